From an optimization exercise on the open Yosys and OpenROAD flow, aimed at a short achievable clock period and few clock cycles per item; shortcuts taken in it are not production practice. At most, simulation tests tie the RTL to the original design; equivalence was not proved. Order is by start time. A run may have started before the one above it ended, and the first run may already hold edits. The series may have gaps, and a smaller design here may also do less where the tests do not look. For run 4, only the layout was checked, not whether the RTL still works. No activity file was given, so power comes from the tool's default toggle rates.

==> design.v <==
`timescale 1ns/1ps
package isa_pkg;
    localparam int XLEN     = 32;
    localparam int NUM_REGS = 32;
    typedef logic [XLEN-1:0]             word_t;      
    typedef logic [$clog2(NUM_REGS)-1:0] reg_idx_t;   
    localparam word_t RESET_PC = '0;
    localparam logic [5:0] OP_SPECIAL = 6'b000000;    
    localparam logic [5:0] OP_BEQ     = 6'b000100;
    localparam logic [5:0] OP_ADDIU   = 6'b001001;
    localparam logic [5:0] OP_LUI     = 6'b001111;
    localparam logic [5:0] OP_LW      = 6'b100011;
    localparam logic [5:0] OP_SW      = 6'b101011;
    localparam logic [5:0] FN_ADDU = 6'b100001;
    localparam logic [5:0] FN_SUBU = 6'b100011;
    localparam logic [5:0] FN_AND  = 6'b100100;
    localparam logic [5:0] FN_OR   = 6'b100101;
    localparam logic [5:0] FN_SLT  = 6'b101010;
endpackage
`timescale 1ns/1ps
package pipe_pkg;
    typedef enum logic [2:0] {
        ALU_ADD,
        ALU_SUB,
        ALU_AND,
        ALU_OR,
        ALU_SLT,    
        ALU_LUI     
    } alu_op_t;
    typedef struct packed {
        logic           valid;
        logic [31:0] pc;
        logic [31:0] instr;
    } if_id_t;
    typedef struct packed {
        logic              valid;
        logic [31:0]    pc;
        alu_op_t           alu_op;
        logic [31:0]    src_a;        
        logic [31:0]    src_b;        
        logic [31:0]    imm;          
        logic [31:0]    store_data;
        logic [4:0] dst;
        logic              reg_write;
        logic              load;
        logic              store;
        logic              branch;
        logic              use_imm;
    } id_exe_t;
    typedef struct packed {
        logic              valid;
        logic [31:0]    pc;
        logic [31:0]    result;       
        logic [31:0]    store_data;
        logic [4:0] dst;
        logic              reg_write;
        logic              load;
        logic              store;
    } exe_mem_t;
    typedef struct packed {
        logic              valid;
        logic [31:0]    pc;
        logic [31:0]    result;
        logic [4:0] dst;
        logic              reg_write;
    } mem_wb_t;
    typedef struct packed {
        logic              we;
        logic [4:0] dst;
        logic [31:0]    value;
    } fwd_t;
    typedef struct packed {
        logic           enable;
        logic           write;
        logic [31:0] addr;
        logic [31:0] wdata;
    } dmem_req_t;
endpackage
`timescale 1ns/1ps
module fetch_stage (
    input  logic             aclk,
    input  logic             arst_n,
    input  logic             dep_stall,
    input  logic             branch_taken,
    input  logic [31:0]   branch_target,
    output logic [31:0]   inst_addr,
    input  logic [31:0]   inst_rdata,
    output pipe_pkg::if_id_t if_id
);
    logic [31:0] pc;
    assign inst_addr = pc;   
    always_ff @(posedge aclk or negedge arst_n) begin
        if (!arst_n) begin
            pc <= isa_pkg::RESET_PC;
        end else if (branch_taken) begin
            pc <= branch_target;
        end else if (!dep_stall) begin
            pc <= pc + 32'd4;
        end
    end
    always_ff @(posedge aclk or negedge arst_n) begin
        if (!arst_n) begin
            if_id <= '0;
        end else if (branch_taken) begin
            if_id <= '0;   
        end else if (!dep_stall) begin
            if_id.valid <= 1'b1;
            if_id.pc    <= pc;
            if_id.instr <= inst_rdata;
        end
    end
endmodule
`timescale 1ns/1ps
module reg_file (
    input  logic              aclk,
    input  logic              arst_n,
    input  logic [4:0] ra,
    input  logic [4:0] rb,
    output logic [31:0]    rdata_a,
    output logic [31:0]    rdata_b,
    input  pipe_pkg::fwd_t    wr
);
    logic [31:0] regs [isa_pkg::NUM_REGS];
    always_ff @(posedge aclk or negedge arst_n) begin
        if (!arst_n) begin
            for (int i = 0; i < isa_pkg::NUM_REGS; i++) begin
                regs[i] <= '0;
            end
        end else if (wr.we && wr.dst != '0) begin
            regs[wr.dst] <= wr.value;
        end
    end
    assign rdata_a = (ra == '0)                  ? '0       :
                     (wr.we && wr.dst == ra)     ? wr.value : regs[ra];
    assign rdata_b = (rb == '0)                  ? '0       :
                     (wr.we && wr.dst == rb)     ? wr.value : regs[rb];
endmodule
`timescale 1ns/1ps
module decode_stage (
    input  logic               aclk,
    input  logic               arst_n,
    input  pipe_pkg::if_id_t   if_id,
    input  pipe_pkg::exe_mem_t exe_mem,
    input  pipe_pkg::fwd_t     mem_fwd,
    input  pipe_pkg::fwd_t     wb_fwd,
    input  logic               branch_taken,
    output logic               dep_stall,
    output pipe_pkg::id_exe_t  id_exe
);
    logic [5:0]        opcode;
    logic [5:0]        funct;
    logic [4:0] rs;
    logic [4:0] rt;
    logic [4:0] rd;
    logic [31:0]    imm_sext;
    logic [31:0]    rf_a;
    logic [31:0]    rf_b;
    logic [31:0]    opnd_a;
    logic [31:0]    opnd_b;
    logic              uses_rs;
    logic              uses_rt;
    logic              exe_writes;
    pipe_pkg::id_exe_t id_exe_d;
    function automatic logic [31:0] pick_operand(
        input logic [4:0]  src,
        input logic [31:0]     rf_val,
        input pipe_pkg::exe_mem_t mem_stage,
        input pipe_pkg::fwd_t     mem_val,
        input pipe_pkg::fwd_t     wb_val
    );
        logic [31:0] val;
        val = rf_val;
        if (src == '0) begin
            val = '0;
        end else if (mem_stage.valid && mem_stage.reg_write && mem_stage.dst == src) begin
            val = mem_val.value;   
        end else if (wb_val.we && wb_val.dst == src) begin
            val = wb_val.value;
        end
        pick_operand = val;
    endfunction
    assign opcode   = if_id.instr[31:26];
    assign rs       = if_id.instr[25:21];
    assign rt       = if_id.instr[20:16];
    assign rd       = if_id.instr[15:11];
    assign funct    = if_id.instr[5:0];
    assign imm_sext = {{16{if_id.instr[15]}}, if_id.instr[15:0]};
    reg_file u_reg_file (
        .aclk    (aclk),
        .arst_n  (arst_n),
        .ra      (rs),
        .rb      (rt),
        .rdata_a (rf_a),
        .rdata_b (rf_b),
        .wr      (wb_fwd)
    );
    assign opnd_a = pick_operand(rs, rf_a, exe_mem, mem_fwd, wb_fwd);
    assign opnd_b = pick_operand(rt, rf_b, exe_mem, mem_fwd, wb_fwd);
    always_comb begin
        id_exe_d            = '0;
        id_exe_d.valid      = if_id.valid;
        id_exe_d.pc         = if_id.pc;
        id_exe_d.alu_op     = pipe_pkg::ALU_ADD;
        id_exe_d.src_a      = opnd_a;
        id_exe_d.src_b      = opnd_b;
        id_exe_d.imm        = imm_sext;
        id_exe_d.store_data = opnd_b;
        id_exe_d.dst        = rd;
        uses_rs             = 1'b0;
        uses_rt             = 1'b0;
        case (opcode)
            isa_pkg::OP_SPECIAL: begin
                uses_rs            = 1'b1;
                uses_rt            = 1'b1;
                id_exe_d.reg_write = 1'b1;
                case (funct)
                    isa_pkg::FN_ADDU: id_exe_d.alu_op = pipe_pkg::ALU_ADD;
                    isa_pkg::FN_SUBU: id_exe_d.alu_op = pipe_pkg::ALU_SUB;
                    isa_pkg::FN_AND:  id_exe_d.alu_op = pipe_pkg::ALU_AND;
                    isa_pkg::FN_OR:   id_exe_d.alu_op = pipe_pkg::ALU_OR;
                    isa_pkg::FN_SLT:  id_exe_d.alu_op = pipe_pkg::ALU_SLT;
                    default:          id_exe_d.reg_write = 1'b0;   
                endcase
            end
            isa_pkg::OP_ADDIU: begin
                uses_rs            = 1'b1;
                id_exe_d.dst       = rt;
                id_exe_d.reg_write = 1'b1;
                id_exe_d.use_imm   = 1'b1;
            end
            isa_pkg::OP_LUI: begin
                id_exe_d.alu_op    = pipe_pkg::ALU_LUI;
                id_exe_d.dst       = rt;
                id_exe_d.reg_write = 1'b1;
                id_exe_d.use_imm   = 1'b1;
            end
            isa_pkg::OP_LW: begin
                uses_rs            = 1'b1;
                id_exe_d.dst       = rt;
                id_exe_d.reg_write = 1'b1;
                id_exe_d.load      = 1'b1;
                id_exe_d.use_imm   = 1'b1;
            end
            isa_pkg::OP_SW: begin
                uses_rs            = 1'b1;
                uses_rt            = 1'b1;   
                id_exe_d.store     = 1'b1;
                id_exe_d.use_imm   = 1'b1;
            end
            isa_pkg::OP_BEQ: begin
                uses_rs            = 1'b1;
                uses_rt            = 1'b1;
                id_exe_d.branch    = 1'b1;
            end
            default: ;
        endcase
    end
    assign exe_writes = id_exe.valid && id_exe.reg_write && (id_exe.dst != '0);
    assign dep_stall  = if_id.valid && exe_writes &&
                        ((uses_rs && rs == id_exe.dst) || (uses_rt && rt == id_exe.dst));
    always_ff @(posedge aclk or negedge arst_n) begin
        if (!arst_n) begin
            id_exe <= '0;
        end else if (branch_taken || dep_stall) begin
            id_exe <= '0;   
        end else begin
            id_exe <= id_exe_d;
        end
    end
endmodule
`timescale 1ns/1ps
module execute_stage (
    input  logic               aclk,
    input  logic               arst_n,
    input  pipe_pkg::id_exe_t  id_exe,
    output logic               branch_taken,
    output logic [31:0]     branch_target,
    output pipe_pkg::exe_mem_t exe_mem
);
    logic [31:0] alu_b;
    logic [31:0] alu_out;
    logic           slt_bit;
    logic           operands_equal;
    assign alu_b   = id_exe.use_imm ? id_exe.imm : id_exe.src_b;
    assign slt_bit = $signed(id_exe.src_a) < $signed(alu_b);
    always_comb begin
        case (id_exe.alu_op)
            pipe_pkg::ALU_ADD: alu_out = id_exe.src_a + alu_b;
            pipe_pkg::ALU_SUB: alu_out = id_exe.src_a - alu_b;
            pipe_pkg::ALU_AND: alu_out = id_exe.src_a & alu_b;
            pipe_pkg::ALU_OR:  alu_out = id_exe.src_a | alu_b;
            pipe_pkg::ALU_SLT: alu_out = {{(isa_pkg::XLEN-1){1'b0}}, slt_bit};
            pipe_pkg::ALU_LUI: alu_out = {alu_b[15:0], 16'h0000};
            default:           alu_out = '0;
        endcase
    end
    assign operands_equal = (id_exe.src_a == id_exe.src_b);
    assign branch_taken   = id_exe.valid && id_exe.branch && operands_equal;
    assign branch_target  = id_exe.pc + 32'd4 + {id_exe.imm[29:0], 2'b00};
    always_ff @(posedge aclk or negedge arst_n) begin
        if (!arst_n) begin
            exe_mem <= '0;
        end else begin
            exe_mem.valid <= id_exe.valid;
            exe_mem.pc <= id_exe.pc;
            exe_mem.result <= alu_out;
            exe_mem.store_data <= id_exe.store_data;
            exe_mem.dst <= id_exe.dst;
            exe_mem.reg_write <= id_exe.reg_write;
            exe_mem.load <= id_exe.load;
            exe_mem.store <= id_exe.store;
        end
    end
endmodule
`timescale 1ns/1ps
module memory_stage (
    input  logic                aclk,
    input  logic                arst_n,
    input  pipe_pkg::exe_mem_t  exe_mem,
    output pipe_pkg::dmem_req_t dmem_req,
    input  logic [31:0]      dmem_rdata,
    output pipe_pkg::fwd_t      mem_fwd,
    output pipe_pkg::mem_wb_t   mem_wb
);
    logic [31:0] mem_value;
    assign dmem_req.enable = exe_mem.valid && (exe_mem.load || exe_mem.store);
    assign dmem_req.write  = exe_mem.valid && exe_mem.store;
    assign dmem_req.addr   = exe_mem.result;
    assign dmem_req.wdata  = exe_mem.store_data;
    assign mem_value = exe_mem.load ? dmem_rdata : exe_mem.result;
    assign mem_fwd.we    = exe_mem.valid && exe_mem.reg_write && (exe_mem.dst != '0);
    assign mem_fwd.dst   = exe_mem.dst;
    assign mem_fwd.value = mem_value;
    always_ff @(posedge aclk or negedge arst_n) begin
        if (!arst_n) begin
            mem_wb <= '0;
        end else begin
            mem_wb.valid <= exe_mem.valid;
            mem_wb.pc <= exe_mem.pc;
            mem_wb.result <= mem_value;
            mem_wb.dst <= exe_mem.dst;
            mem_wb.reg_write <= exe_mem.reg_write;
        end
    end
endmodule
`timescale 1ns/1ps
module mips_core_top (
    input  logic                aclk,
    input  logic                arst_n,
    output logic [31:0]      inst_addr,
    input  logic [31:0]      inst_rdata,
    output logic                dmem_en,
    output logic                dmem_we,
    output logic [31:0]         dmem_addr,
    output logic [31:0]         dmem_wdata,
    input  logic [31:0]      dmem_rdata,
    output logic [31:0]      debug_wb_pc,
    output logic [31:0]      debug_wb_rf_wdata,
    output logic [3:0]          debug_wb_rf_wen,
    output logic [4:0]   debug_wb_rf_wnum
);
    pipe_pkg::if_id_t   if_id;
    pipe_pkg::id_exe_t  id_exe;
    pipe_pkg::exe_mem_t exe_mem;
    pipe_pkg::mem_wb_t  mem_wb;
    pipe_pkg::fwd_t     mem_fwd;
    pipe_pkg::fwd_t     wb_fwd;     
    pipe_pkg::dmem_req_t dmem_req;
    logic               dep_stall;
    logic               branch_taken;
    logic [31:0]     branch_target;
    fetch_stage u_fetch_stage (
        .aclk          (aclk),
        .arst_n        (arst_n),
        .dep_stall     (dep_stall),
        .branch_taken  (branch_taken),
        .branch_target (branch_target),
        .inst_addr     (inst_addr),
        .inst_rdata    (inst_rdata),
        .if_id         (if_id)
    );
    decode_stage u_decode_stage (
        .aclk         (aclk),
        .arst_n       (arst_n),
        .if_id        (if_id),
        .exe_mem      (exe_mem),
        .mem_fwd      (mem_fwd),
        .wb_fwd       (wb_fwd),
        .branch_taken (branch_taken),
        .dep_stall    (dep_stall),
        .id_exe       (id_exe)
    );
    execute_stage u_execute_stage (
        .aclk          (aclk),
        .arst_n        (arst_n),
        .id_exe        (id_exe),
        .branch_taken  (branch_taken),
        .branch_target (branch_target),
        .exe_mem       (exe_mem)
    );
    memory_stage u_memory_stage (
        .aclk       (aclk),
        .arst_n     (arst_n),
        .exe_mem    (exe_mem),
        .dmem_req   (dmem_req),
        .dmem_rdata (dmem_rdata),
        .mem_fwd    (mem_fwd),
        .mem_wb     (mem_wb)
    );
    assign dmem_en    = dmem_req.enable;
    assign dmem_we    = dmem_req.write;
    assign dmem_addr  = dmem_req.addr;
    assign dmem_wdata = dmem_req.wdata;
    assign wb_fwd.we    = mem_wb.valid && mem_wb.reg_write && (mem_wb.dst != '0);
    assign wb_fwd.dst   = mem_wb.dst;
    assign wb_fwd.value = mem_wb.result;
    assign debug_wb_pc       = mem_wb.pc;
    assign debug_wb_rf_wdata = mem_wb.result;
    assign debug_wb_rf_wen   = wb_fwd.we ? 4'b1111 : 4'b0000;   
    assign debug_wb_rf_wnum  = mem_wb.dst;
endmodule
==> run.sh <==
#!/bin/bash
# synth_recipe.tcl (not shown) runs the flow's synth.tcl, then flattens the netlist and writes it again
# the make line also repeats each setting of config.mk as NAME=value (left out here)
make -C /OpenROAD-flow-scripts/flow DESIGN_CONFIG=/design/flow/config.mk WORK_HOME=/design/flow/orfs CLKGATE_MAP_FILE= SYNTH_SCRIPT=/design/flow/synth_recipe.tcl finish
==> config.mk <==
export PLATFORM = sky130hd
export DESIGN_NAME = mips_core_top
export DESIGN_NICKNAME = mips_core_top
export VERILOG_FILES = /design/flow/design.v
export SDC_FILE = /design/flow/constraint.sdc
export NUM_CORES = 4
export LEC_CHECK = 0
export CAP_MARGIN = 20
export CORE_MARGIN = 2
export CORE_UTILIZATION = 40
export SLEW_MARGIN = 20
==> constraint.sdc <==
create_clock -name core_clock -period 10.0 [get_ports {aclk}]
set_input_delay 2.0000 -clock core_clock [delete_from_list [all_inputs] [get_ports {aclk}]]
set_output_delay 2.0000 -clock core_clock [all_outputs]
set_load 0.01 [all_outputs]
==> results of run 1 <==
## Yosys cell counts, types with 17 or more instances
library cell  number
a221oi_1         161
nand3_1          119
a22oi_1          541
nor3_1           127
buf_4            136
xnor2_1           75
mux2i_1           98
a222oi_1          63
inv_1            114
nand2b_1          25
xor2_1            70
o21bai_1          17
a22o_1           155
ha_1             174
nand4_1          157
a211oi_1          78
o21ai_0           73
mux2_2          1031
a21o_1            31
and2_1            56
buf_2             42
a21oi_1          230
dfrtp_1         1391
buf_1             61
o22ai_1           25
nor2_1           375
nand2_1          101
nor4_1            52
nor2b_1           17
clkbuf_1         406
## layer usage
layer  part of all wire (%)  GRT usage [%]
met1                     37          42.30
met2                     42          49.18
met3                     13          13.24
met4                    7.5          21.19
met5                   0.13         0.8730
## path summary, 6_finish.rpt
kind | cells past startpoint | from | endpoint
max in group asynchronous | 3 | arst_n | u_decode_stage.u_reg_file.regs[18][7]$_DFFE_PN0P_
max reg2reg | 11 | u_decode_stage.id_exe[0]$_DFF_PN0_ | u_execute_stage.exe_mem[71]$_DFF_PN0_
min in group asynchronous | 1 | arst_n | u_execute_stage.exe_mem[49]$_DFF_PN0_
min reg2reg | 0 | u_execute_stage.exe_mem[103]$_DFF_PN0_ | u_memory_stage.mem_wb[69]$_DFF_PN0_
min | 0 | u_execute_stage.exe_mem[103]$_DFF_PN0_ | u_memory_stage.mem_wb[69]$_DFF_PN0_
max | 11 | u_decode_stage.id_exe[0]$_DFF_PN0_ | u_execute_stage.exe_mem[71]$_DFF_PN0_
## state kept, by name, indices dropped and copies added, names as in the netlist
name	cells
u_decode_stage.id_exe	126
u_decode_stage.u_reg_file.regs	992
u_execute_stage.exe_mem	105
u_fetch_stage.if_id	65
u_fetch_stage.pc	32
u_memory_stage.mem_wb	71
## power breakdown
part	internal [mW]	total, mW	leakage, nW	switching, mW
clock network	3.46	5.95	2.53	2.49
logic	0.468	1.27	15.4	0.801
registers	5.83	6.09	19.1	0.262
## through the flow
stage	utilization [%]	hold WS, ns	worst slack (ns)	power [mW]	cells
floorplan	-	0.3312	5.951	6.776	6174
global placement	42.74	0.3322	4.525	7.395	8285
detailed placement	42.76	0.3347	4.509	7.415	8287
CTS	45.71	0.3276	4.508	13.29	8549
global route	45.75	0.3554	4.174	13.67	8555
finish	45.77	0.3360	4.412	13.30	8569
## area by class of cell
cell class                      count  area, um2  share of cell area, %
Clock inverter                     65       1015                  1.260
Timing Repair Buffer              420       3849                  4.779
Tap cell                         2340       2928                  3.636
Antenna cell                       20      50.05                0.06215
Sequential cell                  1391      34820                  43.24
Inverter                          117      439.2                 0.5454
Multi-Input combinational cell   4019      33250                  41.28
Clock buffer                      197       4178                  5.188
## logic make-up after synthesis
family          synth area share [%]
compound gates                 15.29
flops                          49.20
mux                            17.86
simple gates                   7.832
buf+inv                        4.861
fa+ha+maj                      3.162
xor+xnor                       1.795
## worst max-delay path, cell delays in order, from the launching register on
cell and delay, ns:
dfrtp_1 1.02, clkinv_1 0.93, a21oi_1 0.47, ha_1 0.44
or3_4 0.49, or4b_4 0.52, o41ai_4 0.52, a31oi_2 0.24
nor4b_1 0.34, o31a_1 0.21, o311a_1 0.19, a22oi_1 0.07
==> flow_summary.ini, run 1 <==
[global_route]
antenna_found_initial = 28
grt_pass1_vias = 56400
grt_use_total_pct = 33.96
overflow = 0
grt_pass1_wl_um = 437100
grt_max_degree = 159

[clocking]
cts_buffers = 147
cts_tree = built
cts_hold_buf = 0
worstSkewPairLatency_ns = 0.83
htree_levels = 4
clk_pin_slew_worst_paths_ns = 0.07
post_cts_buffers = 0
cts_buffer_depth = 3
cts.repair.resized = 0
cts_root_buf = clkbuf_16
clock-sinks = 1391

[detailed_routing]
vias = 58710
ant_nets = 0
drtIter0Drc = 10430
wire_per_inst_um = 36.69
via_per_inst = 6.851
drcViolationCount = 0
totalWireLength_um = 314400
drt-pass1-iter-count = 13

[critical_path]
worstPathMaxFanout = 17
arrival_ns = 6.29
reg2reg_slack_ns = 4.41
critPathLaunchType = flip-flop
worstPathRequired_ns = 10.70
cp-end-kind = flip-flop
critical_path_class = reg2reg

[logic_synthesis]
yosysSeqAreaShare_pct = 49.20
yosysTopAreaCell = dfrtp_1
async_flop_share_pct = 100.0
syn_inst = 6174
synth_top_area_share_pct = 49.20
ys_warn_count = 6
synth.distinct_cells = 84
synth_edf_count = 0
synth_area_leaders = dfrtp_1 (49%), mux2_2 (16%), a22oi_1 (5.7%)
synthFlopType = dfrtp_1
ys_seq_elements = 1391
syn_area_per_cell_um2 = 11.46
synth_area_um2 = 70750

[finish]
final_nets = 6339
area_delta_synth_final_pct = 13.81
layout-drive-gt1-share_pct = 25.91
fill_cells = 15980
layout_common_cells = dfrtp_1 (1379), mux2_2 (1031), a22oi_1 (541)
layout_commonest_cell = dfrtp_1
final_cell_area_um2 = 80530

[placed_design]
gp_congestion = 0.9690
placed_cell_area_um2 = 75220
dpl.hpwl_um = 182700
io_buffers = 236

[sta]
report.final.setup_viol = 0
fin_crit_ns = 5.588
fin_skew_ns = 0.03156
rsz0062_at_grt = false
fmax_mhz = 178.9
worst_slew_pin_slew_ns = 1.289
finalHoldViolations = 0
finalCritPeriodShare_pct = 55.88
slew_violations = 0
slew-limit-headroom_pct = 13.41
tns_ns = 0

[die]
die_area_um2 = 180300
die_x_um = 424.6
die_h_um = 424.6
core_um2 = 175900
row_count = 154
ios = 237
start_util_pct = 40.22

[power_and_ir_drop]
p_per_area_nw_per_um2 = 165.2
p_leak_nw = 36.97
ir_worst_vdd_mv = 0.2007

[min_path]
hold_path.class = reg2reg

[outcome]
status = no timing/DRC/antenna violations

[run]
maxCapViolations = 0
Testbench counts, summed over its fixed seeds: cycles 66,045, instrs 47,475.
==> inputs of run 2 (changes only) <==
==> design.v (replaced) <==
`timescale 1ns/1ps
package isa_pkg;
    localparam int XLEN     = 32;
    localparam int NUM_REGS = 32;
    typedef logic [XLEN-1:0]             word_t;      
    typedef logic [$clog2(NUM_REGS)-1:0] reg_idx_t;   
    localparam word_t RESET_PC = '0;
    localparam logic [5:0] OP_SPECIAL = 6'b000000;    
    localparam logic [5:0] OP_BEQ     = 6'b000100;
    localparam logic [5:0] OP_ADDIU   = 6'b001001;
    localparam logic [5:0] OP_LUI     = 6'b001111;
    localparam logic [5:0] OP_LW      = 6'b100011;
    localparam logic [5:0] OP_SW      = 6'b101011;
    localparam logic [5:0] FN_ADDU = 6'b100001;
    localparam logic [5:0] FN_SUBU = 6'b100011;
    localparam logic [5:0] FN_AND  = 6'b100100;
    localparam logic [5:0] FN_OR   = 6'b100101;
    localparam logic [5:0] FN_SLT  = 6'b101010;
endpackage
`timescale 1ns/1ps
package pipe_pkg;
    typedef enum logic [2:0] {
        ALU_ADD,
        ALU_SUB,
        ALU_AND,
        ALU_OR,
        ALU_SLT,    
        ALU_LUI     
    } alu_op_t;
    typedef struct packed {
        logic           valid;
        logic [31:0] pc;
        logic [31:0] instr;
    } if_id_t;
    typedef struct packed {
        logic              valid;
        logic [31:0]    pc;
        alu_op_t           alu_op;
        logic [31:0]    src_a;        
        logic [31:0]    src_b;        
        logic [31:0]    imm;          
        logic [31:0]    store_data;
        logic [4:0] dst;
        logic              reg_write;
        logic              load;
        logic              store;
        logic              branch;
        logic              use_imm;
    } id_exe_t;
    typedef struct packed {
        logic              valid;
        logic [31:0]    pc;
        logic [31:0]    result;       
        logic [31:0]    store_data;
        logic [4:0] dst;
        logic              reg_write;
        logic              load;
        logic              store;
    } exe_mem_t;
    typedef struct packed {
        logic              valid;
        logic [31:0]    pc;
        logic [31:0]    result;
        logic [4:0] dst;
        logic              reg_write;
    } mem_wb_t;
    typedef struct packed {
        logic              we;
        logic [4:0] dst;
        logic [31:0]    value;
    } fwd_t;
    typedef struct packed {
        logic           enable;
        logic           write;
        logic [31:0] addr;
        logic [31:0] wdata;
    } dmem_req_t;
endpackage
`timescale 1ns/1ps
`timescale 1ns/1ps
module reg_file (
    input  logic        aclk,
    input  logic        arst_n,
    input  logic [4:0]  ra,
    input  logic [4:0]  rb,
    output logic [31:0] rdata_a,
    output logic [31:0] rdata_b,
    input  logic        we,      
    input  logic [4:0]  wdst,
    input  logic [31:0] wdata
);
    logic [31:0] regs [1:31];
    always_ff @(posedge aclk or negedge arst_n) begin
        if (!arst_n) begin
            for (int i = 1; i < 32; i++) begin
                regs[i] <= '0;
            end
        end else begin
            for (int i = 1; i < 32; i++) begin
                if (we && wdst == 5'(i)) regs[i] <= wdata;
            end
        end
    end
    logic [31:0] rview [32];
    always_comb begin
        rview[0] = '0;
        for (int i = 1; i < 32; i++) rview[i] = regs[i];
        rdata_a = rview[ra];
        rdata_b = rview[rb];
        if (we && wdst == ra && ra != '0) rdata_a = wdata;
        if (we && wdst == rb && rb != '0) rdata_b = wdata;
    end
endmodule
`timescale 1ns/1ps
`timescale 1ns/1ps
`timescale 1ns/1ps
`timescale 1ns/1ps
module mips_core_top (
    input  logic                aclk,
    input  logic                arst_n,
    output logic [31:0]      inst_addr,
    input  logic [31:0]      inst_rdata,
    output logic                dmem_en,
    output logic                dmem_we,
    output logic [31:0]         dmem_addr,
    output logic [31:0]         dmem_wdata,
    input  logic [31:0]      dmem_rdata,
    output logic [31:0]      debug_wb_pc,
    output logic [31:0]      debug_wb_rf_wdata,
    output logic [3:0]          debug_wb_rf_wen,
    output logic [4:0]   debug_wb_rf_wnum
);
    localparam int BTB_N = 4;
    logic [31:2] pc;                  
    logic        d_valid;
    logic [31:2] d_pc;
    logic [31:0] d_instr;
    logic        d_nseq;              
    logic        e_valid;             
    logic [31:2] e_pc;
    logic [31:0] e_a;
    logic [31:0] e_b;
    logic [31:0] e_sd;                
    logic [4:0]  e_dst;
    logic        e_we;                
    logic        e_load;
    logic        e_store;
    logic        e_branch;            
    logic        e_skip1;             
    logic [31:2] e_target;
    logic        e_sub;
    logic        e_r_and;
    logic        e_r_or;
    logic        e_r_slt;
    logic        e_a_m, e_a_w;        
    logic        e_b_m, e_b_w;        
    logic        e_s_m, e_s_w;        
    logic        m_we;
    logic [4:0]  m_dst;
    logic [31:2] m_pc;
    logic [31:0] m_result;
    logic [31:0] m_sd;
    logic        m_load;
    logic        m_en;
    logic        m_st;
    logic        w_we;
    logic [4:0]  w_dst;
    logic [31:2] w_pc;
    logic [31:0] w_result;
    logic        bt_v   [BTB_N];
    logic [31:2] bt_key [BTB_N];
    logic [31:2] bt_tgt [BTB_N];
    logic [$clog2(BTB_N)-1:0] bt_ptr;
    logic [31:0] x_a, x_b, x_sd, x_bb, x_sum, x_res;
    logic        x_slt, x_eq, x_taken, x_redirect, x_kill;
    assign x_a  = e_a_m ? m_result : (e_a_w ? w_result : e_a);
    assign x_b  = e_b_m ? m_result : (e_b_w ? w_result : e_b);
    assign x_sd = e_s_m ? m_result : (e_s_w ? w_result : e_sd);
    assign x_bb = x_b ^ {32{e_sub}};
    assign x_sum = x_a + x_bb + {31'd0, e_sub};
    assign x_slt = (x_a[31] ^ x_b[31]) ? x_a[31] : x_sum[31];
    always_comb begin
        if (e_r_and)      x_res = x_a & x_b;
        else if (e_r_or)  x_res = x_a | x_b;
        else if (e_r_slt) x_res = {31'd0, x_slt};
        else              x_res = x_sum;
    end
    assign x_eq       = (x_a == x_b);
    assign x_taken    = e_branch && x_eq;
    assign x_kill     = x_taken && e_skip1 && d_valid && !d_nseq;
    assign x_redirect = x_taken && !x_kill;
    logic [5:0]  op, fn;
    logic [4:0]  rs, rt, rd;
    logic [31:0] imm_s;
    logic        is_r, is_addiu, is_lui, is_lw, is_sw, is_beq, is_ub, is_cb;
    logic        r_ok, use_rs, use_rt, use_imm, dec_we;
    logic [4:0]  dec_dst;
    logic [31:0] rf_a, rf_b;
    logic        stall, d_go;
    logic        a_m, a_w, t_m, t_w;
    assign op    = d_instr[31:26];
    assign rs    = d_instr[25:21];
    assign rt    = d_instr[20:16];
    assign rd    = d_instr[15:11];
    assign fn    = d_instr[5:0];
    assign imm_s = {{16{d_instr[15]}}, d_instr[15:0]};
    assign is_r     = (op == isa_pkg::OP_SPECIAL);
    assign is_addiu = (op == isa_pkg::OP_ADDIU);
    assign is_lui   = (op == isa_pkg::OP_LUI);
    assign is_lw    = (op == isa_pkg::OP_LW);
    assign is_sw    = (op == isa_pkg::OP_SW);
    assign is_beq   = (op == isa_pkg::OP_BEQ);
    assign is_ub    = is_beq && (rs == rt);      
    assign is_cb    = is_beq && (rs != rt);
    assign r_ok     = is_r && (fn == isa_pkg::FN_ADDU || fn == isa_pkg::FN_SUBU ||
                               fn == isa_pkg::FN_AND  || fn == isa_pkg::FN_OR ||
                               fn == isa_pkg::FN_SLT);
    assign use_rs  = r_ok || is_addiu || is_lw || is_sw || is_cb;
    assign use_rt  = r_ok || is_sw || is_cb;
    assign use_imm = is_addiu || is_lui || is_lw || is_sw;
    assign dec_dst = is_r ? rd : rt;
    assign dec_we  = (r_ok || is_addiu || is_lui || is_lw) && (dec_dst != '0);
    reg_file u_reg_file (
        .aclk    (aclk),
        .arst_n  (arst_n),
        .ra      (rs),
        .rb      (rt),
        .rdata_a (rf_a),
        .rdata_b (rf_b),
        .we      (w_we),
        .wdst    (w_dst),
        .wdata   (w_result)
    );
    assign stall = d_valid && e_valid && e_load && e_we &&
                   ((use_rs && rs == e_dst) || (use_rt && rt == e_dst));
    assign a_m = e_we && (e_dst == rs);
    assign a_w = m_we && (m_dst == rs);
    assign t_m = e_we && (e_dst == rt);
    assign t_w = m_we && (m_dst == rt);
    assign d_go = d_valid && !stall && !x_redirect && !x_kill &&
                  (r_ok || is_addiu || is_lui || is_lw || is_sw || is_cb);
    always_ff @(posedge aclk or negedge arst_n) begin
        if (!arst_n) begin
            e_valid  <= 1'b0;
            e_we     <= 1'b0;
            e_load   <= 1'b0;
            e_store  <= 1'b0;
            e_branch <= 1'b0;
            e_skip1  <= 1'b0;
            e_dst    <= '0;
            e_sub    <= 1'b0;
            e_r_and  <= 1'b0;
            e_r_or   <= 1'b0;
            e_r_slt  <= 1'b0;
            e_a_m    <= 1'b0;
            e_a_w    <= 1'b0;
            e_b_m    <= 1'b0;
            e_b_w    <= 1'b0;
            e_s_m    <= 1'b0;
            e_s_w    <= 1'b0;
        end else begin
            e_valid  <= d_go;
            e_we     <= d_go && dec_we;
            e_load   <= d_go && is_lw;
            e_store  <= d_go && is_sw;
            e_branch <= d_go && is_cb;
            e_skip1  <= d_go && is_cb && (d_instr[15:0] == 16'd1) && !d_nseq;
            e_dst    <= dec_dst;
            e_sub    <= is_r && (fn == isa_pkg::FN_SUBU || fn == isa_pkg::FN_SLT);
            e_r_and  <= is_r && (fn == isa_pkg::FN_AND);
            e_r_or   <= is_r && (fn == isa_pkg::FN_OR);
            e_r_slt  <= is_r && (fn == isa_pkg::FN_SLT);
            e_a_m    <= use_rs && a_m;
            e_a_w    <= use_rs && !a_m && a_w;
            e_b_m    <= !use_imm && use_rt && t_m;
            e_b_w    <= !use_imm && use_rt && !t_m && t_w;
            e_s_m    <= use_rt && t_m;
            e_s_w    <= use_rt && !t_m && t_w;
        end
    end
    always_ff @(posedge aclk) begin
        e_pc     <= d_pc;
        e_a      <= is_lui ? '0 : rf_a;
        e_b      <= is_lui ? {d_instr[15:0], 16'h0000} : (use_imm ? imm_s : rf_b);
        e_sd     <= rf_b;
        e_target <= d_pc + 30'd1 + imm_s[29:0];
    end
    logic [31:2] pc_inc, f_tgt, bt_hit_tgt, pc_next;
    logic        f_ub, bt_hit;
    assign inst_addr = {pc, 2'b00};
    assign pc_inc    = pc + 30'd1;
    assign f_ub  = (inst_rdata[31:26] == isa_pkg::OP_BEQ) &&
                   (inst_rdata[25:21] == inst_rdata[20:16]);
    assign f_tgt = pc_inc + {{14{inst_rdata[15]}}, inst_rdata[15:0]};
    always_comb begin
        bt_hit     = 1'b0;
        bt_hit_tgt = pc_inc;
        for (int i = 0; i < BTB_N; i++) begin
            if (bt_v[i] && bt_key[i] == pc) begin
                bt_hit     = 1'b1;
                bt_hit_tgt = bt_tgt[i];
            end
        end
    end
    always_comb begin
        if (x_redirect)  pc_next = e_target;
        else if (stall)  pc_next = pc;
        else if (f_ub)   pc_next = f_tgt;
        else if (bt_hit) pc_next = bt_hit_tgt;
        else             pc_next = pc_inc;
    end
    always_ff @(posedge aclk or negedge arst_n) begin
        if (!arst_n) begin
            pc      <= '0;
            d_valid <= 1'b0;
            d_nseq  <= 1'b0;
            d_instr <= '0;
        end else begin
            pc <= pc_next;
            if (x_redirect) begin
                d_valid <= 1'b0;
            end else if (!stall) begin
                d_valid <= 1'b1;
                d_nseq  <= f_ub || bt_hit;
                d_instr <= inst_rdata;
            end
        end
    end
    always_ff @(posedge aclk) begin
        if (!stall) d_pc <= pc;
    end
    logic        bt_learn, bt_known;
    logic [31:2] bt_new_key;
    assign bt_new_key = d_pc - 30'd1;
    always_comb begin
        bt_known = 1'b0;
        for (int i = 0; i < BTB_N; i++) begin
            if (bt_v[i] && bt_key[i] == bt_new_key) bt_known = 1'b1;
        end
    end
    assign bt_learn = d_valid && is_ub && !x_redirect && !x_kill && !bt_known;
    always_ff @(posedge aclk or negedge arst_n) begin
        if (!arst_n) begin
            bt_ptr <= '0;
            for (int i = 0; i < BTB_N; i++) bt_v[i] <= 1'b0;
        end else if (bt_learn) begin
            bt_ptr         <= bt_ptr + 1'b1;
            bt_v[bt_ptr]   <= 1'b1;
        end
    end
    always_ff @(posedge aclk) begin
        if (bt_learn) begin
            bt_key[bt_ptr] <= bt_new_key;
            bt_tgt[bt_ptr] <= d_pc + 30'd1 + imm_s[29:0];
        end
    end
    always_ff @(posedge aclk or negedge arst_n) begin
        if (!arst_n) begin
            m_we   <= 1'b0;
            m_load <= 1'b0;
            m_en   <= 1'b0;
            m_st   <= 1'b0;
            m_dst  <= '0;
        end else begin
            m_we   <= e_we;
            m_load <= e_load;
            m_en   <= e_load || e_store;
            m_st   <= e_store;
            m_dst  <= e_dst;
        end
    end
    always_ff @(posedge aclk) begin
        m_pc     <= e_pc;
        m_result <= x_res;
        m_sd     <= x_sd;
    end
    assign dmem_en    = m_en;
    assign dmem_we    = m_st;
    assign dmem_addr  = m_result;
    assign dmem_wdata = m_sd;
    always_ff @(posedge aclk or negedge arst_n) begin
        if (!arst_n) begin
            w_we  <= 1'b0;
            w_dst <= '0;
        end else begin
            w_we  <= m_we;
            w_dst <= m_dst;
        end
    end
    always_ff @(posedge aclk) begin
        w_pc     <= m_pc;
        w_result <= m_load ? dmem_rdata : m_result;
    end
    assign debug_wb_pc       = {w_pc, 2'b00};
    assign debug_wb_rf_wdata = w_result;
    assign debug_wb_rf_wen   = {4{w_we}};
    assign debug_wb_rf_wnum  = w_dst;
endmodule
--- a/config.mk
+++ b/config.mk
@@ -5,7 +5,9 @@
 export SDC_FILE = /design/flow/constraint.sdc
 export NUM_CORES = 4
 export LEC_CHECK = 0
+export ABC_CLOCK_PERIOD_IN_PS = 3000
 export CAP_MARGIN = 20
 export CORE_MARGIN = 2
 export CORE_UTILIZATION = 40
+export SETUP_SLACK_MARGIN = 5
 export SLEW_MARGIN = 20
==> run 2 against run 1 <==
Clock skew up 0.067 ns. Non-clock buffer count up 63. Global-route usage up 1.3 points. Synthesized area up 18%. Core utilization up 0.60 points. Total power up 39%. Hold slack worse by 0.015 ns. Still clean. Sequential cell count up 289. Maximum frequency up 14%. Wire length up 22%. Via count up 22%. Synthesized cell count up 20%.
==> flow_summary.ini, run 2 <==
[outcome]
status = no timing/DRC/antenna violations

[clocking]
cts_tree = built
htree_levels = 4
cts_buffer_depth = 3
clock-sinks = 1680
cts_root_buf = clkbuf_16
clk_pin_slew_worst_paths_ns = 0.06
worstSkewPairLatency_ns = 0.90
cts_buffers = 179

[finish]
area_delta_synth_final_pct = 15.05
top_register = u_reg_file.regs
layout_common_cells = dfrtp_1 (1086), mux2_2 (1037), a22oi_1 (352)
final_nets = 7660
fill_cells = 18800
largest_reg_flops = 992
multi_input_area_um2 = 39580
layout_commonest_cell = dfrtp_1
layout-drive-gt1-share_pct = 23.45
largestRegisters = u_reg_file.regs (992), bt_key (120), bt_tgt (120)
regArea_um2 = 41850

[die]
core_um2 = 207500
die_area_um2 = 212800
die_h_um = 461.3
start_util_pct = 40.31
die_x_um = 461.3
ios = 237
row_count = 167

[detailed_routing]
vias = 71360
totalWireLength_um = 384900
drcViolationCount = 0
drt-pass1-iter-count = 10
drtIter0Drc = 13180
ant_nets = 0
via_per_inst = 6.870
wire_per_inst_um = 37.06

[critical_path]
worstPathMaxFanout = 11
arrival_ns = 5.40
critical_path_class = reg2reg
slowest_delay_ns = 0.68
reg2reg_to = bt_key[1][7]$_DFFE_PP_
worstPathRequired_ns = 10.51
r2r_start = d_pc[2]$_DFFE_PN_
cp_slowest_cell = nor2_2
reg2reg_slack_ns = 5.11
worstPathCellList = inv_1, ha_1, or4b_4, or3_1, xnor2_4, xor2_1, and4b_1, nand4_1, nor4_1, a221oi_1, nor2_1, nand3b_1, buf_4, nor2_2
critPathLaunchType = flip-flop
reg2reg_depth = 14
cp-end-kind = flip-flop

[sta]
fin_hold_ws_ns = 0.3212
tns_ns = 0
fin_skew_ns = 0.09846
rsz0062_at_grt = false
finalCritPeriodShare_pct = 48.91
fin_crit_ns = 4.891
slew_violations = 0
worst_slew_pin_slew_ns = 1.279
slew-limit-headroom_pct = 14.54
fmax_mhz = 204.5
finalHoldViolations = 0
report.final.setup_viol = 0

[power_and_ir_drop]
ir_worst_vdd_mv = 0.1910
p_leak_nw = 41.60
finalPower_mw = 18.47
p_per_area_nw_per_um2 = 192.0

[global_route]
grt_max_degree = 153
overflow = 0
grt_pass1_wl_um = 529700
antenna_found_initial = 15
grt_use_total_pct = 35.25
grt_pass1_vias = 68180

[logic_synthesis]
synth_area_um2 = 83640
ys_seq_elements = 1680
ys_top_cells_by_count = dfrtp_1 (1098), mux2_2 (1037), clkbuf_1 (464), nor2_1 (367), a22oi_1 (352)
ys_warn_count = 5
syn_area_per_cell_um2 = 11.33
async_flop_share_pct = 65.36
synth.distinct_cells = 96
yosysSeqAreaShare_pct = 50.01
synth.most_common_cell = dfrtp_1
synth_top_area_share_pct = 32.85
synth_edf_count = 270
syn_inst = 7382
synthFlopType = dfrtp_1
synth_area_leaders = dfrtp_1 (33%), mux2_2 (14%), edfxtp_1 (9.7%)
yosysTopAreaCell = dfrtp_1

[placed_design]
io_buffers = 232
gp_congestion = 0.9800
dpl.hpwl_um = 230400

[min_path]
min_from = m_pc[4]$_DFF_P_
min_path_cells = 0
hold_path.class = reg2reg
hold_path_end = w_pc[4]$_DFF_P_

[run]
maxCapViolations = 0
run 2: how the worst max path moves through the flow:
stage	from	to	slack (ns)	cells past startpoint
floorplan	d_pc[2]$_DFFE_PN_	bt_key[0][0]$_DFFE_PP_	4.79	15
global placement	d_pc[2]$_DFFE_PN_	bt_tgt[3][20]$_DFFE_PP_	3.83	14
detailed placement	d_pc[2]$_DFFE_PN_	bt_tgt[1][19]$_DFFE_PP_	3.69	14
CTS	e_b_w$_DFF_PN0_	pc[8]$_DFFE_PN0P_	5.01	13
global route	d_pc[2]$_DFFE_PN_	bt_key[1][23]$_DFFE_PP_	4.98	14
finish	d_pc[2]$_DFFE_PN_	bt_key[1][7]$_DFFE_PP_	5.11	14
run 2: cell families after synthesis:
family | share of synthesized area (%)
AO/OA/AOI/OAI | 15.06
flip-flops | 50.01
AND/OR/NAND/NOR | 8.671
multiplexers | 15.42
buffers and inverters | 3.746
XOR/XNOR | 4.638
adder cells (fa/ha/maj) | 2.447
other | 0.004484
run 2: area by class of cell:
class,instances,area share (%)
diodes,15,0.03901
clock buffers,259,5.517
clock inverters,72,0.9128
inverters,191,0.7451
multi-input cells,4898,41.13
flip-flops and latches,1680,43.49
well taps,2788,3.625
repair buffers,483,4.538
run 2: timing repair:
item / CTS / global route
setup endpoints to repair: 293 / 281
hold buffers: 0 / 0
setup buffers: 9 / 14
resized for setup: 18 / 20
pin swaps: 5 / 0
endpoints found under the hold margin: 0 / 0
gates cloned: 2 / 0
run 2: routing by layer:
layer	GRT usage, %	up-vias	wire length [um]
met2	50.39	6194	159900
met4	24.21	4	31970
li1	-	27780	-
met3	12.42	1729	51850
met5	0	-	60
met1	44.42	35650	141200
run 2: per-stage QoR:
step                      cell area (um2)  setup WS (ns)  instances  utilization, %
after floorplan                     83660          4.786       7385               -
after global placement              89580          3.825      10020           43.17
after detailed placement            89580          3.694      10020           43.18
after CTS                           95940          5.012      10360           46.24
after global routing                96190          4.983      10370           46.36
final                               96220          5.109      10390           46.38
run 2: critical path: cells and delay by family (launching register included):
kind	cells	cell delay [ns]
buf+inv	2	0.41
flops	1	0.46
simple gates	8	2.53
compound gates	1	0.30
fa+ha+maj	1	0.33
xor+xnor	2	0.46
run 2: where the power goes:
part           leakage, nW  total [mW]  switching [mW]  internal [mW]
clock network         3.03        7.03            3.05           3.98
logic                 18.5        3.52            2.32           1.20
registers             20.1        7.92           0.424           7.50
total                 41.6        18.5            5.79           12.7
Testbench counts for the RTL of run 2, summed over its fixed seeds: cycles 48,077, instrs 47,475.
==> inputs of run 3 (changes only) <==
--- a/config.mk
+++ b/config.mk
@@ -5,9 +5,7 @@
 export SDC_FILE = /design/flow/constraint.sdc
 export NUM_CORES = 4
 export LEC_CHECK = 0
-export ABC_CLOCK_PERIOD_IN_PS = 3000
 export CAP_MARGIN = 20
 export CORE_MARGIN = 2
 export CORE_UTILIZATION = 40
-export SETUP_SLACK_MARGIN = 5
 export SLEW_MARGIN = 20
==> run 3 against run 2 <==
Still clean. Non-clock buffer count is 18 lower. Cell area is 0.10% lower. Via count is 0.64% lower. First-iteration DRC count is 1.5% lower. Clock skew is 0.0098 ns lower. Register-to-register slack worse by 1.5 ns. Core utilization hardly changed. Total power is 1.2% higher. Critical path type unchanged. Largest cell class unchanged.
==> flow_summary.ini, run 3 <==
[outcome]
status = no timing/DRC/antenna violations

[die]
die_h_um = 461.3
die_area_um2 = 212800
die_x_um = 461.3
start_util_pct = 40.31
ios = 237
core_um2 = 207500
row_count = 167

[run]
maxCapViolations = 0

[critical_path]
r2r_start = d_pc[2]$_DFFE_PN_
reg2reg_depth = 14
arrival_ns = 6.88
cp-end-kind = flip-flop
reg2reg_slack_ns = 3.56
worstPathMaxFanout = 43
reg2reg_to = bt_tgt[3][18]$_DFFE_PP_
critical_path_class = reg2reg
worstPathRequired_ns = 10.44
critPathLaunchType = flip-flop

[finish]
layout-drive-gt1-share_pct = 23.07
largestRegisters = u_reg_file.regs (992), bt_key (120), bt_tgt (120)
largest_reg_flops = 992
layout_common_cells = dfrtp_1 (1089), mux2_2 (1037), a22oi_1 (352)
final_cell_area_um2 = 96130
top_register = u_reg_file.regs
area_delta_synth_final_pct = 14.93
utilization_pct = 46.33
final_cells = 10370
final_nets = 7640
layout_commonest_cell = dfrtp_1

[logic_synthesis]
ys_warn_count = 5
ys_seq_elements = 1680
async_flop_share_pct = 65.36
ys_top_cells_by_count = dfrtp_1 (1098), mux2_2 (1037), clkbuf_1 (464), nor2_1 (367), a22oi_1 (352)
synth_area_leaders = dfrtp_1 (33%), mux2_2 (14%), edfxtp_1 (9.7%)
synth_area_um2 = 83640
synth.most_common_cell = dfrtp_1
synthFlopType = dfrtp_1
syn_area_per_cell_um2 = 11.33
yosysTopAreaCell = dfrtp_1
yosysSeqAreaShare_pct = 50.01
syn_inst = 7382
synth_top_area_share_pct = 32.85
synth_edf_count = 270
synth.distinct_cells = 96

[global_route]
grt_pass1_wl_um = 536100
overflow = 0
antenna_found_initial = 17
grt_max_degree = 175
grt_use_total_pct = 35.74
grt_pass1_vias = 68220

[clocking]
cts_hold_buf = 0
post_cts_buffers = 0
worstSkewPairLatency_ns = 0.89
cts_buffer_depth = 3
cts_buffers = 179
htree_levels = 4
clock-sinks = 1680
cts.repair.resized = 0
cts_root_buf = clkbuf_16
cts_tree = built
clk_pin_slew_worst_paths_ns = 0.07

[sta]
report.final.setup_viol = 0
fin_hold_ws_ns = 0.3238
fin_crit_ns = 6.438
tns_ns = 0
finalHoldViolations = 0
worst_slew_pin_slew_ns = 1.341
slew-limit-headroom_pct = 9.934
finalCritPeriodShare_pct = 64.38
slew_violations = 0
fin_skew_ns = 0.08861
rsz0062_at_grt = false
fmax_mhz = 155.3

[detailed_routing]
wire_per_inst_um = 37.63
drcViolationCount = 0
drtIter0Drc = 12990
drt-pass1-iter-count = 13
totalWireLength_um = 390000
ant_nets = 0
vias = 70900
via_per_inst = 6.840

[placed_design]
dpl.hpwl_um = 235900
gp_congestion = 0.9974
io_buffers = 232
placed_cell_area_um2 = 89590
place_inst = 10020

[min_path]
min_path_cells = 0
hold_path.class = reg2reg
min_from = m_pc[31]$_DFF_P_
hold_path_end = w_pc[31]$_DFF_P_

[power_and_ir_drop]
p_leak_nw = 41.57
ir_worst_vdd_mv = 0.1911
p_per_area_nw_per_um2 = 194.4
## run 3: cell counts after synthesis
Identical to the previous run, type by type.
## run 3: layout make-up
class / instances / area (um2)
flip-flops and latches: 1680 / 41840
fillers: 18870 / 111400
inverters: 191 / 716.9
multi-input cells: 4896 / 39440
well taps: 2788 / 3488
clock inverters: 62 / 869.6
diodes: 10 / 25.02
repair buffers: 465 / 4188
clock buffers: 273 / 5555
## run 3: how the worst max path moves through the flow
stage / end / cells after the start / startpoint
after floorplan: bt_key[0][0]$_DFFE_PP_ / 15 / d_pc[2]$_DFFE_PN_
after global placement: bt_tgt[3][15]$_DFFE_PP_ / 14 / d_pc[2]$_DFFE_PN_
after detailed placement: bt_tgt[1][20]$_DFFE_PP_ / 14 / d_pc[2]$_DFFE_PN_
after CTS: bt_tgt[3][16]$_DFFE_PP_ / 14 / d_pc[2]$_DFFE_PN_
after global routing: bt_tgt[3][18]$_DFFE_PP_ / 14 / d_pc[2]$_DFFE_PN_
final: bt_tgt[3][18]$_DFFE_PP_ / 14 / d_pc[2]$_DFFE_PN_
## run 3: worst max-delay path, cell delays in order (launching register included)
cell	delay, ns
edfxtp_1	0.57
inv_1	0.25
ha_1	0.33
nor4b_4	0.45
nand4_1	0.77
or3_4	0.66
xnor2_4	0.30
xnor2_1	0.11
o2111ai_1	0.14
nor4_1	0.13
a221oi_1	0.29
nor2_1	0.11
nand3b_1	0.41
nor2_4	0.66
buf_4	0.70
## run 3: metrics by stage
stage | setup WS (ns) | power, mW
after floorplan | 3.844 | 9.761
after global placement | 3.843 | 11.42
after detailed placement | 3.775 | 11.43
after CTS | 3.688 | 18.60
after global routing | 3.353 | 19.18
final | 3.562 | 18.69
## run 3: power by group
group,total [mW],internal (mW),switching [mW]
Clock,7.24,4.20,3.04
Sequential,7.88,7.50,0.381
Combinational,3.57,1.20,2.37
## run 3: kinds of logic (layout without fill, tap and decap cells)
| family | Yosys count | after routing | synth area share, % |
|---|---|---|---|
| adders and majority gates | 162 | 162 | 2.447 |
| and+or+nand+nor | 1462 | 1462 | 8.671 |
| xor gates and xnor gates | 426 | 426 | 4.638 |
| other | 1 | 14 | 0.004484 |
| buffers and inverters | 809 | 991 | 3.746 |
| AOI/OAI and AO/OA | 1684 | 1684 | 15.06 |
| DFF | 1680 | 1680 | 50.01 |
| muxes | 1158 | 1158 | 15.42 |
## run 3: metal layers
metal	global-route usage, %	vias to the layer above	share of wire (%)
met2	51.40	6011	41
li1	-	27700	-
met1	45.00	35490	37
met5	0.5052	-	0.063
met4	24.27	20	8.4
met3	12.36	1674	14
==> inputs of run 4 (changes only) <==
--- a/design.v
+++ b/design.v
@@ -329,29 +329,35 @@
     always_ff @(posedge aclk) begin
         if (!stall) d_pc <= pc;
     end
-    logic        bt_learn, bt_known;
-    logic [31:2] bt_new_key;
-    assign bt_new_key = d_pc - 30'd1;
+    logic        l_v, bt_known;
+    logic [31:2] l_key, l_tgt;
+    always_ff @(posedge aclk or negedge arst_n) begin
+        if (!arst_n) l_v <= 1'b0;
+        else         l_v <= d_valid && is_ub && !x_redirect && !x_kill;
+    end
+    always_ff @(posedge aclk) begin
+        l_key <= d_pc - 30'd1;
+        l_tgt <= d_pc + 30'd1 + imm_s[29:0];
+    end
     always_comb begin
         bt_known = 1'b0;
         for (int i = 0; i < BTB_N; i++) begin
-            if (bt_v[i] && bt_key[i] == bt_new_key) bt_known = 1'b1;
+            if (bt_v[i] && bt_key[i] == l_key) bt_known = 1'b1;
         end
     end
-    assign bt_learn = d_valid && is_ub && !x_redirect && !x_kill && !bt_known;
     always_ff @(posedge aclk or negedge arst_n) begin
         if (!arst_n) begin
             bt_ptr <= '0;
             for (int i = 0; i < BTB_N; i++) bt_v[i] <= 1'b0;
-        end else if (bt_learn) begin
-            bt_ptr         <= bt_ptr + 1'b1;
-            bt_v[bt_ptr]   <= 1'b1;
+        end else if (l_v && !bt_known) begin
+            bt_ptr       <= bt_ptr + 1'b1;
+            bt_v[bt_ptr] <= 1'b1;
         end
     end
     always_ff @(posedge aclk) begin
-        if (bt_learn) begin
-            bt_key[bt_ptr] <= bt_new_key;
-            bt_tgt[bt_ptr] <= d_pc + 30'd1 + imm_s[29:0];
+        if (l_v && !bt_known) begin
+            bt_key[bt_ptr] <= l_key;
+            bt_tgt[bt_ptr] <= l_tgt;
         end
     end
     always_ff @(posedge aclk or negedge arst_n) begin
==> flow/run.sh (new file) <==
#!/bin/bash
# The standard layout, with setup repair aiming well past the clock
# constraint so the achieved period keeps shrinking below 10 ns.
cp standard.sh standard_sh.copy.log
cp config.mk config_mk.copy.log
export SETUP_SLACK_MARGIN=7
bash standard.sh > standard.log 2>&1
==> standard.sh (new file) <==
#!/bin/bash
# synth_recipe.tcl (not shown) runs the flow's synth.tcl, then flattens the netlist and writes it again
# the make line also repeats each setting of config.mk as NAME=value (left out here)
make -C /OpenROAD-flow-scripts/flow DESIGN_CONFIG=/design/flow/config.mk WORK_HOME=/design/flow/orfs CLKGATE_MAP_FILE= SYNTH_SCRIPT=/design/flow/synth_recipe.tcl "${@:-finish}"
--- a/config.mk
+++ b/config.mk
@@ -5,6 +5,7 @@
 export SDC_FILE = /design/flow/constraint.sdc
 export NUM_CORES = 4
 export LEC_CHECK = 0
+export ABC_CLOCK_PERIOD_IN_PS = 3000
 export CAP_MARGIN = 20
 export CORE_MARGIN = 2
 export CORE_UTILIZATION = 40
removed: run.sh
==> run 4 against run 3 <==
Maximum frequency grew 63%. Register-to-register slack better by 2.5 ns. Synthesized area down 0.46%. Via count rose by 6.6%. Total power grew 3.9%. Combinational power increased by 8.7%. Worst setup slack better by 2.5 ns. Cell count grew 5.7%. Critical endpoint is now pc[6]$_DFFE_PN0P_. Largest power group unchanged. Highest routed layer unchanged.
==> flow_summary.ini, run 4 <==
[power_and_ir_drop]
p_int_mw = 13.56
p_per_area_nw_per_um2 = 178.2
ir_worst_vdd_mv = 0.2020
swShare_pct = 30.22
seq_power_share_pct = 41.9
p_leak_nw = 47.94
p_comb_share_pct = 20.0
clock_power_share_pct = 38.1
power.switching_mw = 5.870

[logic_synthesis]
ys_top_cells_by_count = dfrtp_1 (1099), mux2_2 (1035), clkbuf_1 (421), a22oi_1 (383), dfxtp_1 (342)
yosysSeqAreaShare_pct = 51.00
async_flop_share_pct = 64.23
yosysTopAreaCell = dfrtp_1
synth_edf_count = 270
ys_seq_elements = 1711
syn_area_per_cell_um2 = 11.49
synth_top_area_share_pct = 33.03
synth_area_leaders = dfrtp_1 (33%), mux2_2 (14%), edfxtp_1 (9.7%)
syn_inst = 7247
synth.most_common_cell = dfrtp_1
synthFlopType = dfrtp_1
synth_area_um2 = 83250
ys_warn_count = 5
synth.distinct_cells = 87

[die]
die_h_um = 460.2
core_um2 = 207100
die_x_um = 460.2
die_area_um2 = 211800
start_util_pct = 40.20
ios = 237
row_count = 167

[detailed_routing]
vias = 75540
via_per_inst = 6.895
wire_per_inst_um = 38.79
drtIter0Drc = 14450
totalWireLength_um = 425000
drcViolationCount = 0
ant_nets = 0
drt-pass1-iter-count = 12

[sta]
fin_crit_ns = 3.945
report.final.setup_viol = 0
tns_ns = 0
worst_slew_pin_slew_ns = 1.290
finalCritPeriodShare_pct = 39.45
finalHoldViolations = 0
rsz0062_at_grt = true
slew_violations = 0
fin_skew_ns = 0.06639
fmax_mhz = 253.5
slew-limit-headroom_pct = 14.03

[placed_design]
io_buffers = 232
dpl.hpwl_um = 216300
placed_cell_area_um2 = 89350
gp_congestion = 0.9545

[critical_path]
worstPathMaxFanout = 8
critPathLaunchType = flip-flop
worstPathRequired_ns = 10.73
cp-end-kind = flip-flop
arrival_ns = 4.67
critical_path_class = reg2reg

[finish]
largestRegisters = u_reg_file.regs (992), bt_key (120), bt_tgt (120)
final_cell_area_um2 = 109000
area_delta_synth_final_pct = 30.95
layout_common_cells = dfrtp_1 (1047), mux2_2 (1035), buf_4 (569)
final_nets = 8212
layout-drive-gt1-share_pct = 40.79
top_register = u_reg_file.regs
layout_commonest_cell = dfrtp_1
fill_cells = 17300
largest_reg_flops = 992

[min_path]
hold_path.class = reg2reg

[global_route]
antenna_found_initial = 27
grt_max_degree = 142
overflow = 0
grt_pass1_vias = 71070
grt_use_total_pct = 37.67
grt_pass1_wl_um = 561900

[clocking]
cts_hold_buf = 0
clock-sinks = 1711
cts_root_buf = clkbuf_16
cts_tree = built
worstSkewPairLatency_ns = 0.88
cts_buffers = 184
htree_levels = 4
clk_pin_slew_worst_paths_ns = 0.06
cts_buffer_depth = 3

[outcome]
status = no timing/DRC/antenna violations

[run]
maxCapViolations = 0
run 4: cell types whose count changed after synthesis, sizes merged, moves of 17 or more:
| cell | change |
|---|---|
| nor3 | -18 |
| dfxtp | +30 |
| mux2i | +17 |
| xnor2 | +18 |
| nand2 | -27 |
| a221oi | -17 |
| nor2 | -32 |
| a22oi | +31 |
| buf | +46 |
| a21oi | +35 |
| clkbuf | -43 |
run 4: timing repair:
action / CTS / global route
cloned: 44 / 27
pin swaps: 211 / 273
setup buffers: 439 / 210
resized for setup: 1780 / 546
setup endpoints to repair: 1173 / 799
run 4: cell families (layout without fill, tap and decap cells):
family,count (synthesis),after routing,share of synthesized area [%]
AOI/OAI and AO/OA,1640,1640,14.63
xor gates and xnor gates,440,440,4.629
adders and majority gates,161,161,2.447
buffers and inverters,797,1689,3.887
DFF,1711,1711,51.00
muxes,1173,1173,15.67
other,1,26,0.004505
and+or+nand+nor,1324,1328,7.745
run 4: final cells by class:
class	count	area [um2]	area share, %
inverters	176	664.4	0.6094
flip-flops and latches	1711	42860	39.31
multi-input cells	4746	41940	38.47
clock buffers	276	5603	5.140
diodes	22	55.05	0.05050
clock inverters	71	914.6	0.8390
well taps	2788	3488	3.200
repair buffers	1166	13500	12.38
run 4: power groups by stage:
stage	logic, mW	clock network (mW)	registers, mW
2_1_floorplan	1.63	0	8.00
3_3_place_gp	2.61	0	8.33
3_5_place_dp	2.62	0	8.34
4_1_cts	3.49	7.38	8.14
5_1_grt	4.01	7.67	8.18
6_report	3.88	7.40	8.15
run 4: through the flow:
stage	setup WS, ns	hold slack, ns	power (mW)	cells	utilization [%]
5_1_grt	5.957	0.3281	19.85	10940	52.62
6_report	6.055	0.3249	19.43	10960	52.65
3_5_place_dp	4.781	0.3121	10.96	9867	43.15
3_3_place_gp	4.779	0.3128	10.95	9867	43.15
2_1_floorplan	5.868	0.3096	9.625	7250	-
4_1_cts	6.132	0.3257	19.01	10700	50.28
run 4: path summary, 6_finish.rpt:
kind | startpoint | end | slack (ns) | cells past startpoint
worst max register to register | e_b_w$_DFF_PN0_ | pc[6]$_DFFE_PN0P_ | 6.05 | 20
worst min register to register | e_pc[10]$_DFF_P_ | m_pc[10]$_DFF_P_ | 0.32 | 0
worst min-delay path | e_pc[10]$_DFF_P_ | m_pc[10]$_DFF_P_ | 0.32 | 0
worst max-delay path | e_b_w$_DFF_PN0_ | pc[6]$_DFFE_PN0P_ | 6.05 | 20
max in group asynchronous | arst_n | u_reg_file.regs[31][14]$_DFFE_PN0P_ | 7.21 | 3
min in group asynchronous | arst_n | d_instr[3]$_DFFE_PN0P_ | 1.13 | 1
run 4: worst max-delay path: stages, from the launching register on:
cell        delay [ns]
dfrtp_2           0.49
buf_12            0.16
buf_16            0.14
buf_6             0.12
buf_12            0.12
mux2i_2           0.13
nor2_1            0.16
a21oi_2           0.06
ha_1              0.32
nor4_4            0.26
nand4_1           0.20
nor4_2            0.30
buf_4             0.20
and2_4            0.18
buf_12            0.12
clkinvlp_4        0.11
buf_12            0.15
nand2_8           0.10
buf_12            0.13
a211oi_2          0.04
a311oi_1          0.28
run 4: layer usage:
metal  wire (um)  vias to the layer above  part of all wire [%]  global-route usage (%)
met5         376                        -                 0.088                 0.04592
met1      144700                    37500                    34                   45.40
met2      170900                     7031                    40                   53.35
met4       42140                       28                   9.9                   27.32
met3       66860                     2365                    16                   16.31
li1            -                    28620                     -                       -
==> inputs of run 5 (changes only) <==
--- a/design.v
+++ b/design.v
@@ -83,6 +83,8 @@
     input  logic        arst_n,
     input  logic [4:0]  ra,
     input  logic [4:0]  rb,
+    input  logic [31:0] ra_oh,   
+    input  logic [31:0] rb_oh,
     output logic [31:0] rdata_a,
     output logic [31:0] rdata_b,
     input  logic        we,      
@@ -101,12 +103,13 @@
             end
         end
     end
-    logic [31:0] rview [32];
     always_comb begin
-        rview[0] = '0;
-        for (int i = 1; i < 32; i++) rview[i] = regs[i];
-        rdata_a = rview[ra];
-        rdata_b = rview[rb];
+        rdata_a = '0;
+        rdata_b = '0;
+        for (int i = 1; i < 32; i++) begin
+            rdata_a = rdata_a | (regs[i] & {32{ra_oh[i]}});
+            rdata_b = rdata_b | (regs[i] & {32{rb_oh[i]}});
+        end
         if (we && wdst == ra && ra != '0) rdata_a = wdata;
         if (we && wdst == rb && rb != '0) rdata_b = wdata;
     end
@@ -136,6 +139,7 @@
     logic [31:2] d_pc;
     logic [31:0] d_instr;
     logic        d_nseq;              
+    logic [31:0] d_rs_oh, d_rt_oh;    
     logic        e_valid;             
     logic [31:2] e_pc;
     logic [31:0] e_a;
@@ -149,12 +153,14 @@
     logic        e_skip1;             
     logic [31:2] e_target;
     logic        e_sub;
+    logic        e_r_sum;
     logic        e_r_and;
     logic        e_r_or;
     logic        e_r_slt;
-    logic        e_a_m, e_a_w;        
-    logic        e_b_m, e_b_w;        
-    logic        e_s_m, e_s_w;        
+    logic        e_a_m, e_a_e;        
+    logic        e_b_m, e_b_e;        
+    logic        e_s_m;               
+    logic        e_s_l;               
     logic        m_we;
     logic [4:0]  m_dst;
     logic [31:2] m_pc;
@@ -166,26 +172,31 @@
     logic        w_we;
     logic [4:0]  w_dst;
     logic [31:2] w_pc;
-    logic [31:0] w_result;
+    logic [31:0] m_value;             
     logic        bt_v   [BTB_N];
     logic [31:2] bt_key [BTB_N];
     logic [31:2] bt_tgt [BTB_N];
     logic [$clog2(BTB_N)-1:0] bt_ptr;
-    logic [31:0] x_a, x_b, x_sd, x_bb, x_sum, x_res;
+    logic [31:0] x_a, x_sd, x_bb, x_sum, x_res;
+    logic [32:0] x_sum33;
     logic        x_slt, x_eq, x_taken, x_redirect, x_kill;
-    assign x_a  = e_a_m ? m_result : (e_a_w ? w_result : e_a);
-    assign x_b  = e_b_m ? m_result : (e_b_w ? w_result : e_b);
-    assign x_sd = e_s_m ? m_result : (e_s_w ? w_result : e_sd);
-    assign x_bb = x_b ^ {32{e_sub}};
-    assign x_sum = x_a + x_bb + {31'd0, e_sub};
-    assign x_slt = (x_a[31] ^ x_b[31]) ? x_a[31] : x_sum[31];
-    always_comb begin
-        if (e_r_and)      x_res = x_a & x_b;
-        else if (e_r_or)  x_res = x_a | x_b;
-        else if (e_r_slt) x_res = {31'd0, x_slt};
-        else              x_res = x_sum;
-    end
-    assign x_eq       = (x_a == x_b);
+    assign x_a  = ({32{e_a_m}} & m_result) | ({32{e_a_e}} & e_a);
+    assign x_bb = ({32{e_b_m}} & (m_result ^ {32{e_sub}})) |
+                  ({32{e_b_e}} & e_b);
+    assign x_sd = e_s_m ? m_result : e_sd;
+    assign x_sum33 = {x_a, 1'b1} + {x_bb, e_sub};
+    assign x_sum   = x_sum33[32:1];
+    assign x_slt = (x_a[31] == x_bb[31]) ? x_a[31] : x_sum[31];
+    assign x_res = ({32{e_r_sum}} & x_sum) |
+                   ({32{e_r_and}} & (x_a & x_bb)) |
+                   ({32{e_r_or}}  & (x_a | x_bb)) |
+                   {31'd0, e_r_slt & x_slt};
+    logic eq_me, eq_em, eq_ee;
+    assign eq_me = (m_result == e_b);
+    assign eq_em = (e_a == m_result);
+    assign eq_ee = (e_a == e_b);
+    assign x_eq = (e_a_m & e_b_m) | (e_a_m & e_b_e & eq_me) |
+                  (e_a_e & e_b_m & eq_em) | (e_a_e & e_b_e & eq_ee);
     assign x_taken    = e_branch && x_eq;
     assign x_kill     = x_taken && e_skip1 && d_valid && !d_nseq;
     assign x_redirect = x_taken && !x_kill;
@@ -196,7 +207,7 @@
     logic        r_ok, use_rs, use_rt, use_imm, dec_we;
     logic [4:0]  dec_dst;
     logic [31:0] rf_a, rf_b;
-    logic        stall, d_go;
+    logic        stall, d_go, dec_sub, use_rt_x;
     logic        a_m, a_w, t_m, t_w;
     assign op    = d_instr[31:26];
     assign rs    = d_instr[25:21];
@@ -219,24 +230,35 @@
     assign use_rt  = r_ok || is_sw || is_cb;
     assign use_imm = is_addiu || is_lui || is_lw || is_sw;
     assign dec_dst = is_r ? rd : rt;
+    assign dec_sub = is_r && (fn == isa_pkg::FN_SUBU || fn == isa_pkg::FN_SLT);
+    assign use_rt_x = r_ok || is_cb;     
     assign dec_we  = (r_ok || is_addiu || is_lui || is_lw) && (dec_dst != '0);
     reg_file u_reg_file (
         .aclk    (aclk),
         .arst_n  (arst_n),
         .ra      (rs),
         .rb      (rt),
+        .ra_oh   (d_rs_oh),
+        .rb_oh   (d_rt_oh),
         .rdata_a (rf_a),
         .rdata_b (rf_b),
         .we      (w_we),
         .wdst    (w_dst),
-        .wdata   (w_result)
+        .wdata   (w_rfd)
     );
     assign stall = d_valid && e_valid && e_load && e_we &&
-                   ((use_rs && rs == e_dst) || (use_rt && rt == e_dst));
+                   ((use_rs && rs == e_dst) || (use_rt_x && rt == e_dst));
     assign a_m = e_we && (e_dst == rs);
     assign a_w = m_we && (m_dst == rs);
     assign t_m = e_we && (e_dst == rt);
     assign t_w = m_we && (m_dst == rt);
+    logic [31:0] op_a, op_b;
+    assign op_a = a_w ? m_value : rf_a;
+    assign op_b = t_w ? m_value : rf_b;
+    logic        d_redir;
+    logic [31:2] d_tgt;
+    assign d_redir = d_valid && is_ub && !x_redirect && !x_kill;
+    assign d_tgt   = d_pc + 30'd1 + imm_s[29:0];
     assign d_go = d_valid && !stall && !x_redirect && !x_kill &&
                   (r_ok || is_addiu || is_lui || is_lw || is_sw || is_cb);
     always_ff @(posedge aclk or negedge arst_n) begin
@@ -249,15 +271,16 @@
             e_skip1  <= 1'b0;
             e_dst    <= '0;
             e_sub    <= 1'b0;
+            e_r_sum  <= 1'b0;
             e_r_and  <= 1'b0;
             e_r_or   <= 1'b0;
             e_r_slt  <= 1'b0;
             e_a_m    <= 1'b0;
-            e_a_w    <= 1'b0;
+            e_a_e    <= 1'b0;
             e_b_m    <= 1'b0;
-            e_b_w    <= 1'b0;
+            e_b_e    <= 1'b0;
             e_s_m    <= 1'b0;
-            e_s_w    <= 1'b0;
+            e_s_l    <= 1'b0;
         end else begin
             e_valid  <= d_go;
             e_we     <= d_go && dec_we;
@@ -266,32 +289,36 @@
             e_branch <= d_go && is_cb;
             e_skip1  <= d_go && is_cb && (d_instr[15:0] == 16'd1) && !d_nseq;
             e_dst    <= dec_dst;
-            e_sub    <= is_r && (fn == isa_pkg::FN_SUBU || fn == isa_pkg::FN_SLT);
+            e_sub    <= dec_sub;
+            e_r_sum  <= !(is_r && (fn == isa_pkg::FN_AND || fn == isa_pkg::FN_OR ||
+                                    fn == isa_pkg::FN_SLT));
             e_r_and  <= is_r && (fn == isa_pkg::FN_AND);
             e_r_or   <= is_r && (fn == isa_pkg::FN_OR);
             e_r_slt  <= is_r && (fn == isa_pkg::FN_SLT);
             e_a_m    <= use_rs && a_m;
-            e_a_w    <= use_rs && !a_m && a_w;
+            e_a_e    <= !(use_rs && a_m);
             e_b_m    <= !use_imm && use_rt && t_m;
-            e_b_w    <= !use_imm && use_rt && !t_m && t_w;
+            e_b_e    <= !(!use_imm && use_rt && t_m);
             e_s_m    <= use_rt && t_m;
-            e_s_w    <= use_rt && !t_m && t_w;
+            e_s_l    <= is_sw && t_m && e_load;
         end
     end
     always_ff @(posedge aclk) begin
         e_pc     <= d_pc;
-        e_a      <= is_lui ? '0 : rf_a;
-        e_b      <= is_lui ? {d_instr[15:0], 16'h0000} : (use_imm ? imm_s : rf_b);
-        e_sd     <= rf_b;
+        e_a      <= is_lui ? '0 : op_a;
+        e_b      <= is_lui ? {d_instr[15:0], 16'h0000} :
+                    (use_imm ? imm_s : (dec_sub ? ~op_b : op_b));
+        e_sd     <= op_b;
         e_target <= d_pc + 30'd1 + imm_s[29:0];
     end
-    logic [31:2] pc_inc, f_tgt, bt_hit_tgt, pc_next;
-    logic        f_ub, bt_hit;
-    assign inst_addr = {pc, 2'b00};
+    logic [31:2] pc_inc, bt_hit_tgt, pc_next;
+    logic        bt_hit;
+    logic [31:2] pc_o;
+    assign inst_addr = {pc_o, 2'b00};
+    always_ff @(posedge aclk) begin
+        pc_o <= arst_n ? pc_next : '0;
+    end
     assign pc_inc    = pc + 30'd1;
-    assign f_ub  = (inst_rdata[31:26] == isa_pkg::OP_BEQ) &&
-                   (inst_rdata[25:21] == inst_rdata[20:16]);
-    assign f_tgt = pc_inc + {{14{inst_rdata[15]}}, inst_rdata[15:0]};
     always_comb begin
         bt_hit     = 1'b0;
         bt_hit_tgt = pc_inc;
@@ -303,10 +330,10 @@
         end
     end
     always_comb begin
-        if (x_redirect)  pc_next = e_target;
-        else if (stall)  pc_next = pc;
-        else if (f_ub)   pc_next = f_tgt;
-        else if (bt_hit) pc_next = bt_hit_tgt;
+        if (x_redirect)   pc_next = e_target;
+        else if (d_redir) pc_next = d_tgt;
+        else if (stall)   pc_next = pc;
+        else if (bt_hit)  pc_next = bt_hit_tgt;
         else             pc_next = pc_inc;
     end
     always_ff @(posedge aclk or negedge arst_n) begin
@@ -317,27 +344,30 @@
             d_instr <= '0;
         end else begin
             pc <= pc_next;
-            if (x_redirect) begin
-                d_valid <= 1'b0;
-            end else if (!stall) begin
-                d_valid <= 1'b1;
-                d_nseq  <= f_ub || bt_hit;
+            if (x_redirect || d_redir) d_valid <= 1'b0;
+            else if (!stall)           d_valid <= 1'b1;
+            if (!stall) begin
+                d_nseq  <= bt_hit;
                 d_instr <= inst_rdata;
             end
         end
     end
     always_ff @(posedge aclk) begin
-        if (!stall) d_pc <= pc;
+        if (!stall) begin
+            d_pc    <= pc;
+            d_rs_oh <= 32'd1 << inst_rdata[25:21];
+            d_rt_oh <= 32'd1 << inst_rdata[20:16];
+        end
     end
     logic        l_v, bt_known;
     logic [31:2] l_key, l_tgt;
     always_ff @(posedge aclk or negedge arst_n) begin
         if (!arst_n) l_v <= 1'b0;
-        else         l_v <= d_valid && is_ub && !x_redirect && !x_kill;
+        else         l_v <= d_redir;
     end
     always_ff @(posedge aclk) begin
         l_key <= d_pc - 30'd1;
-        l_tgt <= d_pc + 30'd1 + imm_s[29:0];
+        l_tgt <= d_tgt;
     end
     always_comb begin
         bt_known = 1'b0;
@@ -360,29 +390,30 @@
             bt_tgt[bt_ptr] <= l_tgt;
         end
     end
+    logic [31:0] m_addr;
     always_ff @(posedge aclk or negedge arst_n) begin
         if (!arst_n) begin
             m_we   <= 1'b0;
             m_load <= 1'b0;
-            m_en   <= 1'b0;
-            m_st   <= 1'b0;
             m_dst  <= '0;
+            m_addr <= '0;
         end else begin
             m_we   <= e_we;
             m_load <= e_load;
-            m_en   <= e_load || e_store;
-            m_st   <= e_store;
             m_dst  <= e_dst;
+            m_addr <= x_res;
         end
     end
     always_ff @(posedge aclk) begin
+        m_en     <= e_load || e_store;
+        m_st     <= e_store;
         m_pc     <= e_pc;
         m_result <= x_res;
-        m_sd     <= x_sd;
+        m_sd     <= e_s_l ? dmem_rdata : x_sd;
     end
     assign dmem_en    = m_en;
     assign dmem_we    = m_st;
-    assign dmem_addr  = m_result;
+    assign dmem_addr  = m_addr;
     assign dmem_wdata = m_sd;
     always_ff @(posedge aclk or negedge arst_n) begin
         if (!arst_n) begin
@@ -393,12 +424,22 @@
             w_dst <= m_dst;
         end
     end
+    logic [31:0] w_rfd, w_data_o;
+    logic        w_we_o;
+    logic [4:0]  w_dst_o;
+    assign m_value = m_load ? dmem_rdata : m_result;
     always_ff @(posedge aclk) begin
         w_pc     <= m_pc;
-        w_result <= m_load ? dmem_rdata : m_result;
+        if (m_we) w_rfd <= m_value;
+        w_we_o   <= m_we;
+        w_dst_o  <= m_dst;
+    end
+    always_ff @(posedge aclk or negedge arst_n) begin
+        if (!arst_n) w_data_o <= '0;
+        else         w_data_o <= m_value;
     end
     assign debug_wb_pc       = {w_pc, 2'b00};
-    assign debug_wb_rf_wdata = w_result;
-    assign debug_wb_rf_wen   = {4{w_we}};
-    assign debug_wb_rf_wnum  = w_dst;
+    assign debug_wb_rf_wdata = w_data_o;
+    assign debug_wb_rf_wen   = {4{w_we_o}};
+    assign debug_wb_rf_wnum  = w_dst_o;
 endmodule
==> flow/run.sh (replaced) <==
#!/bin/bash
# The standard layout with one change:
#  - setup repair aims well past the 10 ns clock, so the achieved period
#    keeps shrinking;
cp standard.sh standard_sh.copy.log
cp config.mk config_mk.copy.log
export SETUP_SLACK_MARGIN=7
bash standard.sh > standard.log 2>&1
--- a/config.mk
+++ b/config.mk
@@ -8,5 +8,5 @@
 export ABC_CLOCK_PERIOD_IN_PS = 3000
 export CAP_MARGIN = 20
 export CORE_MARGIN = 2
-export CORE_UTILIZATION = 40
+export CORE_UTILIZATION = 50
 export SLEW_MARGIN = 20
==> run 5 against run 4 <==
Wire length down 3.8%. Synthesized area up 4.7%. Still clean on timing, DRC and antenna. Clock skew down 0.027 ns. Maximum frequency up 7.0%. Clock power up 3.1%. Non-clock buffer count down 355. Via count down 2.3%. Critical path depth down 4. Combinational power down 31%. Largest cell class unchanged. Highest routed layer unchanged. Cell area down 1.4%. Register-to-register slack better by 0.26 ns.
==> flow_summary.ini, run 5 <==
[finish]
multi_input_area_um2 = 41420
layout_common_cells = dfrtp_1 (1116), mux2_2 (1036), a22oi_1 (392)
largestRegisters = u_reg_file.regs (992), bt_key (120), bt_tgt (120)
top_register = u_reg_file.regs
regArea_um2 = 47240
fill_cells = 13790
layout_commonest_cell = dfrtp_1
layout-drive-gt1-share_pct = 36.30
area_delta_synth_final_pct = 23.32
final_cells = 10170
utilization_pct = 61.93
final_nets = 7828
final_cell_area_um2 = 107500
largest_reg_flops = 992

[global_route]
grt_pass1_vias = 68230
antenna_found_initial = 30
grt_pass1_wl_um = 541600
grt_max_degree = 154
overflow = 0
grt_use_total_pct = 43.06

[detailed_routing]
via_per_inst = 7.258
vias = 73840
drt-pass1-iter-count = 10
drtIter0Drc = 13510
drcViolationCount = 0
ant_nets = 0
totalWireLength_um = 409000
wire_per_inst_um = 40.20

[critical_path]
worstPathRequired_ns = 10.80
critPathLaunchType = flip-flop
cp_slowest_cell = dfrtp_2
reg2reg_depth = 16
worstPathMaxFanout = 7
arrival_ns = 4.49
critical_path_class = reg2reg
crit_path_frequent_cell = o211ai_1
slowest_delay_ns = 0.45
cp-end-kind = flip-flop
path_delay_family = compound AO/OA/AOI/OAI gates
reg2reg_slack_ns = 6.31
worstPathCellList = buf_12, bufbuf_16, xor2_1, a22o_2, ha_4, o21ai_4, o211ai_1, and2_4, a41o_1, a21oi_4, o211ai_1, a221oi_2, buf_4, o21ai_2, mux2_4, nand3_4
cp.depth = 16
path_buf_inv = 3

[die]
core_um2 = 173600
die_h_um = 421.6
row_count = 153
ios = 237
start_util_pct = 50.22
die_x_um = 421.6
die_area_um2 = 177800

[clocking]
cts_root_buf = clkbuf_16
clk_pin_slew_worst_paths_ns = 0.06
clock-sinks = 1874
cts_hold_buf = 0
cts_tree = built
htree_levels = 4
cts_buffer_depth = 3
worstSkewPairLatency_ns = 0.90
cts_buffers = 197

[logic_synthesis]
syn_inst = 7269
async_flop_share_pct = 62.01
synth.distinct_cells = 89
synth_edf_count = 364
yosysTopAreaCell = dfrtp_1
synth_top_area_share_pct = 33.35
synth_area_leaders = dfrtp_1 (33%), mux2_2 (14%), edfxtp_1 (13%)
yosysSeqAreaShare_pct = 53.87
synth_area_um2 = 87200
synthFlopType = dfrtp_1
ys_warn_count = 4
ys_top_cells_by_count = dfrtp_1 (1162), mux2_2 (1064), clkbuf_1 (487), a22oi_1 (399), edfxtp_1 (364)
syn_area_per_cell_um2 = 12.00
ys_seq_elements = 1874
synth.most_common_cell = dfrtp_1

[placed_design]
io_buffers = 232
place_inst = 9400
gp_congestion = 0.9926
placed_cell_area_um2 = 91950
dpl.hpwl_um = 224800

[outcome]
status = no timing/DRC/antenna violations

[sta]
fin_skew_ns = 0.03914
slew_violations = 0
rsz0062_at_grt = true
worst_slew_pin_slew_ns = 1.209
tns_ns = 0
report.final.setup_viol = 0
fin_crit_ns = 3.687
finalCritPeriodShare_pct = 36.87
finalHoldViolations = 0
fmax_mhz = 271.2
slew-limit-headroom_pct = 19.40

[power_and_ir_drop]
p_int_mw = 13.86
p_leak_nw = 46.93
ir_worst_vdd_mv = 0.2240
power.switching_mw = 5.460
seq_power_share_pct = 46.7
clock_power_share_pct = 39.5
p_comb_share_pct = 13.9
p_per_area_nw_per_um2 = 179.6
swShare_pct = 28.27

[run]
maxCapViolations = 0

[min_path]
min_path_cells = 0
hold_path.class = reg2reg
[run 5: cells by family (layout without fill, tap and decap cells)]
logic type | count (synthesis) | after routing | synth area share (%)
adder cells (fa/ha/maj) | 101 | 101 | 1.466
multiplexers | 1111 | 1111 | 14.28
buffers and inverters | 753 | 1306 | 3.425
AND/OR/NAND/NOR | 1286 | 1294 | 7.503
other | 1 | 20 | 0.004301
XOR/XNOR | 520 | 520 | 5.249
AO/OA/AOI/OAI | 1623 | 1623 | 14.20
flip-flops | 1874 | 1874 | 53.87
[run 5: power groups by stage]
stage                     clock network, mW  registers [mW]  logic, mW
after global placement                    0            9.14       1.84
after CTS                              7.63            8.98       2.39
after global routing                   7.95            9.03       2.77
after detailed placement                  0            9.15       1.84
after floorplan                           0            8.70       1.23
final                                  7.63            9.01       2.68
[run 5: metrics by stage]
stage	worst slack, ns	power [mW]	hold slack [ns]
after CTS	6.437	19.00	0.3237
after global placement	5.079	10.98	0.3114
after global routing	6.240	19.76	0.3290
final	6.313	19.32	0.3231
after floorplan	6.608	9.925	0.3096
after detailed placement	5.042	10.98	0.3121
[run 5: area by class of cell]
cell class | instances | area share (%)
repair buffers | 811 | 8.177
diodes | 16 | 0.03723
repair inverters | 2 | 0.01513
multi-input cells | 4653 | 38.51
flip-flops and latches | 1874 | 43.93
well taps | 2325 | 2.705
clock inverters | 87 | 0.7772
inverters | 122 | 0.4491
clock buffers | 284 | 5.393
[run 5: per-layer routing]
metal	GRT usage [%]	part of all wire, %
met2	60.72	41
met3	15.54	15
met1	56.60	37
met4	25.96	7.9
met5	0.1344	0.11
[run 5: worst paths after layout]
kind / start / end
worst max-delay path: e_sub$_DFF_PN0_ / m_addr[30]$_DFF_PN0_
worst min-delay path: e_pc[11]$_DFF_P_ / m_pc[11]$_DFF_P_
worst max register to register: e_sub$_DFF_PN0_ / m_addr[30]$_DFF_PN0_
worst min register to register: e_pc[11]$_DFF_P_ / m_pc[11]$_DFF_P_
max in group asynchronous: arst_n / u_reg_file.regs[22][26]$_DFFE_PN0P_
min in group asynchronous: arst_n / m_addr[6]$_DFF_PN0_
[run 5: repair_timing]
action                     4_1_cts  5_1_grt
pin swaps                      163      230
setup endpoints to repair     1278     1043
resized for setup             1432      464
gates cloned                    29       27
setup buffers                  188      134
Testbench counts for the RTL of run 5, summed over its fixed seeds: cycles 49,768, instrs 47,475.
==> inputs of run 6 (changes only) <==
--- a/design.v
+++ b/design.v
@@ -116,6 +116,37 @@
 endmodule
 `timescale 1ns/1ps
 `timescale 1ns/1ps
+module alu (
+    input  logic [31:0] m_result,     
+    input  logic [31:0] m_result_n,   
+    input  logic [31:0] e_a,
+    input  logic [31:0] e_b,          
+    input  logic        e_a_m,        
+    input  logic        e_a_e,        
+    input  logic        e_b_mp,       
+    input  logic        e_b_mn,       
+    input  logic        e_b_e,        
+    input  logic        e_sub,
+    input  logic        e_r_sum,
+    input  logic        e_r_and,
+    input  logic        e_r_or,
+    input  logic        e_r_slt,
+    output logic [31:0] x_res
+);
+    logic [31:0] x_a, x_bb, x_sum;
+    logic [32:0] x_sum33;
+    logic        x_slt;
+    assign x_a  = ({32{e_a_m}} & m_result) | ({32{e_a_e}} & e_a);
+    assign x_bb = ({32{e_b_mp}} & m_result) | ({32{e_b_mn}} & m_result_n) |
+                  ({32{e_b_e}} & e_b);
+    assign x_sum33 = {x_a, 1'b1} + {x_bb, e_sub};
+    assign x_sum   = x_sum33[32:1];
+    assign x_slt = (x_a[31] == x_bb[31]) ? x_a[31] : x_sum[31];
+    assign x_res = ({32{e_r_sum}} & x_sum) |
+                   ({32{e_r_and}} & (x_a & x_bb)) |
+                   ({32{e_r_or}}  & (x_a | x_bb)) |
+                   {31'd0, e_r_slt & x_slt};
+endmodule
 `timescale 1ns/1ps
 `timescale 1ns/1ps
 module mips_core_top (
@@ -159,12 +190,14 @@
     logic        e_r_slt;
     logic        e_a_m, e_a_e;        
     logic        e_b_m, e_b_e;        
+    logic        e_b_mp, e_b_mn;      
     logic        e_s_m;               
     logic        e_s_l;               
     logic        m_we;
     logic [4:0]  m_dst;
     logic [31:2] m_pc;
     logic [31:0] m_result;
+    logic [31:0] m_result_n;          
     logic [31:0] m_sd;
     logic        m_load;
     logic        m_en;
@@ -177,20 +210,26 @@
     logic [31:2] bt_key [BTB_N];
     logic [31:2] bt_tgt [BTB_N];
     logic [$clog2(BTB_N)-1:0] bt_ptr;
-    logic [31:0] x_a, x_sd, x_bb, x_sum, x_res;
-    logic [32:0] x_sum33;
-    logic        x_slt, x_eq, x_taken, x_redirect, x_kill;
-    assign x_a  = ({32{e_a_m}} & m_result) | ({32{e_a_e}} & e_a);
-    assign x_bb = ({32{e_b_m}} & (m_result ^ {32{e_sub}})) |
-                  ({32{e_b_e}} & e_b);
+    logic [31:0] x_sd, x_res;
+    logic        x_eq, x_taken, x_redirect, x_kill;
+    alu u_alu (
+        .m_result   (m_result),
+        .m_result_n (m_result_n),
+        .e_a        (e_a),
+        .e_b        (e_b),
+        .e_a_m      (e_a_m),
+        .e_a_e      (e_a_e),
+        .e_b_mp     (e_b_mp),
+        .e_b_mn     (e_b_mn),
+        .e_b_e      (e_b_e),
+        .e_sub      (e_sub),
+        .e_r_sum    (e_r_sum),
+        .e_r_and    (e_r_and),
+        .e_r_or     (e_r_or),
+        .e_r_slt    (e_r_slt),
+        .x_res      (x_res)
+    );
     assign x_sd = e_s_m ? m_result : e_sd;
-    assign x_sum33 = {x_a, 1'b1} + {x_bb, e_sub};
-    assign x_sum   = x_sum33[32:1];
-    assign x_slt = (x_a[31] == x_bb[31]) ? x_a[31] : x_sum[31];
-    assign x_res = ({32{e_r_sum}} & x_sum) |
-                   ({32{e_r_and}} & (x_a & x_bb)) |
-                   ({32{e_r_or}}  & (x_a | x_bb)) |
-                   {31'd0, e_r_slt & x_slt};
     logic eq_me, eq_em, eq_ee;
     assign eq_me = (m_result == e_b);
     assign eq_em = (e_a == m_result);
@@ -279,6 +318,8 @@
             e_a_e    <= 1'b0;
             e_b_m    <= 1'b0;
             e_b_e    <= 1'b0;
+            e_b_mp   <= 1'b0;
+            e_b_mn   <= 1'b0;
             e_s_m    <= 1'b0;
             e_s_l    <= 1'b0;
         end else begin
@@ -299,6 +340,8 @@
             e_a_e    <= !(use_rs && a_m);
             e_b_m    <= !use_imm && use_rt && t_m;
             e_b_e    <= !(!use_imm && use_rt && t_m);
+            e_b_mp   <= !use_imm && use_rt && t_m && !dec_sub;
+            e_b_mn   <= !use_imm && use_rt && t_m &&  dec_sub;
             e_s_m    <= use_rt && t_m;
             e_s_l    <= is_sw && t_m && e_load;
         end
@@ -409,6 +452,7 @@
         m_st     <= e_store;
         m_pc     <= e_pc;
         m_result <= x_res;
+        m_result_n <= ~x_res;
         m_sd     <= e_s_l ? dmem_rdata : x_sd;
     end
     assign dmem_en    = m_en;
--- a/config.mk
+++ b/config.mk
@@ -10,3 +10,4 @@
 export CORE_MARGIN = 2
 export CORE_UTILIZATION = 50
 export SLEW_MARGIN = 20
+export SYNTH_HIERARCHICAL = 1
==> run 6 against run 5 <==
Synthesized area is 1.1% higher. Sequential power down 1%. Register-to-register slack about the same. Worst setup slack got worse by 0.0065 ns. Hold slack got worse by 0.022 ns. Clock power hardly changed. Total power shrank 3.6%. Clock skew grew 0.012 ns.
==> flow_summary.ini, run 6 <==
[outcome]
status = no timing/DRC/antenna violations

[critical_path]
reg2reg_slack_ns = 6.31
worstPathCellList = buf_12, buf_16, a222oi_1, buf_4, inv_4, ha_4, and3_4, nand3_4, nor4_4, a22oi_2, buf_6, a41oi_4, o41ai_4, buf_4, or4_4, nand3_4, inv_2
critical_path_class = reg2reg
cp-end-kind = flip-flop
reg2reg_to = m_result_n[28]$_DFF_P_
slowest_delay_ns = 0.44
path_buf_inv = 7
r2r_start = e_b_mp$_DFF_PN0_
critPathLaunchType = flip-flop
path_delay_family = simple AND/OR/NAND/NOR gates
worstPathMaxFanout = 8
cp_slowest_cell = dfrtp_2
reg2reg_depth = 17
arrival_ns = 4.45
worstPathRequired_ns = 10.75

[sta]
fin_ws_ns = 6.306
slew-limit-headroom_pct = 10.33
finalHoldViolations = 0
finalCritPeriodShare_pct = 36.94
worst_slew_pin_slew_ns = 1.345
fmax_mhz = 270.7
rsz0062_at_grt = true
slew_violations = 0
fin_skew_ns = 0.05092
fin_crit_ns = 3.694
tns_ns = 0
report.final.setup_viol = 0

[min_path]
hold_path_end = m_pc[26]$_DFF_P_
min_path_cells = 0
hold_path.class = reg2reg
min_from = e_pc[26]$_DFF_P_

[finish]
utilization_pct = 59.23
area_delta_synth_final_pct = 18.08
fill_cells = 14340
largest_reg_flops = 992
layout_common_cells = dfrtp_1 (1119), mux2_2 (955), a22oi_1 (896)
final_cells = 10240
final_nets = 7893
top_register = u_reg_file.regs
largestRegisters = u_reg_file.regs (992), bt_key (120), bt_tgt (120)
layout_commonest_cell = dfrtp_1
layout-drive-gt1-share_pct = 30.53

[clocking]
htree_levels = 4
cts_tree = built
cts_buffers = 203
clk_pin_slew_worst_paths_ns = 0.06
clock-sinks = 1908
cts_buffer_depth = 3
cts_root_buf = clkbuf_16
worstSkewPairLatency_ns = 0.86

[die]
die_x_um = 423.9
die_area_um2 = 179700
row_count = 154
start_util_pct = 50.17
die_h_um = 423.9
ios = 237
core_um2 = 175700

[logic_synthesis]
synth_area_um2 = 88150
syn_inst = 7470
ys_warn_count = 10
syn_area_per_cell_um2 = 11.80

[power_and_ir_drop]
ir_worst_vdd_mv = 0.1665
p_leak_nw = 45.17
finalPower_mw = 18.62
p_per_area_nw_per_um2 = 178.9

[placed_design]
dpl.hpwl_um = 206500
place_inst = 9612
io_buffers = 232
gp_congestion = 1.029
dp_slack_ns = 5.551

[global_route]
grt_use_total_pct = 36.84
grt_max_degree = 178
antenna_found_initial = 15
overflow = 0
grt_pass1_vias = 67570
grt_pass1_wl_um = 480600

[detailed_routing]
drtIter0Drc = 9575
vias = 68670
totalWireLength_um = 341000
ant_nets = 0
via_per_inst = 6.706
drt-pass1-iter-count = 6
wire_per_inst_um = 33.30
drcViolationCount = 0

[run]
maxCapViolations = 0
run 6: final cells by class:
class	instances	area [um2]	share of cell area (%)
Timing Repair inverter	1	8.758	0.008414
Antenna cell	7	17.52	0.01683
Clock inverter	79	813.3	0.7813
Timing Repair Buffer	666	6136	5.895
Sequential cell	1908	47870	45.99
Clock buffer	293	5898	5.666
Inverter	173	686.9	0.6599
Tap cell	2340	2928	2.813
Multi-Input combinational cell	4773	39730	38.17
run 6: worst max-delay path by stage:
stage,startpoint,end,cells past startpoint
finish,e_b_mp$_DFF_PN0_,m_result_n[28]$_DFF_P_,17
global route,e_b_mp$_DFF_PN0_,m_result_n[28]$_DFF_P_,17
CTS,e_b_mp$_DFF_PN0_,m_result_n[26]$_DFF_P_,15
detailed placement,d_instr[23]$_DFFE_PN0N_,pc_o[19]$_SDFF_PN0_,11
global placement,w_dst[0]$_DFF_PN0_,e_b[27]$_DFF_P_,9
floorplan,l_key[16]$_DFF_P_,bt_key[0][0]$_DFFE_PP_,8
run 6: timing repair:
action,4_1_cts,5_1_grt
gates cloned,10,6
setup buffers,134,98
setup endpoints to repair,936,1018
pin swaps,121,113
resized for setup,1174,246
hold buffers,0,0
run 6: layer usage:
layer / global-route usage, % / up-vias / wire length [um]
met4: 24.21 / 8 / 26030
met1: 46.92 / 34900 / 128900
met5: 0.1075 / - / 54
li1: - / 28480 / -
met3: 8.649 / 1064 / 33170
met2: 56.20 / 4227 / 152900
run 6: worst reg2reg max path: cells and delay by family (launching register included):
family                   cells  cell delay [ns]
AO/OA/AOI/OAI                4             0.87
adder cells (fa/ha/maj)      1             0.27
buffers and inverters        7             0.84
flip-flops                   1             0.44
AND/OR/NAND/NOR              5             1.17
run 6: report_power, final:
part           internal (mW)  total, mW  switching (mW)  leakage (nW)
registers               8.38       8.90           0.520          22.8
clock network           4.38       7.64            3.25          3.29
logic                  0.910       2.09            1.18          19.1
run 6: through the flow:
stage / hold WS (ns) / area (um2)
2_1_floorplan: 0.3096 / 88390
3_3_place_gp: 0.3108 / 92620
3_5_place_dp: 0.3121 / 92710
4_1_cts: 0.3076 / 102100
6_report: 0.3012 / 104100
5_1_grt: 0.3171 / 104100
Testbench counts for the RTL of run 6, summed over its fixed seeds: cycles 49,768, instrs 47,475.
==> inputs of run 7 (changes only) <==
--- a/design.v
+++ b/design.v
@@ -77,6 +77,60 @@
     } dmem_req_t;
 endpackage
 `timescale 1ns/1ps
+module fetch_next (
+    input  logic [31:2] pc,
+    input  logic [31:0] inst_rdata,
+    input  logic        x_redirect,    
+    input  logic [31:2] e_target,
+    input  logic        d_redir,       
+    input  logic [31:2] d_tgt,
+    input  logic        stall,
+    input  logic        bt_hit,        
+    input  logic [31:2] bt_tgt,
+    output logic        f_ub,
+    output logic        f_short,
+    output logic [31:2] pc_next
+);
+    logic [5:0]  a, b, g, p, sum;
+    logic [6:0]  c;
+    logic [31:8] pc_hi_p, pc_hi_m, hi_c1, hi_c0;
+    logic [31:2] f_tgt, pc_inc, pc_seq;
+    assign f_ub    = (inst_rdata[31:26] == isa_pkg::OP_BEQ) &&
+                     (inst_rdata[25:21] == inst_rdata[20:16]);
+    assign f_short = (inst_rdata[15:5] == 11'h000) || (inst_rdata[15:5] == 11'h7ff);
+    assign a = pc[7:2];
+    assign b = inst_rdata[5:0];
+    assign g = a & b;
+    assign p = a ^ b;
+    assign c[0] = 1'b1;
+    assign c[1] = g[0] | p[0];
+    assign c[2] = g[1] | (p[1] & g[0]) | (p[1] & p[0]);
+    assign c[3] = g[2] | (p[2] & g[1]) | (p[2] & p[1] & g[0]) | (p[2] & p[1] & p[0]);
+    assign c[4] = g[3] | (p[3] & g[2]) | (p[3] & p[2] & g[1]) |
+                  (p[3] & p[2] & p[1] & g[0]) | (p[3] & p[2] & p[1] & p[0]);
+    assign c[5] = g[4] | (p[4] & g[3]) | (p[4] & p[3] & g[2]) |
+                  (p[4] & p[3] & p[2] & g[1]) | (p[4] & p[3] & p[2] & p[1] & g[0]) |
+                  (p[4] & p[3] & p[2] & p[1] & p[0]);
+    assign c[6] = g[5] | (p[5] & g[4]) | (p[5] & p[4] & g[3]) |
+                  (p[5] & p[4] & p[3] & g[2]) | (p[5] & p[4] & p[3] & p[2] & g[1]) |
+                  (p[5] & p[4] & p[3] & p[2] & p[1] & g[0]) |
+                  (p[5] & p[4] & p[3] & p[2] & p[1] & p[0]);
+    assign sum = p ^ c[5:0];
+    assign pc_hi_p = pc[31:8] + 24'd1;
+    assign pc_hi_m = pc[31:8] - 24'd1;
+    assign hi_c1   = inst_rdata[5] ? pc[31:8] : pc_hi_p;    
+    assign hi_c0   = inst_rdata[5] ? pc_hi_m  : pc[31:8];   
+    assign f_tgt   = {(c[6] ? hi_c1 : hi_c0), sum};
+    assign pc_inc  = pc + 30'd1;
+    assign pc_seq  = bt_hit ? bt_tgt : pc_inc;
+    always_comb begin
+        if (x_redirect)                  pc_next = e_target;
+        else if (d_redir)                pc_next = d_tgt;
+        else if (stall)                  pc_next = pc;
+        else if (f_ub)                   pc_next = f_tgt;
+        else                             pc_next = pc_seq;
+    end
+endmodule
 `timescale 1ns/1ps
 module reg_file (
     input  logic        aclk,
@@ -170,6 +224,7 @@
     logic [31:2] d_pc;
     logic [31:0] d_instr;
     logic        d_nseq;              
+    logic        d_fub;               
     logic [31:0] d_rs_oh, d_rt_oh;    
     logic        e_valid;             
     logic [31:2] e_pc;
@@ -296,7 +351,9 @@
     assign op_b = t_w ? m_value : rf_b;
     logic        d_redir;
     logic [31:2] d_tgt;
-    assign d_redir = d_valid && is_ub && !x_redirect && !x_kill;
+    logic        d_ub;
+    assign d_ub    = d_valid && is_ub && !x_redirect && !x_kill;
+    assign d_redir = d_ub && !d_fub;
     assign d_tgt   = d_pc + 30'd1 + imm_s[29:0];
     assign d_go = d_valid && !stall && !x_redirect && !x_kill &&
                   (r_ok || is_addiu || is_lui || is_lw || is_sw || is_cb);
@@ -354,17 +411,31 @@
         e_sd     <= op_b;
         e_target <= d_pc + 30'd1 + imm_s[29:0];
     end
-    logic [31:2] pc_inc, bt_hit_tgt, pc_next;
+    logic [31:2] bt_hit_tgt, pc_next;
     logic        bt_hit;
+    logic        f_ub, f_short;
+    fetch_next u_fetch_next (
+        .pc         (pc),
+        .inst_rdata (inst_rdata),
+        .x_redirect (x_redirect),
+        .e_target   (e_target),
+        .d_redir    (d_redir),
+        .d_tgt      (d_tgt),
+        .stall      (stall),
+        .bt_hit     (bt_hit),
+        .bt_tgt     (bt_hit_tgt),
+        .f_ub       (f_ub),
+        .f_short    (f_short),
+        .pc_next    (pc_next)
+    );
     logic [31:2] pc_o;
     assign inst_addr = {pc_o, 2'b00};
     always_ff @(posedge aclk) begin
         pc_o <= arst_n ? pc_next : '0;
     end
-    assign pc_inc    = pc + 30'd1;
     always_comb begin
         bt_hit     = 1'b0;
-        bt_hit_tgt = pc_inc;
+        bt_hit_tgt = bt_tgt[0];
         for (int i = 0; i < BTB_N; i++) begin
             if (bt_v[i] && bt_key[i] == pc) begin
                 bt_hit     = 1'b1;
@@ -372,25 +443,20 @@
             end
         end
     end
-    always_comb begin
-        if (x_redirect)   pc_next = e_target;
-        else if (d_redir) pc_next = d_tgt;
-        else if (stall)   pc_next = pc;
-        else if (bt_hit)  pc_next = bt_hit_tgt;
-        else             pc_next = pc_inc;
-    end
     always_ff @(posedge aclk or negedge arst_n) begin
         if (!arst_n) begin
             pc      <= '0;
             d_valid <= 1'b0;
             d_nseq  <= 1'b0;
+            d_fub   <= 1'b0;
             d_instr <= '0;
         end else begin
             pc <= pc_next;
             if (x_redirect || d_redir) d_valid <= 1'b0;
             else if (!stall)           d_valid <= 1'b1;
             if (!stall) begin
-                d_nseq  <= bt_hit;
+                d_nseq  <= f_ub || bt_hit;
+                d_fub   <= f_ub && f_short;
                 d_instr <= inst_rdata;
             end
         end
@@ -406,7 +472,7 @@
     logic [31:2] l_key, l_tgt;
     always_ff @(posedge aclk or negedge arst_n) begin
         if (!arst_n) l_v <= 1'b0;
-        else         l_v <= d_redir;
+        else         l_v <= d_ub;
     end
     always_ff @(posedge aclk) begin
         l_key <= d_pc - 30'd1;
@@ -476,12 +542,9 @@
         w_pc     <= m_pc;
         if (m_we) w_rfd <= m_value;
         w_we_o   <= m_we;
+        w_data_o <= m_value;
         w_dst_o  <= m_dst;
     end
-    always_ff @(posedge aclk or negedge arst_n) begin
-        if (!arst_n) w_data_o <= '0;
-        else         w_data_o <= m_value;
-    end
     assign debug_wb_pc       = {w_pc, 2'b00};
     assign debug_wb_rf_wdata = w_data_o;
     assign debug_wb_rf_wen   = {4{w_we_o}};
==> run 7 against run 6 <==
Critical endpoint is now m_addr[29]$_DFF_PN0_. Largest cell class unchanged. Non-clock buffer count rose by 193. First-iteration DRC count barely moved. Sequential cell count rose by 1. Highest routed layer unchanged.
==> flow_summary.ini, run 7 <==
[outcome]
status = no timing/DRC/antenna violations

[placed_design]
placed_cell_area_um2 = 94340
dpl.hpwl_um = 218300
io_buffers = 232
gp_congestion = 0.9805
dp_slack_ns = 4.632

[sta]
report.final.setup_viol = 0
slew_violations = 0
fmax_mhz = 261.3
fin_ws_ns = 6.172
finalCritPeriodShare_pct = 38.28
finalHoldViolations = 0
slew-limit-headroom_pct = 26.55
fin_crit_ns = 3.828
tns_ns = 0
fin_skew_ns = 0.04123
worst_slew_pin_slew_ns = 1.098
rsz0062_at_grt = true

[detailed_routing]
wire_per_inst_um = 33.79
via_per_inst = 6.706
vias = 71280
drtIter0Drc = 9581
totalWireLength_um = 359200
drcViolationCount = 0
drt-pass1-iter-count = 11
ant_nets = 0

[clocking]
cts_buffers = 202
cts_buffer_depth = 3
htree_levels = 4
clock-sinks = 1909
clk_pin_slew_worst_paths_ns = 0.06
cts_hold_buf = 0
worstSkewPairLatency_ns = 0.87
cts_root_buf = clkbuf_16
cts_tree = built

[global_route]
grt_pass1_vias = 67680
grt_pass1_wl_um = 492800
grt_use_total_pct = 37.55
grt_max_degree = 156
overflow = 0
antenna_found_initial = 19

[power_and_ir_drop]
finalPower_mw = 19.78
p_per_area_nw_per_um2 = 180.6
p_leak_nw = 46.94
ir_worst_vdd_mv = 0.1502

[logic_synthesis]
synth_area_um2 = 89350
syn_inst = 7619
syn_area_per_cell_um2 = 11.73
ys_warn_count = 11

[critical_path]
cp-end-kind = flip-flop
crit_path_frequent_cell = buf_6
worstPathCellList = buf_12, buf_16, buf_4, a222oi_1, inv_1, ha_4, a221oi_4, a21oi_4, buf_6, buf_6, nor4_4, o2111a_2, o31ai_4, nor4b_1, or3_4
path_delay_family = compound AO/OA/AOI/OAI gates
arrival_ns = 4.53
worstPathRequired_ns = 10.70
critPathLaunchType = flip-flop
reg2reg_slack_ns = 6.17
cp_slowest_cell = or3_4
worstPathMaxFanout = 6
slowest_delay_ns = 0.46
r2r_start = e_b_mp$_DFF_PN0_
critical_path_class = reg2reg
startpoint = e_b_mp$_DFF_PN0_
path_buf_inv = 6

[finish]
final_nets = 8274
fill_cells = 14080
layout_common_cells = dfrtp_1 (1083), mux2_2 (1009), a22oi_1 (898)
utilization_pct = 61.51
layout_commonest_cell = dfrtp_1
final_cell_area_um2 = 109500
largestRegisters = u_reg_file.regs (992), bt_key (120), bt_tgt (120)
area_delta_synth_final_pct = 22.57
top_register = u_reg_file.regs
layout-drive-gt1-share_pct = 34.77
largest_reg_flops = 992

[die]
die_area_um2 = 182100
start_util_pct = 50.19
core_um2 = 178000
row_count = 155
ios = 237
die_x_um = 426.7
die_h_um = 426.7

[run]
maxCapViolations = 0

[min_path]
hold_path.class = reg2reg
min_from = e_pc[29]$_DFF_P_
==> run 7: layer usage <==
layer	share of wire, %	track usage [%]
met1	39	50.82
met2	43	55.48
met3	12	9.918
met4	6.0	19.26
met5	0.027	0
==> run 7: worst paths after layout <==
check                                                    end  cells after the start
setup / recovery                        m_addr[29]$_DFF_PN0_                     15
hold / removal                              m_pc[29]$_DFF_P_                      0
setup reg to reg                        m_addr[29]$_DFF_PN0_                     15
hold reg to reg                             m_pc[29]$_DFF_P_                      0
max in group asynchronous  u_reg_file.regs[1][8]$_DFFE_PN0P_                      3
min in group asynchronous                m_addr[8]$_DFF_PN0_                      1
==> run 7: power breakdown <==
group / internal, mW / switching (mW) / total, mW
Clock: 4.33 / 3.27 / 7.61
Combinational: 1.31 / 1.77 / 3.08
Sequential: 8.45 / 0.641 / 9.09
Total: 14.1 / 5.68 / 19.8
==> run 7: timing repair <==
item	CTS	global route
resized for setup	1540	389
endpoints found under the setup margin	1282	965
gates cloned	21	37
pin swaps	168	181
setup buffers	266	106
==> run 7: stage by stage <==
stage               hold slack (ns)  std cells
CTS                          0.3223      10470
global placement             0.3118       9812
detailed placement           0.3121       9813
floorplan                    0.3096       7622
finish                       0.3213      10630
global route                 0.3288      10630
==> run 7: final cells by class <==
class | instances | area, um2 | area share (%)
tap | 2355 | 2947 | 2.691
timing repair inverter | 2 | 22.52 | 0.02056
inverter | 179 | 726.9 | 0.6638
clock inverter | 75 | 742.0 | 0.6775
sequential | 1909 | 47940 | 43.78
timing repair buffer | 859 | 8890 | 8.117
multi-input combinational | 4945 | 42270 | 38.60
clock buffer | 299 | 5954 | 5.437
antenna | 7 | 17.52 | 0.01599
Testbench counts for the RTL of run 7, summed over its fixed seeds: cycles 47,980, instrs 47,475.
==> inputs of run 8 (changes only) <==
--- a/design.v
+++ b/design.v
@@ -169,36 +169,55 @@
     end
 endmodule
 `timescale 1ns/1ps
+module alu_ctl_reg (
+    input  logic       aclk,
+    input  logic       arst_n,
+    input  logic [7:0] d,
+    output logic [7:0] q
+);
+    always_ff @(posedge aclk or negedge arst_n) begin
+        if (!arst_n) q <= '0;
+        else         q <= d;
+    end
+endmodule
 `timescale 1ns/1ps
 module alu (
     input  logic [31:0] m_result,     
     input  logic [31:0] m_result_n,   
     input  logic [31:0] e_a,
     input  logic [31:0] e_b,          
-    input  logic        e_a_m,        
-    input  logic        e_a_e,        
-    input  logic        e_b_mp,       
-    input  logic        e_b_mn,       
-    input  logic        e_b_e,        
+    input  logic [3:0]  e_a_m,        
+    input  logic [3:0]  e_a_e,        
+    input  logic [3:0]  e_b_mp,       
+    input  logic [3:0]  e_b_mn,       
+    input  logic [3:0]  e_b_e,        
     input  logic        e_sub,
-    input  logic        e_r_sum,
-    input  logic        e_r_and,
-    input  logic        e_r_or,
+    input  logic [3:0]  e_r_sum,
+    input  logic [3:0]  e_r_and,
+    input  logic [3:0]  e_r_or,
     input  logic        e_r_slt,
     output logic [31:0] x_res
 );
     logic [31:0] x_a, x_bb, x_sum;
+    logic [31:0] s_am, s_ae, s_bmp, s_bmn, s_be, s_sum, s_and, s_or;
     logic [32:0] x_sum33;
     logic        x_slt;
-    assign x_a  = ({32{e_a_m}} & m_result) | ({32{e_a_e}} & e_a);
-    assign x_bb = ({32{e_b_mp}} & m_result) | ({32{e_b_mn}} & m_result_n) |
-                  ({32{e_b_e}} & e_b);
+    assign s_am  = {{8{e_a_m[3]}},   {8{e_a_m[2]}},   {8{e_a_m[1]}},   {8{e_a_m[0]}}};
+    assign s_ae  = {{8{e_a_e[3]}},   {8{e_a_e[2]}},   {8{e_a_e[1]}},   {8{e_a_e[0]}}};
+    assign s_bmp = {{8{e_b_mp[3]}},  {8{e_b_mp[2]}},  {8{e_b_mp[1]}},  {8{e_b_mp[0]}}};
+    assign s_bmn = {{8{e_b_mn[3]}},  {8{e_b_mn[2]}},  {8{e_b_mn[1]}},  {8{e_b_mn[0]}}};
+    assign s_be  = {{8{e_b_e[3]}},   {8{e_b_e[2]}},   {8{e_b_e[1]}},   {8{e_b_e[0]}}};
+    assign s_sum = {{8{e_r_sum[3]}}, {8{e_r_sum[2]}}, {8{e_r_sum[1]}}, {8{e_r_sum[0]}}};
+    assign s_and = {{8{e_r_and[3]}}, {8{e_r_and[2]}}, {8{e_r_and[1]}}, {8{e_r_and[0]}}};
+    assign s_or  = {{8{e_r_or[3]}},  {8{e_r_or[2]}},  {8{e_r_or[1]}},  {8{e_r_or[0]}}};
+    assign x_a  = (s_am & m_result) | (s_ae & e_a);
+    assign x_bb = (s_bmp & m_result) | (s_bmn & m_result_n) | (s_be & e_b);
     assign x_sum33 = {x_a, 1'b1} + {x_bb, e_sub};
     assign x_sum   = x_sum33[32:1];
     assign x_slt = (x_a[31] == x_bb[31]) ? x_a[31] : x_sum[31];
-    assign x_res = ({32{e_r_sum}} & x_sum) |
-                   ({32{e_r_and}} & (x_a & x_bb)) |
-                   ({32{e_r_or}}  & (x_a | x_bb)) |
+    assign x_res = (s_sum & x_sum) |
+                   (s_and & (x_a & x_bb)) |
+                   (s_or  & (x_a | x_bb)) |
                    {31'd0, e_r_slt & x_slt};
 endmodule
 `timescale 1ns/1ps
@@ -272,15 +291,15 @@
         .m_result_n (m_result_n),
         .e_a        (e_a),
         .e_b        (e_b),
-        .e_a_m      (e_a_m),
-        .e_a_e      (e_a_e),
-        .e_b_mp     (e_b_mp),
-        .e_b_mn     (e_b_mn),
-        .e_b_e      (e_b_e),
+        .e_a_m      (c_a_m),
+        .e_a_e      (c_a_e),
+        .e_b_mp     (c_b_mp),
+        .e_b_mn     (c_b_mn),
+        .e_b_e      (c_b_e),
         .e_sub      (e_sub),
-        .e_r_sum    (e_r_sum),
-        .e_r_and    (e_r_and),
-        .e_r_or     (e_r_or),
+        .e_r_sum    (c_r_sum),
+        .e_r_and    (c_r_and),
+        .e_r_or     (c_r_or),
         .e_r_slt    (e_r_slt),
         .x_res      (x_res)
     );
@@ -355,6 +374,34 @@
     assign d_ub    = d_valid && is_ub && !x_redirect && !x_kill;
     assign d_redir = d_ub && !d_fub;
     assign d_tgt   = d_pc + 30'd1 + imm_s[29:0];
+    logic [7:0] ctl_d;
+    logic [7:0] ctl_q [4];
+    logic [3:0] c_a_m, c_a_e, c_b_mp, c_b_mn, c_b_e, c_r_sum, c_r_and, c_r_or;
+    assign ctl_d = {use_rs && a_m,
+                    !(use_rs && a_m),
+                    !use_imm && use_rt && t_m && !dec_sub,
+                    !use_imm && use_rt && t_m &&  dec_sub,
+                    !(!use_imm && use_rt && t_m),
+                    !(is_r && (fn == isa_pkg::FN_AND || fn == isa_pkg::FN_OR ||
+                               fn == isa_pkg::FN_SLT)),
+                    is_r && (fn == isa_pkg::FN_AND),
+                    is_r && (fn == isa_pkg::FN_OR)};
+    for (genvar k = 0; k < 4; k++) begin : g_ctl
+        alu_ctl_reg u_ctl (
+            .aclk   (aclk),
+            .arst_n (arst_n),
+            .d      (ctl_d),
+            .q      (ctl_q[k])
+        );
+        assign c_a_m[k]   = ctl_q[k][7];
+        assign c_a_e[k]   = ctl_q[k][6];
+        assign c_b_mp[k]  = ctl_q[k][5];
+        assign c_b_mn[k]  = ctl_q[k][4];
+        assign c_b_e[k]   = ctl_q[k][3];
+        assign c_r_sum[k] = ctl_q[k][2];
+        assign c_r_and[k] = ctl_q[k][1];
+        assign c_r_or[k]  = ctl_q[k][0];
+    end
     assign d_go = d_valid && !stall && !x_redirect && !x_kill &&
                   (r_ok || is_addiu || is_lui || is_lw || is_sw || is_cb);
     always_ff @(posedge aclk or negedge arst_n) begin
@@ -388,17 +435,16 @@
             e_skip1  <= d_go && is_cb && (d_instr[15:0] == 16'd1) && !d_nseq;
             e_dst    <= dec_dst;
             e_sub    <= dec_sub;
-            e_r_sum  <= !(is_r && (fn == isa_pkg::FN_AND || fn == isa_pkg::FN_OR ||
-                                    fn == isa_pkg::FN_SLT));
-            e_r_and  <= is_r && (fn == isa_pkg::FN_AND);
-            e_r_or   <= is_r && (fn == isa_pkg::FN_OR);
+            e_r_sum  <= ctl_d[2];
+            e_r_and  <= ctl_d[1];
+            e_r_or   <= ctl_d[0];
             e_r_slt  <= is_r && (fn == isa_pkg::FN_SLT);
-            e_a_m    <= use_rs && a_m;
-            e_a_e    <= !(use_rs && a_m);
+            e_a_m    <= ctl_d[7];
+            e_a_e    <= ctl_d[6];
             e_b_m    <= !use_imm && use_rt && t_m;
-            e_b_e    <= !(!use_imm && use_rt && t_m);
-            e_b_mp   <= !use_imm && use_rt && t_m && !dec_sub;
-            e_b_mn   <= !use_imm && use_rt && t_m &&  dec_sub;
+            e_b_e    <= ctl_d[3];
+            e_b_mp   <= ctl_d[5];
+            e_b_mn   <= ctl_d[4];
             e_s_m    <= use_rt && t_m;
             e_s_l    <= is_sw && t_m && e_load;
         end
==> run 8 against run 7 <==
Register-to-register slack better by 0.18 ns. Worst setup slack gained 0.18 ns. Global-route usage decreased by 1.4 points. Sequential cell count rose by 27. Combinational power increased by 2%. Total power grew 1.4%. Cell count increased by 0.15%. Critical path type unchanged.
==> flow_summary.ini, run 8 <==
[outcome]
status = no timing/DRC/antenna violations

[clocking]
htree_levels = 4
cts_tree = built
cts_buffer_depth = 3
cts_buffers = 204
clk_pin_slew_worst_paths_ns = 0.06
worstSkewPairLatency_ns = 0.87
cts_root_buf = clkbuf_16
cts_hold_buf = 0
clock-sinks = 1936

[die]
row_count = 155
die_x_um = 428.8
die_h_um = 428.8
start_util_pct = 50.45
ios = 237
core_um2 = 178800
die_area_um2 = 183800

[power_and_ir_drop]
ir_worst_vdd_mv = 0.1674
p_leak_nw = 47.32
p_per_area_nw_per_um2 = 182.4

[sta]
report.final.setup_viol = 0
fin_ws_ns = 6.352
fin_crit_ns = 3.648
worst_slew_pin_slew_ns = 1.157
finalCritPeriodShare_pct = 36.48
fmax_mhz = 274.1
slew_violations = 0
rsz0062_at_grt = true
tns_ns = 0
slew-limit-headroom_pct = 22.13
fin_hold_ws_ns = 0.3216
finalHoldViolations = 0
fin_skew_ns = 0.03782

[global_route]
grtUsageMet1_pct = 48.92
grt_pass1_vias = 68620
grt_max_degree = 180
grt_pass1_wl_um = 487600
overflow = 0
antenna_found_initial = 18
busiest_layer = met2
grt_use_total_pct = 36.13
use_met2_pct = 54.48
use_met3_pct = 8.161

[detailed_routing]
totalWireLength_um = 347800
vias = 71080
drcViolationCount = 0
ant_nets = 0
wire_per_inst_um = 32.67
drt-pass1-iter-count = 7
drtIter0Drc = 8873
via_per_inst = 6.677

[placed_design]
io_buffers = 232
dp_slack_ns = 4.321
gp_congestion = 0.9613
dpl.hpwl_um = 213400

[critical_path]
cp-end-kind = flip-flop
worstPathCellList = a222oi_1, inv_1, ha_4, and2_4, a221oi_4, a21oi_2, o311a_4, o311ai_4, a2111oi_4, or4_1, a31o_1
cp_slowest_cell = a222oi_1
worstPathMaxFanout = 8
reg2reg_depth = 11
worstPathRequired_ns = 10.71
critPathLaunchType = flip-flop
critical_path_class = reg2reg
slowest_delay_ns = 0.47
arrival_ns = 4.35
reg2reg_slack_ns = 6.35

[finish]
area_delta_synth_final_pct = 21.86
layout_common_cells = dfrtp_1 (1101), mux2_2 (1017), a22oi_1 (898)
top_register = u_reg_file.regs
layout-drive-gt1-share_pct = 34.83
layout_commonest_cell = dfrtp_1
largest_reg_flops = 992
final_nets = 8280
largestRegisters = u_reg_file.regs (992), bt_key (120), bt_tgt (120)

[min_path]
hold_path.class = reg2reg
min_path_cells = 0

[logic_synthesis]
synth_area_um2 = 90210
syn_inst = 7657
syn_area_per_cell_um2 = 11.78
ys_warn_count = 14

[run]
maxCapViolations = 0
run 8: cell type report:
type                            count  area (um2)
Antenna cell                        8       20.02
Clock buffer                      315        6176
Clock inverter                     70       635.6
Fill cell                       14130       68880
Inverter                          182       724.4
Multi-Input combinational cell   4935       42260
Sequential cell                  1936       48630
Tap cell                         2355        2947
Timing Repair Buffer              843        8507
Timing Repair inverter              2       25.02
run 8: per-stage QoR:
step	util, %	instances	instance area (um2)	total power, mW
after floorplan	-	7660	90720	10.26
after global placement	53.18	9824	95080	11.35
after detailed placement	53.18	9824	95090	11.37
after CTS	59.79	10500	106900	19.68
after global routing	61.47	10640	109900	20.59
final	61.48	10650	109900	20.05
run 8: what timing repair did:
item | CTS | global route
gates cloned | 24 | 18
setup buffers | 267 | 118
pin swaps | 170 | 179
gates resized for setup | 1495 | 399
setup endpoints to repair | 1256 | 944
run 8: power breakdown:
group | internal (mW) | total (mW) | switching, mW
combinational | 1.42 | 3.15 | 1.73
clock | 4.43 | 7.72 | 3.29
sequential | 8.56 | 9.18 | 0.620
run 8: routing by layer:
metal | routed length, um | vias up | part of all wire, %
li1 | - | 29640 | -
met1 | 138200 | 36210 | 40
met2 | 153200 | 4164 | 44
met3 | 35770 | 1059 | 10
met4 | 20580 | 10 | 5.9
met5 | 58 | - | 0.017
run 8: path summary, 6_finish.rpt:
path	end	from
worst max-delay path	m_result[31]$_DFF_P_	g_ctl[0].u_ctl.q[5]$_DFF_PN0_
max in group asynchronous	u_reg_file.regs[31][14]$_DFFE_PN0P_	arst_n
worst min-delay path	w_pc[26]$_DFF_P_	m_pc[26]$_DFF_P_
worst min register to register	w_pc[26]$_DFF_P_	m_pc[26]$_DFF_P_
worst max register to register	m_result[31]$_DFF_P_	g_ctl[0].u_ctl.q[5]$_DFF_PN0_
min in group asynchronous	m_addr[8]$_DFF_PN0_	arst_n
run 8: worst max-delay path, delay by kind of cell, from the launching register on:
kind / cells / cell delay [ns]
adders and majority gates: 1 / 0.25
and+or+nand+nor: 2 / 0.59
buffers and inverters: 1 / 0.15
AOI/OAI and AO/OA: 7 / 2.06
DFF: 1 / 0.46
Testbench counts for the RTL of run 8, summed over its fixed seeds: cycles 47,980, instrs 47,475.
==> inputs of run 9 (changes only) <==
--- a/config.mk
+++ b/config.mk
@@ -8,6 +8,6 @@
 export ABC_CLOCK_PERIOD_IN_PS = 3000
 export CAP_MARGIN = 20
 export CORE_MARGIN = 2
-export CORE_UTILIZATION = 50
+export CORE_UTILIZATION = 58
 export SLEW_MARGIN = 20
 export SYNTH_HIERARCHICAL = 1
==> run 9 against run 8 <==
Still clean on timing, DRC and antenna. Sequential share of layout area is 0.098 points higher. Wire length is 1.0% lower. Largest power group unchanged. Critical path depth is 5 higher.
==> flow_summary.ini, run 9 <==
[outcome]
status = no timing/DRC/antenna violations

[sta]
slew-limit-headroom_pct = 29.41
slew_violations = 0
fin_skew_ns = 0.04268
fin_ws_ns = 6.373
tns_ns = 0
worst_slew_pin_slew_ns = 1.059
report.final.setup_viol = 0
rsz0062_at_grt = true
fin_hold_ws_ns = 0.3040
fin_crit_ns = 3.627
finalHoldViolations = 0
fmax_mhz = 275.7
finalCritPeriodShare_pct = 36.27

[min_path]
min_from = e_pc[19]$_DFF_P_
hold_path.class = reg2reg
min_path_cells = 0
hold_path_end = m_pc[19]$_DFF_P_

[detailed_routing]
ant_nets = 0
drt-pass1-iter-count = 9
drtIter0Drc = 10800
drcViolationCount = 0
vias = 72580
wire_per_inst_um = 33.32
totalWireLength_um = 344200
via_per_inst = 7.025

[critical_path]
reg2reg_slack_ns = 6.37
worstPathRequired_ns = 10.68
r2r_start = g_ctl[0].u_ctl.q[5]$_DFF_PN0_
reg2reg_to = m_addr[27]$_DFF_PN0_
worstPathMaxFanout = 7
critPathLaunchType = flip-flop
reg2reg_depth = 16
critical_path_class = reg2reg
arrival_ns = 4.30
cp-end-kind = flip-flop

[finish]
final_cells = 10330
layout_commonest_cell = dfrtp_1
area_delta_synth_final_pct = 21.38
largest_reg_flops = 992
final_nets = 8281
fill_cells = 10780
top_register = u_reg_file.regs
final_cell_area_um2 = 109500
utilization_pct = 70.99
layout_common_cells = dfrtp_1 (1107), mux2_2 (1017), a22oi_1 (900)
layout-drive-gt1-share_pct = 34.33
largestRegisters = u_reg_file.regs (992), bt_key (120), bt_tgt (120)

[power_and_ir_drop]
p_int_mw = 14.45
seq_power_share_pct = 46.0
p_per_area_nw_per_um2 = 182.9
finalPower_mw = 20.03
p_comb_share_pct = 14.4
ir_worst_vdd_mv = 0.1631
power.switching_mw = 5.578
swShare_pct = 27.85
clock_power_share_pct = 39.6
p_leak_nw = 47.38

[die]
die_x_um = 398.4
start_util_pct = 58.49
row_count = 144
core_um2 = 154200
die_area_um2 = 158700
ios = 237
die_h_um = 398.4

[logic_synthesis]
synth_area_um2 = 90210
ys_warn_count = 14
syn_area_per_cell_um2 = 11.78
syn_inst = 7657

[placed_design]
gp_congestion = 0.9801
dp_slack_ns = 4.172
place_inst = 9521
dpl.hpwl_um = 211000
io_buffers = 232
placed_cell_area_um2 = 94780

[global_route]
overflow = 0
grt_max_degree = 178
grt_pass1_wl_um = 477700
grt_use_total_pct = 41.16
grt_pass1_vias = 68550
antenna_found_initial = 25

[clocking]
cts_buffers = 199
worstSkewPairLatency_ns = 0.84
cts_root_buf = clkbuf_16
htree_levels = 4
cts_hold_buf = 0
clk_pin_slew_worst_paths_ns = 0.06
clock-sinks = 1936
cts_buffer_depth = 3
cts_tree = built

[run]
maxCapViolations = 0
[run 9: cell types whose count changed in the layout (fill, tap and decap cells not counted), sizes merged, moves of 4 or more]
cell      before  now
buf          770  760
clkinvlp       1    6
bufinv         7   19
inv          191  195
clkinv        55   42
[run 9: layout make-up]
cell class	count	area [um2]	share of cell area, %
Sequential cell	1936	48550	44.34
Multi-Input combinational cell	4940	42160	38.50
Timing Repair Buffer	844	8458	7.725
Clock buffer	300	5981	5.462
Tap cell	2044	2557	2.336
Clock inverter	78	1031	0.9416
Inverter	182	728.2	0.6651
Timing Repair inverter	2	20.02	0.01828
Antenna cell	5	12.51	0.01143
[run 9: how the worst max path moves through the flow]
stage	slack (ns)	from	to	cells after the start
final	6.37	g_ctl[0].u_ctl.q[5]$_DFF_PN0_	m_addr[27]$_DFF_PN0_	16
after global placement	3.77	inst_rdata[16]	pc_o[30]$_SDFF_PN0_	11
after CTS	6.38	m_result[31]$_DFF_P_	pc_o[29]$_SDFF_PN0_	15
after detailed placement	4.17	inst_rdata[31]	pc_o[30]$_SDFF_PN0_	11
after floorplan	6.10	inst_rdata[29]	pc_o[29]$_SDFF_PN0_	8
after global routing	6.24	g_ctl[0].u_ctl.q[5]$_DFF_PN0_	m_result[31]$_DFF_P_	12
[run 9: layer usage]
layer,track usage [%],up-vias,part of all wire [%]
met4,19.10,18,5.7
met3,11.95,1132,13
met5,0,-,0.033
li1,-,29650,-
met2,59.98,5140,43
met1,56.85,36640,39
[run 9: power by group through the flow]
stage | clock network [mW] | logic [mW] | registers, mW
2_1_floorplan | 0 | 1.26 | 9.00
3_3_place_gp | 0 | 1.99 | 9.32
3_5_place_dp | 0 | 2.00 | 9.33
4_1_cts | 7.96 | 2.35 | 9.17
5_1_grt | 8.29 | 2.99 | 9.23
6_report | 7.93 | 2.88 | 9.21
[run 9: timing repair]
action	CTS	global route
setup buffers	196	174
resized for setup	1293	475
setup endpoints to repair	1410	976
endpoints found under the hold margin	0	0
gates cloned	21	33
pin swaps	104	146
[run 9: critical path, cell delays in order, from the launching register on]
cell and delay, ns:
dfrtp_2 0.46, buf_6 0.14, a222oi_1 0.33, buf_4 0.20, inv_4 0.04, ha_4 0.31
and3_4 0.25, nand3_1 0.13, a21oi_4 0.21, buf_6 0.12, buf_6 0.08, buf_6 0.10
nor4_4 0.04, o2111a_2 0.33, o31ai_4 0.25, xor2_1 0.11, a221o_1 0.37
==> inputs of run 10 (changes only) <==
--- a/design.v
+++ b/design.v
@@ -172,8 +172,8 @@
 module alu_ctl_reg (
     input  logic       aclk,
     input  logic       arst_n,
-    input  logic [7:0] d,
-    output logic [7:0] q
+    input  logic [6:0] d,
+    output logic [6:0] q
 );
     always_ff @(posedge aclk or negedge arst_n) begin
         if (!arst_n) q <= '0;
@@ -183,13 +183,11 @@
 `timescale 1ns/1ps
 module alu (
     input  logic [31:0] m_result,     
-    input  logic [31:0] m_result_n,   
     input  logic [31:0] e_a,
     input  logic [31:0] e_b,          
     input  logic [3:0]  e_a_m,        
     input  logic [3:0]  e_a_e,        
-    input  logic [3:0]  e_b_mp,       
-    input  logic [3:0]  e_b_mn,       
+    input  logic [3:0]  e_b_m,        
     input  logic [3:0]  e_b_e,        
     input  logic        e_sub,
     input  logic [3:0]  e_r_sum,
@@ -199,19 +197,18 @@
     output logic [31:0] x_res
 );
     logic [31:0] x_a, x_bb, x_sum;
-    logic [31:0] s_am, s_ae, s_bmp, s_bmn, s_be, s_sum, s_and, s_or;
+    logic [31:0] s_am, s_ae, s_bm, s_be, s_sum, s_and, s_or;
     logic [32:0] x_sum33;
     logic        x_slt;
     assign s_am  = {{8{e_a_m[3]}},   {8{e_a_m[2]}},   {8{e_a_m[1]}},   {8{e_a_m[0]}}};
     assign s_ae  = {{8{e_a_e[3]}},   {8{e_a_e[2]}},   {8{e_a_e[1]}},   {8{e_a_e[0]}}};
-    assign s_bmp = {{8{e_b_mp[3]}},  {8{e_b_mp[2]}},  {8{e_b_mp[1]}},  {8{e_b_mp[0]}}};
-    assign s_bmn = {{8{e_b_mn[3]}},  {8{e_b_mn[2]}},  {8{e_b_mn[1]}},  {8{e_b_mn[0]}}};
+    assign s_bm  = {{8{e_b_m[3]}},   {8{e_b_m[2]}},   {8{e_b_m[1]}},   {8{e_b_m[0]}}};
     assign s_be  = {{8{e_b_e[3]}},   {8{e_b_e[2]}},   {8{e_b_e[1]}},   {8{e_b_e[0]}}};
     assign s_sum = {{8{e_r_sum[3]}}, {8{e_r_sum[2]}}, {8{e_r_sum[1]}}, {8{e_r_sum[0]}}};
     assign s_and = {{8{e_r_and[3]}}, {8{e_r_and[2]}}, {8{e_r_and[1]}}, {8{e_r_and[0]}}};
     assign s_or  = {{8{e_r_or[3]}},  {8{e_r_or[2]}},  {8{e_r_or[1]}},  {8{e_r_or[0]}}};
     assign x_a  = (s_am & m_result) | (s_ae & e_a);
-    assign x_bb = (s_bmp & m_result) | (s_bmn & m_result_n) | (s_be & e_b);
+    assign x_bb = (s_bm & m_result) | (s_be & e_b);
     assign x_sum33 = {x_a, 1'b1} + {x_bb, e_sub};
     assign x_sum   = x_sum33[32:1];
     assign x_slt = (x_a[31] == x_bb[31]) ? x_a[31] : x_sum[31];
@@ -264,14 +261,12 @@
     logic        e_r_slt;
     logic        e_a_m, e_a_e;        
     logic        e_b_m, e_b_e;        
-    logic        e_b_mp, e_b_mn;      
     logic        e_s_m;               
     logic        e_s_l;               
     logic        m_we;
     logic [4:0]  m_dst;
     logic [31:2] m_pc;
     logic [31:0] m_result;
-    logic [31:0] m_result_n;          
     logic [31:0] m_sd;
     logic        m_load;
     logic        m_en;
@@ -288,13 +283,11 @@
     logic        x_eq, x_taken, x_redirect, x_kill;
     alu u_alu (
         .m_result   (m_result),
-        .m_result_n (m_result_n),
         .e_a        (e_a),
         .e_b        (e_b),
         .e_a_m      (c_a_m),
         .e_a_e      (c_a_e),
-        .e_b_mp     (c_b_mp),
-        .e_b_mn     (c_b_mn),
+        .e_b_m      (c_b_m),
         .e_b_e      (c_b_e),
         .e_sub      (e_sub),
         .e_r_sum    (c_r_sum),
@@ -359,8 +352,9 @@
         .wdst    (w_dst),
         .wdata   (w_rfd)
     );
-    assign stall = d_valid && e_valid && e_load && e_we &&
-                   ((use_rs && rs == e_dst) || (use_rt_x && rt == e_dst));
+    assign stall = d_valid && e_valid && e_we &&
+                   ((e_load && ((use_rs && rs == e_dst) || (use_rt_x && rt == e_dst))) ||
+                    (dec_sub && r_ok && rt == e_dst));
     assign a_m = e_we && (e_dst == rs);
     assign a_w = m_we && (m_dst == rs);
     assign t_m = e_we && (e_dst == rt);
@@ -374,13 +368,12 @@
     assign d_ub    = d_valid && is_ub && !x_redirect && !x_kill;
     assign d_redir = d_ub && !d_fub;
     assign d_tgt   = d_pc + 30'd1 + imm_s[29:0];
-    logic [7:0] ctl_d;
-    logic [7:0] ctl_q [4];
-    logic [3:0] c_a_m, c_a_e, c_b_mp, c_b_mn, c_b_e, c_r_sum, c_r_and, c_r_or;
+    logic [6:0] ctl_d;
+    logic [6:0] ctl_q [4];
+    logic [3:0] c_a_m, c_a_e, c_b_m, c_b_e, c_r_sum, c_r_and, c_r_or;
     assign ctl_d = {use_rs && a_m,
                     !(use_rs && a_m),
-                    !use_imm && use_rt && t_m && !dec_sub,
-                    !use_imm && use_rt && t_m &&  dec_sub,
+                    !use_imm && use_rt && t_m,
                     !(!use_imm && use_rt && t_m),
                     !(is_r && (fn == isa_pkg::FN_AND || fn == isa_pkg::FN_OR ||
                                fn == isa_pkg::FN_SLT)),
@@ -393,10 +386,9 @@
             .d      (ctl_d),
             .q      (ctl_q[k])
         );
-        assign c_a_m[k]   = ctl_q[k][7];
-        assign c_a_e[k]   = ctl_q[k][6];
-        assign c_b_mp[k]  = ctl_q[k][5];
-        assign c_b_mn[k]  = ctl_q[k][4];
+        assign c_a_m[k]   = ctl_q[k][6];
+        assign c_a_e[k]   = ctl_q[k][5];
+        assign c_b_m[k]   = ctl_q[k][4];
         assign c_b_e[k]   = ctl_q[k][3];
         assign c_r_sum[k] = ctl_q[k][2];
         assign c_r_and[k] = ctl_q[k][1];
@@ -422,8 +414,6 @@
             e_a_e    <= 1'b0;
             e_b_m    <= 1'b0;
             e_b_e    <= 1'b0;
-            e_b_mp   <= 1'b0;
-            e_b_mn   <= 1'b0;
             e_s_m    <= 1'b0;
             e_s_l    <= 1'b0;
         end else begin
@@ -439,12 +429,10 @@
             e_r_and  <= ctl_d[1];
             e_r_or   <= ctl_d[0];
             e_r_slt  <= is_r && (fn == isa_pkg::FN_SLT);
-            e_a_m    <= ctl_d[7];
-            e_a_e    <= ctl_d[6];
+            e_a_m    <= ctl_d[6];
+            e_a_e    <= ctl_d[5];
             e_b_m    <= !use_imm && use_rt && t_m;
             e_b_e    <= ctl_d[3];
-            e_b_mp   <= ctl_d[5];
-            e_b_mn   <= ctl_d[4];
             e_s_m    <= use_rt && t_m;
             e_s_l    <= is_sw && t_m && e_load;
         end
@@ -564,7 +552,6 @@
         m_st     <= e_store;
         m_pc     <= e_pc;
         m_result <= x_res;
-        m_result_n <= ~x_res;
         m_sd     <= e_s_l ? dmem_rdata : x_sd;
     end
     assign dmem_en    = m_en;
--- a/config.mk
+++ b/config.mk
@@ -8,6 +8,6 @@
 export ABC_CLOCK_PERIOD_IN_PS = 3000
 export CAP_MARGIN = 20
 export CORE_MARGIN = 2
-export CORE_UTILIZATION = 58
+export CORE_UTILIZATION = 50
 export SLEW_MARGIN = 20
 export SYNTH_HIERARCHICAL = 1
==> run 10 against run 9 <==
Count of clock-buffer cells in the layout is 3 lower. Global-route usage is 4.7 points lower. Clock power decreased by 5.0%. Critical path depth is 1 lower. Maximum frequency grew 0.56%. Sequential power shrank 2.4%. Clock skew up 0.013 ns.
==> flow_summary.ini, run 10 <==
[outcome]
status = no timing/DRC/antenna violations

[power_and_ir_drop]
finalPower_mw = 19.42
p_per_area_nw_per_um2 = 181.4
ir_worst_vdd_mv = 0.1627
p_leak_nw = 45.89

[clocking]
worstSkewPairLatency_ns = 0.87
clk_pin_slew_worst_paths_ns = 0.06
clock-sinks = 1900
cts_buffers = 201
cts_buffer_depth = 3
cts_root_buf = clkbuf_16
cts_tree = built
htree_levels = 4

[min_path]
min_from = m_pc[20]$_DFF_P_
min_path_cells = 0
hold_path.class = reg2reg
hold_path_end = w_pc[20]$_DFF_P_

[sta]
slew-limit-headroom_pct = 24.34
finalCritPeriodShare_pct = 36.06
rsz0062_at_grt = true
fin_skew_ns = 0.05614
fin_crit_ns = 3.606
fmax_mhz = 277.3
tns_ns = 0
finalHoldViolations = 0
slew_violations = 0
worst_slew_pin_slew_ns = 1.131
report.final.setup_viol = 0

[finish]
largest_reg_flops = 992
layout-drive-gt1-share_pct = 32.10
largestRegisters = u_reg_file.regs (992), bt_key (120), bt_tgt (120)
area_delta_synth_final_pct = 19.80
final_cells = 10440
final_cell_area_um2 = 107000
layout_common_cells = dfrtp_1 (1102), mux2_2 (953), a22oi_1 (900)
final_nets = 8070
top_register = u_reg_file.regs
utilization_pct = 60.13
layout_commonest_cell = dfrtp_1

[detailed_routing]
drt-pass1-iter-count = 8
drtIter0Drc = 8895
drcViolationCount = 0
totalWireLength_um = 343700
wire_per_inst_um = 32.92
via_per_inst = 6.665
ant_nets = 0
vias = 69580

[critical_path]
reg2reg_slack_ns = 6.39
critPathLaunchType = flip-flop
worstPathRequired_ns = 10.76
reg2reg_to = pc_o[3]$_SDFF_PN0_
critical_path_class = reg2reg
worstPathMaxFanout = 6
arrival_ns = 4.36
cp_slowest_cell = dfrtp_4
path_buf_inv = 2
crit_path_frequent_cell = mux2i_1
slowest_delay_ns = 0.56
worstPathCellList = xnor2_4, nand4_1, or4_4, or4_4, buf_12, buf_16, mux2i_1, a21oi_1, mux2_4, mux2i_1, mux2i_1, mux2i_1, o21ai_1, o21a_1, and2_1
path_delay_family = simple AND/OR/NAND/NOR gates
r2r_start = pc[9]$_DFF_PN0_
reg2reg_depth = 15
cp-end-kind = flip-flop

[logic_synthesis]
synth_area_um2 = 89350
syn_inst = 7593
ys_warn_count = 14
syn_area_per_cell_um2 = 11.77

[placed_design]
placed_cell_area_um2 = 94000
dpl.hpwl_um = 213700
gp_congestion = 0.9929
io_buffers = 232
place_inst = 9773

[global_route]
grt_use_total_pct = 36.43
grt_pass1_wl_um = 479200
grt_pass1_vias = 66740
overflow = 0
grt_max_degree = 138
antenna_found_initial = 23

[die]
core_um2 = 178000
start_util_pct = 50.19
die_h_um = 426.7
die_area_um2 = 182100
die_x_um = 426.7
ios = 237
row_count = 155

[run]
maxCapViolations = 0
-- run 10: worst max-delay path by stage --
stage / slack [ns] / end / cells past startpoint / start
global placement: 4.27 / pc_o[30]$_SDFF_PN0_ / 11 / inst_rdata[29]
detailed placement: 4.31 / pc_o[30]$_SDFF_PN0_ / 11 / inst_rdata[31]
finish: 6.39 / pc_o[3]$_SDFF_PN0_ / 15 / pc[9]$_DFF_PN0_
global route: 6.27 / pc_o[3]$_SDFF_PN0_ / 15 / pc[9]$_DFF_PN0_
floorplan: 6.10 / pc_o[29]$_SDFF_PN0_ / 8 / inst_rdata[29]
CTS: 6.49 / pc_o[30]$_SDFF_PN0_ / 17 / d_pc[2]$_DFFE_PN_
-- run 10: cell type report --
class / count / area, um2
clock buffer: 297 / 5861
multi-input combinational: 4948 / 42010
timing repair inverter: 1 / 8.758
clock inverter: 77 / 752.0
timing repair buffer: 688 / 6990
tap: 2355 / 2947
fill: 14390 / 70990
sequential: 1900 / 47810
antenna: 20 / 50.05
inverter: 154 / 615.6
-- run 10: per-layer routing --
metal  vias to the layer above  GRT usage [%]  part of all wire, %
met3                       939          11.01                   12
met1                     35270          50.06                   40
met4                        16          18.81                  5.6
met5                         -              0                0.027
li1                      29150              -                    -
met2                      4203          51.84                   42
-- run 10: through the flow --
stage          setup slack (ns)  hold WS, ns
4_1_cts                   6.488       0.3243
5_1_grt                   6.273       0.3291
3_5_place_dp              4.305       0.3121
3_3_place_gp              4.266       0.3099
2_1_floorplan             6.102       0.3096
6_report                  6.394       0.3212
-- run 10: what timing repair did --
item | in CTS | in global routing
setup buffers | 149 | 80
hold buffers | 0 | 0
pin swaps | 119 | 107
setup endpoints to repair | 1003 | 592
gates cloned | 20 | 17
resized for setup | 1461 | 295
-- run 10: where the power goes --
part | leakage, nW | internal, mW | switching (mW)
clock | 3.24 | 4.28 | 3.25
combinational | 20.2 | 1.21 | 1.70
sequential | 22.5 | 8.40 | 0.590
-- run 10: worst reg2reg max path: stages (launching register included) --
cell and delay, ns:
dfrtp_4 0.56, xnor2_4 0.19, nand4_1 0.13, or4_4 0.53
or4_4 0.48, buf_12 0.18, buf_16 0.16, mux2i_1 0.14
a21oi_1 0.09, mux2_4 0.28, mux2i_1 0.13, mux2i_1 0.10
mux2i_1 0.16, o21ai_1 0.08, o21a_1 0.13, and2_1 0.16
Testbench counts for the RTL of run 10, summed over its fixed seeds: cycles 48,445, instrs 47,475.
==> inputs of run 11 (changes only) <==
--- a/design.v
+++ b/design.v
@@ -85,8 +85,10 @@
     input  logic        d_redir,       
     input  logic [31:2] d_tgt,
     input  logic        stall,
-    input  logic        bt_hit,        
-    input  logic [31:2] bt_tgt,
+    input  logic [3:0]   bt_v,         
+    input  logic [119:0] bt_key,
+    input  logic [119:0] bt_tgt,
+    output logic        bt_hit,        
     output logic        f_ub,
     output logic        f_short,
     output logic [31:2] pc_next
@@ -121,8 +123,18 @@
     assign hi_c1   = inst_rdata[5] ? pc[31:8] : pc_hi_p;    
     assign hi_c0   = inst_rdata[5] ? pc_hi_m  : pc[31:8];   
     assign f_tgt   = {(c[6] ? hi_c1 : hi_c0), sum};
+    logic [3:0]  bt_h;
+    logic [31:2] bt_t;
+    always_comb begin
+        bt_t = '0;
+        for (int i = 0; i < 4; i++) begin
+            bt_h[i] = bt_v[i] && (bt_key[30*i +: 30] == pc);
+            bt_t    = bt_t | ({30{bt_h[i]}} & bt_tgt[30*i +: 30]);
+        end
+    end
+    assign bt_hit  = |bt_h;
     assign pc_inc  = pc + 30'd1;
-    assign pc_seq  = bt_hit ? bt_tgt : pc_inc;
+    assign pc_seq  = bt_hit ? bt_t : pc_inc;
     always_comb begin
         if (x_redirect)                  pc_next = e_target;
         else if (d_redir)                pc_next = d_tgt;
@@ -218,6 +230,15 @@
                    {31'd0, e_r_slt & x_slt};
 endmodule
 `timescale 1ns/1ps
+module out_bit_reg (
+    input  logic aclk,
+    input  logic d,
+    output logic q
+);
+    always_ff @(posedge aclk) begin
+        q <= d;
+    end
+endmodule
 `timescale 1ns/1ps
 module mips_core_top (
     input  logic                aclk,
@@ -234,7 +255,7 @@
     output logic [3:0]          debug_wb_rf_wen,
     output logic [4:0]   debug_wb_rf_wnum
 );
-    localparam int BTB_N = 4;
+    localparam int BTB_N = 4;         
     logic [31:2] pc;                  
     logic        d_valid;
     logic [31:2] d_pc;
@@ -445,7 +466,7 @@
         e_sd     <= op_b;
         e_target <= d_pc + 30'd1 + imm_s[29:0];
     end
-    logic [31:2] bt_hit_tgt, pc_next;
+    logic [31:2] pc_next;
     logic        bt_hit;
     logic        f_ub, f_short;
     fetch_next u_fetch_next (
@@ -456,8 +477,10 @@
         .d_redir    (d_redir),
         .d_tgt      (d_tgt),
         .stall      (stall),
+        .bt_v       ({bt_v[3], bt_v[2], bt_v[1], bt_v[0]}),
+        .bt_key     ({bt_key[3], bt_key[2], bt_key[1], bt_key[0]}),
+        .bt_tgt     ({bt_tgt[3], bt_tgt[2], bt_tgt[1], bt_tgt[0]}),
         .bt_hit     (bt_hit),
-        .bt_tgt     (bt_hit_tgt),
         .f_ub       (f_ub),
         .f_short    (f_short),
         .pc_next    (pc_next)
@@ -467,16 +490,6 @@
     always_ff @(posedge aclk) begin
         pc_o <= arst_n ? pc_next : '0;
     end
-    always_comb begin
-        bt_hit     = 1'b0;
-        bt_hit_tgt = bt_tgt[0];
-        for (int i = 0; i < BTB_N; i++) begin
-            if (bt_v[i] && bt_key[i] == pc) begin
-                bt_hit     = 1'b1;
-                bt_hit_tgt = bt_tgt[i];
-            end
-        end
-    end
     always_ff @(posedge aclk or negedge arst_n) begin
         if (!arst_n) begin
             pc      <= '0;
@@ -568,18 +581,24 @@
         end
     end
     logic [31:0] w_rfd, w_data_o;
-    logic        w_we_o;
+    logic [3:0]  w_we_o;
     logic [4:0]  w_dst_o;
     assign m_value = m_load ? dmem_rdata : m_result;
     always_ff @(posedge aclk) begin
         w_pc     <= m_pc;
         if (m_we) w_rfd <= m_value;
-        w_we_o   <= m_we;
         w_data_o <= m_value;
         w_dst_o  <= m_dst;
     end
     assign debug_wb_pc       = {w_pc, 2'b00};
     assign debug_wb_rf_wdata = w_data_o;
-    assign debug_wb_rf_wen   = {4{w_we_o}};
+    for (genvar k = 0; k < 4; k++) begin : g_wen
+        out_bit_reg u_wen (
+            .aclk (aclk),
+            .d    (m_we),
+            .q    (w_we_o[k])
+        );
+    end
+    assign debug_wb_rf_wen   = w_we_o;
     assign debug_wb_rf_wnum  = w_dst_o;
 endmodule
==> run 11 against run 10 <==
Still clean on timing, DRC and antenna. First-iteration DRC count increased by 4.2%. Count of clock-buffer cells in the layout increased by 20. Sequential share of layout area decreased by 0.39 points. Via count increased by 2.1%. Global-route usage increased by 2.0 points. Core utilization increased by 1.1 points. Combinational power decreased by 6%. Maximum frequency decreased by 0.63%. Wire length increased by 5.0%. Die area decreased by 0.34%. Clock skew decreased by 0.019 ns. Clock power increased by 3.9%. Critical endpoint is now pc_o[30]$_SDFF_PN0_. Highest routed layer unchanged.
==> flow_summary.ini, run 11 <==
[outcome]
status = no timing/DRC/antenna violations

[detailed_routing]
vias = 71030
ant_nets = 0
wire_per_inst_um = 34.44
drt-pass1-iter-count = 10
via_per_inst = 6.781
drcViolationCount = 0
totalWireLength_um = 360800
drtIter0Drc = 9273

[global_route]
antenna_found_initial = 25
grt_pass1_wl_um = 501800
grt_pass1_vias = 69090
grt_max_degree = 154
overflow = 0
grt_use_total_pct = 38.46

[die]
ios = 237
die_h_um = 426.0
row_count = 154
start_util_pct = 50.45
die_area_um2 = 181500
core_um2 = 176500
die_x_um = 426.0

[sta]
slew_violations = 0
rsz0062_at_grt = true
finalHoldViolations = 0
tns_ns = 0
fmax_mhz = 275.5
slew-limit-headroom_pct = 22.92
fin_skew_ns = 0.03670
finalCritPeriodShare_pct = 36.29
fin_hold_ws_ns = 0.3198
fin_crit_ns = 3.629
worst_slew_pin_slew_ns = 1.156
report.final.setup_viol = 0

[logic_synthesis]
synth_area_um2 = 89050
syn_inst = 7550
syn_area_per_cell_um2 = 11.79
ys_warn_count = 15

[finish]
area_delta_synth_final_pct = 21.39
largestRegisters = u_reg_file.regs (992), bt_key (120), bt_tgt (120)
layout-drive-gt1-share_pct = 34.00
largest_reg_flops = 992
layout_common_cells = dfrtp_1 (1096), mux2_2 (980), a22oi_1 (927)
layout_commonest_cell = dfrtp_1
final_nets = 8122
utilization_pct = 61.24
top_register = u_reg_file.regs

[power_and_ir_drop]
power.switching_mw = 5.349
p_comb_share_pct = 14.1
clock_power_share_pct = 40.3
p_int_mw = 14.02
p_per_area_nw_per_um2 = 179.2
swShare_pct = 27.61
seq_power_share_pct = 45.6
p_leak_nw = 45.83
ir_worst_vdd_mv = 0.1466

[critical_path]
critPathLaunchType = flip-flop
path_delay_family = compound AO/OA/AOI/OAI gates
path_buf_inv = 2
worstPathMaxFanout = 3
cp-end-kind = flip-flop
critical_path_class = reg2reg
worstPathRequired_ns = 10.80
worstPathCellList = inv_2, ha_4, inv_2, fa_2, a211oi_2, nor2_2, o311ai_4, a21boi_2, a221o_1, a2111o_1, a2111o_1, nand3_2, nand2_2, o221ai_2, and2_1
slowest_delay_ns = 0.43
arrival_ns = 4.43
cp_slowest_cell = a2111o_1

[min_path]
hold_path.class = reg2reg

[clocking]
clock-sinks = 1903
cts_buffer_depth = 3
cts_buffers = 202
clk_pin_slew_worst_paths_ns = 0.06
htree_levels = 4
cts_tree = built
worstSkewPairLatency_ns = 0.87
cts_hold_buf = 0
cts_root_buf = clkbuf_16

[placed_design]
io_buffers = 232
gp_congestion = 0.9672
dpl.hpwl_um = 217400

[run]
maxCapViolations = 0
## run 11: area by class of cell
type	count	area (um2)
inverters	159	666.9
diodes	15	37.54
repair inverters	2	23.77
fillers	14170	68410
clock buffers	317	6245
well taps	2340	2928
multi-input cells	4904	41770
flip-flops and latches	1903	47850
clock inverters	62	671.9
repair buffers	774	7904
## run 11: per-stage QoR
step / area [um2] / std cells / setup WS [ns] / power [mW]
2_1_floorplan: 89340 / 7553 / 5.988 / 9.875
3_3_place_gp: 93860 / 9742 / 4.495 / 11.01
3_5_place_dp: 93870 / 9742 / 4.458 / 11.01
4_1_cts: 105700 / 10380 / 6.333 / 19.13
5_1_grt: 108100 / 10470 / 6.239 / 19.89
6_report: 108100 / 10480 / 6.371 / 19.37
## run 11: worst paths after layout
path | slack [ns] | from | endpoint | cells after the start
setup / recovery | 6.37 | d_pc[2]$_DFFE_PN_ | pc_o[30]$_SDFF_PN0_ | 15
hold / removal | 0.32 | m_pc[15]$_DFF_P_ | w_pc[15]$_DFF_P_ | 0
setup reg to reg | 6.37 | d_pc[2]$_DFFE_PN_ | pc_o[30]$_SDFF_PN0_ | 15
hold reg to reg | 0.32 | m_pc[15]$_DFF_P_ | w_pc[15]$_DFF_P_ | 0
max in group asynchronous | 7.23 | arst_n | u_reg_file.regs[7][23]$_DFFE_PN0P_ | 3
min in group asynchronous | 1.09 | arst_n | u_reg_file.regs[16][6]$_DFFE_PN0P_ | 1
## run 11: routing by layer
layer | wire (um) | vias up | GRT usage, %
li1 | - | 29320 | -
met1 | 134300 | 36120 | 48.31
met2 | 161100 | 4383 | 58.93
met3 | 36770 | 1201 | 9.632
met4 | 28540 | 8 | 25.35
met5 | 77 | - | 0.1852
## run 11: timing repair
item                                     CTS  global route
resized for setup                       1475           364
endpoints found under the setup margin  1140           788
cloned                                    24            13
setup buffers                            239            63
pin swaps                                165           144
## run 11: power groups by stage
stage / Sequential (mW) / Combinational [mW] / Clock, mW
2_1_floorplan: 8.74 / 1.13 / 0
5_1_grt: 8.85 / 2.84 / 8.21
4_1_cts: 8.81 / 2.45 / 7.87
3_3_place_gp: 8.99 / 2.02 / 0
6_report: 8.83 / 2.73 / 7.82
3_5_place_dp: 8.99 / 2.02 / 0
Testbench counts for the RTL of run 11, summed over its fixed seeds: cycles 48,445, instrs 47,475.
==> inputs of run 12 (changes only) <==
--- a/config.mk
+++ b/config.mk
@@ -8,6 +8,6 @@
 export ABC_CLOCK_PERIOD_IN_PS = 3000
 export CAP_MARGIN = 20
 export CORE_MARGIN = 2
-export CORE_UTILIZATION = 50
+export CORE_UTILIZATION = 58
 export SLEW_MARGIN = 20
 export SYNTH_HIERARCHICAL = 1
==> run 12 against run 11 <==
Synthesized area unchanged. Critical path type unchanged. Synthesized cell count unchanged. Worst setup slack better by 0.0091 ns. Via count up 0.45%. Non-clock buffer count down 49. Global-route usage up 4.3 points.
==> flow_summary.ini, run 12 <==
[sta]
fin_crit_ns = 3.620
finalHoldViolations = 0
rsz0062_at_grt = true
worst_slew_pin_slew_ns = 1.154
finalCritPeriodShare_pct = 36.20
tns_ns = 0
report.final.setup_viol = 0
slew_violations = 0
fin_hold_ws_ns = 0.3181
fin_skew_ns = 0.03937
fmax_mhz = 276.2
slew-limit-headroom_pct = 23.07

[detailed_routing]
wire_per_inst_um = 34.22
vias = 71350
drcViolationCount = 0
ant_nets = 0
drtIter0Drc = 10690
drt-pass1-iter-count = 12
via_per_inst = 7.061
totalWireLength_um = 345800

[critical_path]
worstPathMaxFanout = 5
cp_slowest_cell = edfxtp_1
arrival_ns = 4.33
path_buf_inv = 0
critical_path_class = reg2reg
worstPathRequired_ns = 10.71
reg2reg_slack_ns = 6.38
worstPathCellList = ha_4, a21oi_2, o211ai_1, o32a_1, o211ai_1, a31oi_1, o31a_1, mux2i_1, o2111ai_2, a21oi_2, nand2_1, a21oi_1, o211ai_1, o211ai_1, a31oi_1, and2_1
crit_path_frequent_cell = o211ai_1
r2r_start = d_pc[10]$_DFFE_PN_
cp-end-kind = flip-flop
slowest_delay_ns = 0.55
path_delay_family = compound AO/OA/AOI/OAI gates
reg2reg_to = pc_o[29]$_SDFF_PN0_
reg2reg_depth = 16
startpoint = d_pc[10]$_DFFE_PN_
critPathLaunchType = flip-flop

[finish]
top_register = u_reg_file.regs
area_delta_synth_final_pct = 19.52
layout_common_cells = dfrtp_1 (1098), mux2_2 (981), a22oi_1 (927)
utilization_pct = 69.90
final_cells = 10110
final_nets = 8069
largestRegisters = u_reg_file.regs (992), bt_key (120), bt_tgt (120)
layout_commonest_cell = dfrtp_1
largest_reg_flops = 992
layout-drive-gt1-share_pct = 33.56

[clocking]
htree_levels = 4
cts_root_buf = clkbuf_16
clk_pin_slew_worst_paths_ns = 0.06
clock-sinks = 1903
cts_tree = built
cts_buffers = 197
cts_buffer_depth = 3
worstSkewPairLatency_ns = 0.84
cts_hold_buf = 0

[global_route]
overflow = 0
grt_pass1_vias = 69390
antenna_found_initial = 24
grt_max_degree = 165
grt_use_total_pct = 42.76
grt_pass1_wl_um = 487300

[power_and_ir_drop]
ir_worst_vdd_mv = 0.1645
finalPower_mw = 19.13
p_leak_nw = 45.24
p_per_area_nw_per_um2 = 179.7

[die]
die_x_um = 395.8
die_area_um2 = 156700
start_util_pct = 58.48
row_count = 143
core_um2 = 152300
die_h_um = 395.8
ios = 237

[logic_synthesis]
syn_inst = 7550
ys_warn_count = 15
synth_area_um2 = 89050
syn_area_per_cell_um2 = 11.79

[min_path]
hold_path.class = reg2reg
hold_path_end = w_pc[29]$_DFF_P_
min_from = m_pc[29]$_DFF_P_
min_path_cells = 0

[placed_design]
gp_congestion = 0.9748
dpl.hpwl_um = 207800
io_buffers = 232
place_inst = 9421

[outcome]
status = no timing/DRC/antenna violations

[run]
maxCapViolations = 0
## run 12: changes by cell type in the layout (fill, tap and decap cells not counted), moves of 10 or more
| cell | delta |
|---|---|
| buf_4 | -11 |
| buf_2 | +19 |
| xor2_1 | -10 |
| dfxtp_4 | -10 |
| clkbuf_16 | -19 |
| clkinv_1 | +10 |
| buf_6 | -28 |
| dfxtp_2 | +33 |
| dfxtp_1 | -23 |
| clkbuf_1 | -11 |
## run 12: metrics by stage
step / area (um2) / setup slack, ns
6_report: 106400 / 6.380
2_1_floorplan: 89340 / 5.988
3_3_place_gp: 93410 / 4.654
3_5_place_dp: 93410 / 4.584
4_1_cts: 103800 / 6.310
5_1_grt: 106400 / 6.326
## run 12: worst max-delay path by stage
| stage | to | slack (ns) | cells after the start |
|---|---|---|---|
| floorplan | pc_o[20]$_SDFF_PN0_ | 5.99 | 7 |
| global placement | pc_o[30]$_SDFF_PN0_ | 4.65 | 11 |
| detailed placement | pc_o[14]$_SDFF_PN0_ | 4.58 | 10 |
| CTS | pc_o[30]$_SDFF_PN0_ | 6.31 | 15 |
| global route | pc_o[31]$_SDFF_PN0_ | 6.33 | 17 |
| finish | pc_o[29]$_SDFF_PN0_ | 6.38 | 16 |
## run 12: worst reg2reg max path, stage by stage, from the launching register on
cell       delay [ns]
edfxtp_1         0.55
ha_4             0.38
a21oi_2          0.06
o211ai_1         0.29
o32a_1           0.36
o211ai_1         0.18
a31oi_1          0.25
o31a_1           0.20
mux2i_1          0.23
o2111ai_2        0.16
a21oi_2          0.19
nand2_1          0.06
a21oi_1          0.12
o211ai_1         0.10
o211ai_1         0.11
a31oi_1          0.09
and2_1           0.15
## run 12: metal layers
metal	track usage (%)	part of all wire (%)
met5	0.3695	0.068
met2	62.50	43
met1	54.41	37
met3	13.24	12
met4	29.34	8.5
## run 12: area by class of cell
cell class / instances / area (um2)
tap: 2030 / 2540
antenna: 11 / 27.53
inverter: 159 / 659.4
fill: 10930 / 45840
multi-input combinational: 4905 / 41770
timing repair inverter: 2 / 22.52
timing repair buffer: 725 / 6850
sequential: 1903 / 47860
clock inverter: 80 / 874.6
clock buffer: 290 / 5831
## run 12: timing repair
item	4_1_cts	5_1_grt
resized for setup	1391	375
gates cloned	12	5
setup endpoints to repair	908	627
pin swaps	138	142
endpoints found under the hold margin	0	0
setup buffers	190	96
## run 12: where the power goes
part	internal (mW)	switching, mW	leakage [nW]
registers	8.35	0.503	22.7
logic	1.08	1.60	19.3
clock network	4.37	3.22	3.30
total	13.8	5.32	45.2
==> inputs of run 13 (changes only) <==
--- a/design.v
+++ b/design.v
@@ -195,6 +195,7 @@
 `timescale 1ns/1ps
 module alu (
     input  logic [31:0] m_result,     
+    input  logic [31:0] m_bx,         
     input  logic [31:0] e_a,
     input  logic [31:0] e_b,          
     input  logic [3:0]  e_a_m,        
@@ -220,7 +221,7 @@
     assign s_and = {{8{e_r_and[3]}}, {8{e_r_and[2]}}, {8{e_r_and[1]}}, {8{e_r_and[0]}}};
     assign s_or  = {{8{e_r_or[3]}},  {8{e_r_or[2]}},  {8{e_r_or[1]}},  {8{e_r_or[0]}}};
     assign x_a  = (s_am & m_result) | (s_ae & e_a);
-    assign x_bb = (s_bm & m_result) | (s_be & e_b);
+    assign x_bb = (s_bm & m_bx) | (s_be & e_b);
     assign x_sum33 = {x_a, 1'b1} + {x_bb, e_sub};
     assign x_sum   = x_sum33[32:1];
     assign x_slt = (x_a[31] == x_bb[31]) ? x_a[31] : x_sum[31];
@@ -288,6 +289,7 @@
     logic [4:0]  m_dst;
     logic [31:2] m_pc;
     logic [31:0] m_result;
+    logic [31:0] m_bx;                
     logic [31:0] m_sd;
     logic        m_load;
     logic        m_en;
@@ -304,6 +306,7 @@
     logic        x_eq, x_taken, x_redirect, x_kill;
     alu u_alu (
         .m_result   (m_result),
+        .m_bx       (m_bx),
         .e_a        (e_a),
         .e_b        (e_b),
         .e_a_m      (c_a_m),
@@ -373,9 +376,8 @@
         .wdst    (w_dst),
         .wdata   (w_rfd)
     );
-    assign stall = d_valid && e_valid && e_we &&
-                   ((e_load && ((use_rs && rs == e_dst) || (use_rt_x && rt == e_dst))) ||
-                    (dec_sub && r_ok && rt == e_dst));
+    assign stall = d_valid && e_valid && e_load && e_we &&
+                   ((use_rs && rs == e_dst) || (use_rt_x && rt == e_dst));
     assign a_m = e_we && (e_dst == rs);
     assign a_w = m_we && (m_dst == rs);
     assign t_m = e_we && (e_dst == rt);
@@ -565,6 +567,7 @@
         m_st     <= e_store;
         m_pc     <= e_pc;
         m_result <= x_res;
+        m_bx     <= x_res ^ {32{dec_sub}};
         m_sd     <= e_s_l ? dmem_rdata : x_sd;
     end
     assign dmem_en    = m_en;
==> run 13 against run 12 <==
Register-to-register slack improved by 0.07 ns. Total power up 5.4%. Maximum frequency rose by 2.1%. Cell count increased by 1.5%. Hold slack better by 0.0071 ns.
==> flow_summary.ini, run 13 <==
[outcome]
status = no timing/DRC/antenna violations

[sta]
fmax_mhz = 282.0
worst_slew_pin_slew_ns = 1.164
finalHoldViolations = 0
slew-limit-headroom_pct = 21.86
tns_ns = 0
report.final.setup_viol = 0
slew_violations = 0
rsz0062_at_grt = true
fin_skew_ns = 0.05148
fin_crit_ns = 3.546
finalCritPeriodShare_pct = 35.46

[die]
row_count = 144
ios = 237
die_area_um2 = 158200
die_h_um = 397.7
start_util_pct = 58.37
core_um2 = 154000
die_x_um = 397.7

[global_route]
overflow = 0
grt_pass1_vias = 70390
grt_use_total_pct = 43.84
antenna_found_initial = 28
grt_max_degree = 153
grt_pass1_wl_um = 499000

[clocking]
cts_hold_buf = 0
cts_root_buf = clkbuf_16
cts_tree = built
worstSkewPairLatency_ns = 0.86
clock-sinks = 1935
htree_levels = 4
cts_buffer_depth = 3
clk_pin_slew_worst_paths_ns = 0.06
cts_buffers = 199

[finish]
utilization_pct = 70.37
final_cell_area_um2 = 108400
top_register = u_reg_file.regs
final_nets = 8193
largest_reg_flops = 992
area_delta_synth_final_pct = 20.56
layout-drive-gt1-share_pct = 33.42
layout_commonest_cell = dfrtp_1
largestRegisters = u_reg_file.regs (992), bt_key (120), bt_tgt (120)
layout_common_cells = dfrtp_1 (1104), mux2_2 (966), a22oi_1 (925)
final_cells = 10250
fill_cells = 11150

[detailed_routing]
drtIter0Drc = 10870
totalWireLength_um = 356400
via_per_inst = 7.069
vias = 72480
ant_nets = 0
wire_per_inst_um = 34.76
drcViolationCount = 0
drt-pass1-iter-count = 10

[min_path]
hold_path.class = reg2reg

[critical_path]
cp-end-kind = flip-flop
critPathLaunchType = flip-flop
worstPathMaxFanout = 4
worstPathRequired_ns = 10.75
arrival_ns = 4.30
critical_path_class = reg2reg

[placed_design]
dpl.hpwl_um = 214800
gp_congestion = 1.038
placed_cell_area_um2 = 94360
io_buffers = 232
place_inst = 9525

[logic_synthesis]
ys_warn_count = 15
syn_area_per_cell_um2 = 11.77
syn_inst = 7639
synth_area_um2 = 89910

[power_and_ir_drop]
p_leak_nw = 46.13
ir_worst_vdd_mv = 0.1942
finalPower_mw = 20.16
p_per_area_nw_per_um2 = 186.0

[run]
maxCapViolations = 0
-- run 13: worst max-delay path, stage by stage, from the launching register on --
cell	delay (ns)
edfxtp_1	0.40
inv_2	0.13
ha_4	0.15
inv_2	0.04
fa_2	0.36
a21o_1	0.21
a221oi_4	0.33
o221a_4	0.28
nor4_4	0.05
o41ai_2	0.35
buf_4	0.19
o21bai_4	0.06
a21oi_4	0.20
xnor2_4	0.20
o22ai_2	0.15
a31oi_1	0.20
and2_1	0.15
-- run 13: repair_timing --
action,CTS,global route
setup buffers,215,91
cloned,24,3
pin swaps,165,173
endpoints found under the setup margin,1230,650
gates resized for setup,1519,340
-- run 13: metal layers --
metal / vias up / wire length (um) / track usage, % / part of all wire, %
li1: 29500 / - / - / -
met1: 36480 / 130500 / 55.90 / 37
met2: 5143 / 152900 / 63.49 / 43
met3: 1335 / 45770 / 15.28 / 13
met4: 12 / 27170 / 28.36 / 7.6
met5: - / 83 / 0 / 0.023
-- run 13: power breakdown --
part / switching, mW / internal, mW / total, mW
clock: 3.28 / 4.41 / 7.69
combinational: 1.94 / 1.33 / 3.27
sequential: 0.613 / 8.59 / 9.20
total: 5.83 / 14.3 / 20.2
-- run 13: layout make-up --
cell class / instances / area [um2] / area share (%)
Timing Repair inverter: 2 / 20.02 / 0.01847
Sequential cell: 1935 / 48530 / 44.77
Clock inverter: 84 / 939.7 / 0.8669
Antenna cell: 17 / 42.54 / 0.03925
Tap cell: 2044 / 2557 / 2.359
Inverter: 155 / 659.4 / 0.6083
Timing Repair Buffer: 761 / 7375 / 6.803
Multi-Input combinational cell: 4963 / 42490 / 39.19
Clock buffer: 292 / 5786 / 5.337
-- run 13: worst paths after layout --
kind,endpoint,from,slack [ns],depth (start not counted)
min in group asynchronous,u_reg_file.regs[5][1]$_DFFE_PN0P_,arst_n,1.13,1
max,pc_o[28]$_SDFF_PN0_,d_pc[2]$_DFFE_PN_,6.45,16
min,w_pc[6]$_DFF_P_,m_pc[6]$_DFF_P_,0.33,0
max reg2reg,pc_o[28]$_SDFF_PN0_,d_pc[2]$_DFFE_PN_,6.45,16
max in group asynchronous,pc[27]$_DFF_PN0_,arst_n,7.19,3
min reg2reg,w_pc[6]$_DFF_P_,m_pc[6]$_DFF_P_,0.33,0
-- run 13: stage by stage --
stage,hold WS [ns],setup WS [ns]
global route,0.3278,6.343
finish,0.3253,6.454
global placement,0.3108,4.278
floorplan,0.3096,5.988
detailed placement,0.3121,4.208
CTS,0.3249,6.535
Testbench counts for the RTL of run 13, summed over its fixed seeds: cycles 47,980, instrs 47,475.
==> inputs of run 14 (changes only) <==
--- a/design.v
+++ b/design.v
@@ -388,8 +388,14 @@
     logic        d_redir;
     logic [31:2] d_tgt;
     logic        d_ub;
-    assign d_ub    = d_valid && is_ub && !x_redirect && !x_kill;
+    assign d_ub    = d_valid && is_ub && !x_redirect && !x_kill && !r_redir;
     assign d_redir = d_ub && !d_fub;
+    logic        r_redir;
+    logic [31:2] l_tgt;               
+    always_ff @(posedge aclk or negedge arst_n) begin
+        if (!arst_n) r_redir <= 1'b0;
+        else         r_redir <= d_redir;
+    end
     assign d_tgt   = d_pc + 30'd1 + imm_s[29:0];
     logic [6:0] ctl_d;
     logic [6:0] ctl_q [4];
@@ -417,7 +423,7 @@
         assign c_r_and[k] = ctl_q[k][1];
         assign c_r_or[k]  = ctl_q[k][0];
     end
-    assign d_go = d_valid && !stall && !x_redirect && !x_kill &&
+    assign d_go = d_valid && !stall && !x_redirect && !x_kill && !r_redir &&
                   (r_ok || is_addiu || is_lui || is_lw || is_sw || is_cb);
     always_ff @(posedge aclk or negedge arst_n) begin
         if (!arst_n) begin
@@ -476,8 +482,8 @@
         .inst_rdata (inst_rdata),
         .x_redirect (x_redirect),
         .e_target   (e_target),
-        .d_redir    (d_redir),
-        .d_tgt      (d_tgt),
+        .d_redir    (r_redir),
+        .d_tgt      (l_tgt),
         .stall      (stall),
         .bt_v       ({bt_v[3], bt_v[2], bt_v[1], bt_v[0]}),
         .bt_key     ({bt_key[3], bt_key[2], bt_key[1], bt_key[0]}),
@@ -501,7 +507,7 @@
             d_instr <= '0;
         end else begin
             pc <= pc_next;
-            if (x_redirect || d_redir) d_valid <= 1'b0;
+            if (x_redirect || r_redir) d_valid <= 1'b0;
             else if (!stall)           d_valid <= 1'b1;
             if (!stall) begin
                 d_nseq  <= f_ub || bt_hit;
@@ -518,7 +524,7 @@
         end
     end
     logic        l_v, bt_known;
-    logic [31:2] l_key, l_tgt;
+    logic [31:2] l_key;
     always_ff @(posedge aclk or negedge arst_n) begin
         if (!arst_n) l_v <= 1'b0;
         else         l_v <= d_ub;
==> run 14 against run 13 <==
Critical path depth grew 1. Global-route usage down 0.66 points. Count of clock-buffer cells in the layout decreased by 20. First-iteration DRC count shrank 5.1%. Synthesized cell count barely moved. Largest power group unchanged. Critical path type unchanged.
==> flow_summary.ini, run 14 <==
[min_path]
min_path_cells = 0
hold_path.class = reg2reg

[power_and_ir_drop]
p_per_area_nw_per_um2 = 194.6
seq_power_share_pct = 46.5
p_comb_share_pct = 15.6
p_int_mw = 14.78
finalPower_mw = 20.86
clock_power_share_pct = 38.0
p_leak_nw = 45.32
ir_worst_vdd_mv = 0.2032
power.switching_mw = 6.078
swShare_pct = 29.14

[global_route]
overflow = 0
grt_max_degree = 163
antenna_found_initial = 20
grt_pass1_vias = 69720
grt_pass1_wl_um = 493100
grt_use_total_pct = 43.18

[die]
row_count = 144
ios = 237
die_x_um = 397.7
die_h_um = 397.7
die_area_um2 = 158200
core_um2 = 154000
start_util_pct = 58.37

[clocking]
cts_root_buf = clkbuf_16
clock-sinks = 1936
cts_buffer_depth = 3
cts_tree = built
clk_pin_slew_worst_paths_ns = 0.07
worstSkewPairLatency_ns = 0.85
cts_buffers = 199
htree_levels = 4
cts_hold_buf = 0

[critical_path]
reg2reg_to = m_bx[28]$_DFF_P_
worstPathMaxFanout = 6
cp-end-kind = flip-flop
path_buf_inv = 6
startpoint = g_ctl[0].u_ctl.q[6]$_DFF_PN0_
arrival_ns = 4.26
crit_path_frequent_cell = buf_6
reg2reg_depth = 17
cp.depth = 17
crit_end = m_bx[28]$_DFF_P_
r2r_start = g_ctl[0].u_ctl.q[6]$_DFF_PN0_
slowest_delay_ns = 0.53
critical_path_class = reg2reg
reg2reg_slack_ns = 6.46
critPathLaunchType = flip-flop
cp_slowest_cell = or4b_4
worstPathRequired_ns = 10.72
worstPathCellList = buf_6, buf_6, a22o_4, ha_4, and3_4, buf_6, buf_6, nand2_4, nor4_4, a22oi_2, buf_6, a41oi_4, o41ai_4, buf_4, or4b_4, nand3_4, xnor2_1
path_delay_family = simple AND/OR/NAND/NOR gates

[placed_design]
place_inst = 9513
dp_slack_ns = 4.197
placed_cell_area_um2 = 94300
dpl.hpwl_um = 214700
io_buffers = 232
gp_congestion = 0.9917

[detailed_routing]
vias = 71920
ant_nets = 0
drt-pass1-iter-count = 10
drcViolationCount = 0
wire_per_inst_um = 34.37
totalWireLength_um = 350800
drtIter0Drc = 10310
via_per_inst = 7.046

[sta]
slew-limit-headroom_pct = 23.11
finalHoldViolations = 0
rsz0062_at_grt = true
finalCritPeriodShare_pct = 35.40
fmax_mhz = 282.5
report.final.setup_viol = 0
fin_crit_ns = 3.540
worst_slew_pin_slew_ns = 1.146
fin_ws_ns = 6.460
fin_hold_ws_ns = 0.3215
slew_violations = 0
tns_ns = 0
fin_skew_ns = 0.03429

[logic_synthesis]
synth_area_um2 = 89910
syn_inst = 7642
ys_warn_count = 15
syn_area_per_cell_um2 = 11.77

[finish]
final_nets = 8155
layout_common_cells = dfrtp_1 (1111), mux2_2 (983), a22oi_1 (927)
layout_commonest_cell = dfrtp_1
final_cells = 10210
largest_reg_flops = 992
final_cell_area_um2 = 107200
top_register = u_reg_file.regs
fill_cells = 11130
multi_input_area_um2 = 41370
regArea_um2 = 48530
layout-drive-gt1-share_pct = 31.92
largestRegisters = u_reg_file.regs (992), bt_key (120), bt_tgt (120)
utilization_pct = 69.58
area_delta_synth_final_pct = 19.21

[outcome]
status = no timing/DRC/antenna violations

[run]
maxCapViolations = 0
[run 14: cell types whose count changed in the layout (fill, tap and decap cells not counted), moves of 17 or more]
| cell | change |
|---|---|
| buf_4 | -32 |
| buf_6 | +25 |
| xnor2_1 | +25 |
| xor2_2 | -25 |
| xor2_1 | +21 |
| clkbuf_1 | -20 |
| mux2_2 | +17 |
[run 14: repair_timing]
item / in CTS / in global routing
pin swaps: 122 / 135
setup buffers: 188 / 96
setup endpoints to repair: 1480 / 861
resized for setup: 1398 / 279
hold endpoints to repair: 0 / 0
cloned: 18 / 7
[run 14: how the worst min path moves through the flow]
stage / end / from
after global routing: w_pc[13]$_DFF_P_ / m_pc[13]$_DFF_P_
after floorplan: m_pc[10]$_DFF_P_ / e_pc[10]$_DFF_P_
after global placement: w_pc[31]$_DFF_P_ / m_pc[31]$_DFF_P_
after detailed placement: m_pc[11]$_DFF_P_ / e_pc[11]$_DFF_P_
after CTS: m_pc[11]$_DFF_P_ / e_pc[11]$_DFF_P_
final: m_pc[11]$_DFF_P_ / e_pc[11]$_DFF_P_
[run 14: area by class of cell]
type                            instances  share of cell area, %
Sequential cell                      1936                  45.28
Multi-Input combinational cell       4956                  38.60
Timing Repair Buffer                  722                  6.544
Clock buffer                          272                  5.370
Tap cell                             2044                  2.386
Clock inverter                        105                  1.149
Inverter                              160                 0.6234
Timing Repair inverter                  4                0.03736
Antenna cell                            7                0.01634
[run 14: layer usage]
| metal | vias to the layer above | GRT usage, % | part of all wire, % |
|---|---|---|---|
| met5 | - | 0 | 0.13 |
| met4 | 20 | 25.87 | 7.2 |
| met3 | 1275 | 12.98 | 12 |
| met2 | 5057 | 63.55 | 43 |
| met1 | 36110 | 56.36 | 37 |
| li1 | 29460 | - | - |
[run 14: power by group through the flow]
stage	logic [mW]	clock network, mW	registers [mW]
finish	3.24	7.92	9.69
global route	3.40	8.28	9.72
CTS	2.98	7.94	9.64
detailed placement	2.64	0	9.76
global placement	2.63	0	9.74
floorplan	1.60	0	9.33
Testbench counts for the RTL of run 14, summed over its fixed seeds: cycles 47,980, instrs 47,475.
==> inputs of run 15 (changes only) <==
--- a/design.v
+++ b/design.v
@@ -207,7 +207,9 @@
     input  logic [3:0]  e_r_and,
     input  logic [3:0]  e_r_or,
     input  logic        e_r_slt,
-    output logic [31:0] x_res
+    input  logic        n_sub,        
+    output logic [31:0] x_res,
+    output logic [31:0] x_bx          
 );
     logic [31:0] x_a, x_bb, x_sum;
     logic [31:0] s_am, s_ae, s_bm, s_be, s_sum, s_and, s_or;
@@ -229,6 +231,7 @@
                    (s_and & (x_a & x_bb)) |
                    (s_or  & (x_a | x_bb)) |
                    {31'd0, e_r_slt & x_slt};
+    assign x_bx  = x_res ^ {32{n_sub}};
 endmodule
 `timescale 1ns/1ps
 module out_bit_reg (
@@ -302,7 +305,8 @@
     logic [31:2] bt_key [BTB_N];
     logic [31:2] bt_tgt [BTB_N];
     logic [$clog2(BTB_N)-1:0] bt_ptr;
-    logic [31:0] x_sd, x_res;
+    logic [31:0] x_sd, x_res, x_bx;
+    logic        dec_sub;             
     logic        x_eq, x_taken, x_redirect, x_kill;
     alu u_alu (
         .m_result   (m_result),
@@ -318,7 +322,9 @@
         .e_r_and    (c_r_and),
         .e_r_or     (c_r_or),
         .e_r_slt    (e_r_slt),
-        .x_res      (x_res)
+        .n_sub      (dec_sub),
+        .x_res      (x_res),
+        .x_bx       (x_bx)
     );
     assign x_sd = e_s_m ? m_result : e_sd;
     logic eq_me, eq_em, eq_ee;
@@ -337,7 +343,7 @@
     logic        r_ok, use_rs, use_rt, use_imm, dec_we;
     logic [4:0]  dec_dst;
     logic [31:0] rf_a, rf_b;
-    logic        stall, d_go, dec_sub, use_rt_x;
+    logic        stall, d_go, use_rt_x;
     logic        a_m, a_w, t_m, t_w;
     assign op    = d_instr[31:26];
     assign rs    = d_instr[25:21];
@@ -573,7 +579,7 @@
         m_st     <= e_store;
         m_pc     <= e_pc;
         m_result <= x_res;
-        m_bx     <= x_res ^ {32{dec_sub}};
+        m_bx     <= x_bx;
         m_sd     <= e_s_l ? dmem_rdata : x_sd;
     end
     assign dmem_en    = m_en;
==> run 15 against run 14 <==
Count of clock-buffer cells in the layout grew 17. Via count up 0.57%. Cell area hardly changed. Still clean on timing, DRC and antenna. Maximum frequency shrank 4.5%. First-iteration DRC count rose by 3.9%. Die area is 0.23% higher. Sequential power shrank 2%. Clock power shrank 0.5%. Non-clock buffer count decreased by 8. Sequential share of layout area is 0.12 points lower. Synthesized area up 0.23%. Core utilization barely moved.
==> flow_summary.ini, run 15 <==
[outcome]
status = no timing/DRC/antenna violations

[critical_path]
critical_path_class = in2reg
reg2reg_to = pc_o[25]$_SDFF_PN0_
worstPathRequired_ns = 10.72
worstPathMaxFanout = 4
r2r_start = pc[12]$_DFF_PN0_
arrival_ns = 4.43
reg2reg_depth = 9
critPathLaunchType = input port
reg2reg_slack_ns = 6.51
cp-end-kind = flip-flop

[min_path]
hold_path_end = w_pc[11]$_DFF_P_
hold_path.class = reg2reg
min_from = m_pc[11]$_DFF_P_
min_path_cells = 0

[clocking]
cts_buffer_depth = 3
cts_buffers = 198
clk_pin_slew_worst_paths_ns = 0.06
clock-sinks = 1936
cts_tree = built
cts_root_buf = clkbuf_16
worstSkewPairLatency_ns = 0.85
htree_levels = 4

[sta]
slew-limit-headroom_pct = 21.54
tns_ns = 0
worst_slew_pin_slew_ns = 1.177
slew_violations = 0
finalHoldViolations = 0
fin_crit_ns = 3.707
fin_skew_ns = 0.02871
report.final.setup_viol = 0
fmax_mhz = 269.7
rsz0062_at_grt = true
finalCritPeriodShare_pct = 37.07

[die]
row_count = 144
die_area_um2 = 158500
core_um2 = 154200
start_util_pct = 58.43
ios = 237
die_h_um = 398.2
die_x_um = 398.2

[detailed_routing]
drt-pass1-iter-count = 8
wire_per_inst_um = 34.61
drcViolationCount = 0
vias = 72330
drtIter0Drc = 10720
via_per_inst = 7.087
totalWireLength_um = 353200
ant_nets = 0

[global_route]
grt_pass1_vias = 69930
grt_use_total_pct = 43.14
busiest_layer = met2
grt_pass1_wl_um = 493800
grtUsageMet1_pct = 56.59
antenna_found_initial = 24
grt_max_degree = 167
overflow = 0
use_met3_pct = 14.56
use_met2_pct = 62.80

[placed_design]
gp_congestion = 0.9864
dpl.hpwl_um = 214000
io_buffers = 232

[run]
maxCapViolations = 0

[finish]
area_delta_synth_final_pct = 19.02
layout_common_cells = dfrtp_1 (1105), mux2_2 (953), a22oi_1 (931)
layout_commonest_cell = dfrtp_1
layout-drive-gt1-share_pct = 31.45
largest_reg_flops = 992
largestRegisters = u_reg_file.regs (992), bt_key (120), bt_tgt (120)
top_register = u_reg_file.regs
final_nets = 8159

[logic_synthesis]
synth_area_um2 = 90110
ys_warn_count = 15
syn_area_per_cell_um2 = 11.77
syn_inst = 7654

[power_and_ir_drop]
p_comb_share_pct = 14.5
finalPower_mw = 20.38
p_int_mw = 14.55
power.switching_mw = 5.835
ir_worst_vdd_mv = 0.1715
seq_power_share_pct = 46.8
swShare_pct = 28.63
clock_power_share_pct = 38.7
p_per_area_nw_per_um2 = 190.0
p_leak_nw = 45.55
run 15: area by class of cell:
type | instances | area, um2
fill | 11310 | 46980
inverter | 166 | 698.2
timing repair buffer | 714 | 7191
sequential | 1936 | 48430
tap | 2044 | 2557
timing repair inverter | 2 | 23.77
multi-input combinational | 4965 | 41410
clock inverter | 85 | 979.7
antenna | 4 | 10.01
clock buffer | 289 | 5951
run 15: worst max-delay path by stage:
stage,startpoint,to,slack [ns],cells past startpoint
after global routing,inst_rdata[31],pc_o[24]$_SDFF_PN0_,6.26,14
after floorplan,inst_rdata[2],pc_o[23]$_SDFF_PN0_,6.01,10
after global placement,inst_rdata[17],pc_o[23]$_SDFF_PN0_,4.55,10
after detailed placement,inst_rdata[20],pc_o[17]$_SDFF_PN0_,4.46,10
final,inst_rdata[31],pc_o[24]$_SDFF_PN0_,6.29,14
after CTS,inst_rdata[29],pc_o[20]$_SDFF_PN0_,6.33,10
run 15: critical path, stage by stage:
cell	delay (ns)
buf_6	0.09
or4b_4	0.63
nor3_4	0.22
buf_6	0.14
nand4_1	0.14
buf_12	0.18
buf_4	0.14
buf_6	0.11
nor2_4	0.18
buf_6	0.14
nand2_1	0.05
o22ai_1	0.12
o21ai_1	0.10
and2_1	0.17
run 15: metal layers:
layer	wire [um]	vias to the layer above
li1	-	29530
met1	132400	36380
met2	152700	5206
met3	45840	1200
met4	22040	18
met5	268	-
run 15: through the flow:
step	area [um2]	std cells	util [%]	worst slack [ns]	hold WS, ns
after floorplan	90470	7657	-	6.005	0.3096
after global placement	94480	9532	61.26	4.547	0.3106
after detailed placement	94480	9532	61.26	4.457	0.3121
after CTS	104100	10060	67.50	6.328	0.3173
after global routing	107200	10200	69.54	6.264	0.3230
final	107300	10210	69.54	6.293	0.3172
run 15: timing repair:
action	4_1_cts	5_1_grt
pin swaps	100	120
resized for setup	1262	387
hold buffers	0	0
setup buffers	134	125
endpoints found under the setup margin	1322	1015
gates cloned	16	19
run 15: power by group through the flow:
| stage | logic [mW] | registers (mW) | clock network, mW |
|---|---|---|---|
| finish | 2.96 | 9.53 | 7.88 |
| global route | 3.11 | 9.56 | 8.24 |
| CTS | 2.68 | 9.49 | 7.90 |
| detailed placement | 2.47 | 9.62 | 0 |
| global placement | 2.46 | 9.61 | 0 |
| floorplan | 1.47 | 9.25 | 0 |
Testbench counts for the RTL of run 15, summed over its fixed seeds: cycles 47,980, instrs 47,475.
==> inputs of run 16 (changes only) <==
--- a/design.v
+++ b/design.v
@@ -243,6 +243,17 @@
         q <= d;
     end
 endmodule
+module out_pc_reg (
+    input  logic        aclk,
+    input  logic        arst_n,
+    input  logic [31:2] d,
+    output logic [31:2] q
+);
+    always_ff @(posedge aclk or negedge arst_n) begin
+        if (!arst_n) q <= '0;
+        else         q <= d;
+    end
+endmodule
 `timescale 1ns/1ps
 module mips_core_top (
     input  logic                aclk,
@@ -501,9 +512,12 @@
     );
     logic [31:2] pc_o;
     assign inst_addr = {pc_o, 2'b00};
-    always_ff @(posedge aclk) begin
-        pc_o <= arst_n ? pc_next : '0;
-    end
+    out_pc_reg u_pc_o (
+        .aclk   (aclk),
+        .arst_n (arst_n),
+        .d      (pc_next),
+        .q      (pc_o)
+    );
     always_ff @(posedge aclk or negedge arst_n) begin
         if (!arst_n) begin
             pc      <= '0;
==> run 16 against run 15 <==
Still clean on timing, DRC and antenna. Global-route usage decreased by 0.074 points. First-iteration DRC count decreased by 7.4%. Register-to-register slack improved by 0.14 ns. Clock skew increased by 0.0028 ns. Hold slack improved by 0.0087 ns. Sequential share of layout area increased by 0.46 points. Worst setup slack improved by 0.22 ns. Maximum frequency increased by 6.4%. Clock power about the same. Die area decreased by 0.21%. Critical endpoint is now pc[17]$_DFF_PN0_. Largest power group unchanged.
==> flow_summary.ini, run 16 <==
[sta]
fin_skew_ns = 0.03153
worst_slew_pin_slew_ns = 1.152
rsz0062_at_grt = true
slew-limit-headroom_pct = 23.17
report.final.setup_viol = 0
finalCritPeriodShare_pct = 34.86
fin_crit_ns = 3.486
tns_ns = 0
finalHoldViolations = 0
slew_violations = 0
fmax_mhz = 286.9

[clocking]
clock-sinks = 1936
cts_root_buf = clkbuf_16
worstSkewPairLatency_ns = 0.85
clk_pin_slew_worst_paths_ns = 0.07
cts_buffers = 201
cts_tree = built
cts_buffer_depth = 3
cts_hold_buf = 0
htree_levels = 4

[die]
die_area_um2 = 158200
row_count = 144
core_um2 = 154000
start_util_pct = 58.37
ios = 237
die_x_um = 397.7
die_h_um = 397.7

[finish]
fill_cells = 11200
layout_common_cells = dfrtp_1 (1136), mux2_2 (982), a22oi_1 (931)
largest_reg_flops = 992
layout-drive-gt1-share_pct = 31.27
largestRegisters = u_reg_file.regs (992), bt_key (120), bt_tgt (120)
top_register = u_reg_file.regs
final_nets = 8086
layout_commonest_cell = dfrtp_1
area_delta_synth_final_pct = 18.38

[logic_synthesis]
synth_area_um2 = 89920
ys_warn_count = 16
syn_area_per_cell_um2 = 11.81
syn_inst = 7613

[placed_design]
dpl.hpwl_um = 214300
io_buffers = 232
gp_congestion = 0.9838

[detailed_routing]
drcViolationCount = 0
routed-wl-met3_um = 42250
drtIter0Drc = 9923
met1_length_um = 129300
vias = 71780
totalWireLength_um = 349600
drt-pass1-iter-count = 10
wire_per_inst_um = 34.48
ant_nets = 0
dr.max_layer_used = met5
via_per_inst = 7.080
wl_met2_um = 152800

[critical_path]
critPathLaunchType = input port
startpoint = inst_rdata[2]
worstPathRequired_ns = 10.72
worstPathMaxFanout = 4
arrival_ns = 4.20
r2r_start = e_b[26]$_DFF_P_
cp-end-kind = flip-flop
reg2reg_depth = 12
critical_path_class = in2reg

[min_path]
min_from = m_pc[15]$_DFF_P_
min_path_cells = 0
hold_path.class = reg2reg

[power_and_ir_drop]
p_per_area_nw_per_um2 = 182.3
finalPower_mw = 19.41
p_leak_nw = 45.38
ir_worst_vdd_mv = 0.2016

[global_route]
grt_pass1_wl_um = 492800
grt_max_degree = 153
grt_use_total_pct = 43.07
antenna_found_initial = 19
grt_pass1_vias = 69950
overflow = 0

[outcome]
status = no timing/DRC/antenna violations

[run]
maxCapViolations = 0
run 16: cell count changes in the layout (fill, tap and decap cells not counted), sizes merged, moves of 7 or more:
cell,before,now
buf,646,608
and2,38,7
dfrtp,1157,1187
dfxtp,415,385
clkinv,46,62
clkbuf,302,292
nor3,51,61
xnor2,299,289
a21oi,162,154
nor2,404,412
diode,4,11
or3,21,14
xor2,235,242
run 16: layer usage:
layer  track usage [%]  vias up
met2             63.72     5001
met5                 0        -
li1                  -    29330
met3             12.94     1252
met1             55.66    36190
met4             26.41       12
run 16: final cells by class:
class	instances	area [um2]	share of cell area (%)
Tap cell	2044	2557	2.402
Clock buffer	287	5981	5.618
Timing Repair Buffer	672	6381	5.994
Clock inverter	90	1020	0.9579
Multi-Input combinational cell	4928	41200	38.71
Inverter	170	706.9	0.6641
Timing Repair inverter	1	7.507	0.007052
Antenna cell	11	27.53	0.02586
Sequential cell	1936	48570	45.62
run 16: worst paths after layout:
kind / to / slack, ns
max reg2reg: pc[27]$_DFF_PN0_ / 6.65
max in group asynchronous: pc[9]$_DFF_PN0_ / 7.20
min: w_pc[15]$_DFF_P_ / 0.33
max: pc[17]$_DFF_PN0_ / 6.51
min in group asynchronous: u_reg_file.regs[9][1]$_DFFE_PN0P_ / 1.13
min reg2reg: w_pc[15]$_DFF_P_ / 0.33
run 16: metrics by stage:
step | setup WS (ns) | cell area, um2 | hold slack [ns] | cells | util [%]
after floorplan | 6.133 | 90280 | 0.3096 | 7616 | -
after global placement | 4.566 | 94390 | 0.3119 | 9501 | 61.27
after detailed placement | 4.512 | 94390 | 0.3121 | 9501 | 61.27
after CTS | 6.516 | 104000 | 0.3236 | 10030 | 67.54
after global routing | 6.487 | 106400 | 0.3306 | 10130 | 69.09
final | 6.514 | 106500 | 0.3259 | 10140 | 69.10
run 16: critical path, stage by stage:
cell and delay (ns):
buf_8 0.11, ha_4 0.28, o211ai_1 0.08, buf_4 0.16
buf_6 0.11, a21bo_4 0.24, a21oi_4 0.24, and3_4 0.24
a21oi_2 0.05, a221oi_2 0.29, o22ai_1 0.12, o31ai_1 0.27
run 16: report_power, final:
group / switching (mW) / total (mW) / internal (mW)
Combinational: 1.37 / 2.34 / 0.975
Clock: 3.30 / 7.91 / 4.62
Sequential: 0.649 / 9.15 / 8.50
run 16: what timing repair did:
item / CTS / global route
endpoints found under the setup margin: 1056 / 921
gates resized for setup: 1237 / 347
setup buffers: 142 / 94
cloned: 10 / 4
pin swaps: 105 / 103
Testbench counts for the RTL of run 16, summed over its fixed seeds: cycles 47,980, instrs 47,475.
==> inputs of run 17 (changes only) <==
--- a/design.v
+++ b/design.v
@@ -135,13 +135,16 @@
     assign bt_hit  = |bt_h;
     assign pc_inc  = pc + 30'd1;
     assign pc_seq  = bt_hit ? bt_t : pc_inc;
+    logic [31:2] pc_alt;
+    logic        use_f;
     always_comb begin
-        if (x_redirect)                  pc_next = e_target;
-        else if (d_redir)                pc_next = d_tgt;
-        else if (stall)                  pc_next = pc;
-        else if (f_ub)                   pc_next = f_tgt;
-        else                             pc_next = pc_seq;
+        if (x_redirect)   pc_alt = e_target;
+        else if (d_redir) pc_alt = d_tgt;
+        else if (stall)   pc_alt = pc;
+        else              pc_alt = pc_seq;
     end
+    assign use_f   = f_ub && !x_redirect && !d_redir && !stall;
+    assign pc_next = use_f ? f_tgt : pc_alt;
 endmodule
 `timescale 1ns/1ps
 module reg_file (
@@ -243,17 +246,6 @@
         q <= d;
     end
 endmodule
-module out_pc_reg (
-    input  logic        aclk,
-    input  logic        arst_n,
-    input  logic [31:2] d,
-    output logic [31:2] q
-);
-    always_ff @(posedge aclk or negedge arst_n) begin
-        if (!arst_n) q <= '0;
-        else         q <= d;
-    end
-endmodule
 `timescale 1ns/1ps
 module mips_core_top (
     input  logic                aclk,
@@ -512,12 +504,9 @@
     );
     logic [31:2] pc_o;
     assign inst_addr = {pc_o, 2'b00};
-    out_pc_reg u_pc_o (
-        .aclk   (aclk),
-        .arst_n (arst_n),
-        .d      (pc_next),
-        .q      (pc_o)
-    );
+    always_ff @(posedge aclk) begin
+        pc_o <= arst_n ? pc_next : '0;
+    end
     always_ff @(posedge aclk or negedge arst_n) begin
         if (!arst_n) begin
             pc      <= '0;
==> run 17 against run 16 <==
Largest power group unchanged. Cell area increased by 0.34%. Hold slack got worse by 0.012 ns. Combinational power rose by 26%. Maximum frequency decreased by 4.6%.
==> flow_summary.ini, run 17 <==
[detailed_routing]
drtIter0Drc = 10920
vias = 71280
totalWireLength_um = 349900
via_per_inst = 7.040
drt-pass1-iter-count = 9
drcViolationCount = 0
ant_nets = 0
wire_per_inst_um = 34.56

[sta]
finalHoldViolations = 0
slew-limit-headroom_pct = 29.43
report.final.setup_viol = 0
rsz0062_at_grt = true
fmax_mhz = 273.8
slew_violations = 0
fin_crit_ns = 3.653
fin_ws_ns = 6.347
worst_slew_pin_slew_ns = 1.058
finalCritPeriodShare_pct = 36.53
fin_skew_ns = 0.02748
tns_ns = 0
fin_hold_ws_ns = 0.3139

[critical_path]
worstPathMaxFanout = 13
critPathLaunchType = input port
arrival_ns = 4.39
cp-end-kind = flip-flop
critical_path_class = in2reg
reg2reg_depth = 18
reg2reg_slack_ns = 6.42
worstPathRequired_ns = 10.74

[clocking]
cts_buffers = 199
worstSkewPairLatency_ns = 0.86
cts_buffer_depth = 3
clock-sinks = 1936
cts_hold_buf = 0
htree_levels = 4
cts_tree = built
cts_root_buf = clkbuf_16
clk_pin_slew_worst_paths_ns = 0.07

[global_route]
grt_max_degree = 157
antenna_found_initial = 22
grt_pass1_vias = 68560
grt_pass1_wl_um = 489100
overflow = 0
grt_use_total_pct = 43.02

[die]
row_count = 144
die_x_um = 397.2
die_area_um2 = 157700
die_h_um = 397.2
start_util_pct = 58.27
core_um2 = 153900
ios = 237

[logic_synthesis]
syn_inst = 7581
synth_area_um2 = 89650
ys_warn_count = 15
syn_area_per_cell_um2 = 11.83

[power_and_ir_drop]
p_per_area_nw_per_um2 = 188.5
seq_power_share_pct = 47.1
ir_worst_vdd_mv = 0.1879
p_leak_nw = 45.22
p_int_mw = 14.43
p_comb_share_pct = 14.6
swShare_pct = 28.32
finalPower_mw = 20.13
clock_power_share_pct = 38.3
power.switching_mw = 5.701

[run]
maxCapViolations = 0

[placed_design]
dpl.hpwl_um = 212900
dp_slack_ns = 4.447
io_buffers = 232
gp_congestion = 0.9746

[min_path]
min_path_cells = 0
hold_path.class = reg2reg

[finish]
layout_commonest_cell = dfrtp_1
layout-drive-gt1-share_pct = 32.00
largestRegisters = u_reg_file.regs (992), bt_key (120), bt_tgt (120)
fill_cells = 11210
top_register = u_reg_file.regs
area_delta_synth_final_pct = 19.14
largest_reg_flops = 992
layout_common_cells = dfrtp_1 (1115), mux2_2 (983), a22oi_1 (946)
final_nets = 8080
utilization_pct = 69.42

[outcome]
status = no timing/DRC/antenna violations
==> run 17: worst paths after layout <==
| path | from | endpoint |
|---|---|---|
| max reg2reg | m_result[28]$_DFF_P_ | pc_o[18]$_SDFF_PN0_ |
| min | m_pc[31]$_DFF_P_ | w_pc[31]$_DFF_P_ |
| min in group asynchronous | arst_n | u_reg_file.regs[5][1]$_DFFE_PN0P_ |
| min reg2reg | m_pc[31]$_DFF_P_ | w_pc[31]$_DFF_P_ |
| max in group asynchronous | arst_n | u_reg_file.regs[26][10]$_DFFE_PN0P_ |
| max | inst_rdata[4] | pc_o[13]$_SDFF_PN0_ |
==> run 17: final cells by class <==
type                    instances  area [um2]  area share [%]
flip-flops and latches       1936       48450           45.36
multi-input cells            4898       41310           38.67
repair buffers                709        7025           6.577
clock buffers                 306        6137           5.746
well taps                    2044        2557           2.394
clock inverters                66       663.1          0.6208
inverters                     157       629.4          0.5892
repair inverters                3       25.02         0.02343
diodes                          6       15.01         0.01406
==> run 17: repair_timing <==
item	4_1_cts	5_1_grt
endpoints found under the setup margin	1306	792
pin swaps	93	127
gates cloned	20	7
resized for setup	1326	328
setup buffers	148	105
==> run 17: layer usage <==
metal  GRT usage, %  up-vias  part of all wire (%)
met1          56.51    35860                    37
li1               -    29170                     -
met2          62.49     5034                    43
met3          12.88     1195                    12
met5         0.1513        -                 0.039
met4          26.84       20                   7.3
==> run 17: power groups by stage <==
stage               clock network, mW  logic [mW]  registers (mW)
floorplan                           0        1.38            9.26
global placement                    0        2.38            9.56
detailed placement                  0        2.39            9.58
CTS                              7.73        2.66            9.45
global route                     8.06        3.06            9.52
finish                           7.71        2.94            9.48
==> run 17: per-stage QoR <==
stage          std cells  area [um2]
3_5_place_dp        9466       94140
6_report           10130      106800
5_1_grt            10120      106800
3_3_place_gp        9466       94140
4_1_cts            10010      104300
2_1_floorplan       7584       90000
==> run 17: critical path, stage by stage <==
cell and delay, ns:
buf_8 0.10, ha_4 0.23, a21o_1 0.19, a21o_4 0.22
a41oi_4 0.26, buf_4 0.17, buf_8 0.15, and2_4 0.18
nand2_1 0.11, o41ai_2 0.28, xnor2_1 0.16, mux2i_1 0.13
and2_1 0.20
Testbench counts for the RTL of run 17, summed over its fixed seeds: cycles 47,980, instrs 47,475.
==> inputs of run 18 (changes only) <==
--- a/design.v
+++ b/design.v
@@ -246,6 +246,17 @@
         q <= d;
     end
 endmodule
+module out_pc_reg (
+    input  logic        aclk,
+    input  logic        arst_n,
+    input  logic [31:2] d,
+    output logic [31:2] q
+);
+    always_ff @(posedge aclk or negedge arst_n) begin
+        if (!arst_n) q <= '0;
+        else         q <= d;
+    end
+endmodule
 `timescale 1ns/1ps
 module mips_core_top (
     input  logic                aclk,
@@ -504,9 +515,12 @@
     );
     logic [31:2] pc_o;
     assign inst_addr = {pc_o, 2'b00};
-    always_ff @(posedge aclk) begin
-        pc_o <= arst_n ? pc_next : '0;
-    end
+    out_pc_reg u_pc_o (
+        .aclk   (aclk),
+        .arst_n (arst_n),
+        .d      (pc_next),
+        .q      (pc_o)
+    );
     always_ff @(posedge aclk or negedge arst_n) begin
         if (!arst_n) begin
             pc      <= '0;
==> run 18 against run 17 <==
First-iteration DRC count shrank 6.6%. Worst setup slack gained 0.091 ns. Sequential power hardly changed. Cell count fell by 0.47%. Die area hardly changed. Total power is 0.59% higher. Via count fell by 0.21%. Combinational power hardly changed. Wire length is 1.3% lower. Largest power group unchanged. Count of clock-buffer cells in the layout shrank 16. Hold slack gained 0.0086 ns. Critical path depth increased by 5.
==> flow_summary.ini, run 18 <==
[outcome]
status = no timing/DRC/antenna violations

[die]
die_x_um = 397.1
core_um2 = 153700
start_util_pct = 58.31
die_area_um2 = 157700
ios = 237
die_h_um = 397.1
row_count = 144

[critical_path]
reg2reg_to = pc[8]$_DFF_PN0_
slowest_delay_ns = 0.56
worstPathMaxFanout = 6
cp-end-kind = flip-flop
arrival_ns = 4.26
startpoint = m_result[31]$_DFF_P_
reg2reg_slack_ns = 6.44
path_buf_inv = 4
reg2reg_depth = 18
crit_end = pc[8]$_DFF_PN0_
cp.depth = 18
critPathLaunchType = flip-flop
worstPathCellList = xor2_1, nor4_2, nand4_1, or4_4, o22ai_4, o21ai_4, a31oi_4, buf_12, nor2_4, nand2_4, nor4_4, buf_4, buf_12, nor3_4, buf_12, o21ai_2, nor2_2, a211oi_2
path_delay_family = simple AND/OR/NAND/NOR gates
cp_slowest_cell = or4_4
worstPathRequired_ns = 10.70
crit_path_frequent_cell = buf_12
critical_path_class = reg2reg
r2r_start = m_result[31]$_DFF_P_

[placed_design]
dpl.hpwl_um = 208500
gp_congestion = 0.9690
place_inst = 9424
io_buffers = 232

[clocking]
clock-sinks = 1936
clk_pin_slew_worst_paths_ns = 0.06
cts_tree = built
cts_buffer_depth = 3
cts_hold_buf = 0
cts_root_buf = clkbuf_16
htree_levels = 4
worstSkewPairLatency_ns = 0.85
cts_buffers = 197

[sta]
slew-limit-headroom_pct = 29.14
fin_crit_ns = 3.562
rsz0062_at_grt = true
report.final.setup_viol = 0
finalHoldViolations = 0
finalCritPeriodShare_pct = 35.62
tns_ns = 0
fmax_mhz = 280.8
slew_violations = 0
worst_slew_pin_slew_ns = 1.063
fin_skew_ns = 0.03964
fin_hold_ws_ns = 0.3225

[finish]
top_register = u_reg_file.regs
largest_reg_flops = 992
final_nets = 8020
largestRegisters = u_reg_file.regs (992), bt_key (120), bt_tgt (120)
layout-drive-gt1-share_pct = 31.53
area_delta_synth_final_pct = 18.39
final_cells = 10080
layout_commonest_cell = dfrtp_1
layout_common_cells = dfrtp_1 (1133), mux2_2 (980), a22oi_1 (948)

[detailed_routing]
totalWireLength_um = 345500
ant_nets = 0
wire_per_inst_um = 34.29
drt-pass1-iter-count = 10
drtIter0Drc = 10210
vias = 71130
via_per_inst = 7.058
drcViolationCount = 0

[global_route]
grt_use_total_pct = 42.85
grt_max_degree = 163
grt_pass1_vias = 68720
antenna_found_initial = 17
grt_pass1_wl_um = 487200
overflow = 0

[run]
maxCapViolations = 0

[power_and_ir_drop]
finalPower_mw = 20.25
ir_worst_vdd_mv = 0.1777
p_leak_nw = 44.78
p_per_area_nw_per_um2 = 190.9

[logic_synthesis]
ys_warn_count = 16
synth_area_um2 = 89610
syn_inst = 7544
syn_area_per_cell_um2 = 11.88

[min_path]
hold_path.class = reg2reg
min_from = e_pc[14]$_DFF_P_
-- run 18: layout make-up --
type	instances	area, um2
multi-input combinational	4865	40870
timing repair buffer	685	6494
antenna	14	35.03
timing repair inverter	3	22.52
inverter	156	645.6
fill	11110	47590
clock buffer	290	5946
clock inverter	84	965.9
tap	2044	2557
sequential	1936	48560
-- run 18: report_power, final --
group,switching [mW],internal [mW]
Combinational,1.71,1.25
Sequential,0.743,8.73
Clock,3.22,4.59
-- run 18: per-layer routing --
layer	part of all wire [%]	vias to the layer above	track usage, %
met2	43	5120	62.88
met5	0.017	-	0.4237
met4	7.2	8	25.98
li1	-	29000	-
met1	37	35740	56.01
met3	12	1252	12.83
-- run 18: repair_timing --
| item | 4_1_cts | 5_1_grt |
|---|---|---|
| gates resized for setup | 1253 | 330 |
| endpoints found under the setup margin | 1134 | 1030 |
| pin swaps | 89 | 95 |
| setup buffers | 152 | 90 |
| cloned | 18 | 5 |
-- run 18: through the flow --
stage / setup WS (ns) / cell area, um2 / utilization (%)
3_3_place_gp: 4.893 / 93920 / 61.11
6_report: 6.438 / 106100 / 69.03
4_1_cts: 6.515 / 103900 / 67.58
2_1_floorplan: 5.967 / 89840 / -
3_5_place_dp: 4.850 / 93950 / 61.13
5_1_grt: 6.390 / 106100 / 69.01
-- run 18: how the worst min path moves through the flow --
stage | end | slack (ns) | cells past startpoint
finish | m_pc[14]$_DFF_P_ | 0.32 | 0
global placement | m_pc[31]$_DFF_P_ | 0.31 | 0
floorplan | m_pc[10]$_DFF_P_ | 0.31 | 0
global route | m_pc[12]$_DFF_P_ | 0.33 | 0
CTS | m_pc[28]$_DFF_P_ | 0.32 | 0
detailed placement | w_pc[31]$_DFF_P_ | 0.31 | 0
Testbench counts for the RTL of run 18, summed over its fixed seeds: cycles 47,980, instrs 47,475.

[afterwards: timing with drivers on the ports]
No port has a modelled driver above. Below, the same layouts with a new extraction and two added sets of constraints. Step 1 sets driving cells, clkbuf_16 on the clock port and buf_2 on the other inputs (assumed; they add their load-dependent delay and slew). Step 2, shift: input delay + t, output delay - t, t = (earliest + latest rising clock arrival at the registers) / 2. This alone moves slack from input paths to output paths. Slacks: ideal ports / drivers / drivers and shift; pairs: ideal ports / drivers.
| run | t (ns) | setup slack, ns | worst setup path at the end | clock arrival spread, ns | worst data-port slew with drivers (ns) |
|---|---|---|---|---|---|
| run 1 | 0.901 | 4.412 / 4.412 / 4.412 | register to register | 0.037 / 0.037 | 0.13 |
| run 2 | 0.947 | 5.109 / 5.109 / 4.509 | input to register | 0.105 / 0.105 | 0.10 |
| run 3 | 0.929 | 3.562 / 3.562 / 3.562 | register to register | 0.090 / 0.090 | 0.10 |
| run 4 | 0.948 | 6.055 / 6.055 / 5.285 | input to register | 0.076 / 0.076 | 0.16 |
| run 5 | 0.973 | 6.313 / 6.313 / 6.063 | input to register | 0.044 / 0.044 | 0.08 |
| run 6 | 0.921 | 6.306 / 6.306 / 6.136 | input to register | 0.055 / 0.056 | 0.13 |
| run 7 | 0.934 | 6.172 / 6.172 / 5.542 | input to register | 0.043 / 0.044 | 0.24 |
| run 8 | 0.938 | 6.352 / 6.352 / 5.613 | input to register | 0.039 / 0.040 | 0.23 |
| run 9 | 0.904 | 6.373 / 6.373 / 5.639 | input to register | 0.046 / 0.046 | 0.16 |
| run 10 | 0.932 | 6.394 / 6.394 / 5.467 | input to register | 0.065 / 0.064 | 0.25 |
| run 11 | 0.946 | 6.371 / 6.371 / 5.430 | input to register | 0.042 / 0.042 | 0.23 |
| run 12 | 0.921 | 6.380 / 6.380 / 5.495 | input to register | 0.040 / 0.040 | 0.15 |
| run 13 | 0.920 | 6.454 / 6.454 / 5.591 | input to register | 0.056 / 0.057 | 0.16 |
| run 14 | 0.927 | 6.460 / 6.444 / 5.516 | input to register | 0.037 / 0.037 | 0.13 |
| run 15 | 0.929 | 6.293 / 6.343 / 5.414 | input to register | 0.030 / 0.030 | 0.17 |
| run 16 | 0.922 | 6.514 / 6.443 / 5.555 | input to register | 0.037 / 0.037 | 0.13 |
| run 17 | 0.933 | 6.347 / 6.373 / 5.440 | input to register | 0.032 / 0.032 | 0.18 |
| run 18 | 0.923 | 6.438 / 6.414 / 5.670 | input to register | 0.045 / 0.045 | 0.12 |
After both steps setup and hold are still met in every run listed. The setup slack of run 16, which loses most, moves by -0.071 ns with the drivers and by -0.959 ns with both steps.
